Background: an optimization exercise with open tools, aiming at small area and few clock cycles. Do not read the settings as production practice. At most, simulation tests tie the RTL to the original design; equivalence was not proved. Runs are listed by start time; runs that overlapped did not see each other's results, and the first one shown may already differ from the original design. The series may have gaps, and a smaller design here may also do less where the tests do not look. For runs 3, 5, 9 and 10, only the layout was checked, not whether the RTL still works. Power figures rest on the tool's default switching activity, not on a simulated workload.

`flow/design.v`:
```
package lpse_pkg;
	typedef struct packed {
		logic [7:0] chan_a;
		logic [7:0] chan_b;
		logic [7:0] chan_c;
		logic       last_pixel;
	} pix_t;
	typedef struct packed {
		logic [7:0] spi_byte;
		logic       last_byte;
	} spi_t;
	typedef enum logic [2:0] {
		RGN_0,
		RGN_1,
		RGN_2,
		RGN_3,
		RGN_4,
		RGN_5
	} region_t;
	localparam logic       CFG_HUE_MODE  = 1'b0;
	localparam logic       CFG_GRB_ORDER = 1'b1;
	localparam logic [3:0] SYM_ZERO      = 4'h8;
	localparam logic [3:0] SYM_ONE       = 4'hC;
	localparam logic [7:0] HUE_SPAN      = 8'd43;
	localparam logic [7:0] FULL_SCALE    = 8'd255;
	localparam logic [7:0] LATCH_VALUE   = 8'h00;
	localparam logic [3:0] LAST_PIX_IDX  = 4'd11;
	localparam logic [3:0] LAST_LATCH_IDX = 4'd14;
endpackage
module led_pixel_spi_encoder_core (
	input  logic                 clk,
	input  logic                 arst_n,
	input  logic                 psel,
	input  logic                 penable,
	input  logic                 pwrite,
	input  logic [2:0]           paddr,
	input  logic [31:0]          pwdata,
	output logic [31:0]          prdata,
	output logic                 pready,
	input  logic                 pix_valid,
	output logic                 pix_stall,
	input  logic [24:0]          pix,
	output logic                 spi_valid,
	input  logic                 spi_stall,
	output logic [8:0]           spi
);
	lpse_pkg::pix_t pix_w;
	lpse_pkg::spi_t spi_w;
	assign pix_w = lpse_pkg::pix_t'(pix);
	assign spi   = spi_w;
	logic hue_mode_q, grb_order_q;
	assign pready = 1'b1;
	always_ff @(posedge clk or negedge arst_n) begin
		if (!arst_n) begin
			hue_mode_q  <= 1'b0;
			grb_order_q <= 1'b1;
		end else if (psel && penable && pwrite) begin
			unique case (paddr[2])
				lpse_pkg::CFG_HUE_MODE:  hue_mode_q  <= pwdata[0];
				lpse_pkg::CFG_GRB_ORDER: grb_order_q <= pwdata[0];
				default: ;
			endcase
		end
	end
	always_comb begin
		prdata = '0;
		unique case (paddr[2])
			lpse_pkg::CFG_HUE_MODE:  prdata[0] = hue_mode_q;
			lpse_pkg::CFG_GRB_ORDER: prdata[0] = grb_order_q;
			default: ;
		endcase
	end
	logic v_s1, v_s2, v_s3, v_s4, ser_v_q;
	logic ld_s1, ld_s2, ld_s3, ld_s4, ld_ser;
	logic ser_done;
	logic [3:0] cnt_q;
	logic       ser_last_q;
	logic [23:0] word_q;
	assign ser_done = ser_v_q && !spi_stall &&
		(cnt_q == lpse_pkg::LAST_LATCH_IDX || (cnt_q == lpse_pkg::LAST_PIX_IDX && !ser_last_q));
	assign ld_ser = !ser_v_q || ser_done;
	assign ld_s4  = !v_s4 || ld_ser;
	assign ld_s3  = !v_s3 || ld_s4;
	assign ld_s2  = !v_s2 || ld_s3;
	assign ld_s1  = !v_s1 || ld_s2;
	assign pix_stall = !ld_s1;
	always_ff @(posedge clk or negedge arst_n) begin
		if (!arst_n) begin
			v_s1 <= 1'b0;
			v_s2 <= 1'b0;
			v_s3 <= 1'b0;
			v_s4 <= 1'b0;
		end else begin
			if (ld_s1) v_s1 <= pix_valid;
			if (ld_s2) v_s2 <= v_s1;
			if (ld_s3) v_s3 <= v_s2;
			if (ld_s4) v_s4 <= v_s3;
		end
	end
	lpse_pkg::region_t    rgn_n;
	logic [7:0] base_n;
	logic [7:0] rem_n;
	always_comb begin
		priority if (pix_w.chan_a >= 8'(5 * lpse_pkg::HUE_SPAN)) rgn_n = lpse_pkg::RGN_5;
		else if (pix_w.chan_a >= 8'(4 * lpse_pkg::HUE_SPAN)) rgn_n = lpse_pkg::RGN_4;
		else if (pix_w.chan_a >= 8'(3 * lpse_pkg::HUE_SPAN)) rgn_n = lpse_pkg::RGN_3;
		else if (pix_w.chan_a >= 8'(2 * lpse_pkg::HUE_SPAN)) rgn_n = lpse_pkg::RGN_2;
		else if (pix_w.chan_a >= lpse_pkg::HUE_SPAN) rgn_n = lpse_pkg::RGN_1;
		else rgn_n = lpse_pkg::RGN_0;
		base_n = 8'(8'(rgn_n) * lpse_pkg::HUE_SPAN);
		rem_n  = 8'((pix_w.chan_a - base_n) * 8'd6);
	end
	lpse_pkg::pix_t       pix_s1;
	lpse_pkg::region_t    rgn_s1;
	logic [7:0] rem_s1;
	always_ff @(posedge clk) begin
		if (ld_s1) begin
			pix_s1 <= pix_w;
			rgn_s1 <= rgn_n;
			rem_s1 <= rem_n;
		end
	end
	logic [15:0] sr_n, sr2_n;
	assign sr_n  = pix_s1.chan_b * rem_s1;
	assign sr2_n = pix_s1.chan_b * (lpse_pkg::FULL_SCALE - rem_s1);
	lpse_pkg::pix_t       pix_s2;
	lpse_pkg::region_t    rgn_s2;
	logic [7:0] x1_s2, x2_s2;
	always_ff @(posedge clk) begin
		if (ld_s2) begin
			pix_s2 <= pix_s1;
			rgn_s2 <= rgn_s1;
			x1_s2  <= sr_n[15:8];
			x2_s2  <= sr2_n[15:8];
		end
	end
	logic [15:0] p_n, q_n, t_n;
	assign p_n = pix_s2.chan_c * (lpse_pkg::FULL_SCALE - pix_s2.chan_b);
	assign q_n = pix_s2.chan_c * (lpse_pkg::FULL_SCALE - x1_s2);
	assign t_n = pix_s2.chan_c * (lpse_pkg::FULL_SCALE - x2_s2);
	lpse_pkg::pix_t       pix_s3;
	lpse_pkg::region_t    rgn_s3;
	logic [7:0] p_s3, q_s3, t_s3;
	always_ff @(posedge clk) begin
		if (ld_s3) begin
			pix_s3 <= pix_s2;
			rgn_s3 <= rgn_s2;
			p_s3   <= p_n[15:8];
			q_s3   <= q_n[15:8];
			t_s3   <= t_n[15:8];
		end
	end
	logic [7:0] r_n, g_n, b_n, v3;
	assign v3 = pix_s3.chan_c;
	always_comb begin
		r_n = pix_s3.chan_a;
		g_n = pix_s3.chan_b;
		b_n = pix_s3.chan_c;
		if (hue_mode_q) begin
			if (pix_s3.chan_b == 8'd0) begin
				r_n = v3;
				g_n = v3;
				b_n = v3;
			end else begin
				unique case (rgn_s3)
					lpse_pkg::RGN_0: begin r_n = v3;   g_n = t_s3; b_n = p_s3; end
					lpse_pkg::RGN_1: begin r_n = q_s3; g_n = v3;   b_n = p_s3; end
					lpse_pkg::RGN_2: begin r_n = p_s3; g_n = v3;   b_n = t_s3; end
					lpse_pkg::RGN_3: begin r_n = p_s3; g_n = q_s3; b_n = v3;   end
					lpse_pkg::RGN_4: begin r_n = t_s3; g_n = p_s3; b_n = v3;   end
					default: begin r_n = v3; g_n = p_s3; b_n = q_s3; end
				endcase
			end
		end
	end
	logic [23:0] word_s4;
	logic        last_s4;
	always_ff @(posedge clk) begin
		if (ld_s4) begin
			word_s4 <= grb_order_q ? {g_n, r_n, b_n} : {r_n, g_n, b_n};
			last_s4 <= pix_s3.last_pixel;
		end
	end
	always_ff @(posedge clk or negedge arst_n) begin
		if (!arst_n) begin
			ser_v_q    <= 1'b0;
			cnt_q      <= '0;
			ser_last_q <= 1'b0;
		end else if (ld_ser) begin
			ser_v_q    <= v_s4;
			cnt_q      <= '0;
			ser_last_q <= last_s4;
		end else if (!spi_stall) begin
			cnt_q <= cnt_q + 4'd1;
		end
	end
	always_ff @(posedge clk) begin
		if (ld_ser) begin
			word_q <= word_s4;
		end else if (!spi_stall) begin
			word_q <= {word_q[21:0], 2'b00};
		end
	end
	assign spi_valid     = ser_v_q;
	assign spi_w.spi_byte  = (cnt_q > lpse_pkg::LAST_PIX_IDX) ? lpse_pkg::LATCH_VALUE :
		{(word_q[23] ? lpse_pkg::SYM_ONE : lpse_pkg::SYM_ZERO), (word_q[22] ? lpse_pkg::SYM_ONE : lpse_pkg::SYM_ZERO)};
	assign spi_w.last_byte = (cnt_q == lpse_pkg::LAST_LATCH_IDX) ||
		(cnt_q == lpse_pkg::LAST_PIX_IDX && !ser_last_q);
endmodule
```
`flow/run.sh`:
```
#!/bin/bash
# synth_recipe.tcl (not shown) runs the flow's synth.tcl, then flattens the netlist and writes it again
# the make line also repeats each setting of config.mk as NAME=value (left out here)
make -C /OpenROAD-flow-scripts/flow DESIGN_CONFIG=/design/flow/config.mk WORK_HOME=/design/flow/orfs CLKGATE_MAP_FILE= SYNTH_SCRIPT=/design/flow/synth_recipe.tcl finish
```
`flow/config.mk`:
```
export PLATFORM = sky130hd
export DESIGN_NAME = led_pixel_spi_encoder_core
export DESIGN_NICKNAME = led_pixel_spi_encoder_core
export VERILOG_FILES = /design/flow/design.v
export SDC_FILE = /design/flow/constraint.sdc
export NUM_CORES = 4
export LEC_CHECK = 0
export CAP_MARGIN = 20
export CORE_MARGIN = 2
export CORE_UTILIZATION = 40
export SLEW_MARGIN = 20
```
`flow/constraint.sdc`:
```
create_clock -name core_clock -period 5.5 [get_ports {clk}]
set_input_delay 1.1000 -clock core_clock [delete_from_list [all_inputs] [get_ports {clk}]]
set_output_delay 1.1000 -clock core_clock [all_outputs]
set_load 0.01 [all_outputs]
```
==> results of run 1 <==
area by class of cell:
type | instances | area (µm²) | share of cell area [%]
multi-input combinational | 1242 | 11000 | 55.7
sequential | 192 | 5710 | 28.8
inverter | 253 | 950 | 4.80
clock buffer | 18 | 429 | 2.17
antenna | 1 | 2.50 | 0.0126
timing repair buffer | 86 | 752 | 3.80
clock inverter | 14 | 183 | 0.923
tap | 592 | 741 | 3.74
where the power goes:
part | total [mW] | switching (mW) | internal [mW]
logic | 6.75 | 3.75 | 2.99
clock network | 1.30 | 0.677 | 0.620
registers | 2.38 | 0.198 | 2.19
total | 10.4 | 4.63 | 5.80
kinds of logic (layout without fill, tap and decap cells):
kind of cell / count (synthesis) / after routing / share of synthesized area, %
buf+inv: 350 / 371 / 8.09
mux: 52 / 52 / 2.91
xor+xnor: 39 / 39 / 1.97
compound gates: 203 / 203 / 7.29
simple gates: 558 / 558 / 16.4
flops: 192 / 192 / 31.6
other cells: 2 / 37 / 0.0416
fa+ha+maj: 354 / 354 / 31.7
sequential cells by signal (all words and copies together), names as in the netlist, 4 cells and up:
register / count
x1_s2: 8
pix_s3: 25
rem_s1: 7
word_q: 24
pix_s1: 25
cnt_q: 4
pix_s2: 25
t_s3: 8
x2_s2: 8
p_s3: 8
q_s3: 8
word_s4: 24
worst paths after layout:
path	slack, ns	depth (start not counted)	startpoint	to
min in group asynchronous	0.97	1	arst_n	ser_v_q
worst max-delay path	0.51	14	x1_s2[1]	q_s3[7]
max in group asynchronous	4.15	1	arst_n	grb_order_q
worst max register to register	0.51	14	x1_s2[1]	q_s3[7]
worst min-delay path	0.42	0	pix_s2[0]	pix_s3[0]
worst min register to register	0.42	0	pix_s2[0]	pix_s3[0]
through the flow:
stage          instances  worst slack, ns
2_1_floorplan       1784            0.836
3_3_place_gp        2364            0.190
3_5_place_dp        2364            0.153
4_1_cts             2396            0.483
5_1_grt             2397            0.282
6_report            2398            0.509
routing by layer:
| metal | routed length (µm) | GRT usage (%) |
|---|---|---|
| met1 | 17400 | 21.7 |
| met2 | 18300 | 29.2 |
| met3 | 1140 | 3.07 |
| met4 | 811 | 6.16 |
| met5 | 16 | 0 |
critical path, stage by stage, from the launching register on:
cell	delay (ns)
edfxtp_1	0.51
nand2b_1	0.22
fa_1	0.50
fa_1	0.54
inv_1	0.06
fa_1	0.50
fa_1	0.48
ha_1	0.34
a21o_1	0.19
a21oi_1	0.22
nor3b_1	0.31
a21oi_1	0.18
a31o_2	0.30
o41ai_1	0.31
a31oi_1	0.07
cells in the final DEF (no fill, tap or decap), drive strengths merged, types with 12 or more instances in the layout:
cell and count:
inv 259, ha 182, edfxtp 180, fa 172, nand2 153, nor2b 149, nand2b 115, a21oi 65
nor2 62, mux2i 48, buf 45, clkdlybuf4s50 41, o21ai 37, conb 36, and2 27, xnor2 27
a211oi 19, clkbuf 18, a21o 13, o22ai 12
==> results.toml, run 1 <==
[clocking]
h-tree-depth = 4
clockBufferDepth = 2
clk_latency_ns = 0.49
hold_buffers = 0
cts_buffers = 17
post-cts-setup-buffers = 0
clockRootBuffer = "clkbuf_16"
cts_resized = 0
cts_sinks = 192
cts_tree = "built"
clk_pin_slew_worst_paths_ns = 0.08

[placed_design]
place_area_mm2 = 0.0192
hpwlAfterDp_um = 28600
port_buffers = 41
place_congestion = 0.789

[routing]
vias = 11837
drt_iter0_drc = 561
drt-total-wl_um = 37700
drt_pass1_iterations = 5
ant_nets = 0
drc_errors = 0
wl_per_cell_um = 15.7
routed_via_density = 4.94

[yosys]
synth_seq_cells = 192
netlist_instances = 1750
synth.avg_cell_area_um2 = 10.3
seq_area_frac_synth_pct = 31.6
synth_flop_cell = "edfxtp_1"
ys_warn_count = 1
yosysTopAreaCell = "edfxtp_1"
synth_most_common_cell = "inv_1"
yosysUniqueCellTypes = 62
synth_top_area_share_pct = 29.9
yosys-top-cells-area = "edfxtp_1, fa_1, ha_1"
synth_edf_count = 180
ys_top_cells_by_count = "inv_1, ha_1, edfxtp_1, fa_1, nand2_1"
syn_area_mm2 = 0.0181
async_flop_share_pct = 6.25

[floorplan]
io_pins = 111
die_height_um = 217
core_area_mm2 = 0.0444
rows = 77
start_util_pct = 40.7
die_w_um = 217
dieArea_mm2 = 0.0469

[global_route]
grt_pass1_vias = 12393
grt_pass1_wl_um = 63000
antenna_found_initial = 1
grt_start_max_net_pins = 54
globalRoute.totalOverflow = 0
track_usage_pct = 17.1

[power]
p_per_area_mw_per_mm2 = 527
power.total_mw = 10.4
ir_drop_mv = 0.500
total_leakage_power_nw = 8.84

[worst_setup_path]
end_kind = "flop"
crit_path_start_kind = "flop"
crit_type = "flop to flop"
crit_arrival_ns = 5.23
cp_max_fo = 8
required_ns = 5.74

[final_layout]
n_fill_cell = 4165
drive_gt1_share_pct = 5.21
final_nets = 2213
area_growth_pct = 9.60
fin_util_pct = 44.6
design_area_mm2 = 0.0198

[sta]
tightest_slew_ns = 0.952
finalHoldViolations = 0
setup_violations = 0
period_minus_slack_ns = 4.99
grt_setup_unrepaired = "no"
whs_ns = 0.423
clock.fmax_ghz = 0.200
drv_slew = 0
slew_headroom_pct = 36.6
fin_skew_ns = 0.0204
period_share_pct = 90.8
tns_ns = 0

[job]
cap_violations = 0

[status]
status = "timing/DRC/antenna clean"

[hold_path]
min_path_type = "flop to flop"
Testbench counts, summed over its fixed seeds: cycles 26,216.
==> run 2: changes to the inputs <==
==> flow/design.v (replaced) <==
package lpse_pkg;
	localparam logic       CFG_HUE_MODE  = 1'b0;
	localparam logic       CFG_GRB_ORDER = 1'b1;
	localparam logic [7:0] HUE_SPAN      = 8'd43;
	localparam logic [3:0] LAST_PIX_IDX  = 4'd11;
	localparam logic [3:0] LAST_LATCH_IDX = 4'd14;
	localparam logic [3:0] LAST_STEP     = 4'd11;
endpackage
module led_pixel_spi_encoder_core (
	input  logic                 clk,
	input  logic                 arst_n,
	input  logic                 psel,
	input  logic                 penable,
	input  logic                 pwrite,
	input  logic [2:0]           paddr,
	input  logic [31:0]          pwdata,
	output logic [31:0]          prdata,
	output logic                 pready,
	input  logic                 pix_valid,
	output logic                 pix_stall,
	input  logic [24:0]          pix,
	output logic                 spi_valid,
	input  logic                 spi_stall,
	output logic [8:0]           spi
);
	logic hue_mode_q, grb_order_q;
	assign pready = 1'b1;
	always_ff @(posedge clk or negedge arst_n) begin
		if (!arst_n) begin
			hue_mode_q  <= 1'b0;
			grb_order_q <= 1'b1;
		end else if (psel && penable && pwrite) begin
			if (paddr[2] == lpse_pkg::CFG_GRB_ORDER) grb_order_q <= pwdata[0];
			else                                     hue_mode_q  <= pwdata[0];
		end
	end
	assign prdata = {31'd0, (paddr[2] == lpse_pkg::CFG_GRB_ORDER) ? grb_order_q : hue_mode_q};
	logic [7:0] h_i, s_i, v_i;
	logic       last_i;
	assign h_i    = pix[24:17];
	assign s_i    = pix[16:9];
	assign v_i    = pix[8:1];
	assign last_i = pix[0];
	logic [2:0] rgn;
	logic [7:0] base, rem, rem_sel;
	always_comb begin
		if      (h_i >= 8'(5 * lpse_pkg::HUE_SPAN)) rgn = 3'd5;
		else if (h_i >= 8'(4 * lpse_pkg::HUE_SPAN)) rgn = 3'd4;
		else if (h_i >= 8'(3 * lpse_pkg::HUE_SPAN)) rgn = 3'd3;
		else if (h_i >= 8'(2 * lpse_pkg::HUE_SPAN)) rgn = 3'd2;
		else if (h_i >= lpse_pkg::HUE_SPAN)         rgn = 3'd1;
		else                                        rgn = 3'd0;
		base    = 8'(8'(rgn) * lpse_pkg::HUE_SPAN);
		rem     = 8'((h_i - base) * 8'd6);
		rem_sel = rgn[0] ? rem : ~rem;
	end
	logic        ser_v_q, ser_last_q;
	logic [3:0]  cnt_q;
	logic [23:0] word_q;
	logic        ser_done, ser_free, take;
	logic [3:0] step_q;
	logic [7:0] acc_a_q, acc_b_q;
	logic       conv_done;
	assign conv_done = !hue_mode_q || (step_q == lpse_pkg::LAST_STEP);
	assign ser_done  = ser_v_q && !spi_stall &&
		(cnt_q == (ser_last_q ? lpse_pkg::LAST_LATCH_IDX : lpse_pkg::LAST_PIX_IDX));
	assign ser_free  = !ser_v_q || ser_done;
	assign take      = pix_valid && conv_done && ser_free;
	assign pix_stall = !take;
	logic [7:0] mcand, mplier, acc_in, prod;
	logic [1:0] mbits;
	logic [9:0] sum;
	always_comb begin
		unique case (step_q[3:2])
			2'd0:    begin mcand = s_i; mplier = rem_sel;  end
			2'd1:    begin mcand = v_i; mplier = ~acc_a_q; end
			default: begin mcand = v_i; mplier = ~s_i;     end
		endcase
		mbits  = mplier[{step_q[1:0], 1'b0} +: 2];
		acc_in = (step_q[1:0] == 2'd0) ? 8'd0 : ((step_q[3:2] == 2'd1) ? acc_b_q : acc_a_q);
		sum    = {2'b00, acc_in} + (mbits[0] ? {2'b00, mcand} : 10'd0) +
			(mbits[1] ? {1'b0, mcand, 1'b0} : 10'd0);
		prod   = sum[9:2];
	end
	always_ff @(posedge clk or negedge arst_n) begin
		if (!arst_n) begin
			step_q <= '0;
		end else if (take || !pix_valid) begin
			step_q <= '0;
		end else if (!conv_done) begin
			step_q <= step_q + 4'd1;
		end
	end
	always_ff @(posedge clk) begin
		if (pix_valid && !conv_done) begin
			if (step_q[3:2] == 2'd1) acc_b_q <= prod;
			else                     acc_a_q <= prod;
		end
	end
	logic [7:0] r_n, g_n, b_n, p_n, qt_n;
	logic [23:0] word_n;
	assign p_n  = prod;
	assign qt_n = acc_b_q;
	always_comb begin
		r_n = h_i;
		g_n = s_i;
		b_n = v_i;
		if (hue_mode_q) begin
			if (s_i == 8'd0) begin
				r_n = v_i; g_n = v_i; b_n = v_i;
			end else begin
				unique case (rgn)
					3'd0:    begin r_n = v_i;  g_n = qt_n; b_n = p_n;  end
					3'd1:    begin r_n = qt_n; g_n = v_i;  b_n = p_n;  end
					3'd2:    begin r_n = p_n;  g_n = v_i;  b_n = qt_n; end
					3'd3:    begin r_n = p_n;  g_n = qt_n; b_n = v_i;  end
					3'd4:    begin r_n = qt_n; g_n = p_n;  b_n = v_i;  end
					default: begin r_n = v_i;  g_n = p_n;  b_n = qt_n; end
				endcase
			end
		end
		word_n = grb_order_q ? {g_n, r_n, b_n} : {r_n, g_n, b_n};
	end
	always_ff @(posedge clk or negedge arst_n) begin
		if (!arst_n) begin
			ser_v_q    <= 1'b0;
			cnt_q      <= '0;
			ser_last_q <= 1'b0;
		end else if (take) begin
			ser_v_q    <= 1'b1;
			cnt_q      <= '0;
			ser_last_q <= last_i;
		end else if (ser_done) begin
			ser_v_q    <= 1'b0;
		end else if (ser_v_q && !spi_stall) begin
			cnt_q      <= cnt_q + 4'd1;
		end
	end
	always_ff @(posedge clk) begin
		if (take) begin
			word_q <= word_n;
		end else if (ser_v_q && !spi_stall) begin
			word_q <= {word_q[21:0], 2'b00};
		end
	end
	logic latch_byte;
	assign latch_byte = (cnt_q > lpse_pkg::LAST_PIX_IDX);
	assign spi_valid  = ser_v_q;
	assign spi = {!latch_byte, word_q[23], 2'b00, !latch_byte, word_q[22], 2'b00,
		(cnt_q == lpse_pkg::LAST_LATCH_IDX) || (cnt_q == lpse_pkg::LAST_PIX_IDX && !ser_last_q)};
endmodule
==> run 2 against run 1 <==
Effect of this change:
- the layout now fails its checks (negative setup slack)
- design area fell by 63%
- clock power fell by 72%
- register-to-register slack got worse by 0.11 ns
- maximum frequency fell by 34%
- combinational power fell by about 60%
- core utilization rose by 11 points
- synthesized cell count fell by 64%
- sequential share of layout area fell by 8.4 points
- critical path depth rose by 19
- routed wire length fell by 57%
- clock skew fell by 0.015 ns
- via count fell by 57%
==> results.toml, run 2 <==
[sta]
tns_ns = -58.33
finalHoldViolations = 0
period_minus_slack_ns = 7.54
tightest_slew_ns = 0.746
drv_slew = 0
clock.fmax_ghz = 0.133
setup_violations = 40
slew_headroom_pct = 50.1
fin_skew_ns = 0.00556
grt_setup_unrepaired = "yes"
setup_slack_ns = -2.04
period_share_pct = 137

[power]
p_switching_mw = 1.57
sequentialPowerShare_pct = 17.7
swShare_pct = 42.2
combPwrFrac_pct = 72.4
ir_drop_mv = 0.232
pwr-share-clk_pct = 9.9
total_leakage_power_nw = 3.17
internal_power_mw = 2.14
p_per_area_mw_per_mm2 = 505
power.total_mw = 3.71

[final_layout]
drive_gt1_share_pct = 30.7
fin_cells = 936
layout_common_cells = "buf_4, nand2_1, nor2_1, edfxtp_1, inv_1"
reg.largest.list = "word_q x24, acc_a_q x8, acc_b_q x8"
largest_register_ffs = 24
antennaDiodeCount = 0
mostFrequentLayoutCell = "buf_4"
regMostFlops = "word_q"
area_growth_pct = 36.0
n_fill_cell = 1196
fin_util_pct = 55.5
design_area_mm2 = 0.00736
final_nets = 870

[status]
status = "finished with violations"
check.faults = "negative setup slack"

[job]
cap_violations = 0

[clocking]
clockBufferDepth = 2
cts_buffers = 5
clk_pin_slew_worst_paths_ns = 0.07
h-tree-depth = 2
clk_latency_ns = 0.30
cts_tree = "built"
clockRootBuffer = "clkbuf_16"
cts_sinks = 52

[yosys]
synth_edf_count = 40
synth_top_area_share_pct = 22.2
netlist_instances = 633
synth_seq_cells = 52
seq_area_frac_synth_pct = 27.8
yosys-top-cells-area = "edfxtp_1, ha_1, nand2_1"
async_flop_share_pct = 23.1
synth_most_common_cell = "nand2_1"
synth_flop_cell = "edfxtp_1"
ys_top_cells_by_count = "nand2_1, inv_1, nor2_1, buf_4, edfxtp_1"
syn_area_mm2 = 0.00541
yosysUniqueCellTypes = 69
yosysTopAreaCell = "edfxtp_1"
ys_warn_count = 1
synth.avg_cell_area_um2 = 8.55

[worst_setup_path]
required_ns = 5.56
cp_max_fo = 6
cp_slowest_cell = "fa_2"
r2r-start = "step_q[3]"
max_stage_delay_ns = 0.63
crit_buf_inv = 7
endpoint = "word_q[13]"
end_kind = "flop"
startpoint = "pix[21]"
crit_path_start_kind = "primary input"
r2r_end = "word_q[13]"
r2r_cells = 22
ff2ff_setup_slack_ns = 0.40
cp_num_cells = 33
critPathTopFamily = "adder cells"
crit_type = "primary input to flop"
crit_arrival_ns = 7.60

[global_route]
grt_pass1_vias = 5011
grt_pass1_wl_um = 26400
globalRoute.totalOverflow = 0
antenna_found_initial = 0
grt_start_max_net_pins = 40
track_usage_pct = 23.1

[routing]
drc_errors = 0
drt-total-wl_um = 16300
drt_pass1_iterations = 5
ant_nets = 0
drt_iter0_drc = 364
routed_via_density = 5.41
wl_per_cell_um = 17.4
vias = 5060

[floorplan]
rows = 42
die_w_um = 120
die_height_um = 120
core_area_mm2 = 0.0132
start_util_pct = 40.9
dieArea_mm2 = 0.0145
io_pins = 111

[placed_design]
dp_cells = 902
place_congestion = 0.949
place_area_mm2 = 0.00654
port_buffers = 41
hpwlAfterDp_um = 12500

[hold_path]
min_path_type = "flop to flop"
[run 2: stage by stage]
step | hold WS [ns] | worst slack, ns
2_1_floorplan | 0.468 | -1.92
3_3_place_gp | 0.506 | -2.68
3_5_place_dp | 0.517 | -2.82
4_1_cts | 0.533 | -1.96
5_1_grt | 0.552 | -2.25
6_report | 0.527 | -2.04
[run 2: per-layer routing]
| layer | track usage [%] | share of wire (%) | vias up |
|---|---|---|---|
| met5 | 0 | 0 | - |
| met4 | 7.12 | 2.8 | 0 |
| met1 | 30.1 | 43 | 2413 |
| met3 | 4.10 | 5.8 | 40 |
| li1 | - | - | 2428 |
| met2 | 39.1 | 49 | 179 |
[run 2: worst min path at each step]
stage               startpoint         end  slack (ns)  cells after the start
detailed placement  word_q[19]  word_q[21]        0.52                      1
global placement    word_q[19]  word_q[21]        0.51                      1
finish              word_q[19]  word_q[21]        0.53                      1
CTS                 word_q[19]  word_q[21]        0.53                      1
floorplan           ser_last_q  ser_last_q        0.47                      2
global route         word_q[7]   word_q[9]        0.55                      2
[run 2: area by class of cell]
cell class                 instances  area [µm²]  share of cell area [%]
clock inverter                     2        38.8                   0.527
clock buffer                       6         129                    1.75
multi-input combinational        499        3940                    53.5
tap                              176         220                    2.99
sequential                        52        1500                    20.4
inverter                          49         189                    2.57
timing repair buffer             152        1340                    18.2
[run 2: worst reg2reg max path: cells and delay by family (launching register included)]
kind	cells	cell delay, ns
AND/OR/NAND/NOR	4	0.50
XOR/XNOR	1	0.07
adder cells (fa/ha/maj)	2	0.96
flip-flops	1	0.61
AO/OA/AOI/OAI	12	2.15
buffers and inverters	2	0.36
multiplexers	1	0.23
[run 2: timing repair]
| action | CTS | global route |
|---|---|---|
| resized for setup | 105 | 49 |
| setup buffers | 37 | 10 |
| pin swaps | 66 | 50 |
| endpoints found under the setup margin | 40 | 40 |
| hold buffers | 0 | 0 |
[run 2: cells by family (layout without fill, tap and decap cells)]
| logic type | after synthesis | after routing | share of synthesized area, % |
|---|---|---|---|
| AO/OA/AOI/OAI | 176 | 176 | 22.9 |
| XOR/XNOR | 24 | 24 | 4.14 |
| adder cells (fa/ha/maj) | 44 | 44 | 11.8 |
| buffers and inverters | 116 | 209 | 11.1 |
| flip-flops | 52 | 52 | 27.8 |
| multiplexers | 31 | 31 | 6.24 |
| other | 2 | 36 | 0.139 |
| AND/OR/NAND/NOR | 188 | 188 | 15.9 |
[run 2: power by group through the flow]
stage / Clock [mW] / Sequential, mW / Combinational (mW)
finish: 0.369 / 0.656 / 2.69
CTS: 0.377 / 0.657 / 2.47
global placement: 0 / 0.660 / 2.08
global route: 0.389 / 0.667 / 2.91
detailed placement: 0 / 0.664 / 2.12
floorplan: 0 / 0.633 / 1.39
Testbench counts for the RTL of run 2, summed over its fixed seeds: cycles 26,240.
==> run 3: changes to the inputs <==
--- a/flow/design.v
+++ b/flow/design.v
@@ -42,7 +42,7 @@
 	assign v_i    = pix[8:1];
 	assign last_i = pix[0];
 	logic [2:0] rgn;
-	logic [7:0] base, rem, rem_sel;
+	logic [7:0] rem, rem_sel;
 	always_comb begin
 		if      (h_i >= 8'(5 * lpse_pkg::HUE_SPAN)) rgn = 3'd5;
 		else if (h_i >= 8'(4 * lpse_pkg::HUE_SPAN)) rgn = 3'd4;
@@ -50,8 +50,7 @@
 		else if (h_i >= 8'(2 * lpse_pkg::HUE_SPAN)) rgn = 3'd2;
 		else if (h_i >= lpse_pkg::HUE_SPAN)         rgn = 3'd1;
 		else                                        rgn = 3'd0;
-		base    = 8'(8'(rgn) * lpse_pkg::HUE_SPAN);
-		rem     = 8'((h_i - base) * 8'd6);
+		rem     = 8'({h_i[5:0], 2'b00} + {h_i[6:0], 1'b0} - {4'd0, rgn, 1'b0});
 		rem_sel = rgn[0] ? rem : ~rem;
 	end
 	logic        ser_v_q, ser_last_q;
@@ -72,7 +71,7 @@
 	logic [9:0] sum;
 	always_comb begin
 		unique case (step_q[3:2])
-			2'd0:    begin mcand = s_i; mplier = rem_sel;  end
+			2'd0:    begin mcand = rem_sel; mplier = s_i;  end
 			2'd1:    begin mcand = v_i; mplier = ~acc_a_q; end
 			default: begin mcand = v_i; mplier = ~s_i;     end
 		endcase
==> run 3 against run 2 <==
Effect of this change:
- the layout still fails its checks (negative setup slack)
- sequential share of layout area is 0.79 points lower
- hold slack gained 0.0042 ns
- clock skew increased by 0.0060 ns
- critical path type unchanged
- global-route usage rose by 3.6 points
==> results.toml, run 3 <==
[sta]
grt_setup_unrepaired = "yes"
tightest_slew_ns = 0.842
clock.fmax_ghz = 0.164
period_share_pct = 111
whs_ns = 0.531
finalHoldViolations = 0
drv_slew = 0
period_minus_slack_ns = 6.09
tns_ns = -9.03
setup_slack_ns = -0.590
fin_skew_ns = 0.0115
slew_headroom_pct = 43.9
setup_violations = 30

[yosys]
synthSimpleGateAreaFrac_pct = 19.6
ys_warn_count = 1
synthMuxAreaShare_pct = 4.09
synth_seq_cells = 52
async_flop_share_pct = 23.1
synth_xor_xnor_area_share_pct = 3.41
netlist_instances = 631
seq_area_frac_synth_pct = 28.0
yosysTopAreaCell = "edfxtp_1"
synth_edf_count = 40
synth_flop_cell = "edfxtp_1"
synthAdderAreaFrac_pct = 10.9
synth_most_common_cell = "nand2_1"
synth_top_area_share_pct = 22.4
yosysUniqueCellTypes = 78
synth-compound-area-share_pct = 23.1
synth.avg_cell_area_um2 = 8.49
syn_area_mm2 = 0.00536
synth_comb_area_leader = "compound AO/OA/AOI/OAI gates"
yosys-top-cells-area = "edfxtp_1, ha_1, nand2_1"
ys_top_cells_by_count = "nand2_1, nor2_1, buf_4, edfxtp_1, inv_1"

[final_layout]
layout_common_cells = "buf_4, nand2_1, edfxtp_1"
n_fill_cell = 1159
final_nets = 886
regMostFlops = "word_q"
reg.largest.list = "word_q x24, acc_a_q x8, acc_b_q x8"
mostFrequentLayoutCell = "buf_4"
antennaDiodeCount = 0
area_growth_pct = 42.8
largest_register_ffs = 24
drive_gt1_share_pct = 33.8

[clocking]
clockBufferDepth = 2
cts_tree = "built"
clockRootBuffer = "clkbuf_16"
h-tree-depth = 2
cts_sinks = 52
cts_buffers = 5
hold_buffers = 0
clk_pin_slew_worst_paths_ns = 0.07
clk_latency_ns = 0.30

[floorplan]
die_height_um = 120
io_pins = 111
dieArea_mm2 = 0.0143
start_util_pct = 40.8
die_w_um = 120
rows = 42
core_area_mm2 = 0.0131

[power]
internal_power_mw = 2.23
p_per_area_mw_per_mm2 = 522
total_leakage_power_nw = 3.17
swShare_pct = 44.1
sequentialPowerShare_pct = 16.9
combPwrFrac_pct = 75.0
pwr-share-clk_pct = 8.1
p_switching_mw = 1.76
ir_drop_mv = 0.454

[global_route]
grt_pass1_vias = 5406
grt_pass1_wl_um = 29600
use_met3_pct = 2.09
grt.met1_usage_pct = 35.0
grt_busiest_layer = "met2"
globalRoute.totalOverflow = 0
antenna_found_initial = 0
grt_start_max_net_pins = 38
track_usage_pct = 26.7
grtUsageMet2_pct = 45.0

[worst_setup_path]
cp_max_fo = 4
crit_path_start_kind = "primary input"
crit_type = "primary input to flop"
end_kind = "flop"
required_ns = 5.66
cp_slowest_cell = "fa_1"
cpMostUsedCell = "ha_4"
crit_arrival_ns = 6.25
max_stage_delay_ns = 0.53

[hold_path]
min_path_type = "flop to flop"

[status]
check.faults = "negative setup slack"
status = "finished with violations"

[placed_design]
port_buffers = 41
hpwlAfterDp_um = 14600
place_congestion = 1.01

[routing]
wl_per_cell_um = 19.9
drt_pass1_iterations = 7
drt-total-wl_um = 19000
vias = 5418
routed_via_density = 5.67
ant_nets = 0
drt_iter0_drc = 291
drc_errors = 0

[job]
cap_violations = 0
run 3: cell types whose count changed in the layout (fill, tap and decap cells not counted), moves of 6 or more:
cell,delta
inv_1,-6
a21oi_1,-7
a22o_1,-8
nor3_1,+10
or2_1,+7
ha_1,-7
mux2_2,-10
buf_4,+23
o21ai_0,-6
run 3: power groups by stage:
stage / logic [mW] / clock network, mW / registers (mW)
floorplan: 1.39 / 0 / 0.654
global placement: 2.23 / 0 / 0.681
detailed placement: 2.24 / 0 / 0.684
CTS: 2.72 / 0.330 / 0.677
global route: 3.20 / 0.342 / 0.690
finish: 3.00 / 0.325 / 0.676
run 3: logic make-up after synthesis:
family                     Yosys count
muxes                               18
AOI/OAI and AO/OA                  168
xor gates and xnor gates            20
other                                2
and+or+nand+nor                    223
buffers and inverters              108
adders and majority gates           40
DFF                                 52
run 3: what timing repair did:
item / CTS / global route
setup buffers: 27 / 16
pin swaps: 87 / 51
gates resized for setup: 102 / 40
setup endpoints to repair: 38 / 33
run 3: cell type report:
cell class / instances / area (µm²) / share of cell area, %
clock buffer: 5 / 125 / 1.64
clock inverter: 3 / 23.8 / 0.311
inverter: 41 / 188 / 2.45
timing repair buffer: 174 / 1480 / 19.4
sequential: 52 / 1500 / 19.6
tap: 176 / 220 / 2.88
multi-input combinational: 505 / 4110 / 53.7
run 3: final timing paths:
| check | startpoint | endpoint | slack [ns] | cells past startpoint |
|---|---|---|---|---|
| worst max-delay path | pix[19] | word_q[22] | -0.59 | 27 |
| worst min-delay path | word_q[7] | word_q[9] | 0.53 | 2 |
| worst max register to register | step_q[2] | word_q[23] | 0.83 | 16 |
| worst min register to register | word_q[7] | word_q[9] | 0.53 | 2 |
| max in group asynchronous | arst_n | step_q[2] | 3.98 | 1 |
| min in group asynchronous | arst_n | cnt_q[0] | 1.15 | 1 |
run 3: metrics by stage:
step	setup slack, ns	utilization [%]	instance area, µm²	power (mW)	std cells
floorplan	-0.636	-	5740	2.05	665
global placement	-1.43	50.7	6660	2.91	911
detailed placement	-1.53	50.7	6660	2.93	911
CTS	-0.619	56.2	7380	3.73	944
global route	-0.864	58.2	7650	4.23	956
finish	-0.590	58.2	7650	4.00	956
run 3: worst max-delay path: cells and delay by family:
kind / cells / cell delay (ns)
xor+xnor: 2 / 0.29
compound gates: 11 / 1.99
buf+inv: 4 / 0.33
simple gates: 3 / 0.74
fa+ha+maj: 5 / 1.53
mux: 2 / 0.30
run 3: metal layers:
layer	wire length, µm	vias up
met5	0	-
met4	862	0
met3	1050	54
met2	9110	248
met1	7970	2590
li1	-	2526
==> run 4: changes to the inputs <==
--- a/flow/design.v
+++ b/flow/design.v
@@ -42,7 +42,7 @@
 	assign v_i    = pix[8:1];
 	assign last_i = pix[0];
 	logic [2:0] rgn;
-	logic [7:0] rem, rem_sel;
+	logic [7:0] rem, rem_sel, rem_q;
 	always_comb begin
 		if      (h_i >= 8'(5 * lpse_pkg::HUE_SPAN)) rgn = 3'd5;
 		else if (h_i >= 8'(4 * lpse_pkg::HUE_SPAN)) rgn = 3'd4;
@@ -53,53 +53,67 @@
 		rem     = 8'({h_i[5:0], 2'b00} + {h_i[6:0], 1'b0} - {4'd0, rgn, 1'b0});
 		rem_sel = rgn[0] ? rem : ~rem;
 	end
-	logic        ser_v_q, ser_last_q;
+	always_ff @(posedge clk) begin
+		rem_q <= rem_sel;
+	end
+	logic        busy_q, last_q, ok_q;
 	logic [3:0]  cnt_q;
 	logic [23:0] word_q;
-	logic        ser_done, ser_free, take;
-	logic [3:0] step_q;
-	logic [7:0] acc_a_q, acc_b_q;
-	logic       conv_done;
-	assign conv_done = !hue_mode_q || (step_q == lpse_pkg::LAST_STEP);
-	assign ser_done  = ser_v_q && !spi_stall &&
-		(cnt_q == (ser_last_q ? lpse_pkg::LAST_LATCH_IDX : lpse_pkg::LAST_PIX_IDX));
-	assign ser_free  = !ser_v_q || ser_done;
-	assign take      = pix_valid && conv_done && ser_free;
+	logic [7:0]  acc_q;
+	logic        adv, ok, fin, ser_done, take, conv, wr;
+	assign fin      = (cnt_q == (last_q ? lpse_pkg::LAST_LATCH_IDX : lpse_pkg::LAST_PIX_IDX));
+	assign ser_done = busy_q && !spi_stall && fin;
+	assign ok       = (cnt_q == 4'd0) ? pix_valid : ok_q;
+	assign conv     = !hue_mode_q || (ok && cnt_q >= lpse_pkg::LAST_STEP);
+	assign take     = pix_valid && conv && (busy_q ? ser_done : 1'b1);
 	assign pix_stall = !take;
+	assign adv      = busy_q ? !spi_stall : (pix_valid && hue_mode_q);
+	assign wr       = adv && hue_mode_q && (cnt_q < lpse_pkg::LAST_STEP);
+	always_ff @(posedge clk or negedge arst_n) begin
+		if (!arst_n) begin
+			busy_q <= 1'b0;
+			last_q <= 1'b0;
+			ok_q   <= 1'b0;
+			cnt_q  <= '0;
+		end else if (take) begin
+			busy_q <= 1'b1;
+			last_q <= last_i;
+			ok_q   <= 1'b0;
+			cnt_q  <= '0;
+		end else if (ser_done || (!busy_q && !pix_valid)) begin
+			busy_q <= 1'b0;
+			ok_q   <= 1'b0;
+			cnt_q  <= '0;
+		end else if (adv) begin
+			ok_q   <= ok;
+			cnt_q  <= cnt_q + 4'd1;
+		end
+	end
+	logic [1:0] ph, pr;
 	logic [7:0] mcand, mplier, acc_in, prod;
 	logic [1:0] mbits;
 	logic [9:0] sum;
 	always_comb begin
-		unique case (step_q[3:2])
-			2'd0:    begin mcand = rem_sel; mplier = s_i;  end
-			2'd1:    begin mcand = v_i; mplier = ~acc_a_q; end
-			default: begin mcand = v_i; mplier = ~s_i;     end
+		ph = cnt_q[3] ? 2'd2 : {1'b0, cnt_q[2]};
+		pr = (cnt_q[3] && cnt_q[2]) ? 2'd3 : cnt_q[1:0];
+		unique case (ph)
+			2'd0:    begin mcand = v_i;   mplier = ~s_i;          acc_in = acc_q;        end
+			2'd1:    begin mcand = rem_q; mplier = s_i;           acc_in = word_q[23:16]; end
+			default: begin mcand = v_i;   mplier = ~word_q[23:16]; acc_in = word_q[15:8];  end
 		endcase
-		mbits  = mplier[{step_q[1:0], 1'b0} +: 2];
-		acc_in = (step_q[1:0] == 2'd0) ? 8'd0 : ((step_q[3:2] == 2'd1) ? acc_b_q : acc_a_q);
-		sum    = {2'b00, acc_in} + (mbits[0] ? {2'b00, mcand} : 10'd0) +
+		if (pr == 2'd0) acc_in = 8'd0;
+		mbits = mplier[{pr, 1'b0} +: 2];
+		sum   = {2'b00, acc_in} + (mbits[0] ? {2'b00, mcand} : 10'd0) +
 			(mbits[1] ? {1'b0, mcand, 1'b0} : 10'd0);
-		prod   = sum[9:2];
-	end
-	always_ff @(posedge clk or negedge arst_n) begin
-		if (!arst_n) begin
-			step_q <= '0;
-		end else if (take || !pix_valid) begin
-			step_q <= '0;
-		end else if (!conv_done) begin
-			step_q <= step_q + 4'd1;
-		end
+		prod  = sum[9:2];
 	end
 	always_ff @(posedge clk) begin
-		if (pix_valid && !conv_done) begin
-			if (step_q[3:2] == 2'd1) acc_b_q <= prod;
-			else                     acc_a_q <= prod;
-		end
+		if (wr && ph == 2'd0) acc_q <= prod;
 	end
 	logic [7:0] r_n, g_n, b_n, p_n, qt_n;
 	logic [23:0] word_n;
-	assign p_n  = prod;
-	assign qt_n = acc_b_q;
+	assign p_n  = acc_q;
+	assign qt_n = prod;
 	always_comb begin
 		r_n = h_i;
 		g_n = s_i;
@@ -120,31 +134,20 @@
 		end
 		word_n = grb_order_q ? {g_n, r_n, b_n} : {r_n, g_n, b_n};
 	end
-	always_ff @(posedge clk or negedge arst_n) begin
-		if (!arst_n) begin
-			ser_v_q    <= 1'b0;
-			cnt_q      <= '0;
-			ser_last_q <= 1'b0;
-		end else if (take) begin
-			ser_v_q    <= 1'b1;
-			cnt_q      <= '0;
-			ser_last_q <= last_i;
-		end else if (ser_done) begin
-			ser_v_q    <= 1'b0;
-		end else if (ser_v_q && !spi_stall) begin
-			cnt_q      <= cnt_q + 4'd1;
-		end
-	end
 	always_ff @(posedge clk) begin
 		if (take) begin
 			word_q <= word_n;
-		end else if (ser_v_q && !spi_stall) begin
-			word_q <= {word_q[21:0], 2'b00};
+		end else if (wr && ph == 2'd1) begin
+			word_q[23:16] <= prod;
+		end else if (wr && ph == 2'd2) begin
+			word_q[15:8] <= prod;
 		end
 	end
-	logic latch_byte;
+	logic [1:0] bits;
+	logic       latch_byte;
+	assign bits       = word_q[5'(5'd22 - {cnt_q, 1'b0}) +: 2];
 	assign latch_byte = (cnt_q > lpse_pkg::LAST_PIX_IDX);
-	assign spi_valid  = ser_v_q;
-	assign spi = {!latch_byte, word_q[23], 2'b00, !latch_byte, word_q[22], 2'b00,
-		(cnt_q == lpse_pkg::LAST_LATCH_IDX) || (cnt_q == lpse_pkg::LAST_PIX_IDX && !ser_last_q)};
+	assign spi_valid  = busy_q;
+	assign spi = {!latch_byte, bits[1] && !latch_byte, 2'b00, !latch_byte, bits[0] && !latch_byte,
+		2'b00, fin};
 endmodule
==> run 4 against run 3 <==
Effect of this change:
- the run now finishes clean
- routed wire length decreased by 17%
- global-route usage decreased by 2.8 points
- sequential share of layout area increased by 2.8 points
- hold slack got worse by 0.016 ns
- critical endpoint is now word_q[5]
- area after synthesis decreased by 5.3%
- design area decreased by 22%
- critical path type unchanged
- setup slack improved by 0.87 ns
==> results.toml, run 4 <==
[status]
status = "timing/DRC/antenna clean"

[global_route]
grtUsageMet2_pct = 40.0
grt_pass1_wl_um = 24900
grt_busiest_layer = "met2"
grt.met1_usage_pct = 31.7
globalRoute.totalOverflow = 0
use_met3_pct = 2.91
grt_start_max_net_pins = 27
track_usage_pct = 23.9
grt_pass1_vias = 4586
antenna_found_initial = 0

[final_layout]
fin_util_pct = 47.9
multi_input_area_mm2 = 0.00331
regArea_mm2 = 0.00135
layout_common_cells = "nand2_1, inv_1, buf_4"
mostFrequentLayoutCell = "nand2_1"
regMostFlops = "word_q"
n_fill_cell = 1238
final_nets = 776
area_growth_pct = 18.1
drive_gt1_share_pct = 14.1
antennaDiodeCount = 0
largest_register_ffs = 24
reg.largest.list = "word_q x24, acc_q x8, rem_q x8"

[sta]
clock.fmax_ghz = 0.192
slew_headroom_pct = 55.5
fin_skew_ns = 0.00896
period_minus_slack_ns = 5.22
setup_violations = 0
drv_slew = 0
finalHoldViolations = 0
grt_setup_unrepaired = "no"
tightest_slew_ns = 0.667
period_share_pct = 94.8

[worst_setup_path]
end_kind = "flop"
crit_arrival_ns = 5.32
r2r_end = "word_q[5]"
r2r_cells = 23
ff2ff_setup_slack_ns = 0.59
cp_max_fo = 7
startpoint = "pix[13]"
r2r-start = "cnt_q[2]"
endpoint = "word_q[5]"
crit_path_start_kind = "primary input"
crit_type = "primary input to flop"
required_ns = 5.60

[clocking]
cts_buffers = 5
cts_sinks = 49
h-tree-depth = 2
cts_tree = "built"
clockBufferDepth = 2
hold_buffers = 0
clk_latency_ns = 0.30
clk_pin_slew_worst_paths_ns = 0.07
clockRootBuffer = "clkbuf_16"

[yosys]
ys_top_cells_by_count = "nand2_1, inv_1, nor2_1, buf_4"
synth_seq_cells = 49
synth_most_common_cell = "nand2_1"
yosysTopAreaCell = "edfxtp_1"
netlist_instances = 599
synth_edf_count = 32
syn_area_mm2 = 0.00508
async_flop_share_pct = 18.4
synth.avg_cell_area_um2 = 8.47
ys_warn_count = 1
seq_area_frac_synth_pct = 26.5
synth_top_area_share_pct = 18.9
yosysUniqueCellTypes = 77
synth_flop_cell = "edfxtp_1"
yosys-top-cells-area = "edfxtp_1, ha_1, nand2_1"

[floorplan]
die_height_um = 117
io_pins = 111
core_area_mm2 = 0.0125
die_w_um = 117
start_util_pct = 40.6
rows = 41
dieArea_mm2 = 0.0136

[routing]
vias = 4823
drt-total-wl_um = 15700
drt_pass1_iterations = 5
drc_errors = 0
wl_per_cell_um = 18.7
drt_iter0_drc = 511
routed_via_density = 5.75
ant_nets = 0

[placed_design]
port_buffers = 41
place_congestion = 0.962
hpwlAfterDp_um = 12500

[job]
cap_violations = 0

[hold_path]
min_path_type = "flop to flop"
-- run 4: cell count changes after synthesis, moves of 8 or more --
cell,previous run,this run
inv_1,39,56
a22oi_1,9,22
nor3_1,18,6
nor2b_1,15,5
o21ai_0,16,26
nand2_1,86,77
dfxtp_1,0,8
edfxtp_1,40,32
-- run 4: layout make-up --
class	instances	share of cell area [%]
Clock buffer	5	2.09
Clock inverter	3	0.417
Inverter	60	3.76
Multi-Input combinational cell	464	55.2
Sequential cell	49	22.5
Tap cell	172	3.59
Timing Repair Buffer	86	12.5
-- run 4: cell families (layout without fill, tap and decap cells) --
kind of cell	Yosys count	after routing	share of synthesized area [%]
AND/OR/NAND/NOR	180	180	16.6
AO/OA/AOI/OAI	161	161	22.6
buffers and inverters	120	154	11.9
flip-flops	49	49	26.5
adder cells (fa/ha/maj)	43	43	12.2
multiplexers	25	25	6.58
XOR/XNOR	19	19	3.43
other	2	36	0.148
-- run 4: metal layers --
metal / share of wire [%] / vias to the layer above / wire length [µm]
li1: - / 2218 / -
met1: 42 / 2313 / 6590
met2: 47 / 242 / 7370
met3: 7.1 / 50 / 1120
met4: 3.9 / 0 / 604
met5: 0 / - / 0
-- run 4: through the flow --
step	hold WS, ns	setup slack (ns)	TNS, ns	std cells	instance area [µm²]
floorplan	0.461	0.523	0	633	5200
global placement	0.482	-0.331	-1.44	830	5780
detailed placement	0.496	-0.436	-2.15	830	5780
CTS	0.517	0.0351	0	838	5940
global route	0.550	0.00759	0	839	6000
finish	0.516	0.284	0	839	6000
-- run 4: worst min path at each step --
stage	startpoint	end	slack (ns)	cells past startpoint
global placement	last_q	last_q	0.48	2
floorplan	last_q	last_q	0.46	2
CTS	last_q	last_q	0.52	2
finish	last_q	last_q	0.52	2
global route	last_q	last_q	0.55	2
detailed placement	last_q	last_q	0.50	2
-- run 4: worst max-delay path, stage by stage --
cell and delay (ns):
clkdlybuf4s50_1 0.48, or3b_4 0.39, and3b_1 0.18, o31ai_2 0.29
o21a_1 0.20, buf_4 0.16, nand2_1 0.08, fa_1 0.53
inv_1 0.04, ha_1 0.29, nor2b_1 0.13, o21ai_1 0.18
a21boi_2 0.10, o21ai_2 0.21, a21boi_1 0.09, buf_4 0.16
buf_4 0.13, nor2_2 0.21, a22oi_1 0.10, o21ai_1 0.27
-- run 4: repair_timing --
action / in CTS / in global routing
setup endpoints to repair: 3 / 7
gates resized for setup: 3 / 15
pin swaps: 0 / 11
setup buffers: 0 / 1
Testbench counts for the RTL of run 4, summed over its fixed seeds: cycles 26,240.
Power of run 4 is not shown: the default activity estimate is doubtful for this run.
==> run 5: changes to the inputs <==
--- a/flow/design.v
+++ b/flow/design.v
@@ -43,14 +43,47 @@
 	assign last_i = pix[0];
 	logic [2:0] rgn;
 	logic [7:0] rem, rem_sel, rem_q;
-	always_comb begin
-		if      (h_i >= 8'(5 * lpse_pkg::HUE_SPAN)) rgn = 3'd5;
-		else if (h_i >= 8'(4 * lpse_pkg::HUE_SPAN)) rgn = 3'd4;
-		else if (h_i >= 8'(3 * lpse_pkg::HUE_SPAN)) rgn = 3'd3;
-		else if (h_i >= 8'(2 * lpse_pkg::HUE_SPAN)) rgn = 3'd2;
-		else if (h_i >= lpse_pkg::HUE_SPAN)         rgn = 3'd1;
-		else                                        rgn = 3'd0;
-		rem     = 8'({h_i[5:0], 2'b00} + {h_i[6:0], 1'b0} - {4'd0, rgn, 1'b0});
+	function automatic logic ge_const(input logic [7:0] a, input logic [7:0] k);
+		logic g;
+		g = 1'b1;
+		for (int i = 0; i < 8; i++) g = k[i] ? (a[i] && g) : (a[i] || g);
+		ge_const = g;
+	endfunction
+	function automatic logic [9:0] add3(input logic [9:0] a, input logic [9:0] b,
+			input logic [9:0] c);
+		logic [9:0] s, cy, r;
+		logic       k;
+		s  = a ^ b ^ c;
+		cy = {((a[8:0] & b[8:0]) | (a[8:0] & c[8:0]) | (b[8:0] & c[8:0])), 1'b0};
+		k  = 1'b0;
+		for (int i = 0; i < 10; i++) begin
+			r[i] = s[i] ^ cy[i] ^ k;
+			k    = (s[i] & cy[i]) | (s[i] & k) | (cy[i] & k);
+		end
+		add3 = r;
+	endfunction
+	logic [4:0] ge;
+	logic [6:0] neg_rgn;
+	logic [9:0] rem3;
+	always_comb begin
+		ge[0] = ge_const(h_i, 8'(1 * lpse_pkg::HUE_SPAN));
+		ge[1] = ge_const(h_i, 8'(2 * lpse_pkg::HUE_SPAN));
+		ge[2] = ge_const(h_i, 8'(3 * lpse_pkg::HUE_SPAN));
+		ge[3] = ge_const(h_i, 8'(4 * lpse_pkg::HUE_SPAN));
+		ge[4] = ge_const(h_i, 8'(5 * lpse_pkg::HUE_SPAN));
+		rgn[2] = ge[3];
+		rgn[1] = ge[1] && !ge[3];
+		rgn[0] = (ge[0] && !ge[1]) || (ge[2] && !ge[3]) || ge[4];
+		unique case (rgn)
+			3'd0:    neg_rgn = 7'd0;
+			3'd1:    neg_rgn = 7'd127;
+			3'd2:    neg_rgn = 7'd126;
+			3'd3:    neg_rgn = 7'd125;
+			3'd4:    neg_rgn = 7'd124;
+			default: neg_rgn = 7'd123;
+		endcase
+		rem3    = add3({3'd0, h_i[6:0]}, {3'd0, h_i[5:0], 1'b0}, {3'd0, neg_rgn});
+		rem     = {rem3[6:0], 1'b0};
 		rem_sel = rgn[0] ? rem : ~rem;
 	end
 	always_ff @(posedge clk) begin
@@ -61,14 +94,18 @@
 	logic [23:0] word_q;
 	logic [7:0]  acc_q;
 	logic        adv, ok, fin, ser_done, take, conv, wr;
+	logic [3:0]  cnt_inc;
+	logic        cnt_ge11;
+	assign cnt_inc  = {cnt_q[3] ^ (&cnt_q[2:0]), cnt_q[2] ^ (&cnt_q[1:0]), cnt_q[1] ^ cnt_q[0], !cnt_q[0]};
+	assign cnt_ge11 = cnt_q[3] && (cnt_q[2] || (cnt_q[1] && cnt_q[0]));
 	assign fin      = (cnt_q == (last_q ? lpse_pkg::LAST_LATCH_IDX : lpse_pkg::LAST_PIX_IDX));
 	assign ser_done = busy_q && !spi_stall && fin;
 	assign ok       = (cnt_q == 4'd0) ? pix_valid : ok_q;
-	assign conv     = !hue_mode_q || (ok && cnt_q >= lpse_pkg::LAST_STEP);
+	assign conv     = !hue_mode_q || (ok && cnt_ge11);
 	assign take     = pix_valid && conv && (busy_q ? ser_done : 1'b1);
 	assign pix_stall = !take;
 	assign adv      = busy_q ? !spi_stall : (pix_valid && hue_mode_q);
-	assign wr       = adv && hue_mode_q && (cnt_q < lpse_pkg::LAST_STEP);
+	assign wr       = adv && hue_mode_q && !cnt_ge11;
 	always_ff @(posedge clk or negedge arst_n) begin
 		if (!arst_n) begin
 			busy_q <= 1'b0;
@@ -86,7 +123,7 @@
 			cnt_q  <= '0;
 		end else if (adv) begin
 			ok_q   <= ok;
-			cnt_q  <= cnt_q + 4'd1;
+			cnt_q  <= cnt_inc;
 		end
 	end
 	logic [1:0] ph, pr;
@@ -103,8 +140,8 @@
 		endcase
 		if (pr == 2'd0) acc_in = 8'd0;
 		mbits = mplier[{pr, 1'b0} +: 2];
-		sum   = {2'b00, acc_in} + (mbits[0] ? {2'b00, mcand} : 10'd0) +
-			(mbits[1] ? {1'b0, mcand, 1'b0} : 10'd0);
+		sum   = add3({2'b00, acc_in}, {2'b00, mcand & {8{mbits[0]}}},
+			{1'b0, mcand & {8{mbits[1]}}, 1'b0});
 		prod  = sum[9:2];
 	end
 	always_ff @(posedge clk) begin
@@ -145,9 +182,25 @@
 	end
 	logic [1:0] bits;
 	logic       latch_byte;
-	assign bits       = word_q[5'(5'd22 - {cnt_q, 1'b0}) +: 2];
-	assign latch_byte = (cnt_q > lpse_pkg::LAST_PIX_IDX);
+	always_comb begin
+		unique case (cnt_q)
+			4'd0:    bits = word_q[23:22];
+			4'd1:    bits = word_q[21:20];
+			4'd2:    bits = word_q[19:18];
+			4'd3:    bits = word_q[17:16];
+			4'd4:    bits = word_q[15:14];
+			4'd5:    bits = word_q[13:12];
+			4'd6:    bits = word_q[11:10];
+			4'd7:    bits = word_q[9:8];
+			4'd8:    bits = word_q[7:6];
+			4'd9:    bits = word_q[5:4];
+			4'd10:   bits = word_q[3:2];
+			4'd11:   bits = word_q[1:0];
+			default: bits = 2'b00;
+		endcase
+	end
+	assign latch_byte = cnt_q[3] && cnt_q[2];
 	assign spi_valid  = busy_q;
-	assign spi = {!latch_byte, bits[1] && !latch_byte, 2'b00, !latch_byte, bits[0] && !latch_byte,
+	assign spi = {!latch_byte, bits[1], 2'b00, !latch_byte, bits[0],
 		2'b00, fin};
 endmodule
==> run 5 against run 4 <==
Effect of this change:
- the layout now fails its checks (negative setup slack)
- design area fell by 2.3%
- critical path depth fell by 1
- register-to-register slack worse by 1.1 ns
- first-iteration DRC count down 12%
- area after synthesis fell by 8.3%
- routed wire length decreased by 9.9%
- synthesized cell count fell by 14%
- non-clock buffer count grew 23
- count of clock-buffer cells in the layout is the same
- core utilization is 3.6 points higher
- cell count decreased by 11%
- sequential share of layout area increased by 0.53 points
- critical path type unchanged
==> results.toml, run 5 <==
[clocking]
h-tree-depth = 2
hold_buffers = 0
clockBufferDepth = 2
cts_sinks = 49
clk_pin_slew_worst_paths_ns = 0.07
clk_latency_ns = 0.29
cts_tree = "built"
cts_buffers = 5
clockRootBuffer = "clkbuf_16"

[routing]
drt_iter0_drc = 450
vias = 4343
drt_pass1_iterations = 6
wl_per_cell_um = 18.9
drt-total-wl_um = 14100
routed_via_density = 5.81
ant_nets = 0
drc_errors = 0

[final_layout]
mostFrequentLayoutCell = "buf_4"
layout_common_cells = "buf_4, nor2_1, nand2_1"
regMostFlops = "word_q"
fin_util_pct = 51.5
reg.largest.list = "word_q x24, acc_q x8, rem_q x8"
largest_register_ffs = 24
fin_cells = 748
antennaDiodeCount = 0
final_nets = 706
drive_gt1_share_pct = 21.3
area_growth_pct = 25.8

[sta]
setup_violations = 9
whs_ns = 0.512
drv_slew = 0
fin_skew_ns = 0.00511
tightest_slew_ns = 1.15
slew_headroom_pct = 23.0
finalHoldViolations = 0
grt_setup_unrepaired = "yes"
clock.fmax_ghz = 0.166
setup_slack_ns = -0.532
period_minus_slack_ns = 6.03
period_share_pct = 110

[worst_setup_path]
cp_max_fo = 3
crit_arrival_ns = 6.15
ff2ff_setup_slack_ns = -0.49
crit_path_start_kind = "primary input"
required_ns = 5.62
r2r-start = "cnt_q[3]"
r2r_cells = 17
end_kind = "flop"
startpoint = "pix[11]"
crit_type = "primary input to flop"

[floorplan]
dieArea_mm2 = 0.0125
rows = 39
io_pins = 111
die_w_um = 112
die_height_um = 112
core_area_mm2 = 0.0114
start_util_pct = 40.9

[status]
status = "finished with violations"
check.faults = "negative setup slack"

[yosys]
synth_top_area_share_pct = 20.6
syn_area_mm2 = 0.00465
netlist_instances = 515
synth_most_common_cell = "nor2_1"
yosysUniqueCellTypes = 67
async_flop_share_pct = 18.4
ys_warn_count = 1
synth.avg_cell_area_um2 = 9.04
yosys-top-cells-area = "edfxtp_1, fa_1, buf_4"
yosysTopAreaCell = "edfxtp_1"
ys_top_cells_by_count = "nor2_1, buf_4, nand2_1, a21oi_1, edfxtp_1"
synth_edf_count = 32
synth_seq_cells = 49
seq_area_frac_synth_pct = 29.0
synth_flop_cell = "edfxtp_1"

[placed_design]
dp_cells = 737
place_congestion = 0.909
hpwlAfterDp_um = 11200
port_buffers = 41

[global_route]
grt_start_max_net_pins = 22
grt_pass1_vias = 4259
globalRoute.totalOverflow = 0
grt_pass1_wl_um = 22500
antenna_found_initial = 0
track_usage_pct = 22.7

[hold_path]
whs_path_depth = 2
min_from = "last_q"
min_path_type = "flop to flop"

[job]
cap_violations = 0
==> run 5: worst paths after layout <==
check                               to
min in group asynchronous       busy_q
min reg2reg                     last_q
max reg2reg                 word_q[14]
max in group asynchronous  grb_order_q
min                             last_q
max                         word_q[14]
==> run 5: metal layers <==
| layer | vias to the layer above | global-route usage (%) | part of all wire [%] |
|---|---|---|---|
| met5 | - | 0 | 0 |
| met4 | 0 | 7.98 | 2.4 |
| met3 | 31 | 3.86 | 8.1 |
| met2 | 223 | 37.6 | 48 |
| met1 | 2080 | 30.2 | 42 |
| li1 | 2009 | - | - |
==> run 5: through the flow <==
stage	setup WS (ns)	cell area (µm²)	setup TNS (ns)
final	-0.532	5860	-2.72
after global routing	-0.707	5860	-4.25
after CTS	-0.674	5810	-4.43
after detailed placement	-1.13	5510	-10.80
after global placement	-1.06	5510	-9.91
after floorplan	-0.430	4810	-2.00
==> run 5: cell type report <==
cell class,count,area (µm²)
repair buffers,109,945
clock buffers,5,125
inverters,28,105
well taps,143,179
flip-flops and latches,49,1350
clock inverters,3,46.3
fillers,1072,5510
multi-input cells,411,3110
==> run 5: timing repair <==
| action | in CTS | in global routing |
|---|---|---|
| pin swaps | 34 | 13 |
| resized for setup | 47 | 10 |
| setup buffers | 4 | 0 |
| endpoints found under the setup margin | 13 | 14 |
| cloned | 0 | 0 |
==> run 5: logic make-up (layout without fill, tap and decap cells) <==
family / count (synthesis) / after routing / share of synthesized area (%)
simple gates: 156 / 156 / 16.2
compound gates: 152 / 152 / 24.3
flops: 49 / 49 / 29.0
xor+xnor: 13 / 13 / 2.45
other cells: 2 / 36 / 0.161
buf+inv: 89 / 145 / 10.8
fa+ha+maj: 35 / 35 / 13.1
mux: 19 / 19 / 4.11
==> run 5: worst max-delay path, stage by stage <==
cell,delay [ns]
buf_8,0.10
nor3_4,0.09
a21oi_1,0.06
o211ai_1,0.22
o21ai_1,0.10
a211o_1,0.36
or2_4,0.25
fa_1,0.53
inv_1,0.05
fa_2,0.33
fa_2,0.35
fa_2,0.36
fa_2,0.35
fa_2,0.35
fa_2,0.36
fa_2,0.57
nor2_1,0.05
a311o_1,0.34
a211oi_2,0.23
Power of run 5 is not shown: the default activity estimate is doubtful for this run.
==> run 6: changes to the inputs <==
==> flow/design.v: back to that of run 4 <==
==> flow/flow/run.sh (new file) <==
#!/bin/bash
# Standard ORFS layout, with the port buffers made from the smallest buffer cell.
set -euo pipefail
export BUFFER_PORTS_ARGS="-buffer_cell sky130_fd_sc_hd__buf_1"
bash standard.sh > standard_flow.log 2>&1
==> flow/standard.sh (new file) <==
#!/bin/bash
# synth_recipe.tcl (not shown) runs the flow's synth.tcl, then flattens the netlist and writes it again
# the make line also repeats each setting of config.mk as NAME=value (left out here)
make -C /OpenROAD-flow-scripts/flow DESIGN_CONFIG=/design/flow/config.mk WORK_HOME=/design/flow/orfs CLKGATE_MAP_FILE= SYNTH_SCRIPT=/design/flow/synth_recipe.tcl "${@:-finish}"
removed: flow/run.sh
==> run 6 against run 5 <==
Effect of this change:
- now clean on timing, DRC and antenna
- cell count increased by 9.2%
- largest cell class unchanged
- sequential share of layout area increased by 1.4 points
- flip-flop and latch count unchanged
- register-to-register slack improved by 0.85 ns
==> results.toml, run 6 <==
[status]
status = "timing/DRC/antenna clean"

[hold_path]
min_path_type = "flop to flop"
holdPathEnd = "last_q"
min_from = "last_q"
whs_path_depth = 2

[final_layout]
fin_util_pct = 44.1
regMostFlops = "word_q"
mostFrequentLayoutCell = "nand2_1"
reg.largest.list = "word_q x24, acc_q x8, rem_q x8"
multi_input_area_mm2 = 0.00326
largest_register_ffs = 24
design_area_mm2 = 0.00552
antennaDiodeCount = 0
drive_gt1_share_pct = 9.46
n_fill_cell = 1276
layout_common_cells = "nand2_1, inv_1, buf_1"
final_nets = 754
area_growth_pct = 8.82
regArea_mm2 = 0.00135

[sta]
period_minus_slack_ns = 5.14
finalHoldViolations = 0
setup_violations = 0
slew_headroom_pct = 43.8
grt_setup_unrepaired = "no"
drv_slew = 0
fin_skew_ns = 0.00796
setup_slack_ns = 0.356
clock.fmax_ghz = 0.194
tightest_slew_ns = 0.843
period_share_pct = 93.5

[routing]
vias = 4741
wl_met3_um = 1120
routed-wl-met2_um = 7010
routedLengthMet1_um = 6510
drt-total-wl_um = 15000
drt_iter0_drc = 577
routed_via_density = 5.80
highest_layer = "met4"
wl_per_cell_um = 18.3
drt_pass1_iterations = 5
drc_errors = 0
ant_nets = 0

[floorplan]
core_area_mm2 = 0.0125
die_height_um = 117
dieArea_mm2 = 0.0136
die_w_um = 117
rows = 41
start_util_pct = 40.6
io_pins = 111

[worst_setup_path]
cp_max_fo = 11
r2r_end = "word_q[5]"
crit_path_start_kind = "flop"
crit_type = "flop to flop"
r2r-start = "cnt_q[2]"
ff2ff_setup_slack_ns = 0.36
end_kind = "flop"
r2r_cells = 21
required_ns = 5.59
crit_arrival_ns = 5.23

[clocking]
post-cts-setup-buffers = 0
clk_pin_slew_worst_paths_ns = 0.07
clockRootBuffer = "clkbuf_16"
h-tree-depth = 2
clk_latency_ns = 0.29
cts_buffers = 5
clockBufferDepth = 2
cts_tree = "built"
cts_sinks = 49

[yosys]
netlist_instances = 599
yosysUniqueCellTypes = 77
yosysTopAreaCell = "edfxtp_1"
syn_area_mm2 = 0.00508
synth_most_common_cell = "nand2_1"
ys_top_cells_by_count = "nand2_1, inv_1, nor2_1, buf_4"
seq_area_frac_synth_pct = 26.5
synth_seq_cells = 49
synth_top_area_share_pct = 18.9
yosys-top-cells-area = "edfxtp_1, ha_1, nand2_1"
async_flop_share_pct = 18.4
ys_warn_count = 1
synth.avg_cell_area_um2 = 8.47
synth_edf_count = 32
synth_flop_cell = "edfxtp_1"

[placed_design]
place_ws_ns = -0.0532
hpwlAfterDp_um = 12000
place_congestion = 0.934
port_buffers = 41
place_area_mm2 = 0.00537

[job]
cap_violations = 0

[global_route]
grt_pass1_vias = 4450
grt_pass1_wl_um = 23700
track_usage_pct = 22.6
globalRoute.totalOverflow = 0
grt_start_max_net_pins = 27
antenna_found_initial = 0
==> run 6: repair_timing <==
| item | in CTS | in global routing |
|---|---|---|
| hold buffers | 0 | 0 |
| gates resized for setup | 0 | 5 |
| setup endpoints to repair | 0 | 8 |
==> run 6: worst max-delay path: stages (launching register included) <==
cell       delay, ns
dfrtp_2         0.49
ha_1            0.27
buf_4           0.18
or3b_1          0.39
a21oi_1         0.16
o31ai_2         0.11
o21a_1          0.21
nor2b_1         0.15
fa_1            0.54
inv_1           0.06
a2111oi_4       0.33
nand2_1         0.11
fa_1            0.41
nor2b_1         0.13
o21ai_0         0.11
a21boi_1        0.19
o21ai_1         0.13
nor3b_1         0.17
buf_4           0.15
nor2_1          0.25
a22oi_1         0.12
o21ai_0         0.29
==> run 6: kinds of logic after synthesis <==
group / count (synthesis) / synth area share [%]
xor+xnor: 19 / 3.43
buf+inv: 120 / 11.9
compound gates: 161 / 22.6
fa+ha+maj: 43 / 12.2
flops: 49 / 26.5
mux: 25 / 6.58
other cells: 2 / 0.148
simple gates: 180 / 16.6
==> run 6: metal layers <==
metal | global-route usage (%) | vias up
li1 | - | 2170
met1 | 31.0 | 2269
met2 | 38.4 | 269
met3 | 2.65 | 33
met4 | 5.33 | 0
met5 | 0 | -
==> run 6: worst max-delay path by stage <==
stage | start | to | cells past startpoint
after floorplan | pix[13] | word_q[21] | 18
after global placement | pix[13] | word_q[5] | 20
after detailed placement | pix[13] | word_q[5] | 20
after CTS | cnt_q[2] | word_q[5] | 21
after global routing | cnt_q[2] | word_q[15] | 21
final | cnt_q[2] | word_q[5] | 21
==> run 6: through the flow <==
| stage | hold WS (ns) | setup TNS, ns | instances |
|---|---|---|---|
| final | 0.518 | 0 | 817 |
| after global routing | 0.537 | 0 | 817 |
| after CTS | 0.518 | 0 | 817 |
| after detailed placement | 0.494 | -0.0532 | 809 |
| after global placement | 0.479 | 0 | 809 |
| after floorplan | 0.461 | 0 | 633 |
==> run 6: area by class of cell <==
cell class	count	area share, %
clock buffers	5	2.27
clock inverters	3	0.385
inverters	60	4.08
multi-input cells	464	59.0
flip-flops and latches	49	24.4
well taps	172	3.90
repair buffers	64	5.91
Testbench counts for the RTL of run 6, summed over its fixed seeds: cycles 26,240.
Power of run 6 is not shown: the default activity estimate is doubtful for this run.
==> run 7: changes to the inputs <==
--- a/flow/design.v
+++ b/flow/design.v
@@ -43,14 +43,71 @@
 	assign last_i = pix[0];
 	logic [2:0] rgn;
 	logic [7:0] rem, rem_sel, rem_q;
-	always_comb begin
-		if      (h_i >= 8'(5 * lpse_pkg::HUE_SPAN)) rgn = 3'd5;
-		else if (h_i >= 8'(4 * lpse_pkg::HUE_SPAN)) rgn = 3'd4;
-		else if (h_i >= 8'(3 * lpse_pkg::HUE_SPAN)) rgn = 3'd3;
-		else if (h_i >= 8'(2 * lpse_pkg::HUE_SPAN)) rgn = 3'd2;
-		else if (h_i >= lpse_pkg::HUE_SPAN)         rgn = 3'd1;
-		else                                        rgn = 3'd0;
-		rem     = 8'({h_i[5:0], 2'b00} + {h_i[6:0], 1'b0} - {4'd0, rgn, 1'b0});
+	function automatic logic ge_const(input logic [7:0] a, input logic [7:0] k);
+		logic g;
+		g = 1'b1;
+		for (int i = 0; i < 8; i++) g = k[i] ? (a[i] && g) : (a[i] || g);
+		ge_const = g;
+	endfunction
+	function automatic logic [9:0] add3(input logic [9:0] a, input logic [9:0] b,
+			input logic [9:0] c);
+		logic [9:0] s, cy, r;
+		logic       k;
+		s  = a ^ b ^ c;
+		cy = {((a[8:0] & b[8:0]) | (a[8:0] & c[8:0]) | (b[8:0] & c[8:0])), 1'b0};
+		k  = 1'b0;
+		for (int i = 0; i < 10; i++) begin
+			r[i] = s[i] ^ cy[i] ^ k;
+			k    = (s[i] & cy[i]) | (s[i] & k) | (cy[i] & k);
+		end
+		add3 = r;
+	endfunction
+	function automatic logic [9:0] add3_csel(input logic [9:0] a, input logic [9:0] b,
+			input logic [9:0] c);
+		logic [9:0] s, cy, r, r0, r1;
+		logic       k, k0, k1;
+		s  = a ^ b ^ c;
+		cy = {((a[8:0] & b[8:0]) | (a[8:0] & c[8:0]) | (b[8:0] & c[8:0])), 1'b0};
+		k  = 1'b0;
+		for (int i = 0; i < 6; i++) begin
+			r[i] = s[i] ^ cy[i] ^ k;
+			k    = (s[i] & cy[i]) | (s[i] & k) | (cy[i] & k);
+		end
+		k0 = 1'b0;
+		k1 = 1'b1;
+		r0 = '0;
+		r1 = '0;
+		for (int i = 6; i < 10; i++) begin
+			r0[i] = s[i] ^ cy[i] ^ k0;
+			k0    = (s[i] & cy[i]) | (s[i] & k0) | (cy[i] & k0);
+			r1[i] = s[i] ^ cy[i] ^ k1;
+			k1    = (s[i] & cy[i]) | (s[i] & k1) | (cy[i] & k1);
+		end
+		r[9:6] = k ? r1[9:6] : r0[9:6];
+		add3_csel = r;
+	endfunction
+	logic [4:0] ge;
+	logic [6:0] neg_rgn;
+	logic [9:0] rem3;
+	always_comb begin
+		ge[0] = ge_const(h_i, 8'(1 * lpse_pkg::HUE_SPAN));
+		ge[1] = ge_const(h_i, 8'(2 * lpse_pkg::HUE_SPAN));
+		ge[2] = ge_const(h_i, 8'(3 * lpse_pkg::HUE_SPAN));
+		ge[3] = ge_const(h_i, 8'(4 * lpse_pkg::HUE_SPAN));
+		ge[4] = ge_const(h_i, 8'(5 * lpse_pkg::HUE_SPAN));
+		rgn[2] = ge[3];
+		rgn[1] = ge[1] && !ge[3];
+		rgn[0] = (ge[0] && !ge[1]) || (ge[2] && !ge[3]) || ge[4];
+		unique case (rgn)
+			3'd0:    neg_rgn = 7'd0;
+			3'd1:    neg_rgn = 7'd127;
+			3'd2:    neg_rgn = 7'd126;
+			3'd3:    neg_rgn = 7'd125;
+			3'd4:    neg_rgn = 7'd124;
+			default: neg_rgn = 7'd123;
+		endcase
+		rem3    = add3({3'd0, h_i[6:0]}, {3'd0, h_i[5:0], 1'b0}, {3'd0, neg_rgn});
+		rem     = {rem3[6:0], 1'b0};
 		rem_sel = rgn[0] ? rem : ~rem;
 	end
 	always_ff @(posedge clk) begin
@@ -61,32 +118,40 @@
 	logic [23:0] word_q;
 	logic [7:0]  acc_q;
 	logic        adv, ok, fin, ser_done, take, conv, wr;
+	logic [3:0]  cnt_inc;
+	logic        cnt_ge11;
+	assign cnt_inc  = {cnt_q[3] ^ (&cnt_q[2:0]), cnt_q[2] ^ (&cnt_q[1:0]), cnt_q[1] ^ cnt_q[0], !cnt_q[0]};
+	assign cnt_ge11 = cnt_q[3] && (cnt_q[2] || (cnt_q[1] && cnt_q[0]));
 	assign fin      = (cnt_q == (last_q ? lpse_pkg::LAST_LATCH_IDX : lpse_pkg::LAST_PIX_IDX));
 	assign ser_done = busy_q && !spi_stall && fin;
 	assign ok       = (cnt_q == 4'd0) ? pix_valid : ok_q;
-	assign conv     = !hue_mode_q || (ok && cnt_q >= lpse_pkg::LAST_STEP);
+	assign conv     = !hue_mode_q || (ok && cnt_ge11);
 	assign take     = pix_valid && conv && (busy_q ? ser_done : 1'b1);
 	assign pix_stall = !take;
 	assign adv      = busy_q ? !spi_stall : (pix_valid && hue_mode_q);
-	assign wr       = adv && hue_mode_q && (cnt_q < lpse_pkg::LAST_STEP);
+	assign wr       = adv && hue_mode_q && !cnt_ge11;
 	always_ff @(posedge clk or negedge arst_n) begin
 		if (!arst_n) begin
 			busy_q <= 1'b0;
-			last_q <= 1'b0;
-			ok_q   <= 1'b0;
 			cnt_q  <= '0;
 		end else if (take) begin
 			busy_q <= 1'b1;
-			last_q <= last_i;
-			ok_q   <= 1'b0;
 			cnt_q  <= '0;
 		end else if (ser_done || (!busy_q && !pix_valid)) begin
 			busy_q <= 1'b0;
-			ok_q   <= 1'b0;
 			cnt_q  <= '0;
 		end else if (adv) begin
+			cnt_q  <= cnt_inc;
+		end
+	end
+	always_ff @(posedge clk) begin
+		if (take) begin
+			last_q <= last_i;
+			ok_q   <= 1'b0;
+		end else if (ser_done || (!busy_q && !pix_valid)) begin
+			ok_q   <= 1'b0;
+		end else if (adv) begin
 			ok_q   <= ok;
-			cnt_q  <= cnt_q + 4'd1;
 		end
 	end
 	logic [1:0] ph, pr;
@@ -103,8 +168,8 @@
 		endcase
 		if (pr == 2'd0) acc_in = 8'd0;
 		mbits = mplier[{pr, 1'b0} +: 2];
-		sum   = {2'b00, acc_in} + (mbits[0] ? {2'b00, mcand} : 10'd0) +
-			(mbits[1] ? {1'b0, mcand, 1'b0} : 10'd0);
+		sum   = add3_csel({2'b00, acc_in}, {2'b00, mcand & {8{mbits[0]}}},
+			{1'b0, mcand & {8{mbits[1]}}, 1'b0});
 		prod  = sum[9:2];
 	end
 	always_ff @(posedge clk) begin
@@ -145,9 +210,25 @@
 	end
 	logic [1:0] bits;
 	logic       latch_byte;
-	assign bits       = word_q[5'(5'd22 - {cnt_q, 1'b0}) +: 2];
-	assign latch_byte = (cnt_q > lpse_pkg::LAST_PIX_IDX);
+	always_comb begin
+		unique case (cnt_q)
+			4'd0:    bits = word_q[23:22];
+			4'd1:    bits = word_q[21:20];
+			4'd2:    bits = word_q[19:18];
+			4'd3:    bits = word_q[17:16];
+			4'd4:    bits = word_q[15:14];
+			4'd5:    bits = word_q[13:12];
+			4'd6:    bits = word_q[11:10];
+			4'd7:    bits = word_q[9:8];
+			4'd8:    bits = word_q[7:6];
+			4'd9:    bits = word_q[5:4];
+			4'd10:   bits = word_q[3:2];
+			4'd11:   bits = word_q[1:0];
+			default: bits = 2'b00;
+		endcase
+	end
+	assign latch_byte = cnt_q[3] && cnt_q[2];
 	assign spi_valid  = busy_q;
-	assign spi = {!latch_byte, bits[1] && !latch_byte, 2'b00, !latch_byte, bits[0] && !latch_byte,
+	assign spi = {!latch_byte, bits[1], 2'b00, !latch_byte, bits[0],
 		2'b00, fin};
 endmodule
--- a/flow/config.mk
+++ b/flow/config.mk
@@ -8,4 +8,6 @@
 export CAP_MARGIN = 20
 export CORE_MARGIN = 2
 export CORE_UTILIZATION = 40
+export CTS_BUF_LIST = sky130_fd_sc_hd__clkbuf_8
+export SETUP_SLACK_MARGIN = 0.15
 export SLEW_MARGIN = 20
==> run 7 against run 6 <==
Effect of this change:
- design area is 2.7% lower
- largest cell class unchanged
- critical path depth fell by 3
- setup slack got worse by 0.20 ns
- non-clock buffer count is 13 higher
- critical path type is now primary input to flop
- die area down 5.8%
- register-to-register slack got worse by 0.13 ns
- first-iteration DRC count shrank 25%
- count of clock-buffer cells in the layout up 1
- clock skew increased by 0.0027 ns
==> results.toml, run 7 <==
[routing]
drt_pass1_iterations = 16
drc_errors = 0
routed_via_density = 5.89
drt_iter0_drc = 431
vias = 4232
drt-total-wl_um = 14000
wl_per_cell_um = 19.5
ant_nets = 0

[floorplan]
io_pins = 111
die_w_um = 113
dieArea_mm2 = 0.0128
start_util_pct = 41.4
die_height_um = 113
core_area_mm2 = 0.0115
rows = 39

[worst_setup_path]
required_ns = 5.56
end_kind = "flop"
cp_max_fo = 4
critPathTopFamily = "adder cells"
ff2ff_setup_slack_ns = 0.23
cpMostUsedCell = "fa_2"
worstPathCellList = "clkbuf_2 > nor3_1 > a2111oi_1 > o221a_2 > or3_4 > fa_1 > inv_2 > fa_2 > fa_2 > fa_2 > fa_2 > nand2b_4 > buf_6 > a21oi_4 > nor2b_4 > a32o_2 > a221oi_4 > o22ai_1"
crit_arrival_ns = 5.40
max_stage_delay_ns = 0.55
cp_slowest_cell = "fa_1"
crit_buf_inv = 3
crit_path_start_kind = "primary input"
crit_type = "primary input to flop"

[final_layout]
multi_input_area_mm2 = 0.00320
n_fill_cell = 1117
mostFrequentLayoutCell = "nor2_1"
regArea_mm2 = 0.00135
drive_gt1_share_pct = 18.2
reg.largest.list = "word_q x24, acc_q x8, rem_q x8"
area_growth_pct = 12.7
layout_common_cells = "nor2_1, buf_1, nand2_1, conb_1, buf_4"
antennaDiodeCount = 0
largest_register_ffs = 24
final_nets = 678
regMostFlops = "word_q"
fin_cells = 719
design_area_mm2 = 0.00537

[clocking]
clockRootBuffer = "clkbuf_8"
clk_pin_slew_worst_paths_ns = 0.10
clk_latency_ns = 0.31
clockBufferDepth = 2
cts_sinks = 49
cts_buffers = 5
hold_buffers = 0
h-tree-depth = 2
cts_tree = "built"

[yosys]
synth-compound-area-share_pct = 22.4
ys_top_cells_by_count = "nor2_1, buf_4, nand2_1, edfxtp_1, mux2i_1"
synth_seq_cells = 49
synthAdderAreaFrac_pct = 12.6
yosys-top-cells-area = "edfxtp_1, fa_1, buf_4"
synthMuxAreaShare_pct = 6.77
async_flop_share_pct = 14.3
syn_area_mm2 = 0.00477
synthSimpleGateAreaFrac_pct = 15.8
synth_flop_cell = "edfxtp_1"
synth_xor_xnor_area_share_pct = 2.94
ys_warn_count = 1
synth_comb_area_leader = "compound AO/OA/AOI/OAI gates"
synth_edf_count = 33
yosysUniqueCellTypes = 75
synth.avg_cell_area_um2 = 9.14
netlist_instances = 522
synth_most_common_cell = "nor2_1"
synth_top_area_share_pct = 20.8
seq_area_frac_synth_pct = 28.3
yosysTopAreaCell = "edfxtp_1"

[sta]
setup_violations = 0
slew_headroom_pct = 54.7
whs_ns = 0.539
tightest_slew_ns = 0.675
fin_skew_ns = 0.0107
period_minus_slack_ns = 5.34
finalHoldViolations = 0
period_share_pct = 97.1
drv_slew = 0
grt_setup_unrepaired = "yes"
clock.fmax_ghz = 0.187

[placed_design]
hpwlAfterDp_um = 10900
place_congestion = 0.947
place_area_mm2 = 0.00510
port_buffers = 41
dp_cells = 706

[job]
cap_violations = 0

[global_route]
antenna_found_initial = 0
grt_pass1_vias = 4060
grt_start_max_net_pins = 27
track_usage_pct = 21.9
globalRoute.totalOverflow = 0
grt_pass1_wl_um = 21900

[status]
status = "timing/DRC/antenna clean"

[hold_path]
min_path_type = "flop to flop"
[run 7: path summary, 6_finish.rpt]
check / start / endpoint / cells after the start
worst max-delay path: pix[12] / word_q[21] / 18
worst min-delay path: ok_q / ok_q / 2
worst max register to register: cnt_q[2] / word_q[21] / 20
worst min register to register: ok_q / ok_q / 2
max in group asynchronous: arst_n / grb_order_q / 1
min in group asynchronous: arst_n / hue_mode_q / 1
[run 7: metrics by stage]
stage               worst slack (ns)  utilization, %  setup TNS, ns
global route                 -0.0452            46.7         -0.104
floorplan                      0.170               -              0
global placement              -0.200            44.3          -1.21
finish                         0.157            46.7              0
CTS                            0.160            45.5              0
detailed placement            -0.280            44.3          -1.88
[run 7: area by class of cell]
class                   count  share of cell area (%)
clock inverters             2                   0.256
repair buffers             77                    8.34
multi-input cells         416                    59.6
clock buffers               6                    1.54
flip-flops and latches     49                    25.1
inverters                  26                    1.82
well taps                 143                    3.33
[run 7: metal layers]
layer / up-vias / track usage [%] / wire [µm]
li1: 1924 / - / -
met1: 2039 / 29.7 / 5840
met2: 226 / 35.8 / 6590
met3: 43 / 3.32 / 1040
met4: 0 / 7.80 / 529
met5: - / 0 / 0
[run 7: logic make-up (layout without fill, tap and decap cells)]
| group | after synthesis | count (layout) |
|---|---|---|
| AOI/OAI and AO/OA | 141 | 141 |
| xor gates and xnor gates | 16 | 16 |
| adders and majority gates | 36 | 36 |
| buffers and inverters | 91 | 111 |
| DFF | 49 | 49 |
| muxes | 32 | 32 |
| other | 2 | 36 |
| and+or+nand+nor | 155 | 155 |
[run 7: tightest hold or removal path, stage by stage, from the launching register on]
cell and delay, ns:
dfxtp_1 0.35, mux2i_1 0.08, nor2_1 0.09
[run 7: timing repair]
item,in CTS,in global routing
resized for setup,9,27
setup buffers,1,3
endpoints found under the setup margin,8,9
pin swaps,4,9
Testbench counts for the RTL of run 7, summed over its fixed seeds: cycles 26,240.
Power of run 7 is not shown: the default activity estimate is doubtful for this run.
==> run 8: changes to the inputs <==
==> flow/design.v: back to that of run 4 <==
--- a/flow/config.mk
+++ b/flow/config.mk
@@ -9,5 +9,4 @@
 export CORE_MARGIN = 2
 export CORE_UTILIZATION = 40
 export CTS_BUF_LIST = sky130_fd_sc_hd__clkbuf_8
-export SETUP_SLACK_MARGIN = 0.15
 export SLEW_MARGIN = 20
==> run 8 against run 7 <==
Effect of this change:
- sequential share of layout area decreased by 0.52 points
- setup slack improved by 0.25 ns
- clock skew decreased by 0.0059 ns
- flip-flop and latch count unchanged
- cell count increased by 14%
- largest cell class unchanged
- still clean
- highest routed layer unchanged
- critical path depth increased by 3
- via count increased by 12%
- hold slack got worse by 0.014 ns
- die area increased by 6.2%
==> results.toml, run 8 <==
[worst_setup_path]
end_kind = "flop"
crit_type = "flop to flop"
cp_max_fo = 10
crit_buf_inv = 3
cp_slowest_cell = "fa_1"
cp_num_cells = 21
max_stage_delay_ns = 0.54
r2r_cells = 21
worstPathCellList = "ha_1 > buf_4 > or3b_1 > a21oi_1 > o31ai_2 > o21a_1 > nor2b_1 > fa_1 > inv_1 > a2111oi_4 > nand2_1 > fa_1 > nor2b_1 > o21ai_0 > a21boi_1 > o21ai_1 > nor3b_1 > buf_4 > nor2_1 > a22oi_1 > o21ai_0"
crit_path_start_kind = "flop"
critPathTopFamily = "compound AO/OA/AOI/OAI gates"
crit_arrival_ns = 5.21
required_ns = 5.62

[routing]
ant_nets = 0
wl_met3_um = 1200
routed_via_density = 5.78
routed-wl-met2_um = 6960
highest_layer = "met4"
vias = 4736
drt-total-wl_um = 15000
drc_errors = 0
drt_iter0_drc = 492
routedLengthMet1_um = 6440
drt_pass1_iterations = 6
wl_per_cell_um = 18.4

[global_route]
grt_pass1_vias = 4484
grt_start_max_net_pins = 27
track_usage_pct = 22.7
grt_pass1_wl_um = 23700
antenna_found_initial = 0
globalRoute.totalOverflow = 0

[sta]
finalHoldViolations = 0
period_share_pct = 92.6
grt_setup_unrepaired = "no"
tightest_slew_ns = 0.856
drv_slew = 0
clock.fmax_ghz = 0.196
setup_violations = 0
fin_skew_ns = 0.00476
period_minus_slack_ns = 5.09
slew_headroom_pct = 42.9

[final_layout]
final_nets = 756
antennaDiodeCount = 0
area_growth_pct = 8.01
fin_cells = 819
mostFrequentLayoutCell = "nand2_1"
n_fill_cell = 1280
layout_common_cells = "nand2_1, inv_1, buf_1"
reg.largest.list = "word_q x24, acc_q x8, rem_q x8"
regMostFlops = "word_q"
largest_register_ffs = 24
drive_gt1_share_pct = 9.74

[yosys]
yosysUniqueCellTypes = 77
synth_most_common_cell = "nand2_1"
synth_seq_cells = 49
synth_top_area_share_pct = 18.9
seq_area_frac_synth_pct = 26.5
ys_top_cells_by_count = "nand2_1, inv_1, nor2_1, buf_4"
yosysTopAreaCell = "edfxtp_1"
yosys-top-cells-area = "edfxtp_1, ha_1, nand2_1"
synth.avg_cell_area_um2 = 8.47
async_flop_share_pct = 18.4
ys_warn_count = 1
netlist_instances = 599
syn_area_mm2 = 0.00508
synth_flop_cell = "edfxtp_1"
synth_edf_count = 32

[floorplan]
dieArea_mm2 = 0.0136
core_area_mm2 = 0.0125
io_pins = 111
die_w_um = 117
die_height_um = 117
start_util_pct = 40.6
rows = 41

[status]
status = "timing/DRC/antenna clean"

[clocking]
h-tree-depth = 2
cts_tree = "built"
cts_buffers = 5
clk_pin_slew_worst_paths_ns = 0.10
clockBufferDepth = 2
cts_sinks = 49
clk_latency_ns = 0.32
clockRootBuffer = "clkbuf_8"

[hold_path]
whs_path_depth = 2
min_path_type = "flop to flop"

[placed_design]
dp_cells = 809
hpwlAfterDp_um = 12000
place_congestion = 0.934
port_buffers = 41

[job]
cap_violations = 0
## run 8: cell types whose count changed after synthesis, sizes merged, moves of 7 or more
cell,before,now
clkbuf,8,20
xnor2,9,16
nand2,37,77
mux2i,30,12
buf,57,40
fa,20,11
ha,16,32
inv,26,59
nor2,59,41
## run 8: layout make-up
type                       instances  area (µm²)  share of cell area (%)
multi-input combinational        464        3260                    59.5
sequential                        49        1350                    24.6
timing repair buffer              66         342                    6.23
inverter                          60         225                    4.11
tap                              172         215                    3.93
clock buffer                       5        68.8                    1.26
clock inverter                     3        21.3                   0.388
## run 8: repair_timing
item | in CTS | in global routing
hold buffers | 0 | 0
setup buffers | 0 | 2
gates resized for setup | 0 | 5
setup endpoints to repair | 0 | 8
## run 8: logic make-up after synthesis
logic type                 share of synthesized area [%]
other                                              0.148
DFF                                                 26.5
muxes                                               6.58
AOI/OAI and AO/OA                                   22.6
xor gates and xnor gates                            3.43
adders and majority gates                           12.2
and+or+nand+nor                                     16.6
buffers and inverters                               11.9
## run 8: worst min-delay path: cells and delay by family, from the launching register on
kind	cells	cell delay, ns
AND/OR/NAND/NOR	2	0.12
flip-flops	1	0.38
## run 8: stage by stage
| step | setup TNS, ns | util [%] | cell area, µm² | setup slack [ns] | hold WS [ns] |
|---|---|---|---|---|---|
| after floorplan | 0 | - | 5200 | 0.523 | 0.461 |
| after global placement | 0 | 42.9 | 5370 | 0.0732 | 0.479 |
| after detailed placement | -0.0532 | 42.9 | 5370 | -0.0532 | 0.494 |
| after CTS | 0 | 43.6 | 5460 | 0.120 | 0.525 |
| after global routing | 0 | 43.8 | 5480 | 0.0653 | 0.545 |
| final | 0 | 43.8 | 5480 | 0.407 | 0.525 |
## run 8: metal layers
metal / vias up / track usage [%]
met2: 256 / 38.1
li1: 2175 / -
met5: - / 0
met3: 40 / 2.80
met4: 0 / 7.29
met1: 2265 / 30.6
## run 8: path summary, 6_finish.rpt
check / startpoint / endpoint / slack (ns)
hold reg to reg: last_q / last_q / 0.52
min in group asynchronous: arst_n / hue_mode_q / 0.75
setup / recovery: cnt_q[2] / word_q[5] / 0.41
max in group asynchronous: arst_n / cnt_q[2] / 4.32
setup reg to reg: cnt_q[2] / word_q[5] / 0.41
hold / removal: last_q / last_q / 0.52
Testbench counts for the RTL of run 8, summed over its fixed seeds: cycles 26,240.
Power of run 8 is not shown: the default activity estimate is doubtful for this run.
==> run 9: changes to the inputs <==
--- a/flow/design.v
+++ b/flow/design.v
@@ -43,14 +43,73 @@
 	assign last_i = pix[0];
 	logic [2:0] rgn;
 	logic [7:0] rem, rem_sel, rem_q;
-	always_comb begin
-		if      (h_i >= 8'(5 * lpse_pkg::HUE_SPAN)) rgn = 3'd5;
-		else if (h_i >= 8'(4 * lpse_pkg::HUE_SPAN)) rgn = 3'd4;
-		else if (h_i >= 8'(3 * lpse_pkg::HUE_SPAN)) rgn = 3'd3;
-		else if (h_i >= 8'(2 * lpse_pkg::HUE_SPAN)) rgn = 3'd2;
-		else if (h_i >= lpse_pkg::HUE_SPAN)         rgn = 3'd1;
-		else                                        rgn = 3'd0;
-		rem     = 8'({h_i[5:0], 2'b00} + {h_i[6:0], 1'b0} - {4'd0, rgn, 1'b0});
+	function automatic logic ge_const(input logic [7:0] a, input logic [7:0] k);
+		logic g;
+		g = 1'b1;
+		for (int i = 0; i < 8; i++) g = k[i] ? (a[i] && g) : (a[i] || g);
+		ge_const = g;
+	endfunction
+	function automatic logic [9:0] add3(input logic [9:0] a, input logic [9:0] b,
+			input logic [9:0] c);
+		logic [9:0] s, cy, r;
+		logic       k;
+		s  = a ^ b ^ c;
+		cy = {((a[8:0] & b[8:0]) | (a[8:0] & c[8:0]) | (b[8:0] & c[8:0])), 1'b0};
+		k  = 1'b0;
+		for (int i = 0; i < 10; i++) begin
+			r[i] = s[i] ^ cy[i] ^ k;
+			k    = (s[i] & cy[i]) | (s[i] & k) | (cy[i] & k);
+		end
+		add3 = r;
+	endfunction
+	function automatic logic [10:0] add4_csel(input logic [10:0] a, input logic [10:0] b,
+			input logic [10:0] c, input logic [10:0] d);
+		logic [10:0] s1, c1, s2, c2, r, r0, r1;
+		logic        k, k0, k1;
+		s1 = a ^ b ^ c;
+		c1 = {((a[9:0] & b[9:0]) | (a[9:0] & c[9:0]) | (b[9:0] & c[9:0])), 1'b0};
+		s2 = s1 ^ c1 ^ d;
+		c2 = {((s1[9:0] & c1[9:0]) | (s1[9:0] & d[9:0]) | (c1[9:0] & d[9:0])), 1'b0};
+		k  = 1'b0;
+		for (int i = 0; i < 6; i++) begin
+			r[i] = s2[i] ^ c2[i] ^ k;
+			k    = (s2[i] & c2[i]) | (s2[i] & k) | (c2[i] & k);
+		end
+		k0 = 1'b0;
+		k1 = 1'b1;
+		r0 = '0;
+		r1 = '0;
+		for (int i = 6; i < 11; i++) begin
+			r0[i] = s2[i] ^ c2[i] ^ k0;
+			k0    = (s2[i] & c2[i]) | (s2[i] & k0) | (c2[i] & k0);
+			r1[i] = s2[i] ^ c2[i] ^ k1;
+			k1    = (s2[i] & c2[i]) | (s2[i] & k1) | (c2[i] & k1);
+		end
+		r[10:6] = k ? r1[10:6] : r0[10:6];
+		add4_csel = r;
+	endfunction
+	logic [4:0] ge;
+	logic [6:0] neg_rgn;
+	logic [9:0] rem3;
+	always_comb begin
+		ge[0] = ge_const(h_i, 8'(1 * lpse_pkg::HUE_SPAN));
+		ge[1] = ge_const(h_i, 8'(2 * lpse_pkg::HUE_SPAN));
+		ge[2] = ge_const(h_i, 8'(3 * lpse_pkg::HUE_SPAN));
+		ge[3] = ge_const(h_i, 8'(4 * lpse_pkg::HUE_SPAN));
+		ge[4] = ge_const(h_i, 8'(5 * lpse_pkg::HUE_SPAN));
+		rgn[2] = ge[3];
+		rgn[1] = ge[1] && !ge[3];
+		rgn[0] = (ge[0] && !ge[1]) || (ge[2] && !ge[3]) || ge[4];
+		unique case (rgn)
+			3'd0:    neg_rgn = 7'd0;
+			3'd1:    neg_rgn = 7'd127;
+			3'd2:    neg_rgn = 7'd126;
+			3'd3:    neg_rgn = 7'd125;
+			3'd4:    neg_rgn = 7'd124;
+			default: neg_rgn = 7'd123;
+		endcase
+		rem3    = add3({3'd0, h_i[6:0]}, {3'd0, h_i[5:0], 1'b0}, {3'd0, neg_rgn});
+		rem     = {rem3[6:0], 1'b0};
 		rem_sel = rgn[0] ? rem : ~rem;
 	end
 	always_ff @(posedge clk) begin
@@ -61,59 +120,72 @@
 	logic [23:0] word_q;
 	logic [7:0]  acc_q;
 	logic        adv, ok, fin, ser_done, take, conv, wr;
+	logic [3:0]  cnt_inc;
+	logic        cnt_ge11, step;
+	assign cnt_inc  = {cnt_q[3] ^ (&cnt_q[2:0]), cnt_q[2] ^ (&cnt_q[1:0]), cnt_q[1] ^ cnt_q[0], !cnt_q[0]};
+	assign cnt_ge11 = cnt_q[3] && (cnt_q[2] || (cnt_q[1] && cnt_q[0]));
 	assign fin      = (cnt_q == (last_q ? lpse_pkg::LAST_LATCH_IDX : lpse_pkg::LAST_PIX_IDX));
 	assign ser_done = busy_q && !spi_stall && fin;
 	assign ok       = (cnt_q == 4'd0) ? pix_valid : ok_q;
-	assign conv     = !hue_mode_q || (ok && cnt_q >= lpse_pkg::LAST_STEP);
+	assign conv     = !hue_mode_q || (ok && cnt_ge11);
 	assign take     = pix_valid && conv && (busy_q ? ser_done : 1'b1);
 	assign pix_stall = !take;
 	assign adv      = busy_q ? !spi_stall : (pix_valid && hue_mode_q);
-	assign wr       = adv && hue_mode_q && (cnt_q < lpse_pkg::LAST_STEP);
+	assign step     = (cnt_q[3:2] == 2'd0) ? (cnt_q[1:0] != 2'd0) :
+		(cnt_q[3:2] != 2'd3 && cnt_q[1:0] != 2'd3);
+	assign wr       = adv && hue_mode_q && step;
 	always_ff @(posedge clk or negedge arst_n) begin
 		if (!arst_n) begin
 			busy_q <= 1'b0;
-			last_q <= 1'b0;
-			ok_q   <= 1'b0;
 			cnt_q  <= '0;
 		end else if (take) begin
 			busy_q <= 1'b1;
-			last_q <= last_i;
-			ok_q   <= 1'b0;
 			cnt_q  <= '0;
 		end else if (ser_done || (!busy_q && !pix_valid)) begin
 			busy_q <= 1'b0;
-			ok_q   <= 1'b0;
 			cnt_q  <= '0;
 		end else if (adv) begin
+			cnt_q  <= cnt_inc;
+		end
+	end
+	always_ff @(posedge clk) begin
+		if (take) begin
+			last_q <= last_i;
+			ok_q   <= 1'b0;
+		end else if (ser_done || (!busy_q && !pix_valid)) begin
+			ok_q   <= 1'b0;
+		end else if (adv) begin
 			ok_q   <= ok;
-			cnt_q  <= cnt_q + 4'd1;
-		end
-	end
-	logic [1:0] ph, pr;
-	logic [7:0] mcand, mplier, acc_in, prod;
-	logic [1:0] mbits;
-	logic [9:0] sum;
-	always_comb begin
-		ph = cnt_q[3] ? 2'd2 : {1'b0, cnt_q[2]};
-		pr = (cnt_q[3] && cnt_q[2]) ? 2'd3 : cnt_q[1:0];
-		unique case (ph)
-			2'd0:    begin mcand = v_i;   mplier = ~s_i;          acc_in = acc_q;        end
-			2'd1:    begin mcand = rem_q; mplier = s_i;           acc_in = word_q[23:16]; end
-			default: begin mcand = v_i;   mplier = ~word_q[23:16]; acc_in = word_q[15:8];  end
-		endcase
-		if (pr == 2'd0) acc_in = 8'd0;
-		mbits = mplier[{pr, 1'b0} +: 2];
-		sum   = {2'b00, acc_in} + (mbits[0] ? {2'b00, mcand} : 10'd0) +
-			(mbits[1] ? {1'b0, mcand, 1'b0} : 10'd0);
-		prod  = sum[9:2];
-	end
-	always_ff @(posedge clk) begin
-		if (wr && ph == 2'd0) acc_q <= prod;
+		end
+	end
+	logic [1:0]  gi;
+	logic [7:0]  mcand, mplier, acc_in, prod;
+	logic [2:0]  g;
+	logic [10:0] sum;
+	always_comb begin
+		gi = (cnt_q[3:2] == 2'd0) ? 2'(cnt_q[1:0] - 2'd1) : cnt_q[1:0];
+		unique case (cnt_q[3:2])
+			2'd0:    begin mcand = rem_q; mplier = s_i;    acc_in = acc_q;         end
+			2'd1:    begin mcand = v_i;   mplier = ~acc_q; acc_in = word_q[23:16]; end
+			default: begin mcand = v_i;   mplier = ~s_i;   acc_in = acc_q;         end
+		endcase
+		if (gi == 2'd0) acc_in = 8'd0;
+		unique case (gi)
+			2'd0:    g = {mplier[1:0], 1'b0};
+			2'd1:    g = mplier[4:2];
+			default: g = mplier[7:5];
+		endcase
+		sum  = add4_csel({3'd0, acc_in}, {3'd0, mcand & {8{g[0]}}},
+			{2'd0, mcand & {8{g[1]}}, 1'b0}, {1'b0, mcand & {8{g[2]}}, 2'b00});
+		prod = sum[10:3];
+	end
+	always_ff @(posedge clk) begin
+		if (wr && cnt_q[3:2] != 2'd1) acc_q <= prod;
 	end
 	logic [7:0] r_n, g_n, b_n, p_n, qt_n;
 	logic [23:0] word_n;
 	assign p_n  = acc_q;
-	assign qt_n = prod;
+	assign qt_n = word_q[23:16];
 	always_comb begin
 		r_n = h_i;
 		g_n = s_i;
@@ -137,17 +209,31 @@
 	always_ff @(posedge clk) begin
 		if (take) begin
 			word_q <= word_n;
-		end else if (wr && ph == 2'd1) begin
+		end else if (wr && cnt_q[3:2] == 2'd1) begin
 			word_q[23:16] <= prod;
-		end else if (wr && ph == 2'd2) begin
-			word_q[15:8] <= prod;
 		end
 	end
 	logic [1:0] bits;
 	logic       latch_byte;
-	assign bits       = word_q[5'(5'd22 - {cnt_q, 1'b0}) +: 2];
-	assign latch_byte = (cnt_q > lpse_pkg::LAST_PIX_IDX);
+	always_comb begin
+		unique case (cnt_q)
+			4'd0:    bits = word_q[23:22];
+			4'd1:    bits = word_q[21:20];
+			4'd2:    bits = word_q[19:18];
+			4'd3:    bits = word_q[17:16];
+			4'd4:    bits = word_q[15:14];
+			4'd5:    bits = word_q[13:12];
+			4'd6:    bits = word_q[11:10];
+			4'd7:    bits = word_q[9:8];
+			4'd8:    bits = word_q[7:6];
+			4'd9:    bits = word_q[5:4];
+			4'd10:   bits = word_q[3:2];
+			4'd11:   bits = word_q[1:0];
+			default: bits = 2'b00;
+		endcase
+	end
+	assign latch_byte = cnt_q[3] && cnt_q[2];
 	assign spi_valid  = busy_q;
-	assign spi = {!latch_byte, bits[1] && !latch_byte, 2'b00, !latch_byte, bits[0] && !latch_byte,
+	assign spi = {!latch_byte, bits[1], 2'b00, !latch_byte, bits[0],
 		2'b00, fin};
 endmodule
--- a/flow/config.mk
+++ b/flow/config.mk
@@ -7,6 +7,8 @@
 export LEC_CHECK = 0
 export CAP_MARGIN = 20
 export CORE_MARGIN = 2
-export CORE_UTILIZATION = 40
+export CORE_UTILIZATION = 50
 export CTS_BUF_LIST = sky130_fd_sc_hd__clkbuf_8
+export PLACE_DENSITY = 0.8
+export SETUP_SLACK_MARGIN = 0.1
 export SLEW_MARGIN = 20
==> run 9 against run 8 <==
Effect of this change:
- still clean
- critical path depth grew 1
- clock skew grew 0.0018 ns
- global-route usage grew 4.0 points
- setup slack lost 0.31 ns
- maximum frequency shrank 5.8%
- count of clock-buffer cells in the layout is the same
- design area shrank 2.1%
- sequential share of layout area grew 0.50 points
- flip-flop and latch count is the same
- cell count shrank 13%
- first-iteration DRC count shrank 15%
- critical endpoint is now word_q[21]
==> results.toml, run 9 <==
[clocking]
clockBufferDepth = 2
cts_sinks = 49
h-tree-depth = 2
clk_pin_slew_worst_paths_ns = 0.09
clockRootBuffer = "clkbuf_8"
clk_latency_ns = 0.31
cts_tree = "built"
cts_buffers = 5
hold_buffers = 0

[routing]
drt_pass1_iterations = 6
vias = 4367
ant_nets = 0
wl_per_cell_um = 19.2
drc_errors = 0
drt-total-wl_um = 13700
routed_via_density = 6.11
drt_iter0_drc = 418

[global_route]
track_usage_pct = 26.7
grt_pass1_vias = 4165
grt_pass1_wl_um = 21800
antenna_found_initial = 0
globalRoute.totalOverflow = 0
grt_start_max_net_pins = 35

[floorplan]
die_w_um = 103
dieArea_mm2 = 0.0106
rows = 36
die_height_um = 103
start_util_pct = 50.8
core_area_mm2 = 0.00964
io_pins = 111

[yosys]
ys_top_cells_by_count = "nor2_1, nand2_1, buf_4, edfxtp_1, fa_1"
syn_area_mm2 = 0.00490
netlist_instances = 531
ys_warn_count = 1
yosysUniqueCellTypes = 75
synth_edf_count = 33
synth_flop_cell = "edfxtp_1"
synth_most_common_cell = "nor2_1"
synth_top_area_share_pct = 20.2
seq_area_frac_synth_pct = 27.5
yosysTopAreaCell = "edfxtp_1"
async_flop_share_pct = 14.3
synth.avg_cell_area_um2 = 9.22
yosys-top-cells-area = "edfxtp_1, fa_1, buf_4"
synth_seq_cells = 49

[sta]
fin_skew_ns = 0.00655
setup_violations = 0
whs_ns = 0.541
tns_ns = 0
tightest_slew_ns = 1.02
finalHoldViolations = 0
period_share_pct = 98.3
clock.fmax_ghz = 0.185
slew_headroom_pct = 31.7
drv_slew = 0
period_minus_slack_ns = 5.41
grt_setup_unrepaired = "yes"

[placed_design]
hpwlAfterDp_um = 10500
dp_cells = 702
place_area_mm2 = 0.00518
port_buffers = 41
place_congestion = 1.03

[hold_path]
min_path_type = "flop to flop"
whs_path_depth = 2

[worst_setup_path]
crit_arrival_ns = 5.47
cp_max_fo = 4
cp_num_cells = 22
worstPathCellList = "inv_6 > ha_4 > or3b_4 > nor2_4 > a21oi_2 > a2bb2oi_1 > o211ai_1 > nor2_1 > fa_1 > inv_1 > fa_1 > nand3b_1 > nor3_2 > fa_2 > fa_2 > fa_2 > or2_4 > a31oi_4 > buf_6 > xnor2_4 > and2_1 > a221o_1"
crit_path_start_kind = "flop"
cp_slowest_cell = "fa_1"
crit_buf_inv = 3
critPathTopFamily = "adder cells"
cpMostUsedCell = "fa_2"
r2r_cells = 22
max_stage_delay_ns = 0.53
required_ns = 5.56
end_kind = "flop"
crit_type = "flop to flop"

[final_layout]
design_area_mm2 = 0.00537
antennaDiodeCount = 0
layout_common_cells = "nor2_1, nand2_1, buf_1"
largest_register_ffs = 24
mostFrequentLayoutCell = "nor2_1"
regMostFlops = "word_q"
final_nets = 691
drive_gt1_share_pct = 14.8
reg.largest.list = "word_q x24, acc_q x8, rem_q x8"
area_growth_pct = 9.66
fin_cells = 715

[job]
cap_violations = 0

[status]
status = "timing/DRC/antenna clean"
## run 9: changes by cell type in the layout (fill, tap and decap cells not counted), sizes merged, moves of 7 or more
| cell | change |
|---|---|
| ha | -15 |
| mux2i | +13 |
| buf | +7 |
| fa | +15 |
| nand2 | -28 |
| o21ai | -15 |
| inv | -30 |
| nor2 | +15 |
| a22oi | -14 |
## run 9: what timing repair did
item	in CTS	in global routing
setup buffers	3	2
gates resized for setup	4	9
setup endpoints to repair	3	4
pin swaps	5	4
## run 9: area by class of cell
type / count / area (µm²)
Clock buffer: 5 / 68.8
Clock inverter: 3 / 17.5
Fill cell: 875 / 4270
Inverter: 28 / 113
Multi-Input combinational cell: 424 / 3260
Sequential cell: 49 / 1350
Tap cell: 133 / 166
Timing Repair Buffer: 73 / 398
## run 9: worst paths after layout
| path | startpoint | end | slack, ns |
|---|---|---|---|
| min in group asynchronous | arst_n | hue_mode_q | 0.69 |
| max in group asynchronous | arst_n | grb_order_q | 4.48 |
| setup / recovery | cnt_q[0] | word_q[21] | 0.09 |
| hold reg to reg | ok_q | ok_q | 0.54 |
| setup reg to reg | cnt_q[0] | word_q[21] | 0.09 |
| hold / removal | ok_q | ok_q | 0.54 |
## run 9: logic make-up (layout without fill, tap and decap cells)
kind of cell | after synthesis | in the layout | synth area share, %
xor+xnor | 16 | 16 | 3.02
mux | 30 | 30 | 6.26
flops | 49 | 49 | 27.5
compound gates | 142 | 142 | 21.4
fa+ha+maj | 43 | 43 | 15.0
other cells | 2 | 36 | 0.153
buf+inv | 92 | 109 | 10.9
simple gates | 157 | 157 | 15.8
## run 9: metal layers
| metal | GRT usage, % | wire [µm] | up-vias |
|---|---|---|---|
| met1 | 35.9 | 5280 | 2097 |
| met3 | 3.32 | 1390 | 47 |
| met2 | 44.3 | 6490 | 272 |
| met5 | 0 | 0 | - |
| li1 | - | - | 1951 |
| met4 | 10.0 | 589 | 0 |
## run 9: worst reg2reg max path, delay by kind of cell (launching register included)
kind	cells	cell delay [ns]
xor+xnor	1	0.07
compound gates	5	0.85
flops	1	0.43
simple gates	7	1.24
buf+inv	3	0.25
fa+ha+maj	6	2.33
## run 9: through the flow
step	worst slack, ns	utilization (%)
2_1_floorplan	0.0885	-
3_3_place_gp	-0.0503	53.8
3_5_place_dp	-0.110	53.8
4_1_cts	0.0781	55.1
5_1_grt	-0.130	55.7
6_report	0.0935	55.7
Power of run 9 is not shown: the default activity estimate is doubtful for this run.
==> run 10: changes to the inputs <==
--- a/flow/design.v
+++ b/flow/design.v
@@ -131,21 +131,23 @@
 	assign take     = pix_valid && conv && (busy_q ? ser_done : 1'b1);
 	assign pix_stall = !take;
 	assign adv      = busy_q ? !spi_stall : (pix_valid && hue_mode_q);
-	assign step     = (cnt_q[3:2] == 2'd0) ? (cnt_q[1:0] != 2'd0) :
-		(cnt_q[3:2] != 2'd3 && cnt_q[1:0] != 2'd3);
+	assign step     = (cnt_q[3:2] == 2'd2) ? (cnt_q[1:0] != 2'd3) :
+		(cnt_q[3:2] != 2'd3 && cnt_q[1:0] != 2'd0);
 	assign wr       = adv && hue_mode_q && step;
+	logic [3:0] cnt_n;
+	always_comb begin
+		if (take || ser_done || (!busy_q && !pix_valid)) cnt_n = '0;
+		else if (adv)                                     cnt_n = cnt_inc;
+		else                                              cnt_n = cnt_q;
+	end
 	always_ff @(posedge clk or negedge arst_n) begin
 		if (!arst_n) begin
 			busy_q <= 1'b0;
 			cnt_q  <= '0;
-		end else if (take) begin
-			busy_q <= 1'b1;
-			cnt_q  <= '0;
-		end else if (ser_done || (!busy_q && !pix_valid)) begin
-			busy_q <= 1'b0;
-			cnt_q  <= '0;
-		end else if (adv) begin
-			cnt_q  <= cnt_inc;
+		end else begin
+			cnt_q  <= cnt_n;
+			if (take)                                 busy_q <= 1'b1;
+			else if (ser_done || (!busy_q && !pix_valid)) busy_q <= 1'b0;
 		end
 	end
 	always_ff @(posedge clk) begin
@@ -158,29 +160,36 @@
 			ok_q   <= ok;
 		end
 	end
-	logic [1:0]  gi;
-	logic [7:0]  mcand, mplier, acc_in, prod;
-	logic [2:0]  g;
+	logic [7:0]  mcand, acc_in, prod, acc_n, gm;
+	logic [2:0]  grp_n, grp_q;
 	logic [10:0] sum;
 	always_comb begin
-		gi = (cnt_q[3:2] == 2'd0) ? 2'(cnt_q[1:0] - 2'd1) : cnt_q[1:0];
 		unique case (cnt_q[3:2])
-			2'd0:    begin mcand = rem_q; mplier = s_i;    acc_in = acc_q;         end
-			2'd1:    begin mcand = v_i;   mplier = ~acc_q; acc_in = word_q[23:16]; end
-			default: begin mcand = v_i;   mplier = ~s_i;   acc_in = acc_q;         end
-		endcase
-		if (gi == 2'd0) acc_in = 8'd0;
-		unique case (gi)
-			2'd0:    g = {mplier[1:0], 1'b0};
-			2'd1:    g = mplier[4:2];
-			default: g = mplier[7:5];
-		endcase
-		sum  = add4_csel({3'd0, acc_in}, {3'd0, mcand & {8{g[0]}}},
-			{2'd0, mcand & {8{g[1]}}, 1'b0}, {1'b0, mcand & {8{g[2]}}, 2'b00});
+			2'd0:    begin mcand = rem_q; acc_in = acc_q;         end
+			2'd1:    begin mcand = v_i;   acc_in = word_q[23:16]; end
+			default: begin mcand = v_i;   acc_in = acc_q;         end
+		endcase
+		if (cnt_q[1:0] == ((cnt_q[3:2] == 2'd2) ? 2'd0 : 2'd1)) acc_in = 8'd0;
+		sum  = add4_csel({3'd0, acc_in}, {3'd0, mcand & {8{grp_q[0]}}},
+			{2'd0, mcand & {8{grp_q[1]}}, 1'b0}, {1'b0, mcand & {8{grp_q[2]}}, 2'b00});
 		prod = sum[10:3];
 	end
-	always_ff @(posedge clk) begin
-		if (wr && cnt_q[3:2] != 2'd1) acc_q <= prod;
+	assign acc_n = (wr && cnt_q[3:2] != 2'd1) ? prod : acc_q;
+	always_comb begin
+		unique case (cnt_n[3:2])
+			2'd0:    gm = s_i;
+			2'd1:    gm = ~acc_q;
+			default: gm = ~s_i;
+		endcase
+		unique case ((cnt_n[3:2] == 2'd2) ? cnt_n[1:0] : 2'(cnt_n[1:0] - 2'd1))
+			2'd0:    grp_n = {gm[1:0], 1'b0};
+			2'd1:    grp_n = gm[4:2];
+			default: grp_n = gm[7:5];
+		endcase
+	end
+	always_ff @(posedge clk) begin
+		acc_q <= acc_n;
+		grp_q   <= grp_n;
 	end
 	logic [7:0] r_n, g_n, b_n, p_n, qt_n;
 	logic [23:0] word_n;
--- a/flow/config.mk
+++ b/flow/config.mk
@@ -7,8 +7,7 @@
 export LEC_CHECK = 0
 export CAP_MARGIN = 20
 export CORE_MARGIN = 2
-export CORE_UTILIZATION = 50
+export CORE_UTILIZATION = 40
 export CTS_BUF_LIST = sky130_fd_sc_hd__clkbuf_8
-export PLACE_DENSITY = 0.8
-export SETUP_SLACK_MARGIN = 0.1
+export SETUP_SLACK_MARGIN = 0.05
 export SLEW_MARGIN = 20
==> run 10 against run 9 <==
Effect of this change:
- via count increased by 5.0%
- synthesized cell count increased by 8.9%
- still clean
- critical endpoint is now word_q[22]
- critical path type is now primary input to flop
- area after synthesis increased by 5.7%
==> results.toml, run 10 <==
[hold_path]
holdPathEnd = "ok_q"
min_path_type = "flop to flop"
min_from = "ok_q"
whs_path_depth = 2

[yosys]
synth_edf_count = 33
synth_flop_cell = "edfxtp_1"
yosys-top-cells-area = "edfxtp_1, fa_1, buf_4"
syn_area_mm2 = 0.00517
yosysTopAreaCell = "edfxtp_1"
ys_warn_count = 1
synth_seq_cells = 52
synth.avg_cell_area_um2 = 8.95
ys_top_cells_by_count = "nand2_1, buf_4, a21oi_1, nor2_1, inv_1"
yosysUniqueCellTypes = 74
seq_area_frac_synth_pct = 27.2
synth_most_common_cell = "nand2_1"
netlist_instances = 578
async_flop_share_pct = 13.5
synth_top_area_share_pct = 19.2

[sta]
grt_setup_unrepaired = "no"
clock.fmax_ghz = 0.194
finalHoldViolations = 0
tightest_slew_ns = 1.11
drv_slew = 0
period_minus_slack_ns = 5.15
setup_violations = 0
period_share_pct = 93.7
fin_skew_ns = 0.0117
tns_ns = 0
slew_headroom_pct = 25.7

[routing]
vias = 4586
ant_nets = 0
wl_per_cell_um = 18.7
drt-total-wl_um = 14900
routed_via_density = 5.75
drt_pass1_iterations = 9
drc_errors = 0
drt_iter0_drc = 443

[global_route]
track_usage_pct = 21.5
grt_pass1_vias = 4494
grt_start_max_net_pins = 28
antenna_found_initial = 0
globalRoute.totalOverflow = 0
grt_pass1_wl_um = 24000

[clocking]
clk_latency_ns = 0.32
cts_buffers = 5
cts_tree = "built"
cts_sinks = 52
clockBufferDepth = 2
clk_pin_slew_worst_paths_ns = 0.11
post-cts-setup-buffers = 0
clockRootBuffer = "clkbuf_8"
h-tree-depth = 2

[final_layout]
mostFrequentLayoutCell = "nand2_1"
final_nets = 734
regMostFlops = "word_q"
fin_cells = 797
area_growth_pct = 7.84
fin_util_pct = 44.2
drive_gt1_share_pct = 9.76
reg.largest.list = "word_q x24, acc_q x8, rem_q x8"
layout_common_cells = "nand2_1, buf_1, a21oi_1"
antennaDiodeCount = 0
largest_register_ffs = 24
n_fill_cell = 1266

[placed_design]
place_congestion = 0.963
port_buffers = 41
dp_cells = 789
hpwlAfterDp_um = 11800

[floorplan]
die_height_um = 118
die_w_um = 118
dieArea_mm2 = 0.0139
core_area_mm2 = 0.0126
io_pins = 111
rows = 41
start_util_pct = 41.0

[worst_setup_path]
ff2ff_setup_slack_ns = 0.40
r2r_end = "word_q[22]"
end_kind = "flop"
startpoint = "pix[3]"
crit_type = "primary input to flop"
cp_max_fo = 3
required_ns = 5.64
r2r_cells = 18
r2r-start = "cnt_q[2]"
crit_arrival_ns = 5.30
crit_path_start_kind = "primary input"

[power]
p_per_area_mw_per_mm2 = 731
total_leakage_power_nw = 2.21
ir_drop_mv = 0.359
power.total_mw = 4.08

[status]
status = "timing/DRC/antenna clean"

[job]
cap_violations = 0
==> run 10: where the power goes <==
group | switching (mW) | total (mW) | internal [mW]
registers | 0.205 | 0.975 | 0.770
logic | 1.52 | 2.87 | 1.35
clock network | 0.142 | 0.230 | 0.0878
==> run 10: area by class of cell <==
type	count	area [µm²]	share of cell area, %
well taps	172	215	3.86
flip-flops and latches	52	1410	25.3
clock inverters	3	16.3	0.292
multi-input cells	462	3390	60.8
inverters	37	139	2.49
clock buffers	5	68.8	1.23
repair buffers	66	342	6.12
==> run 10: kinds of logic (layout without fill, tap and decap cells) <==
kind of cell,after synthesis,in the layout,share of synthesized area (%)
AND/OR/NAND/NOR,186,186,18.1
XOR/XNOR,19,19,3.36
multiplexers,15,15,2.95
other,2,36,0.145
buffers and inverters,98,111,10.3
adder cells (fa/ha/maj),43,43,14.2
flip-flops,52,52,27.2
AO/OA/AOI/OAI,163,163,23.7
==> run 10: worst max-delay path by stage <==
stage / end / depth (start not counted)
global route: word_q[22] / 18
detailed placement: word_q[23] / 17
floorplan: word_q[23] / 18
CTS: word_q[23] / 17
finish: word_q[22] / 18
global placement: word_q[23] / 17
==> run 10: metrics by stage <==
step	setup slack (ns)	cell area, µm²	hold slack, ns
global placement	0.0687	5480	0.488
floorplan	0.258	5300	0.464
CTS	0.239	5560	0.524
detailed placement	0.00314	5480	0.492
global route	0.0694	5580	0.554
finish	0.348	5580	0.529
==> run 10: critical path: stages <==
cell and delay [ns]:
buf_1 0.09, mux2i_1 0.24, nor2b_1 0.11, fa_1 0.51, inv_1 0.05, fa_1 0.47
nand3b_1 0.10, nor4_1 0.07, fa_1 0.46, fa_1 0.46, fa_1 0.44, or2_2 0.30
a31oi_1 0.19, nor2_1 0.07, nor2_1 0.18, xnor2_1 0.18, nor2_1 0.07, a311oi_1 0.21
==> run 10: layer usage <==
| metal | up-vias | wire length [µm] | global-route usage, % |
|---|---|---|---|
| met4 | 0 | 336 | 7.15 |
| met1 | 2230 | 6260 | 28.3 |
| met3 | 31 | 985 | 3.20 |
| li1 | 2131 | - | - |
| met2 | 194 | 7350 | 36.3 |
| met5 | - | 0 | 0 |
==> run 10: timing repair <==
item                       4_1_cts  5_1_grt
setup endpoints to repair        0        2
resized for setup                0        2
hold buffers                     0        0
==> run 11: changes to the inputs <==
==> flow/design.v: back to that of run 7 <==
--- a/flow/config.mk
+++ b/flow/config.mk
@@ -7,7 +7,8 @@
 export LEC_CHECK = 0
 export CAP_MARGIN = 20
 export CORE_MARGIN = 2
-export CORE_UTILIZATION = 40
+export CORE_UTILIZATION = 50
 export CTS_BUF_LIST = sky130_fd_sc_hd__clkbuf_8
-export SETUP_SLACK_MARGIN = 0.05
+export PLACE_DENSITY = 0.8
+export SETUP_SLACK_MARGIN = 0.1
 export SLEW_MARGIN = 20
==> run 11 against run 10 <==
Effect of this change:
- largest cell class unchanged
- design area shrank 4.5%
- routed wire length shrank 9.3%
- sequential share of layout area increased by 0.059 points
- highest routed layer unchanged
==> results.toml, run 11 <==
[yosys]
synth_flop_cell = "edfxtp_1"
ys_warn_count = 1
synth_seq_cells = 49
synth_top_area_share_pct = 20.8
netlist_instances = 522
async_flop_share_pct = 14.3
yosys-top-cells-area = "edfxtp_1, fa_1, buf_4"
syn_area_mm2 = 0.00477
synth_most_common_cell = "nor2_1"
yosysUniqueCellTypes = 75
synth_edf_count = 33
synth.avg_cell_area_um2 = 9.14
seq_area_frac_synth_pct = 28.3
ys_top_cells_by_count = "nor2_1, buf_4, nand2_1, edfxtp_1, mux2i_1"
yosysTopAreaCell = "edfxtp_1"

[placed_design]
place_area_mm2 = 0.00506
place_congestion = 0.963
dp_cells = 689
port_buffers = 41
hpwlAfterDp_um = 10600

[clocking]
cts_buffers = 5
cts_tree = "built"
clockBufferDepth = 2
clk_latency_ns = 0.31
clk_pin_slew_worst_paths_ns = 0.09
hold_buffers = 0
clockRootBuffer = "clkbuf_8"
cts_sinks = 49
h-tree-depth = 2

[final_layout]
mostFrequentLayoutCell = "nor2_1"
largest_register_ffs = 24
n_fill_cell = 805
drive_gt1_share_pct = 17.0
design_area_mm2 = 0.00533
layout_common_cells = "nor2_1, buf_1, nand2_1, conb_1"
fin_util_pct = 57.7
area_growth_pct = 11.7
fin_cells = 701
final_nets = 674
reg.largest.list = "word_q x24, acc_q x8, rem_q x8"
antennaDiodeCount = 0
regMostFlops = "word_q"

[global_route]
antenna_found_initial = 0
track_usage_pct = 26.2
grt_pass1_wl_um = 20800
grt_pass1_vias = 3889
grt_start_max_net_pins = 27
globalRoute.totalOverflow = 0

[sta]
slew_headroom_pct = 47.7
fin_skew_ns = 0.0133
drv_slew = 0
tightest_slew_ns = 0.779
finalHoldViolations = 0
period_share_pct = 97.9
clock.fmax_ghz = 0.186
period_minus_slack_ns = 5.38
setup_violations = 0
whs_ns = 0.517
grt_setup_unrepaired = "yes"

[routing]
routedLengthMet1_um = 5670
drt-total-wl_um = 13500
routed_via_density = 5.92
routed-wl-met2_um = 6370
wl_met3_um = 1100
vias = 4152
ant_nets = 0
wl_per_cell_um = 19.3
drt_iter0_drc = 536
highest_layer = "met4"
drc_errors = 0
drt_pass1_iterations = 8

[status]
status = "timing/DRC/antenna clean"

[worst_setup_path]
crit_arrival_ns = 5.56
end_kind = "flop"
worstPathCellList = "buf_8 > mux2i_4 > xnor2_1 > nor2_1 > a31oi_1 > o22ai_2 > or2_4 > fa_1 > inv_2 > fa_2 > fa_2 > fa_2 > fa_2 > nand2b_4 > a21oi_4 > o21bai_4 > o311ai_4 > mux2i_1 > a21oi_2 > o211a_1"
cpMostUsedCell = "fa_2"
max_stage_delay_ns = 0.55
startpoint = "pix[9]"
cp_slowest_cell = "fa_1"
required_ns = 5.68
crit_path_start_kind = "primary input"
cp_max_fo = 4
crit_type = "primary input to flop"
r2r-start = "cnt_q[1]"

[floorplan]
die_height_um = 102
io_pins = 111
die_w_um = 102
start_util_pct = 51.6
core_area_mm2 = 0.00924
dieArea_mm2 = 0.0103
rows = 35

[hold_path]
min_path_type = "flop to flop"
min_from = "ok_q"

[job]
cap_violations = 0
[run 11: cell types whose count changed after synthesis, sizes merged, moves of 14 or more]
cell / change
a222oi: -15
a21oi: -14
nor2b: -24
nor3: -14
nor2: +20
mux2i: +17
o21ai: +16
[run 11: final cells by class]
class                      instances  area (µm²)  area share [%]
clock buffer                       5        68.8            1.29
clock inverter                     3        41.3           0.775
inverter                          26        97.6            1.83
multi-input combinational        416        3190            59.9
sequential                        49        1350            25.3
tap                              129         161            3.03
timing repair buffer              73         417            7.82
[run 11: repair_timing]
action                                  CTS  global route
gates cloned                              0             0
pin swaps                                 4            27
setup buffers                             1             3
endpoints found under the setup margin    4            12
gates resized for setup                   1            34
[run 11: worst paths after layout]
check / to / slack, ns / depth (start not counted)
max in group asynchronous: grb_order_q / 4.52 / 1
max reg2reg: word_q[23] / 0.27 / 19
min in group asynchronous: hue_mode_q / 0.66 / 1
max: word_q[23] / 0.12 / 20
min reg2reg: ok_q / 0.52 / 2
min: ok_q / 0.52 / 2
[run 11: metrics by stage]
stage                     setup TNS [ns]  setup slack (ns)
final                                  0             0.116
after global routing              -0.105           -0.0582
after CTS                              0             0.105
after detailed placement           -1.91            -0.275
after global placement            -0.999            -0.167
after floorplan                        0             0.109
[run 11: worst max-delay path: cells and delay by family]
kind / cells / cell delay (ns)
mux: 2 / 0.28
simple gates: 3 / 0.51
fa+ha+maj: 5 / 2.04
compound gates: 7 / 1.34
xor+xnor: 1 / 0.13
buf+inv: 2 / 0.15
[run 11: cell families (layout without fill, tap and decap cells)]
family	after synthesis	after routing	share of synthesized area, %
DFF	49	49	28.3
buffers and inverters	91	107	11.2
other	2	36	0.157
adders and majority gates	36	36	12.6
xor gates and xnor gates	16	16	2.94
muxes	32	32	6.77
AOI/OAI and AO/OA	141	141	22.4
and+or+nand+nor	155	155	15.8
[run 11: routing by layer]
layer / vias to the layer above / global-route usage (%)
met5: - / 0
met4: 0 / 8.52
met3: 47 / 3.52
met2: 231 / 42.4
met1: 1959 / 36.5
li1: 1915 / -
Testbench counts for the RTL of run 11, summed over its fixed seeds: cycles 26,240.
Power of run 11 is not shown: the default activity estimate is doubtful for this run.
==> run 12: changes to the inputs <==
--- a/flow/config.mk
+++ b/flow/config.mk
@@ -7,8 +7,8 @@
 export LEC_CHECK = 0
 export CAP_MARGIN = 20
 export CORE_MARGIN = 2
-export CORE_UTILIZATION = 50
+export CORE_UTILIZATION = 60
 export CTS_BUF_LIST = sky130_fd_sc_hd__clkbuf_8
-export PLACE_DENSITY = 0.8
-export SETUP_SLACK_MARGIN = 0.1
+export PLACE_DENSITY = 0.85
+export SETUP_SLACK_MARGIN = 0.15
 export SLEW_MARGIN = 20
==> run 12 against run 11 <==
Effect of this change:
- the layout now fails its checks (negative setup slack)
- sequential share of layout area is 0.095 points lower
- non-clock buffer count rose by 7
- area after synthesis unchanged
- register-to-register slack worse by 0.19 ns
- clock skew is 0.0077 ns lower
- count of clock-buffer cells in the layout unchanged
- die area is 16% lower
- design area up 0.38%
- global-route usage increased by 6.0 points
- setup slack got worse by 0.16 ns
==> results.toml, run 12 <==
[final_layout]
regMostFlops = "word_q"
area_growth_pct = 12.1
drive_gt1_share_pct = 18.1
mostFrequentLayoutCell = "nor2_1"
largest_register_ffs = 24
final_nets = 681
reg.largest.list = "word_q x24, acc_q x8, rem_q x8"
antennaDiodeCount = 0
layout_common_cells = "nor2_1, buf_1, buf_4"

[clocking]
clockBufferDepth = 2
clk_latency_ns = 0.32
cts_sinks = 49
clk_pin_slew_worst_paths_ns = 0.10
cts_tree = "built"
h-tree-depth = 2
cts_buffers = 5
clockRootBuffer = "clkbuf_8"
hold_buffers = 0

[routing]
drt-total-wl_um = 13900
drt_iter0_drc = 767
vias = 4401
drc_errors = 0
routed_via_density = 6.46
ant_nets = 0
drt_pass1_iterations = 10
wl_per_cell_um = 20.4

[yosys]
synth_flop_cell = "edfxtp_1"
synth_edf_count = 33
netlist_instances = 522
yosys-top-cells-area = "edfxtp_1, fa_1, buf_4"
synth_top_area_share_pct = 20.8
syn_area_mm2 = 0.00477
async_flop_share_pct = 14.3
synth_most_common_cell = "nor2_1"
ys_warn_count = 1
yosysTopAreaCell = "edfxtp_1"
yosysUniqueCellTypes = 75
seq_area_frac_synth_pct = 28.3
ys_top_cells_by_count = "nor2_1, buf_4, nand2_1, edfxtp_1, mux2i_1"
synth.avg_cell_area_um2 = 9.14
synth_seq_cells = 49

[sta]
period_share_pct = 101
grt_setup_unrepaired = "yes"
clock.fmax_ghz = 0.180
period_minus_slack_ns = 5.55
tightest_slew_ns = 1.07
tns_ns = -0.0872
setup_slack_ns = -0.0488
slew_headroom_pct = 28.0
fin_skew_ns = 0.00566
setup_violations = 2
drv_slew = 0
finalHoldViolations = 0

[worst_setup_path]
worstPathCellList = "buf_1 > mux2i_1 > xnor2_1 > nor2_1 > a31oi_1 > o22ai_2 > or2_4 > fa_1 > inv_2 > fa_2 > fa_2 > fa_2 > fa_2 > nand2b_4 > a21oi_4 > o21bai_2 > o311ai_4 > mux2i_1 > a21oi_2 > o211a_1"
required_ns = 5.69
cpMostUsedCell = "fa_2"
cp_slowest_cell = "fa_1"
crit_path_start_kind = "primary input"
crit_arrival_ns = 5.74
cp_max_fo = 4
crit_type = "primary input to flop"
end_kind = "flop"
max_stage_delay_ns = 0.52

[placed_design]
place_congestion = 0.975
hpwlAfterDp_um = 10600
port_buffers = 41

[global_route]
antenna_found_initial = 0
globalRoute.totalOverflow = 0
grt_pass1_vias = 4157
grt_start_max_net_pins = 27
track_usage_pct = 32.3
grt_pass1_wl_um = 21500

[floorplan]
start_util_pct = 61.7
rows = 32
io_pins = 111
dieArea_mm2 = 0.00868
die_height_um = 93.2
core_area_mm2 = 0.00773
die_w_um = 93.2

[hold_path]
min_path_type = "flop to flop"

[status]
check.faults = "negative setup slack"
status = "finished with violations"

[job]
cap_violations = 0
run 12: timing repair:
action / in CTS / in global routing
setup buffers: 3 / 7
resized for setup: 8 / 21
pin swaps: 4 / 17
endpoints found under the setup margin: 6 / 11
run 12: critical path, delay by kind of cell:
kind | cells | cell delay (ns)
XOR/XNOR | 1 | 0.14
buffers and inverters | 2 | 0.13
multiplexers | 2 | 0.35
AND/OR/NAND/NOR | 3 | 0.55
AO/OA/AOI/OAI | 7 | 1.42
adder cells (fa/ha/maj) | 5 | 2.04
run 12: final timing paths:
path	cells past startpoint	to	slack (ns)	start
worst max-delay path	20	word_q[15]	-0.05	pix[11]
min in group asynchronous	1	cnt_q[0]	0.69	arst_n
worst max register to register	19	word_q[15]	0.08	cnt_q[0]
worst min-delay path	2	ok_q	0.51	ok_q
max in group asynchronous	1	grb_order_q	4.47	arst_n
worst min register to register	2	ok_q	0.51	ok_q
run 12: area by class of cell:
| cell class | instances | area (µm²) |
|---|---|---|
| repair buffers | 80 | 448 |
| well taps | 102 | 128 |
| flip-flops and latches | 49 | 1350 |
| clock buffers | 5 | 68.8 |
| inverters | 26 | 97.6 |
| clock inverters | 3 | 65.1 |
| fillers | 605 | 2380 |
| multi-input cells | 416 | 3190 |
run 12: layer usage:
metal  vias to the layer above  track usage, %  part of all wire [%]
met5                         -               0                     0
met4                         0            15.4                   4.5
met3                        74            5.40                    11
met2                       363            54.0                    47
met1                      2042            40.6                    37
li1                       1922               -                     -
run 12: cells by family (layout without fill, tap and decap cells):
family / count (synthesis) / after routing / synth area share [%]
and+or+nand+nor: 155 / 155 / 15.8
AOI/OAI and AO/OA: 141 / 141 / 22.4
buffers and inverters: 91 / 114 / 11.2
DFF: 49 / 49 / 28.3
adders and majority gates: 36 / 36 / 12.6
muxes: 32 / 32 / 6.77
xor gates and xnor gates: 16 / 16 / 2.94
other: 2 / 36 / 0.157
run 12: stage by stage:
step,worst slack (ns),instances,utilization (%),hold slack [ns],area [µm²]
2_1_floorplan,0.170,556,-,0.464,4980
3_3_place_gp,-0.185,663,65.2,0.478,5030
3_5_place_dp,-0.303,663,65.2,0.490,5030
4_1_cts,0.0956,674,67.6,0.512,5220
5_1_grt,-0.147,681,69.2,0.575,5350
6_report,-0.0488,681,69.2,0.506,5350
Power of run 12 is not shown: the default activity estimate is doubtful for this run.
==> run 13: changes to the inputs <==
==> flow/flow/run.sh (replaced) <==
#!/bin/bash
# Standard ORFS layout with two changes: the port buffers use the smallest buffer cell, and
# clock tree synthesis inserts no dummy loads.
set -euo pipefail
export BUFFER_PORTS_ARGS="-buffer_cell sky130_fd_sc_hd__buf_1"
export CTS_ARGS="-sink_clustering_enable -repair_clock_nets -buf_list sky130_fd_sc_hd__clkbuf_8 -dont_use_dummy_load"
bash standard.sh > standard_flow.log 2>&1
--- a/flow/config.mk
+++ b/flow/config.mk
@@ -7,8 +7,8 @@
 export LEC_CHECK = 0
 export CAP_MARGIN = 20
 export CORE_MARGIN = 2
-export CORE_UTILIZATION = 60
+export CORE_UTILIZATION = 50
 export CTS_BUF_LIST = sky130_fd_sc_hd__clkbuf_8
-export PLACE_DENSITY = 0.85
-export SETUP_SLACK_MARGIN = 0.15
+export PLACE_DENSITY = 0.8
+export SETUP_SLACK_MARGIN = 0.1
 export SLEW_MARGIN = 20
==> run 13 against run 12 <==
Effect of this change:
- now clean on timing, DRC and antenna
- first-iteration DRC count fell by 36%
- largest cell class unchanged
- via count fell by 5.1%
- register-to-register slack improved by 0.18 ns
==> results.toml, run 13 <==
[status]
status = "timing/DRC/antenna clean"

[clocking]
hold_buffers = 0
cts_sinks = 49
clockRootBuffer = "clkbuf_8"
cts_buffers = 5
clk_latency_ns = 0.30
cts_tree = "built"
clk_pin_slew_worst_paths_ns = 0.09
h-tree-depth = 2
clockBufferDepth = 2

[routing]
drt_pass1_iterations = 6
drt_iter0_drc = 491
vias = 4175
routed_via_density = 5.99
ant_nets = 0
drt-total-wl_um = 13500
wl_per_cell_um = 19.4
drc_errors = 0

[global_route]
grt_start_max_net_pins = 27
grt_pass1_wl_um = 20700
antenna_found_initial = 0
globalRoute.totalOverflow = 0
track_usage_pct = 26.1
grt_pass1_vias = 3893

[worst_setup_path]
startpoint = "pix[12]"
endpoint = "word_q[22]"
r2r_cells = 19
critPathTopFamily = "adder cells"
crit_type = "primary input to flop"
end_kind = "flop"
crit_path_start_kind = "primary input"
ff2ff_setup_slack_ns = 0.26
max_stage_delay_ns = 0.55
cp_num_cells = 18
r2r-start = "cnt_q[0]"
cp_max_fo = 4
worstPathCellList = "buf_4 > nor3_2 > a2111oi_2 > o221a_2 > or3_4 > fa_1 > inv_2 > fa_2 > fa_2 > fa_2 > fa_2 > nand2b_4 > a21oi_4 > or3_4 > a41oi_1 > o21ai_1 > mux2i_1 > o21ai_1"
cp_slowest_cell = "fa_1"
crit_buf_inv = 2
r2r_end = "word_q[22]"
crit_arrival_ns = 5.36
cpMostUsedCell = "fa_2"
required_ns = 5.55

[placed_design]
place_ws_ns = -0.275
hpwlAfterDp_um = 10600
port_buffers = 41
dp_cells = 689
place_congestion = 0.963
place_area_mm2 = 0.00506

[floorplan]
die_height_um = 102
core_area_mm2 = 0.00924
io_pins = 111
die_w_um = 102
start_util_pct = 51.6
dieArea_mm2 = 0.0103
rows = 35

[yosys]
ys_warn_count = 1
seq_area_frac_synth_pct = 28.3
synth_most_common_cell = "nor2_1"
syn_area_mm2 = 0.00477
yosysUniqueCellTypes = 75
synth_flop_cell = "edfxtp_1"
yosysTopAreaCell = "edfxtp_1"
synth_edf_count = 33
yosys-top-cells-area = "edfxtp_1, fa_1, buf_4"
synth_seq_cells = 49
ys_top_cells_by_count = "nor2_1, buf_4, nand2_1, edfxtp_1, mux2i_1"
netlist_instances = 522
synth_top_area_share_pct = 20.8
synth.avg_cell_area_um2 = 9.14
async_flop_share_pct = 14.3

[sta]
slew_headroom_pct = 46.8
clock.fmax_ghz = 0.189
setup_slack_ns = 0.195
whs_ns = 0.511
fin_skew_ns = 0.00802
grt_setup_unrepaired = "yes"
tightest_slew_ns = 0.793
finalHoldViolations = 0
drv_slew = 0
period_share_pct = 96.4
setup_violations = 0
period_minus_slack_ns = 5.30

[final_layout]
area_growth_pct = 10.7
antennaDiodeCount = 0
layout_common_cells = "nor2_1, buf_1, nand2_1, conb_1, edfxtp_1"
final_nets = 673
design_area_mm2 = 0.00528
reg.largest.list = "word_q x24, acc_q x8, rem_q x8"
fin_cells = 697
mostFrequentLayoutCell = "nor2_1"
regMostFlops = "word_q"
largest_register_ffs = 24
drive_gt1_share_pct = 16.4

[job]
cap_violations = 0

[hold_path]
min_path_type = "flop to flop"
run 13: cell counts after synthesis:
No cell type changed its count.
run 13: cell type report:
cell class	instances	area, µm²
multi-input combinational	416	3200
clock buffer	5	68.8
inverter	26	97.6
sequential	49	1350
tap	129	161
timing repair buffer	72	405
fill	811	3960
run 13: what timing repair did:
action                     CTS  global route
gates resized for setup      4            29
pin swaps                    5            19
setup buffers                1             2
setup endpoints to repair    4            12
run 13: worst min path at each step:
| stage | endpoint | from | cells past startpoint |
|---|---|---|---|
| after global routing | ok_q | ok_q | 2 |
| after global placement | ok_q | ok_q | 2 |
| after detailed placement | ok_q | ok_q | 2 |
| after floorplan | ok_q | ok_q | 2 |
| after CTS | ok_q | ok_q | 2 |
| final | ok_q | ok_q | 2 |
run 13: logic make-up after synthesis:
kind of cell,after synthesis,share of synthesized area (%)
simple gates,155,15.8
compound gates,141,22.4
buf+inv,91,11.2
flops,49,28.3
fa+ha+maj,36,12.6
mux,32,6.77
xor+xnor,16,2.94
other cells,2,0.157
run 13: per-layer routing:
| metal | vias to the layer above | track usage, % | routed length [µm] |
|---|---|---|---|
| li1 | 1913 | - | - |
| met1 | 1963 | 36.1 | 5500 |
| met2 | 255 | 42.6 | 6400 |
| met3 | 44 | 3.31 | 1210 |
| met4 | 0 | 8.32 | 409 |
| met5 | - | 0 | 0 |
run 13: stage by stage:
| step | setup TNS [ns] | utilization, % |
|---|---|---|
| after global placement | -0.999 | 54.8 |
| after floorplan | 0 | - |
| after detailed placement | -1.91 | 54.8 |
| final | 0 | 57.1 |
| after global routing | 0 | 57.1 |
| after CTS | 0 | 55.8 |
run 13: tightest hold or removal path, stage by stage, from the launching register on:
cell and delay [ns]:
dfxtp_1 0.33, mux2i_1 0.07, nor2_1 0.08
Power of run 13 is not shown: the default activity estimate is doubtful for this run.
==> run 14: changes to the inputs <==
--- a/flow/design.v
+++ b/flow/design.v
@@ -156,7 +156,7 @@
 	end
 	logic [1:0] ph, pr;
 	logic [7:0] mcand, mplier, acc_in, prod;
-	logic [1:0] mbits;
+	logic [1:0] mbits, s_pair, w_pair;
 	logic [9:0] sum;
 	always_comb begin
 		ph = cnt_q[3] ? 2'd2 : {1'b0, cnt_q[2]};
@@ -167,7 +167,9 @@
 			default: begin mcand = v_i;   mplier = ~word_q[23:16]; acc_in = word_q[15:8];  end
 		endcase
 		if (pr == 2'd0) acc_in = 8'd0;
-		mbits = mplier[{pr, 1'b0} +: 2];
+		s_pair = s_i[{pr, 1'b0} +: 2];
+		w_pair = word_q[{2'd2, pr, 1'b0} +: 2];
+		mbits  = (ph == 2'd2) ? ~w_pair : (s_pair ^ {2{ph == 2'd0}});
 		sum   = add3_csel({2'b00, acc_in}, {2'b00, mcand & {8{mbits[0]}}},
 			{1'b0, mcand & {8{mbits[1]}}, 1'b0});
 		prod  = sum[9:2];
@@ -175,37 +177,46 @@
 	always_ff @(posedge clk) begin
 		if (wr && ph == 2'd0) acc_q <= prod;
 	end
-	logic [7:0] r_n, g_n, b_n, p_n, qt_n;
-	logic [23:0] word_n;
-	assign p_n  = acc_q;
-	assign qt_n = prod;
-	always_comb begin
-		r_n = h_i;
-		g_n = s_i;
-		b_n = v_i;
+	logic [1:0] r_s, g_s, b_s;       
+	logic [1:0] c0_s, c1_s, c2_s;    
+	logic [7:0] oth0, oth1, oth2;
+	logic [2:0] qt_sel;
+	always_comb begin
+		unique case (rgn)
+			3'd0:    begin r_s = 2'd0; g_s = 2'd2; b_s = 2'd1; end
+			3'd1:    begin r_s = 2'd2; g_s = 2'd0; b_s = 2'd1; end
+			3'd2:    begin r_s = 2'd1; g_s = 2'd0; b_s = 2'd2; end
+			3'd3:    begin r_s = 2'd1; g_s = 2'd2; b_s = 2'd0; end
+			3'd4:    begin r_s = 2'd2; g_s = 2'd1; b_s = 2'd0; end
+			default: begin r_s = 2'd0; g_s = 2'd1; b_s = 2'd2; end
+		endcase
+		if (s_i == 8'd0) begin
+			r_s = 2'd0; g_s = 2'd0; b_s = 2'd0;
+		end
+		c0_s = grb_order_q ? g_s : r_s;
+		c1_s = grb_order_q ? r_s : g_s;
+		c2_s = b_s;
 		if (hue_mode_q) begin
-			if (s_i == 8'd0) begin
-				r_n = v_i; g_n = v_i; b_n = v_i;
-			end else begin
-				unique case (rgn)
-					3'd0:    begin r_n = v_i;  g_n = qt_n; b_n = p_n;  end
-					3'd1:    begin r_n = qt_n; g_n = v_i;  b_n = p_n;  end
-					3'd2:    begin r_n = p_n;  g_n = v_i;  b_n = qt_n; end
-					3'd3:    begin r_n = p_n;  g_n = qt_n; b_n = v_i;  end
-					3'd4:    begin r_n = qt_n; g_n = p_n;  b_n = v_i;  end
-					default: begin r_n = v_i;  g_n = p_n;  b_n = qt_n; end
-				endcase
-			end
-		end
-		word_n = grb_order_q ? {g_n, r_n, b_n} : {r_n, g_n, b_n};
-	end
-	always_ff @(posedge clk) begin
+			oth0 = (c0_s == 2'd1) ? acc_q : v_i;
+			oth1 = (c1_s == 2'd1) ? acc_q : v_i;
+			oth2 = (c2_s == 2'd1) ? acc_q : v_i;
+			qt_sel = {c0_s == 2'd2, c1_s == 2'd2, c2_s == 2'd2};
+		end else begin
+			oth0 = grb_order_q ? s_i : h_i;
+			oth1 = grb_order_q ? h_i : s_i;
+			oth2 = v_i;
+			qt_sel = 3'b000;
+		end
+	end
+	always_ff @(posedge clk) begin
+		if (take || (wr && ph == 2'd1)) begin
+			word_q[23:16] <= (take && !qt_sel[2]) ? oth0 : prod;
+		end
+		if (take || (wr && ph == 2'd2)) begin
+			word_q[15:8]  <= (take && !qt_sel[1]) ? oth1 : prod;
+		end
 		if (take) begin
-			word_q <= word_n;
-		end else if (wr && ph == 2'd1) begin
-			word_q[23:16] <= prod;
-		end else if (wr && ph == 2'd2) begin
-			word_q[15:8] <= prod;
+			word_q[7:0]   <= qt_sel[0] ? prod : oth2;
 		end
 	end
 	logic [1:0] bits;
==> run 14 against run 13 <==
Effect of this change:
- area after synthesis is 4.7% lower
- routed wire length is 9.6% lower
- cell count is 5.9% lower
- synthesized cell count is 4.8% lower
- design area is 6.8% lower
- global-route usage is 0.062 points higher
- critical endpoint is now word_q[13]
==> results.toml, run 14 <==
[final_layout]
reg.largest.list = "word_q x24, acc_q x8, rem_q x8"
drive_gt1_share_pct = 12.2
design_area_mm2 = 0.00492
mostFrequentLayoutCell = "nor2_1"
area_growth_pct = 8.20
final_nets = 653
regMostFlops = "word_q"
antennaDiodeCount = 0
largest_register_ffs = 24
layout_common_cells = "nor2_1, buf_1, mux2i_1"

[worst_setup_path]
startpoint = "pix[11]"
crit_buf_inv = 4
ff2ff_setup_slack_ns = 0.48
required_ns = 5.52
crit_type = "primary input to flop"
critPathTopFamily = "adder cells"
r2r-start = "cnt_q[0]"
cp_slowest_cell = "fa_1"
crit_arrival_ns = 5.20
cp_max_fo = 3
max_stage_delay_ns = 0.43
crit_path_start_kind = "primary input"
cpMostUsedCell = "fa_2"
end_kind = "flop"
worstPathCellList = "buf_1 > mux2_2 > o22ai_1 > a21oi_1 > xnor2_1 > o21ai_2 > nor2_2 > fa_1 > o21ai_0 > nor4_1 > fa_2 > fa_2 > fa_2 > fa_2 > a21oi_2 > buf_4 > xnor2_1 > buf_4 > inv_1 > nand2_1 > o41ai_2"

[clocking]
clk_pin_slew_worst_paths_ns = 0.10
clockRootBuffer = "clkbuf_8"
cts_sinks = 49
cts_buffers = 5
h-tree-depth = 2
clockBufferDepth = 2
cts_tree = "built"
clk_latency_ns = 0.31

[global_route]
globalRoute.totalOverflow = 0
grt_pass1_vias = 3764
use_met3_pct = 2.95
grtUsageMet2_pct = 42.0
grt.met1_usage_pct = 36.6
antenna_found_initial = 0
track_usage_pct = 26.1
grt_start_max_net_pins = 36
grt_pass1_wl_um = 20200
grt_busiest_layer = "met2"

[floorplan]
start_util_pct = 51.9
io_pins = 111
rows = 34
die_w_um = 99.3
die_height_um = 99.3
core_area_mm2 = 0.00876
dieArea_mm2 = 0.00987

[routing]
routed_via_density = 6.05
vias = 3968
drc_errors = 0
wl_per_cell_um = 18.6
drt_pass1_iterations = 5
drt-total-wl_um = 12200
ant_nets = 0
drt_iter0_drc = 347

[yosys]
ys_warn_count = 1
synth_seq_cells = 49
syn_area_mm2 = 0.00454
yosysUniqueCellTypes = 64
synth_most_common_cell = "nor2_1"
netlist_instances = 497
seq_area_frac_synth_pct = 29.7
yosys-top-cells-area = "edfxtp_1, fa_1, mux2i_1"
synth_flop_cell = "edfxtp_1"
yosysTopAreaCell = "edfxtp_1"
synth_top_area_share_pct = 21.8
async_flop_share_pct = 14.3
ys_top_cells_by_count = "nor2_1, mux2i_1, buf_4, edfxtp_1, nand2_1"
synth.avg_cell_area_um2 = 9.14
synth_edf_count = 33

[sta]
grt_setup_unrepaired = "no"
slew_headroom_pct = 26.3
clock.fmax_ghz = 0.193
tns_ns = 0
finalHoldViolations = 0
fin_skew_ns = 0.0171
setup_violations = 0
drv_slew = 0
period_minus_slack_ns = 5.18
setup_slack_ns = 0.325
tightest_slew_ns = 1.10
period_share_pct = 94.1

[hold_path]
min_from = "ok_q"
min_path_type = "flop to flop"

[placed_design]
hpwlAfterDp_um = 9680
place_ws_ns = -0.279
place_area_mm2 = 0.00481
port_buffers = 41
place_congestion = 0.987

[job]
cap_violations = 0

[status]
status = "timing/DRC/antenna clean"
[run 14: kinds of logic (layout without fill, tap and decap cells)]
logic type	Yosys count	in the layout	share of synthesized area (%)
and+or+nand+nor	135	135	13.9
AOI/OAI and AO/OA	128	128	20.0
buffers and inverters	89	106	10.7
DFF	49	49	29.7
muxes	41	41	9.09
adders and majority gates	36	36	13.2
xor gates and xnor gates	17	17	3.28
other	2	36	0.165
[run 14: metrics by stage]
stage                     utilization (%)  hold WS, ns  instances
after CTS                            55.8        0.516        655
after global placement               54.9        0.481        649
final                                56.1        0.516        656
after floorplan                         -        0.464        531
after detailed placement             54.9        0.494        649
after global routing                 56.1        0.553        656
[run 14: path summary, 6_finish.rpt]
path / endpoint / cells after the start
hold / removal: ok_q / 2
hold reg to reg: ok_q / 2
setup / recovery: word_q[13] / 21
min in group asynchronous: cnt_q[1] / 1
max in group asynchronous: grb_order_q / 1
setup reg to reg: word_q[13] / 21
[run 14: final cells by class]
type / instances / area, µm²
inverter: 30 / 113
sequential: 49 / 1350
fill: 786 / 3850
multi-input combinational: 393 / 2880
clock buffer: 5 / 68.8
tap: 108 / 135
timing repair buffer: 71 / 377
[run 14: repair_timing]
action                     CTS  global route
pin swaps                    1             3
setup buffers                1             0
hold endpoints to repair     0             0
hold buffers                 0             0
resized for setup            1             8
setup endpoints to repair    4            13
[run 14: worst min-delay path: stages (launching register included)]
cell and delay [ns]:
dfxtp_1 0.34, mux2i_1 0.07, nor2_1 0.08
[run 14: per-layer routing]
metal  up-vias  wire [µm]
met5         -          0
met4         0        465
met1      1916       5020
li1       1806          -
met2       209       5720
met3        37       1010
Testbench counts for the RTL of run 14, summed over its fixed seeds: cycles 26,240.
Power of run 14 is not shown: the default activity estimate is doubtful for this run.
==> run 15: changes to the inputs <==
==> flow/flow/run.sh (replaced) <==
#!/bin/bash
# Standard ORFS layout with three changes: the port buffers use the smallest buffer cell, the
# buffers synthesis inserted are removed at floorplan (timing-driven global placement, which
# would otherwise remove them, is off in config.mk), and clock tree synthesis inserts no dummy
# loads.
set -euo pipefail
export BUFFER_PORTS_ARGS="-buffer_cell sky130_fd_sc_hd__buf_1"
export REMOVE_ABC_BUFFERS=1
export CTS_ARGS="-sink_clustering_enable -repair_clock_nets -buf_list sky130_fd_sc_hd__clkbuf_8 -dont_use_dummy_load"
bash standard.sh > standard_flow.log 2>&1
--- a/flow/config.mk
+++ b/flow/config.mk
@@ -9,6 +9,6 @@
 export CORE_MARGIN = 2
 export CORE_UTILIZATION = 50
 export CTS_BUF_LIST = sky130_fd_sc_hd__clkbuf_8
-export PLACE_DENSITY = 0.8
+export GPL_TIMING_DRIVEN = 0
 export SETUP_SLACK_MARGIN = 0.1
 export SLEW_MARGIN = 20
==> run 15 against run 14 <==
Effect of this change:
- design area shrank 1.9%
- register-to-register slack lost 0.10 ns
- non-clock buffer count down 20
- via count down 3.2%
==> results.toml, run 15 <==
[final_layout]
regMostFlops = "word_q"
layout_common_cells = "nor2_1, buf_1, mux2i_1"
drive_gt1_share_pct = 10.0
mostFrequentLayoutCell = "nor2_1"
largest_register_ffs = 24
reg.largest.list = "word_q x24, acc_q x8, rem_q x8"
area_growth_pct = 6.19
final_nets = 633
antennaDiodeCount = 0

[placed_design]
port_buffers = 41
hpwlAfterDp_um = 9850
place_congestion = 0.926
place_ws_ns = -1.14

[clocking]
clockBufferDepth = 2
cts_tree = "built"
cts_buffers = 5
cts_sinks = 49
hold_buffers = 0
clockRootBuffer = "clkbuf_8"
h-tree-depth = 2
clk_pin_slew_worst_paths_ns = 0.10
clk_latency_ns = 0.31

[yosys]
syn_area_mm2 = 0.00454
synth_edf_count = 33
async_flop_share_pct = 14.3
yosysUniqueCellTypes = 64
netlist_instances = 497
yosys-top-cells-area = "edfxtp_1, fa_1, mux2i_1"
seq_area_frac_synth_pct = 29.7
yosysTopAreaCell = "edfxtp_1"
synth_flop_cell = "edfxtp_1"
synth_seq_cells = 49
synth_most_common_cell = "nor2_1"
synth.avg_cell_area_um2 = 9.14
synth_top_area_share_pct = 21.8
ys_warn_count = 1
ys_top_cells_by_count = "nor2_1, mux2i_1, buf_4, edfxtp_1, nand2_1"

[worst_setup_path]
cpMostUsedCell = "fa_2"
end_kind = "flop"
crit_type = "primary input to flop"
required_ns = 5.54
crit_path_start_kind = "primary input"
startpoint = "pix[14]"
endpoint = "word_q[14]"
r2r-start = "cnt_q[2]"
cp_max_fo = 4
cp_slowest_cell = "fa_1"
max_stage_delay_ns = 0.46
crit_arrival_ns = 5.29
r2r_cells = 19
r2r_end = "word_q[14]"
ff2ff_setup_slack_ns = 0.38
worstPathCellList = "buf_1 > a211o_1 > a21oi_1 > nor2_1 > xnor2_1 > o21a_2 > buf_4 > nor2_1 > fa_1 > fa_2 > fa_2 > fa_2 > fa_2 > nor2_2 > a21oi_2 > a21oi_4 > xor2_2 > inv_1 > nand2_1 > o41ai_2"

[sta]
clock.fmax_ghz = 0.190
period_minus_slack_ns = 5.25
grt_setup_unrepaired = "yes"
slew_headroom_pct = 26.4
tightest_slew_ns = 1.10
setup_slack_ns = 0.245
drv_slew = 0
fin_skew_ns = 0.0234
finalHoldViolations = 0
setup_violations = 0
period_share_pct = 95.5

[routing]
drt_pass1_iterations = 5
vias = 3843
ant_nets = 0
drt_iter0_drc = 392
drt-total-wl_um = 13100
wl_per_cell_um = 20.5
drc_errors = 0
routed_via_density = 6.04

[global_route]
grt_pass1_vias = 3695
antenna_found_initial = 0
grt_start_max_net_pins = 36
globalRoute.totalOverflow = 0
track_usage_pct = 27.1
grt_pass1_wl_um = 20600

[job]
cap_violations = 0

[hold_path]
min_from = "ok_q"
min_path_type = "flop to flop"

[floorplan]
start_util_pct = 51.9
die_height_um = 99.3
die_w_um = 99.3
io_pins = 111
dieArea_mm2 = 0.00987
rows = 34
core_area_mm2 = 0.00876

[status]
status = "timing/DRC/antenna clean"
==> run 15: worst max-delay path, delay by kind of cell <==
family	cells	cell delay [ns]
xor+xnor	2	0.35
fa+ha+maj	5	2.02
compound gates	6	1.02
buf+inv	3	0.37
simple gates	4	0.44
==> run 15: final cells by class <==
cell class              instances  area (µm²)
inverters                      30         113
multi-input cells             393        2920
clock buffers                   5        68.8
well taps                     108         135
repair buffers                 51         236
fillers                       836        3940
flip-flops and latches         49        1350
==> run 15: worst min path at each step <==
| stage | to | cells after the start |
|---|---|---|
| floorplan | ok_q | 2 |
| global placement | ok_q | 2 |
| detailed placement | ok_q | 2 |
| CTS | ok_q | 2 |
| global route | ok_q | 2 |
| finish | ok_q | 2 |
==> run 15: cell families after synthesis <==
family                   count (synthesis)  share of synthesized area [%]
flip-flops                              49                           29.7
AO/OA/AOI/OAI                          128                           20.0
multiplexers                            41                           9.09
other                                    2                          0.165
adder cells (fa/ha/maj)                 36                           13.2
XOR/XNOR                                17                           3.28
buffers and inverters                   89                           10.7
AND/OR/NAND/NOR                        135                           13.9
==> run 15: what timing repair did <==
action	CTS	global route
pin swaps	8	11
setup buffers	4	0
hold endpoints to repair	0	0
endpoints found under the setup margin	20	13
resized for setup	15	10
==> run 15: through the flow <==
stage / cell area (µm²) / cells / hold slack, ns / utilization (%) / setup TNS, ns
detailed placement: 4630 / 626 / 0.499 / 52.9 / -14.79
global placement: 4590 / 621 / 0.484 / 52.4 / -14.49
floorplan: 4300 / 472 / 0.464 / - / -0.0824
CTS: 4780 / 635 / 0.521 / 54.5 / 0
global route: 4830 / 636 / 0.576 / 55.1 / 0
finish: 4830 / 636 / 0.521 / 55.1 / 0
==> run 15: metal layers <==
layer | GRT usage (%) | vias up | wire length, µm
met1 | 37.8 | 1846 | 5680
met3 | 3.02 | 26 | 831
met5 | 0 | - | 0
met2 | 44.0 | 201 | 6190
met4 | 9.91 | 0 | 357
li1 | - | 1770 | -
Power of run 15 is not shown: the default activity estimate is doubtful for this run.
==> run 16: changes to the inputs <==
==> flow/flow/run.sh (replaced) <==
#!/bin/bash
# Standard ORFS layout with two changes: the port buffers use the smallest buffer cell, and
# clock tree synthesis inserts no dummy loads.
set -euo pipefail
export BUFFER_PORTS_ARGS="-buffer_cell sky130_fd_sc_hd__buf_1"
export CTS_ARGS="-sink_clustering_enable -repair_clock_nets -buf_list sky130_fd_sc_hd__clkbuf_8 -dont_use_dummy_load"
bash standard.sh > standard_flow.log 2>&1
--- a/flow/config.mk
+++ b/flow/config.mk
@@ -9,6 +9,6 @@
 export CORE_MARGIN = 2
 export CORE_UTILIZATION = 50
 export CTS_BUF_LIST = sky130_fd_sc_hd__clkbuf_8
-export GPL_TIMING_DRIVEN = 0
-export SETUP_SLACK_MARGIN = 0.1
+export PLACE_DENSITY = 0.8
+export SETUP_SLACK_MARGIN = 0
 export SLEW_MARGIN = 20
==> run 16 against run 15 <==
Effect of this change:
- register-to-register slack improved by 0.02 ns
- sequential share of layout area decreased by 0.63 points
- design area increased by 1.8%
- clock skew shrank 0.00094 ns
- via count up 2.9%
- largest cell class unchanged
- area after synthesis stayed put
==> results.toml, run 16 <==
[final_layout]
largest_register_ffs = 24
antennaDiodeCount = 0
area_growth_pct = 8.12
reg.largest.list = "word_q x24, acc_q x8, rem_q x8"
design_area_mm2 = 0.00491
mostFrequentLayoutCell = "nor2_1"
regMostFlops = "word_q"
final_nets = 649
drive_gt1_share_pct = 11.9
layout_common_cells = "nor2_1, buf_1, mux2i_1"

[global_route]
track_usage_pct = 26.3
antenna_found_initial = 0
grt_start_max_net_pins = 36
grt_pass1_vias = 3797
grt_pass1_wl_um = 20400
globalRoute.totalOverflow = 0

[yosys]
ys_top_cells_by_count = "nor2_1, mux2i_1, buf_4, edfxtp_1, nand2_1"
yosys-top-cells-area = "edfxtp_1, fa_1, mux2i_1"
netlist_instances = 497
ys_warn_count = 1
synth_seq_cells = 49
seq_area_frac_synth_pct = 29.7
synth_flop_cell = "edfxtp_1"
yosysUniqueCellTypes = 64
synth_most_common_cell = "nor2_1"
synth_top_area_share_pct = 21.8
yosysTopAreaCell = "edfxtp_1"
syn_area_mm2 = 0.00454
synth.avg_cell_area_um2 = 9.14
synth_edf_count = 33
async_flop_share_pct = 14.3

[routing]
wl_per_cell_um = 19.5
drt_pass1_iterations = 5
vias = 3956
ant_nets = 0
drt_iter0_drc = 466
drt-total-wl_um = 12700
drc_errors = 0
routed_via_density = 6.07

[worst_setup_path]
worstPathCellList = "buf_1 > a211o_1 > a21oi_2 > nor2_2 > xnor2_1 > o21a_1 > nor2_2 > fa_1 > o21ai_0 > nor4_1 > fa_2 > fa_2 > fa_2 > fa_2 > nor2_1 > a21oi_2 > a21oi_2 > xor2_2 > inv_1 > nand2_1 > o41ai_2"
required_ns = 5.54
crit_path_start_kind = "primary input"
crit_type = "primary input to flop"
cpMostUsedCell = "fa_2"
ff2ff_setup_slack_ns = 0.40
max_stage_delay_ns = 0.47
crit_arrival_ns = 5.31
cp_slowest_cell = "fa_1"
cp_max_fo = 3
end_kind = "flop"

[sta]
period_minus_slack_ns = 5.27
fin_skew_ns = 0.0225
whs_ns = 0.595
slew_headroom_pct = 30.1
tightest_slew_ns = 1.05
setup_violations = 0
finalHoldViolations = 0
clock.fmax_ghz = 0.190
grt_setup_unrepaired = "no"
period_share_pct = 95.9
drv_slew = 0

[clocking]
post-cts-setup-buffers = 0
cts_tree = "built"
h-tree-depth = 2
cts_sinks = 49
hold_buffers = 0
clockRootBuffer = "clkbuf_8"
clockBufferDepth = 2
clk_pin_slew_worst_paths_ns = 0.09
cts_buffers = 5
clk_latency_ns = 0.30

[placed_design]
place_area_mm2 = 0.00478
hpwlAfterDp_um = 9910
place_congestion = 0.957
port_buffers = 41

[floorplan]
rows = 34
core_area_mm2 = 0.00876
start_util_pct = 51.9
die_w_um = 99.3
io_pins = 111
dieArea_mm2 = 0.00987
die_height_um = 99.3

[hold_path]
min_path_type = "flop to flop"

[status]
status = "timing/DRC/antenna clean"

[job]
cap_violations = 0
[run 16: repair_timing]
action	CTS	global route
endpoints found under the setup margin	7	10
pin swaps	1	4
resized for setup	6	8
[run 16: area by class of cell]
class / count / area (µm²)
timing repair buffer: 67 / 347
sequential: 49 / 1350
fill: 797 / 3850
tap: 108 / 135
clock buffer: 5 / 68.8
multi-input combinational: 393 / 2900
inverter: 30 / 113
[run 16: cell families (layout without fill, tap and decap cells)]
group / Yosys count / in the layout / synth area share [%]
and+or+nand+nor: 135 / 135 / 13.9
AOI/OAI and AO/OA: 128 / 128 / 20.0
buffers and inverters: 89 / 102 / 10.7
DFF: 49 / 49 / 29.7
muxes: 41 / 41 / 9.09
adders and majority gates: 36 / 36 / 13.2
xor gates and xnor gates: 17 / 17 / 3.28
other: 2 / 36 / 0.165
[run 16: critical path: cells and delay by family]
family | cells | cell delay, ns
AOI/OAI and AO/OA | 7 | 1.09
xor gates and xnor gates | 2 | 0.38
adders and majority gates | 5 | 2.08
buffers and inverters | 2 | 0.18
and+or+nand+nor | 5 | 0.48
[run 16: final timing paths]
| kind | cells past startpoint | startpoint | end |
|---|---|---|---|
| worst min register to register | 2 | ok_q | ok_q |
| min in group asynchronous | 1 | arst_n | busy_q |
| worst max register to register | 20 | cnt_q[0] | word_q[14] |
| worst max-delay path | 21 | pix[14] | word_q[14] |
| worst min-delay path | 2 | ok_q | ok_q |
| max in group asynchronous | 1 | arst_n | grb_order_q |
[run 16: routing by layer]
metal | wire length, µm | track usage (%) | vias to the layer above
met5 | 0 | 0 | -
met4 | 474 | 9.38 | 0
met3 | 1040 | 3.44 | 48
met2 | 6070 | 43.3 | 250
met1 | 5110 | 35.8 | 1865
li1 | - | - | 1793
[run 16: stage by stage]
step                      setup WS (ns)  setup TNS [ns]  instances  util, %
after CTS                        0.0522               0        651     55.7
final                             0.227               0        652     56.1
after global placement           -0.346           -2.47        646     54.5
after detailed placement         -0.428           -3.43        646     54.6
after global routing             0.0386               0        652     56.1
after floorplan                  0.0544               0        531        -
Power of run 16 is not shown: the default activity estimate is doubtful for this run.
==> run 17: changes to the inputs <==
==> flow/flow/run.sh (replaced) <==
#!/bin/bash
# Standard ORFS layout with three changes: the port buffers use the smallest buffer cell, the
# buffers synthesis inserted are removed at floorplan (timing-driven global placement, which
# would otherwise remove them, is off in config.mk), and clock tree synthesis inserts no dummy
# loads.
set -euo pipefail
export BUFFER_PORTS_ARGS="-buffer_cell sky130_fd_sc_hd__buf_1"
export REMOVE_ABC_BUFFERS=1
export CTS_ARGS="-sink_clustering_enable -repair_clock_nets -buf_list sky130_fd_sc_hd__clkbuf_8 -dont_use_dummy_load"
bash standard.sh > standard_flow.log 2>&1
--- a/flow/config.mk
+++ b/flow/config.mk
@@ -9,6 +9,6 @@
 export CORE_MARGIN = 2
 export CORE_UTILIZATION = 50
 export CTS_BUF_LIST = sky130_fd_sc_hd__clkbuf_8
-export PLACE_DENSITY = 0.8
+export GPL_TIMING_DRIVEN = 0
 export SETUP_SLACK_MARGIN = 0
 export SLEW_MARGIN = 20
==> run 17 against run 16 <==
Effect of this change:
- count of clock-buffer cells in the layout did not move
- area after synthesis unchanged
- global-route usage rose by 0.78 points
- routed wire length increased by 3.5%
- critical endpoint unchanged
==> results.toml, run 17 <==
[yosys]
ys_warn_count = 1
synthMuxAreaShare_pct = 9.09
synth_most_common_cell = "nor2_1"
ys_top_cells_by_count = "nor2_1, mux2i_1, buf_4, edfxtp_1, nand2_1"
synth_edf_count = 33
syn_area_mm2 = 0.00454
synth_comb_area_leader = "compound AO/OA/AOI/OAI gates"
synthSimpleGateAreaFrac_pct = 13.9
synth_top_area_share_pct = 21.8
yosysUniqueCellTypes = 64
synth-compound-area-share_pct = 20.0
async_flop_share_pct = 14.3
synth.avg_cell_area_um2 = 9.14
synthAdderAreaFrac_pct = 13.2
synth_seq_cells = 49
seq_area_frac_synth_pct = 29.7
yosys-top-cells-area = "edfxtp_1, fa_1, mux2i_1"
netlist_instances = 497
synth_xor_xnor_area_share_pct = 3.28
yosysTopAreaCell = "edfxtp_1"
synth_flop_cell = "edfxtp_1"

[sta]
tightest_slew_ns = 1.09
slew_headroom_pct = 26.8
grt_setup_unrepaired = "no"
clock.fmax_ghz = 0.188
drv_slew = 0
setup_violations = 0
finalHoldViolations = 0
period_minus_slack_ns = 5.33
fin_skew_ns = 0.0219
period_share_pct = 96.9

[worst_setup_path]
crit_path_start_kind = "primary input"
required_ns = 5.54
r2r_cells = 17
ff2ff_setup_slack_ns = 0.20
crit_type = "primary input to flop"
crit_arrival_ns = 5.37
cp_slowest_cell = "fa_1"
end_kind = "flop"
max_stage_delay_ns = 0.48
worstPathCellList = "buf_1 > mux2_2 > o22ai_1 > a21oi_1 > xnor2_1 > o21ai_4 > buf_4 > nor2_1 > fa_1 > fa_2 > fa_2 > fa_2 > fa_2 > nor2_2 > a21oi_2 > a21oi_4 > xor2_2 > inv_1 > nand2_1 > o41ai_2"
cp_max_fo = 4
cpMostUsedCell = "fa_2"

[global_route]
track_usage_pct = 27.1
antenna_found_initial = 0
grt_start_max_net_pins = 36
grt_pass1_vias = 3693
grt_pass1_wl_um = 20600
globalRoute.totalOverflow = 0

[clocking]
clockRootBuffer = "clkbuf_8"
cts_buffers = 5
h-tree-depth = 2
clk_pin_slew_worst_paths_ns = 0.10
hold_buffers = 0
cts_sinks = 49
cts_tree = "built"
clk_latency_ns = 0.31
clockBufferDepth = 2

[routing]
drc_errors = 0
drt_iter0_drc = 294
vias = 3848
wl_per_cell_um = 20.7
routed_via_density = 6.05
drt-total-wl_um = 13100
ant_nets = 0
drt_pass1_iterations = 5

[floorplan]
io_pins = 111
core_area_mm2 = 0.00876
die_height_um = 99.3
start_util_pct = 51.9
die_w_um = 99.3
dieArea_mm2 = 0.00987
rows = 34

[final_layout]
drive_gt1_share_pct = 9.28
final_nets = 633
area_growth_pct = 5.84
n_fill_cell = 839
fin_cells = 636
regMostFlops = "word_q"
reg.largest.list = "word_q x24, acc_q x8, rem_q x8"
design_area_mm2 = 0.00481
mostFrequentLayoutCell = "nor2_1"
antennaDiodeCount = 0
largest_register_ffs = 24
layout_common_cells = "nor2_1, buf_1, mux2i_1"
fin_util_pct = 54.9

[placed_design]
place_congestion = 0.926
place_area_mm2 = 0.00463
dp_cells = 626
hpwlAfterDp_um = 9850
port_buffers = 41

[job]
cap_violations = 0

[hold_path]
min_path_type = "flop to flop"
whs_path_depth = 2

[status]
status = "timing/DRC/antenna clean"
run 17: logic make-up after synthesis:
logic type,Yosys count
AOI/OAI and AO/OA,128
xor gates and xnor gates,17
adders and majority gates,36
buffers and inverters,89
DFF,49
muxes,41
other,2
and+or+nand+nor,135
run 17: final cells by class:
| class | instances | area [µm²] | area share [%] |
|---|---|---|---|
| Clock buffer | 5 | 68.8 | 1.43 |
| Inverter | 30 | 113 | 2.34 |
| Multi-Input combinational cell | 393 | 2910 | 60.5 |
| Sequential cell | 49 | 1350 | 28.1 |
| Tap cell | 108 | 135 | 2.81 |
| Timing Repair Buffer | 51 | 231 | 4.81 |
run 17: final timing paths:
| path | start | endpoint |
|---|---|---|
| max in group asynchronous | arst_n | grb_order_q |
| worst max register to register | cnt_q[0] | word_q[14] |
| worst min register to register | ok_q | ok_q |
| worst max-delay path | pix[11] | word_q[14] |
| worst min-delay path | ok_q | ok_q |
| min in group asynchronous | arst_n | cnt_q[0] |
run 17: per-stage QoR:
step                      setup WS [ns]  setup TNS [ns]  hold slack (ns)
after floorplan                 -0.0824         -0.0824            0.464
after global placement            -1.11          -14.49            0.484
after detailed placement          -1.14          -14.79            0.499
after CTS                        0.0221               0            0.521
after global routing             0.0192               0            0.576
final                             0.169               0            0.511
run 17: critical path: cells and delay by family:
family          cells  cell delay (ns)
compound gates      6             0.68
xor+xnor            2             0.50
fa+ha+maj           5             2.06
buf+inv             3             0.41
mux                 1             0.29
simple gates        3             0.32
run 17: per-layer routing:
| layer | GRT usage [%] | share of wire [%] | vias up |
|---|---|---|---|
| met5 | 0 | 0 | - |
| met1 | 37.8 | 43 | 1881 |
| met4 | 8.64 | 2.3 | 0 |
| li1 | - | - | 1769 |
| met3 | 3.02 | 6.6 | 28 |
| met2 | 44.5 | 49 | 170 |
run 17: what timing repair did:
item,in CTS,in global routing
pin swaps,5,8
gates cloned,0,0
setup buffers,4,0
resized for setup,14,4
setup endpoints to repair,20,13
Power of run 17 is not shown: the default activity estimate is doubtful for this run.
==> run 18: changes to the inputs <==
--- a/flow/config.mk
+++ b/flow/config.mk
@@ -7,8 +7,8 @@
 export LEC_CHECK = 0
 export CAP_MARGIN = 20
 export CORE_MARGIN = 2
-export CORE_UTILIZATION = 50
+export CORE_UTILIZATION = 40
 export CTS_BUF_LIST = sky130_fd_sc_hd__clkbuf_8
 export GPL_TIMING_DRIVEN = 0
-export SETUP_SLACK_MARGIN = 0
+export SETUP_SLACK_MARGIN = 0.05
 export SLEW_MARGIN = 20
==> run 18 against run 17 <==
Effect of this change:
- still clean on timing, DRC and antenna
- cell count up 5.2%
- highest routed layer unchanged
- largest cell class unchanged
- count of clock-buffer cells in the layout unchanged
- sequential share of layout area shrank 0.18 points
- setup slack improved by 0.075 ns
- die area rose by 24%
- design area grew 0.75%
==> results.toml, run 18 <==
[yosys]
synth_edf_count = 33
async_flop_share_pct = 14.3
ys_top_cells_by_count = "nor2_1, mux2i_1, buf_4, edfxtp_1, nand2_1"
synth_most_common_cell = "nor2_1"
ys_warn_count = 1
synth_comb_area_leader = "compound AO/OA/AOI/OAI gates"
seq_area_frac_synth_pct = 29.7
synthMuxAreaShare_pct = 9.09
synth_top_area_share_pct = 21.8
syn_area_mm2 = 0.00454
synth.avg_cell_area_um2 = 9.14
synth_seq_cells = 49
yosysUniqueCellTypes = 64
netlist_instances = 497
synth-compound-area-share_pct = 20.0
yosys-top-cells-area = "edfxtp_1, fa_1, mux2i_1"
yosysTopAreaCell = "edfxtp_1"
synth_xor_xnor_area_share_pct = 3.28
synth_flop_cell = "edfxtp_1"
synthSimpleGateAreaFrac_pct = 13.9
synthAdderAreaFrac_pct = 13.2

[worst_setup_path]
crit_arrival_ns = 5.30
max_stage_delay_ns = 0.71
ff2ff_setup_slack_ns = 0.24
crit_path_start_kind = "flop"
cp_max_fo = 37
r2r_end = "word_q[14]"
crit_buf_inv = 1
startpoint = "cnt_q[3]"
critPathTopFamily = "adder cells"
end_kind = "flop"
r2r-start = "cnt_q[3]"
r2r_cells = 17
worstPathCellList = "nand2b_1 > mux2i_1 > nor2_2 > fa_1 > o21ai_0 > nor4_1 > fa_2 > fa_2 > fa_2 > fa_2 > nor2_2 > a21oi_2 > a21oi_2 > xor2_1 > inv_1 > nand2_1 > o41ai_2"
endpoint = "word_q[14]"
cp_num_cells = 17
cpMostUsedCell = "fa_2"
required_ns = 5.55
crit_type = "flop to flop"
cp_slowest_cell = "dfrtp_4"

[clocking]
cts_buffers = 5
clk_latency_ns = 0.32
hold_buffers = 0
cts_sinks = 49
clockRootBuffer = "clkbuf_8"
cts_tree = "built"
clockBufferDepth = 2
h-tree-depth = 2
clk_pin_slew_worst_paths_ns = 0.10

[floorplan]
io_pins = 111
die_height_um = 111
rows = 38
die_w_um = 111
dieArea_mm2 = 0.0122
start_util_pct = 41.4
core_area_mm2 = 0.0110

[final_layout]
drive_gt1_share_pct = 9.83
fin_cells = 669
mostFrequentLayoutCell = "nor2_1"
regMostFlops = "word_q"
design_area_mm2 = 0.00485
antennaDiodeCount = 0
final_nets = 634
reg.largest.list = "word_q x24, acc_q x8, rem_q x8"
largest_register_ffs = 24
n_fill_cell = 1090
fin_util_pct = 44.1
area_growth_pct = 6.64
layout_common_cells = "nor2_1, buf_1, mux2i_1"

[placed_design]
hpwlAfterDp_um = 10100
place_congestion = 0.905
port_buffers = 41
dp_cells = 658
place_area_mm2 = 0.00467

[sta]
finalHoldViolations = 0
fin_skew_ns = 0.0210
grt_setup_unrepaired = "yes"
clock.fmax_ghz = 0.190
tightest_slew_ns = 1.17
drv_slew = 0
period_minus_slack_ns = 5.26
slew_headroom_pct = 21.4
setup_violations = 0
period_share_pct = 95.6

[global_route]
grt_pass1_vias = 3831
track_usage_pct = 22.0
grt_start_max_net_pins = 38
grt_pass1_wl_um = 21100
globalRoute.totalOverflow = 0
antenna_found_initial = 1

[routing]
drt_iter0_drc = 352
wl_met3_um = 1200
routedLengthMet1_um = 5490
wl_per_cell_um = 20.0
drt_pass1_iterations = 5
vias = 3876
routed-wl-met2_um = 6250
highest_layer = "met4"
ant_nets = 0
routed_via_density = 5.79
drt-total-wl_um = 13400
drc_errors = 0

[hold_path]
min_path_type = "flop to flop"

[job]
cap_violations = 0

[status]
status = "timing/DRC/antenna clean"
==> run 18: per-layer routing <==
layer	up-vias	GRT usage (%)
li1	1768	-
met1	1866	29.2
met2	210	36.1
met3	32	3.35
met4	0	8.92
met5	-	0
==> run 18: cell type report <==
class	instances	area (µm²)	area share, %
timing repair buffer	52	239	4.93
inverter	30	113	2.32
multi-input combinational	393	2900	59.8
clock buffer	5	68.8	1.42
tap	140	175	3.61
sequential	49	1350	27.9
==> run 18: how the worst min path moves through the flow <==
stage / start / to / slack (ns) / cells past startpoint
3_3_place_gp: ok_q / ok_q / 0.48 / 2
5_1_grt: ok_q / ok_q / 0.55 / 2
4_1_cts: ok_q / ok_q / 0.51 / 2
6_report: ok_q / ok_q / 0.51 / 2
3_5_place_dp: ok_q / ok_q / 0.49 / 2
2_1_floorplan: ok_q / ok_q / 0.46 / 2
==> run 18: timing repair <==
item                                    CTS  global route
gates resized for setup                  13             5
endpoints found under the setup margin   20            11
setup buffers                             3             3
pin swaps                                 4             5
==> run 18: worst reg2reg max path, stage by stage (launching register included) <==
cell and delay [ns]:
dfrtp_4 0.71, nand2b_1 0.61, mux2i_1 0.50, nor2_2 0.09, fa_1 0.45, o21ai_0 0.09, nor4_1 0.09, fa_2 0.41
fa_2 0.40, fa_2 0.40, fa_2 0.38, nor2_2 0.11, a21oi_2 0.06, a21oi_2 0.17, xor2_1 0.22, inv_1 0.11
nand2_1 0.08, o41ai_2 0.09
==> run 18: logic make-up (layout without fill, tap and decap cells) <==
kind of cell,Yosys count,after routing
flops,49,49
mux,41,41
simple gates,135,135
compound gates,128,128
buf+inv,89,87
other cells,2,36
fa+ha+maj,36,36
xor+xnor,17,17
==> run 18: per-stage QoR <==
stage | hold slack, ns | setup TNS, ns | worst slack, ns
3_5_place_dp | 0.489 | -12.44 | -0.968
4_1_cts | 0.511 | 0 | 0.0874
2_1_floorplan | 0.464 | -0.0824 | -0.0824
5_1_grt | 0.548 | 0 | 0.0212
6_report | 0.507 | 0 | 0.244
3_3_place_gp | 0.481 | -12.42 | -0.959
Power of run 18 is not shown: the default activity estimate is doubtful for this run.

==> what the ideal ports hide <==
The results above use ideal ports. As a check the final layouts listed here were re-extracted and re-timed, cells and wires unchanged. Step 1, drivers: a clkbuf_16 drives clk and a buf_2 each remaining input, both assumed. Step 2, shift: input delay + t, output delay - t, t = (earliest + latest rising clock arrival at the registers) / 2. This alone moves slack from input paths to output paths. Three values: ideal, step 1, step 2; two values: the first two.
| run | t (ns) | setup WS [ns] | worst hold slack (ns) | latest minus earliest clock arrival (ns) |
|---|---|---|---|---|
| run 1 | 0.542 | 0.509 / 0.509 / 0.122 | 0.423 / 0.423 / 0.423 | 0.022 / 0.021 |
| run 2 | 0.339 | -2.037 / -2.037 / -2.376 | 0.527 / 0.527 / 0.527 | 0.006 / 0.005 |
| run 3 | 0.337 | -0.590 / -0.593 / -0.930 | 0.531 / 0.531 / 0.531 | 0.011 / 0.012 |
| run 4 | 0.330 | 0.284 / 0.296 / -0.033 | 0.516 / 0.516 / 0.516 | 0.009 / 0.009 |
| run 5 | 0.326 | -0.532 / -0.539 / -0.865 | 0.512 / 0.512 / 0.512 | 0.005 / 0.005 |
| run 6 | 0.327 | 0.356 / 0.356 / 0.087 | 0.518 / 0.518 / 0.518 | 0.009 / 0.008 |
| run 7 | 0.342 | 0.157 / 0.168 / -0.174 | 0.539 / 0.539 / 0.539 | 0.010 / 0.010 |
| run 8 | 0.353 | 0.407 / 0.407 / 0.080 | 0.525 / 0.525 / 0.525 | 0.005 / 0.005 |
| run 9 | 0.336 | 0.093 / 0.093 / -0.132 | 0.541 / 0.541 / 0.541 | 0.006 / 0.006 |
| run 10 | 0.350 | 0.348 / 0.362 / 0.011 | 0.529 / 0.529 / 0.529 | 0.011 / 0.011 |
| run 11 | 0.338 | 0.116 / 0.102 / -0.235 | 0.517 / 0.517 / 0.517 | 0.013 / 0.013 |
| run 12 | 0.347 | -0.049 / -0.036 / -0.383 | 0.506 / 0.506 / 0.506 | 0.006 / 0.006 |
| run 13 | 0.331 | 0.195 / 0.202 / -0.129 | 0.511 / 0.511 / 0.511 | 0.008 / 0.008 |
| run 14 | 0.334 | 0.325 / 0.337 / 0.003 | 0.516 / 0.516 / 0.516 | 0.017 / 0.018 |
| run 15 | 0.327 | 0.245 / 0.258 / -0.069 | 0.521 / 0.521 / 0.521 | 0.024 / 0.024 |
| run 16 | 0.325 | 0.227 / 0.234 / -0.091 | 0.595 / 0.595 / 0.595 | 0.022 / 0.023 |
| run 17 | 0.332 | 0.169 / 0.185 / -0.147 | 0.511 / 0.511 / 0.511 | 0.022 / 0.022 |
| run 18 | 0.345 | 0.244 / 0.244 / -0.070 | 0.507 / 0.507 / 0.507 | 0.021 / 0.021 |
With both steps, setup timing fails in 9 of these runs, where it was met with ideal ports. The setup slack of run 1, which loses most, moves by 0.000 ns with the drivers and by -0.387 ns with both steps.
